This is an optimization exercise on Yosys and OpenROAD, whose aim is small area, a short achievable clock period and few clock cycles per item, not a production implementation. At most, simulation tests tie the RTL to the original design; equivalence was not proved. Order is by start time. A run may have started before the one above it ended, and the first run may already hold edits. Not every run is shown, and edits may drop behaviour that the tests do not exercise. No functional check of the RTL was part of runs 13, 14, 16 and 17. Power is estimated from default activity; no workload was simulated.

[flow/config.mk]
export PLATFORM = sky130hd
export DESIGN_NAME = ws2812_axil_slave
export DESIGN_NICKNAME = ws2812_axil_slave
export VERILOG_FILES = /design/flow/design.v
export SDC_FILE = /design/flow/constraint.sdc
export NUM_CORES = 4
export LEC_CHECK = 0
export CAP_MARGIN = 20
export CORE_MARGIN = 2
export CORE_UTILIZATION = 40
export SLEW_MARGIN = 20
[flow/constraint.sdc]
create_clock -name core_clock -period 5.0 [get_ports {S_AXI_ACLK}]
set_input_delay 1.0000 -clock core_clock [delete_from_list [all_inputs] [get_ports {S_AXI_ACLK}]]
set_output_delay 1.0000 -clock core_clock [all_outputs]
set_load 0.01 [all_outputs]
[flow/design.v]
module ws2812_axil_slave #(
    parameter int unsigned C_S_AXI_DATA_WIDTH = 32,
    parameter int unsigned C_S_AXI_ADDR_WIDTH = 9,
    parameter int unsigned C_NUM_PIXELS       = 64
) (
    input  logic                            S_AXI_ACLK,
    input  logic                            S_AXI_ARESETN,
    input  logic [C_S_AXI_ADDR_WIDTH-1:0]   S_AXI_AWADDR,
    input  logic [2:0]                      S_AXI_AWPROT,
    input  logic                            S_AXI_AWVALID,
    output logic                            S_AXI_AWREADY,
    input  logic [C_S_AXI_DATA_WIDTH-1:0]   S_AXI_WDATA,
    input  logic [C_S_AXI_DATA_WIDTH/8-1:0] S_AXI_WSTRB,
    input  logic                            S_AXI_WVALID,
    output logic                            S_AXI_WREADY,
    output logic [1:0]                      S_AXI_BRESP,
    output logic                            S_AXI_BVALID,
    input  logic                            S_AXI_BREADY,
    input  logic [C_S_AXI_ADDR_WIDTH-1:0]   S_AXI_ARADDR,
    input  logic [2:0]                      S_AXI_ARPROT,
    input  logic                            S_AXI_ARVALID,
    output logic                            S_AXI_ARREADY,
    output logic [C_S_AXI_DATA_WIDTH-1:0]   S_AXI_RDATA,
    output logic [1:0]                      S_AXI_RRESP,
    output logic                            S_AXI_RVALID,
    input  logic                            S_AXI_RREADY,
    input  logic [5:0]                      px_addr,
    output logic [23:0]                     px_data,
    input  logic                            tx_busy,
    output logic                            tx_start,
    output logic [7:0]                      tx_len
);
    localparam int unsigned AW     = C_S_AXI_ADDR_WIDTH;
    localparam int unsigned DW     = C_S_AXI_DATA_WIDTH;
    localparam int unsigned PIX_AW = $clog2(C_NUM_PIXELS);
    localparam logic [1:0] RESP_OKAY   = 2'b00;
    localparam logic [1:0] RESP_SLVERR = 2'b10;
    typedef enum logic [1:0] {SEL_NONE, SEL_CTRL, SEL_STATUS, SEL_PIXEL} sel_t;
    typedef enum logic {W_IDLE, W_RESP} w_state_t;
    typedef enum logic {R_IDLE, R_DATA} r_state_t;
    w_state_t w_state, w_next;
    r_state_t r_state, r_next;
    logic     w_fire, r_fire;
    logic [7:0]        ctrl_len;
    logic [1:0]        busy_sync;
    logic [23:0]       pix_mem [C_NUM_PIXELS];
    logic [1:0]        w_sel, r_sel;
    logic [PIX_AW-1:0] w_idx, r_idx;
    function automatic logic [1:0] decode(input logic [AW-1:0] a);
        logic [6:0] pix_hi;
        logic [1:0] s;
        pix_hi = 7'({1'b0, a[7:2]} >> PIX_AW);
        s = SEL_NONE;
        if (a[8:2] == 7'd0)
            s = SEL_CTRL;
        else if (a[8:2] == 7'd1)
            s = SEL_STATUS;
        else if (a[8] && (pix_hi == 7'd0))
            s = SEL_PIXEL;
        decode = s;
    endfunction
    assign w_sel  = decode(S_AXI_AWADDR);
    assign r_sel  = decode(S_AXI_ARADDR);
    assign w_idx  = S_AXI_AWADDR[2 +: PIX_AW];
    assign r_idx  = S_AXI_ARADDR[2 +: PIX_AW];
    assign tx_len = ctrl_len;
    always_ff @(posedge S_AXI_ACLK or negedge S_AXI_ARESETN) begin
        if (!S_AXI_ARESETN)
            w_state <= W_IDLE;
        else
            w_state <= w_next;
    end
    always_comb begin
        w_next        = w_state;
        w_fire        = 1'b0;
        S_AXI_AWREADY = 1'b0;
        S_AXI_WREADY  = 1'b0;
        S_AXI_BVALID  = 1'b0;
        case (w_state)
            W_IDLE: begin
                if (S_AXI_AWVALID && S_AXI_WVALID) begin
                    S_AXI_AWREADY = 1'b1;
                    S_AXI_WREADY  = 1'b1;
                    w_fire        = 1'b1;
                    w_next        = W_RESP;
                end
            end
            W_RESP: begin
                S_AXI_BVALID = 1'b1;
                if (S_AXI_BREADY)
                    w_next = W_IDLE;
            end
        endcase
    end
    always_ff @(posedge S_AXI_ACLK or negedge S_AXI_ARESETN) begin
        if (!S_AXI_ARESETN)
            r_state <= R_IDLE;
        else
            r_state <= r_next;
    end
    always_comb begin
        r_next        = r_state;
        r_fire        = 1'b0;
        S_AXI_ARREADY = 1'b0;
        S_AXI_RVALID  = 1'b0;
        case (r_state)
            R_IDLE: begin
                if (S_AXI_ARVALID) begin
                    S_AXI_ARREADY = 1'b1;
                    r_fire        = 1'b1;
                    r_next        = R_DATA;
                end
            end
            R_DATA: begin
                S_AXI_RVALID = 1'b1;
                if (S_AXI_RREADY)
                    r_next = R_IDLE;
            end
        endcase
    end
    always_ff @(posedge S_AXI_ACLK or negedge S_AXI_ARESETN) begin
        if (!S_AXI_ARESETN) begin
            ctrl_len    <= 8'd0;
            tx_start    <= 1'b0;
            S_AXI_BRESP <= RESP_OKAY;
        end else begin
            tx_start <= 1'b0;
            if (w_fire) begin
                S_AXI_BRESP <= (w_sel == SEL_CTRL || w_sel == SEL_PIXEL) ? RESP_OKAY : RESP_SLVERR;
                if (w_sel == SEL_CTRL) begin
                    if (S_AXI_WSTRB[1])
                        ctrl_len <= S_AXI_WDATA[15:8];
                    tx_start <= S_AXI_WSTRB[0] & S_AXI_WDATA[0];
                end
            end
        end
    end
    always_ff @(posedge S_AXI_ACLK) begin
        if (w_fire && w_sel == SEL_PIXEL) begin
            for (int b = 0; b < 3; b++) begin
                if (S_AXI_WSTRB[b])
                    pix_mem[w_idx][8*b +: 8] <= S_AXI_WDATA[8*b +: 8];
            end
        end
    end
    always_ff @(posedge S_AXI_ACLK or negedge S_AXI_ARESETN) begin
        if (!S_AXI_ARESETN)
            px_data <= 24'd0;
        else
            px_data <= pix_mem[px_addr[PIX_AW-1:0]];
    end
    always_ff @(posedge S_AXI_ACLK or negedge S_AXI_ARESETN) begin
        if (!S_AXI_ARESETN)
            busy_sync <= 2'b00;
        else
            busy_sync <= {busy_sync[0], tx_busy};
    end
    always_ff @(posedge S_AXI_ACLK or negedge S_AXI_ARESETN) begin
        if (!S_AXI_ARESETN) begin
            S_AXI_RDATA <= '0;
            S_AXI_RRESP <= RESP_OKAY;
        end else if (r_fire) begin
            S_AXI_RRESP <= RESP_OKAY;
            case (r_sel)
                SEL_CTRL:   S_AXI_RDATA <= DW'({16'd0, ctrl_len, 8'd0});
                SEL_STATUS: S_AXI_RDATA <= DW'({31'd0, busy_sync[1]});
                SEL_PIXEL:  S_AXI_RDATA <= DW'({8'd0, pix_mem[r_idx]});
                default: begin
                    S_AXI_RDATA <= '0;
                    S_AXI_RRESP <= RESP_SLVERR;
                end
            endcase
        end
    end
    logic unused_ok;
    assign unused_ok = ^{S_AXI_AWPROT, S_AXI_ARPROT, S_AXI_AWADDR[1:0], S_AXI_ARADDR[1:0],
                         S_AXI_WDATA[31:24], S_AXI_WSTRB[3], px_addr};
endmodule
[flow/run.sh]
#!/bin/bash
# synth_recipe.tcl (not shown) runs the flow's synth.tcl, then flattens the netlist and writes it again
# the make line also repeats each setting of config.mk as NAME=value (left out here)
make -C /OpenROAD-flow-scripts/flow DESIGN_CONFIG=/design/flow/config.mk WORK_HOME=/design/flow/orfs CLKGATE_MAP_FILE= SYNTH_SCRIPT=/design/flow/synth_recipe.tcl finish
==> results.py, run 1 <==
metrics = {
    "run_status": {
        "status": "complete, no violations",
    },
    "worst_setup_path": {
        "rr_endpoint": "pix_mem[56][13]",
        "cp-start-kind": "input port",
        "cp_max_fo": 4,
        "timing.rr.start": "w_state",
        "regToRegSetupSlack_ns": 2.09,
        "arrival_ns": 2.82,
        "endpoint_kind": "output pin",
        "reg2regPathDepth": 5,
        "worstSetupPathType": "input port to output pin",
        "crit_required_ns": 4.00,
    },
    "detailed_routing": {
        "first_iter_violations": 5181,
        "wl_per_cell_um": 35.0,
        "detail-route-antenna-nets": 0,
        "first_pass_iters": 5,
        "drc": 0,
        "wirelength_um": 231000,
        "vias_per_cell": 6.27,
        "vias": 41500,
    },
    "synth": {
        "synth_cell_types": 51,
        "muxShareOfSynthArea_pct": 28.5,
        "netlist_area_um2": 74100,
        "ys_seq_area_share_pct": 64.4,
        "synthAdderAreaFrac_pct": 0,
        "synth_compound_area_share_pct": 2.22,
        "synth_comb_area_leader": "multiplexers",
        "yosysWarnings": 1,
        "synth_top_area_share_pct": 62.3,
        "yosys.area_share.simple_pct": 2.89,
        "synth_edf_count": 1536,
        "yosys.area.top_type": "edfxtp_1",
        "synthArstFlopShare_pct": 3.94,
        "ys_top_cells_by_area": "edfxtp_1, mux4_2, dfrtp_1",
        "synth_area_per_cell_um2": 20.3,
        "synth_xor_area_share_pct": 0,
        "ys_seq_elements": 1599,
        "synth_cells": 3655,
        "synthFlopType": "edfxtp_1",
    },
    "power": {
        "power.density_nw_per_um2": 355,
        "p_leak_nw": 27.3,
        "peakVddDrop_mv": 0.268,
    },
    "worst_hold_path": {
        "hold_class": "input port to async pin",
    },
    "global_route": {
        "grt_util_all_layers_pct": 24.6,
        "grt_max_degree": 84,
        "overflow": 0,
        "grt_pass1_vias": 41600,
        "grt_pass1_wl_um": 324000,
        "antenna_found_initial": 15,
    },
    "timing": {
        "fin_crit_sh_pct": 76.4,
        "finalSetupViolations": 0,
        "tightest_slew_ns": 0.981,
        "rsz0062_at_grt": "no",
        "max_clock_freq_mhz": 262,
        "hold_violations": 0,
        "fin_setup_tns_ns": 0,
        "skew_ns": 0.0349,
        "report.final.slew_viol_count": 0,
        "relSlewSlack_pct": 34.4,
        "period_needed_ns": 3.82,
    },
    "place": {
        "io_buffers": 118,
        "dpl.hpwl_um": 157000,
        "gp_congestion": 0.927,
        "dp_cells": 6296,
    },
    "clocking": {
        "cts_max_path_buffers": 3,
        "htreeDepth": 4,
        "clk_pin_slew_ns": 0.06,
        "cts_sinks": 1599,
        "insertion_delay_ns": 0.84,
        "cts_resized": 0,
        "cts_setup_buffers": 0,
        "cts_root_buf": "clkbuf_16",
        "numCtsBuffers": 170,
        "cts_tree": "done",
        "postCtsHoldBufs": 0,
    },
    "finish": {
        "fin_nets": 4078,
        "final_cells": 6617,
        "final_cell_mix": "edfxtp_1, mux4_2, buf_4",
        "final_common_cell": "edfxtp_1",
        "syn_to_final_growth_pct": 15.7,
        "drive_gt1_share_pct": 37.3,
    },
    "run": {
        "drv_cap": 0,
    },
    "floorplan": {
        "die_area_um2": 189000,
        "ioPinCount": 148,
        "die_x_um": 434,
        "start_util_pct": 40.4,
        "row_count": 157,
        "core_um2": 183000,
        "die_h_um": 434,
    },
}
-- per-stage QoR --
stage / utilization [%] / power, mW / hold WS (ns) / setup slack, ns / area [um^2]
after floorplan: - / 16.5 / 0.331 / 1.87 / 74100
after global placement: 43.5 / 17.7 / 0.338 / 0.978 / 79900
after detailed placement: 43.5 / 17.7 / 0.339 / 0.990 / 79900
after CTS: 46.7 / 30.6 / 0.288 / 1.23 / 85600
after global routing: 46.7 / 31.2 / 0.287 / 1.21 / 85700
final: 46.7 / 30.4 / 0.258 / 1.18 / 85700
-- critical path, stage by stage --
cell,delay [ns]
clkdlybuf4s50_1,0.69
nand2_2,0.09
inv_1,0.38
clkdlybuf4s50_1,0.63
-- kinds of logic (layout without fill, tap and decap cells) --
kind of cell           Yosys count  count (layout)
flip-flops                    1599            1599
multiplexers                  1038            1038
buffers and inverters          311             794
other                            1              16
AO/OA/AOI/OAI                  221             221
AND/OR/NAND/NOR                485             485
-- worst max path at each step --
stage | to | from | cells past startpoint
floorplan | px_data[10] | px_addr[1] | 8
global placement | S_AXI_RDATA[21] | S_AXI_ARADDR[2] | 9
finish | S_AXI_ARREADY | S_AXI_ARVALID | 4
detailed placement | S_AXI_RDATA[21] | S_AXI_ARADDR[2] | 9
global route | S_AXI_ARREADY | S_AXI_ARVALID | 4
CTS | S_AXI_ARREADY | S_AXI_ARVALID | 4
-- cell type report --
| cell class | instances | area [um^2] |
|---|---|---|
| clock inverters | 93 | 1190 |
| repair buffers | 474 | 4150 |
| diodes | 6 | 15.0 |
| inverters | 5 | 18.8 |
| fillers | 15300 | 97800 |
| clock buffers | 222 | 4580 |
| well taps | 2464 | 3080 |
| multi-input cells | 1754 | 24900 |
| flip-flops and latches | 1599 | 47700 |
-- cell usage after synthesis (all sizes together) (23+ instances only) --
library cell and instances:
a211oi 25, a22oi 23, buf 167, clkbuf 139
dfrtp 63, edfxtp 1536, mux2 47, mux2i 141
mux4 850, nand2 126, nand2b 26, nor2 231
nor2b 38, o211ai 43, o21ai 34
-- flip-flops by register name, indices dropped and copies added (netlist names), 2 cells and up --
signal and count:
S_AXI_RDATA 24, ctrl_len 8, px_data 24, busy_sync 2, pix_mem 1536
-- metal layers --
layer / vias to the layer above / GRT usage [%] / part of all wire, %
li1: 16400 / - / -
met1: 22600 / 33.1 / 39
met2: 2069 / 39.8 / 49
met3: 353 / 4.99 / 8.4
met4: 8 / 9.03 / 3.8
met5: - / 0.0781 / 0.025
-- where the power goes --
| part | leakage (nW) | switching, mW | total, mW | internal [mW] |
|---|---|---|---|---|
| logic | 9.89 | 1.43 | 2.52 | 1.09 |
| registers | 14.6 | 0.101 | 14.9 | 14.8 |
| clock network | 2.78 | 5.49 | 13.1 | 7.56 |
Testbench counts, summed over its fixed seeds: cycles 8,320, items 5,696.
==> run 2, diff against run 1 <==
==> flow/design.v (replaced) <==
module ws2812_axil_slave #(
    parameter int unsigned C_S_AXI_DATA_WIDTH = 32,
    parameter int unsigned C_S_AXI_ADDR_WIDTH = 9,
    parameter int unsigned C_NUM_PIXELS       = 64
) (
    input  logic                            S_AXI_ACLK,
    input  logic                            S_AXI_ARESETN,
    input  logic [C_S_AXI_ADDR_WIDTH-1:0]   S_AXI_AWADDR,
    input  logic [2:0]                      S_AXI_AWPROT,
    input  logic                            S_AXI_AWVALID,
    output logic                            S_AXI_AWREADY,
    input  logic [C_S_AXI_DATA_WIDTH-1:0]   S_AXI_WDATA,
    input  logic [C_S_AXI_DATA_WIDTH/8-1:0] S_AXI_WSTRB,
    input  logic                            S_AXI_WVALID,
    output logic                            S_AXI_WREADY,
    output logic [1:0]                      S_AXI_BRESP,
    output logic                            S_AXI_BVALID,
    input  logic                            S_AXI_BREADY,
    input  logic [C_S_AXI_ADDR_WIDTH-1:0]   S_AXI_ARADDR,
    input  logic [2:0]                      S_AXI_ARPROT,
    input  logic                            S_AXI_ARVALID,
    output logic                            S_AXI_ARREADY,
    output logic [C_S_AXI_DATA_WIDTH-1:0]   S_AXI_RDATA,
    output logic [1:0]                      S_AXI_RRESP,
    output logic                            S_AXI_RVALID,
    input  logic                            S_AXI_RREADY,
    input  logic [5:0]                      px_addr,
    output logic [23:0]                     px_data,
    input  logic                            tx_busy,
    output logic                            tx_start,
    output logic [7:0]                      tx_len
);
    localparam int unsigned AW     = C_S_AXI_ADDR_WIDTH;
    localparam int unsigned PIX_AW = $clog2(C_NUM_PIXELS);
    localparam logic [1:0] SEL_NONE   = 2'd0;
    localparam logic [1:0] SEL_CTRL   = 2'd1;
    localparam logic [1:0] SEL_STATUS = 2'd2;
    localparam logic [1:0] SEL_PIXEL  = 2'd3;
    function automatic logic [1:0] decode(input logic [AW-1:0] a);
        logic [1:0] s;
        s = SEL_NONE;
        if (a[8:2] == 7'd0)
            s = SEL_CTRL;
        else if (a[8:2] == 7'd1)
            s = SEL_STATUS;
        else if (a[8])
            s = SEL_PIXEL;
        decode = s;
    endfunction
    logic [7:0]        ctrl_len;
    logic [1:0]        busy_sync;
    logic [23:0]       pix_mem [C_NUM_PIXELS];
    logic              aw_v;
    logic [1:0]        aw_sel;
    logic [PIX_AW-1:0] aw_idx;
    logic              w_v;
    logic [23:0]       w_data;
    logic [2:0]        w_strb;
    logic [1:0]        b_cnt;
    logic              b_resp1;      
    logic              w_exec, aw_hs, w_hs, b_pop, new_err;
    assign w_exec        = aw_v & w_v & ~b_cnt[1];
    assign S_AXI_AWREADY = ~aw_v | w_exec;
    assign S_AXI_WREADY  = ~w_v | w_exec;
    assign aw_hs         = S_AXI_AWVALID & S_AXI_AWREADY;
    assign w_hs          = S_AXI_WVALID & S_AXI_WREADY;
    assign b_pop         = S_AXI_BVALID & S_AXI_BREADY;
    assign new_err       = ~aw_sel[0];    
    assign tx_len        = ctrl_len;
    always_ff @(posedge S_AXI_ACLK) begin
        if (aw_hs) begin
            aw_sel <= decode(S_AXI_AWADDR);
            aw_idx <= S_AXI_AWADDR[2 +: PIX_AW];
        end
        if (w_hs) begin
            w_data <= S_AXI_WDATA[23:0];
            w_strb <= S_AXI_WSTRB[2:0];
        end
    end
    always_ff @(posedge S_AXI_ACLK or negedge S_AXI_ARESETN) begin
        if (!S_AXI_ARESETN) begin
            aw_v         <= 1'b0;
            w_v          <= 1'b0;
            b_cnt        <= 2'd0;
            S_AXI_BVALID <= 1'b0;
            ctrl_len     <= 8'd0;
            tx_start     <= 1'b0;
        end else begin
            if (aw_hs)       aw_v <= 1'b1;
            else if (w_exec) aw_v <= 1'b0;
            if (w_hs)        w_v <= 1'b1;
            else if (w_exec) w_v <= 1'b0;
            b_cnt        <= b_cnt + {1'b0, w_exec} - {1'b0, b_pop};
            S_AXI_BVALID <= (b_cnt + {1'b0, w_exec} - {1'b0, b_pop}) != 2'd0;
            tx_start     <= w_exec && aw_sel == SEL_CTRL && w_strb[0] && w_data[0];
            if (w_exec && aw_sel == SEL_CTRL && w_strb[1])
                ctrl_len <= w_data[15:8];
        end
    end
    always_ff @(posedge S_AXI_ACLK) begin
        if (w_exec && (b_cnt == 2'd0 || (b_cnt == 2'd1 && b_pop)))
            S_AXI_BRESP <= {new_err, 1'b0};
        else if (b_pop)
            S_AXI_BRESP <= {b_resp1, 1'b0};
        if (w_exec)
            b_resp1 <= new_err;
    end
    always_ff @(posedge S_AXI_ACLK) begin
        if (w_exec && aw_sel == SEL_PIXEL) begin
            for (int b = 0; b < 3; b++) begin
                if (w_strb[b])
                    pix_mem[aw_idx][8*b +: 8] <= w_data[8*b +: 8];
            end
        end
    end
    always_ff @(posedge S_AXI_ACLK or negedge S_AXI_ARESETN) begin
        if (!S_AXI_ARESETN)
            px_data <= 24'd0;
        else
            px_data <= pix_mem[px_addr];
    end
    always_ff @(posedge S_AXI_ACLK or negedge S_AXI_ARESETN) begin
        if (!S_AXI_ARESETN)
            busy_sync <= 2'b00;
        else
            busy_sync <= {busy_sync[0], tx_busy};
    end
    logic [1:0]  r_sel;
    logic [23:0] r_data;
    logic        r_err;
    assign r_sel         = decode(S_AXI_ARADDR);
    assign S_AXI_ARREADY = ~S_AXI_RVALID;
    assign S_AXI_RDATA   = {8'd0, r_data};
    assign S_AXI_RRESP   = {r_err, 1'b0};
    always_ff @(posedge S_AXI_ACLK or negedge S_AXI_ARESETN) begin
        if (!S_AXI_ARESETN)
            S_AXI_RVALID <= 1'b0;
        else if (S_AXI_ARVALID && !S_AXI_RVALID)
            S_AXI_RVALID <= 1'b1;
        else if (S_AXI_RREADY)
            S_AXI_RVALID <= 1'b0;
    end
    always_ff @(posedge S_AXI_ACLK) begin
        if (S_AXI_ARVALID && !S_AXI_RVALID) begin
            r_err <= 1'b0;
            case (r_sel)
                SEL_CTRL:   r_data <= {8'd0, ctrl_len, 8'd0};
                SEL_STATUS: r_data <= {23'd0, busy_sync[1]};
                SEL_PIXEL:  r_data <= pix_mem[S_AXI_ARADDR[2 +: PIX_AW]];
                default: begin
                    r_data <= 24'd0;
                    r_err  <= 1'b1;
                end
            endcase
        end
    end
    logic unused_ok;
    assign unused_ok = ^{S_AXI_AWPROT, S_AXI_ARPROT, S_AXI_AWADDR[1:0], S_AXI_ARADDR[1:0],
                         S_AXI_WDATA[31:24], S_AXI_WSTRB[3]};
endmodule
==> run 2 against run 1 <==
Flip-flop and latch count is 40 higher. Utilization is 0.93 points lower. Via count is 0.70% lower. Still clean. Power is 5.6% higher. Clock-buffer cell count is 13 lower. Global-route usage is 0.43 points lower. Cell count is 0.62% lower. Sequential power is 8% higher. Critical path type is now flop to flop. Combinational power is 41% higher. Critical path depth is 1 lower.
==> results.py, run 2 <==
metrics = {
    "floorplan": {
        "core_um2": 188000,
        "die_h_um": 438,
        "die_area_um2": 192000,
        "row_count": 159,
        "ioPinCount": 148,
        "die_x_um": 438,
        "start_util_pct": 40.2,
    },
    "clocking": {
        "cts_sinks": 1639,
        "postCtsHoldBufs": 0,
        "cts_resized": 0,
        "cts_setup_buffers": 0,
        "htreeDepth": 4,
        "insertion_delay_ns": 0.85,
        "cts_tree": "done",
        "clk_pin_slew_ns": 0.06,
        "cts_max_path_buffers": 3,
        "cts_root_buf": "clkbuf_16",
        "numCtsBuffers": 171,
    },
    "synth": {
        "netlist_area_um2": 75400,
        "synth_cells": 3696,
        "synth_edf_count": 1598,
        "yosysWarnings": 1,
        "synth_top_area_share_pct": 63.6,
        "synth_cell_types": 45,
        "synthFlopType": "edfxtp_1",
        "synthArstFlopShare_pct": 2.50,
        "ys_seq_elements": 1639,
        "yosys.area.top_type": "edfxtp_1",
        "yosysMostFrequentCell": "edfxtp_1",
        "ys_seq_area_share_pct": 65.0,
        "ys_top_cells_by_area": "edfxtp_1, mux4_2, mux2i_1",
        "synth_common_cells": "edfxtp_1, mux4_2, nor2_1",
        "synth_area_per_cell_um2": 20.4,
    },
    "power": {
        "power.internal_mw": 24.2,
        "power.share.clock_pct": 38.9,
        "peakVddDrop_mv": 0.294,
        "swShare_pct": 24.7,
        "p_leak_nw": 26.9,
        "power.density_nw_per_um2": 374,
        "power_frac_comb_pct": 11.1,
        "p_total_mw": 32.1,
        "p_seq_share_pct": 50.0,
        "p_switching_mw": 7.95,
    },
    "place": {
        "gp_congestion": 0.865,
        "dpl-instance-area_um2": 80400,
        "dpl.hpwl_um": 155000,
        "io_buffers": 118,
        "pre_cts_ws_ns": 0.936,
        "dp_cells": 6254,
    },
    "timing": {
        "rsz0062_at_grt": "no",
        "postLayoutSetupSlackWorst_ns": 1.45,
        "fin_crit_sh_pct": 71.1,
        "relSlewSlack_pct": 21.8,
        "finalSetupViolations": 0,
        "hold_violations": 0,
        "period_needed_ns": 3.55,
        "report.final.slew_viol_count": 0,
        "tightest_slew_ns": 1.17,
        "fin_setup_tns_ns": 0,
        "skew_ns": 0.0306,
        "max_clock_freq_mhz": 281,
    },
    "global_route": {
        "grt_max_degree": 67,
        "overflow": 0,
        "grt_pass1_wl_um": 325000,
        "grt_util_all_layers_pct": 24.2,
        "grt_pass1_vias": 41100,
        "antenna_found_initial": 17,
    },
    "worst_setup_path": {
        "cp_max_fo": 8,
        "arrival_ns": 3.99,
        "critPathLaunch": "aw_idx[2]",
        "cp-start-kind": "flop",
        "crit_required_ns": 5.44,
        "endpoint_kind": "flop",
        "regToRegSetupSlack_ns": 1.45,
        "worstSetupPathType": "flop to flop",
        "rr_endpoint": "pix_mem[44][4]",
        "reg2regPathDepth": 3,
        "timing.rr.start": "aw_idx[2]",
        "cp-endpoint": "pix_mem[44][4]",
    },
    "detailed_routing": {
        "vias_per_cell": 6.27,
        "vias": 41200,
        "first_iter_violations": 5147,
        "first_pass_iters": 5,
        "detail-route-antenna-nets": 0,
        "wl_per_cell_um": 35.4,
        "wirelength_um": 233000,
        "drc": 0,
    },
    "finish": {
        "drive_gt1_share_pct": 34.8,
        "final_common_cell": "edfxtp_1",
        "syn_to_final_growth_pct": 13.8,
        "top_register": "pix_mem",
        "fin_nets": 4009,
        "largest_reg_flops": 1536,
        "final_cell_mix": "edfxtp_1, mux4_2, nor2_1",
        "final_cells": 6576,
        "stdcell_area_um2": 85900,
    },
    "run_status": {
        "status": "complete, no violations",
    },
    "worst_hold_path": {
        "hold_class": "input port to async pin",
    },
    "run": {
        "drv_cap": 0,
    },
}
-- run 2: changes by cell type in the layout (fill, tap and decap cells not counted), moves of 15 or more --
cell / delta
buf_4: -130
edfxtp_1: +62
a21oi_1: +28
nand2_1: -27
clkdlybuf4s50_1: +23
dfrtp_1: -22
o211ai_1: -20
clkinv_2: +17
nand4_1: -16
a211oi_1: -15
o21ai_0: +15
o22ai_1: +15
o31ai_1: +15
-- run 2: cell families (layout without fill, tap and decap cells) --
logic type	after synthesis	in the layout	share of synthesized area [%]
DFF	1639	1639	65.0
and+or+nand+nor	451	451	2.66
muxes	1036	1036	27.8
AOI/OAI and AO/OA	249	249	2.28
xor gates and xnor gates	2	2	0.0232
adders and majority gates	2	2	0.0332
other	1	19	0.00497
buffers and inverters	316	683	2.19
-- run 2: metal layers --
metal	share of wire, %	GRT usage, %
met1	39	32.4
met2	48	38.6
met3	8.6	4.97
met4	4.5	10.2
met5	0.037	0
-- run 2: power groups by stage --
stage / registers [mW] / logic, mW / clock network (mW)
floorplan: 16.7 / 1.63 / 0
detailed placement: 16.4 / 3.54 / 0
global route: 16.1 / 3.73 / 13.2
finish: 16.1 / 3.56 / 12.5
global placement: 16.4 / 3.50 / 0
CTS: 16.1 / 3.54 / 12.7
-- run 2: critical path, stage by stage, from the launching register on --
cell      delay [ns]
edfxtp_1        0.62
nor3b_1         0.80
nand2_1         0.73
nor2_1          0.98
-- run 2: per-stage QoR --
stage	hold WS (ns)	util (%)
6_report	0.186	45.8
5_1_grt	0.225	45.8
4_1_cts	0.190	45.7
3_5_place_dp	0.340	42.8
3_3_place_gp	0.338	42.8
2_1_floorplan	0.331	-
-- run 2: worst min path at each step --
stage / from / endpoint / slack [ns]
after floorplan: busy_sync[0] / busy_sync[1] / 0.33
after global placement: busy_sync[0] / busy_sync[1] / 0.34
after detailed placement: busy_sync[0] / busy_sync[1] / 0.34
after CTS: S_AXI_ARESETN / px_data[19] / 0.19
after global routing: S_AXI_ARESETN / px_data[17] / 0.22
final: S_AXI_ARESETN / px_data[19] / 0.19
-- run 2: layout make-up --
cell class	instances	area, um^2
clock buffers	209	4510
flip-flops and latches	1639	49000
clock inverters	103	932
inverters	14	52.6
multi-input cells	1750	24900
fillers	15600	102000
diodes	9	22.5
well taps	2495	3120
repair buffers	357	3360
Testbench counts for the RTL of run 2, summed over its fixed seeds: cycles 4,176, items 5,696.
==> run 3, diff against run 2 <==
--- a/flow/config.mk
+++ b/flow/config.mk
@@ -9,3 +9,4 @@
 export CORE_MARGIN = 2
 export CORE_UTILIZATION = 40
+export SETUP_SLACK_MARGIN = 2.5
 export SLEW_MARGIN = 20
==> run 3 against run 2 <==
Maximum frequency up 32%. Via count is 4.1% higher. Sequential power is essentially flat. Worst hold slack better by 0.12 ns. Highest routed layer unchanged. Clock-buffer cell count fell by 9. Synthesized cell count is the same. Flip-flop and latch count is the same. Clock power about the same. Area after synthesis unchanged.
==> results.py, run 3 <==
metrics = {
    "run_status": {
        "status": "complete, no violations",
    },
    "timing": {
        "hold_violations": 0,
        "max_clock_freq_mhz": 372,
        "rsz0062_at_grt": "yes",
        "relSlewSlack_pct": 33.4,
        "period_needed_ns": 2.69,
        "report.final.slew_viol_count": 0,
        "tightest_slew_ns": 0.999,
        "fin_setup_tns_ns": 0,
        "fin_crit_sh_pct": 53.8,
        "skew_ns": 0.0287,
        "finalSetupViolations": 0,
    },
    "synth": {
        "synthFlopType": "edfxtp_1",
        "ys_seq_area_share_pct": 65.0,
        "synth_cell_types": 45,
        "synthArstFlopShare_pct": 2.50,
        "synth_area_per_cell_um2": 20.4,
        "ys_seq_elements": 1639,
        "synth_common_cells": "edfxtp_1, mux4_2, nor2_1",
        "yosys.area.top_type": "edfxtp_1",
        "yosysMostFrequentCell": "edfxtp_1",
        "yosysWarnings": 1,
        "netlist_area_um2": 75400,
        "synth_edf_count": 1598,
        "synth_cells": 3696,
        "ys_top_cells_by_area": "edfxtp_1, mux4_2, mux2i_1",
        "synth_top_area_share_pct": 63.6,
    },
    "finish": {
        "fin_nets": 4210,
        "seqCellArea_um2": 49000,
        "largest_reg_flops": 1536,
        "final_common_cell": "edfxtp_1",
        "syn_to_final_growth_pct": 19.6,
        "final_cell_mix": "edfxtp_1, mux4_2, buf_4",
        "fill_cells": 15200,
        "top_register": "pix_mem",
        "multi_input_area_um2": 26000,
        "drive_gt1_share_pct": 43.4,
    },
    "detailed_routing": {
        "first_iter_violations": 6000,
        "first_pass_iters": 6,
        "drc": 0,
        "vias": 42900,
        "vias_per_cell": 6.33,
        "wirelength_um": 245000,
        "detail-route-antenna-nets": 0,
        "wl_per_cell_um": 36.2,
    },
    "worst_setup_path": {
        "worstSetupPathType": "flop to output pin",
        "regToRegSetupSlack_ns": 2.52,
        "rr_endpoint": "pix_mem[34][7]",
        "reg2regPathDepth": 4,
        "timing.rr.start": "aw_idx[0]",
        "cp_max_fo": 3,
        "cp-start-kind": "flop",
        "crit_required_ns": 4.00,
        "arrival_ns": 1.69,
        "endpoint_kind": "output pin",
    },
    "power": {
        "p_seq_share_pct": 48.6,
        "p_leak_nw": 28.8,
        "p_total_mw": 33.0,
        "power_frac_comb_pct": 12.6,
        "p_switching_mw": 8.19,
        "power.internal_mw": 24.8,
        "power.density_nw_per_um2": 366,
        "peakVddDrop_mv": 0.331,
        "swShare_pct": 24.8,
        "power.share.clock_pct": 38.8,
    },
    "clocking": {
        "numCtsBuffers": 170,
        "clk_pin_slew_ns": 0.06,
        "insertion_delay_ns": 0.84,
        "cts_root_buf": "clkbuf_16",
        "cts_tree": "done",
        "htreeDepth": 4,
        "cts_sinks": 1639,
        "cts_max_path_buffers": 3,
    },
    "global_route": {
        "grt_pass1_wl_um": 334000,
        "overflow": 0,
        "grt_pass1_vias": 42200,
        "antenna_found_initial": 9,
        "grt_util_all_layers_pct": 25.1,
        "grt_max_degree": 66,
    },
    "floorplan": {
        "die_h_um": 438,
        "core_um2": 188000,
        "ioPinCount": 148,
        "start_util_pct": 40.2,
        "die_area_um2": 192000,
        "row_count": 159,
        "die_x_um": 438,
    },
    "place": {
        "dpl.hpwl_um": 154000,
        "gp_congestion": 0.912,
        "io_buffers": 118,
    },
    "run": {
        "drv_cap": 0,
    },
    "worst_hold_path": {
        "hold_class": "input port to async pin",
    },
}
[run 3: changes by cell type in the layout (fill, tap and decap cells not counted), sizes merged]
cell           delta
buf             +217
clkdlybuf4s50    -65
clkdlybuf4s15    +28
bufbuf           +12
bufinv            +9
clkinv            +7
clkinvlp          -3
diode             -2
inv               -2
nand2             +2
clkbuf            -1
[run 3: layout make-up]
type	instances	share of cell area, %
Timing Repair Buffer	557	7.17
Clock buffer	200	4.86
Inverter	14	0.0610
Multi-Input combinational cell	1752	28.8
Antenna cell	7	0.0194
Sequential cell	1639	54.3
Tap cell	2495	3.46
Clock inverter	114	1.30
[run 3: critical path, cell delays in order, from the launching register on]
cell      delay, ns
dfrtp_1        0.40
nand3b_1       0.22
nand2_2        0.13
buf_6          0.11
[run 3: through the flow]
stage / setup WS (ns) / area (um^2) / util (%) / cells / hold WS (ns)
final: 2.31 / 90200 / 48.1 / 6778 / 0.306
after global routing: 2.23 / 90200 / 48.1 / 6771 / 0.350
after CTS: 2.17 / 88600 / 47.2 / 6679 / 0.293
after detailed placement: 0.971 / 80600 / 43.0 / 6285 / 0.335
after global placement: 0.975 / 80600 / 43.0 / 6283 / 0.337
after floorplan: 2.09 / 75900 / - / 3705 / 0.331
[run 3: how the worst max path moves through the flow]
stage	depth (start not counted)	slack [ns]	start	end
global placement	6	0.97	S_AXI_ARADDR[2]	r_data[19]
detailed placement	6	0.97	S_AXI_ARADDR[2]	r_data[19]
CTS	4	2.17	aw_idx[3]	pix_mem[29][2]
finish	3	2.31	b_cnt[1]	S_AXI_WREADY
floorplan	8	2.09	S_AXI_ARADDR[2]	r_data[23]
global route	3	2.23	b_cnt[1]	S_AXI_WREADY
[run 3: metal layers]
metal / vias to the layer above / part of all wire [%] / GRT usage, %
met1: 23100 / 38 / 34.2
met2: 2558 / 47 / 39.3
met5: - / 0.016 / 0
met3: 441 / 9.7 / 5.05
li1: 16800 / - / -
met4: 4 / 4.7 / 10.6
[run 3: kinds of logic after synthesis]
group,count (synthesis),share of synthesized area [%]
compound gates,249,2.28
fa+ha+maj,2,0.0332
other cells,1,0.00497
flops,1639,65.0
simple gates,451,2.66
mux,1036,27.8
xor+xnor,2,0.0232
buf+inv,316,2.19
[run 3: power by group through the flow]
stage / clock network [mW] / registers, mW / logic [mW]
6_report: 12.8 / 16.0 / 4.15
4_1_cts: 13.0 / 16.1 / 3.84
3_3_place_gp: 0 / 16.4 / 3.48
3_5_place_dp: 0 / 16.4 / 3.55
5_1_grt: 13.5 / 16.1 / 4.33
2_1_floorplan: 0 / 16.7 / 1.67
[run 3: what timing repair did]
| item | in CTS | in global routing |
|---|---|---|
| gates resized for setup | 534 | 128 |
| hold buffers | 0 | 0 |
| endpoints found under the hold margin | 0 | 0 |
| gates cloned | 29 | 11 |
| setup buffers | 51 | 81 |
| pin swaps | 27 | 32 |
| endpoints found under the setup margin | 1552 | 1350 |
==> run 4, diff against run 3 <==
==> flow/design.v (replaced) <==
module ws2812_axil_slave #(
    parameter int unsigned C_S_AXI_DATA_WIDTH = 32,
    parameter int unsigned C_S_AXI_ADDR_WIDTH = 9,
    parameter int unsigned C_NUM_PIXELS       = 64
) (
    input  logic                            S_AXI_ACLK,
    input  logic                            S_AXI_ARESETN,
    input  logic [C_S_AXI_ADDR_WIDTH-1:0]   S_AXI_AWADDR,
    input  logic [2:0]                      S_AXI_AWPROT,
    input  logic                            S_AXI_AWVALID,
    output logic                            S_AXI_AWREADY,
    input  logic [C_S_AXI_DATA_WIDTH-1:0]   S_AXI_WDATA,
    input  logic [C_S_AXI_DATA_WIDTH/8-1:0] S_AXI_WSTRB,
    input  logic                            S_AXI_WVALID,
    output logic                            S_AXI_WREADY,
    output logic [1:0]                      S_AXI_BRESP,
    output logic                            S_AXI_BVALID,
    input  logic                            S_AXI_BREADY,
    input  logic [C_S_AXI_ADDR_WIDTH-1:0]   S_AXI_ARADDR,
    input  logic [2:0]                      S_AXI_ARPROT,
    input  logic                            S_AXI_ARVALID,
    output logic                            S_AXI_ARREADY,
    output logic [C_S_AXI_DATA_WIDTH-1:0]   S_AXI_RDATA,
    output logic [1:0]                      S_AXI_RRESP,
    output logic                            S_AXI_RVALID,
    input  logic                            S_AXI_RREADY,
    input  logic [5:0]                      px_addr,
    output logic [23:0]                     px_data,
    input  logic                            tx_busy,
    output logic                            tx_start,
    output logic [7:0]                      tx_len
);
    localparam int unsigned NPX = 64;    
    logic [7:0]  ctrl_len;
    logic [1:0]  busy_sync;
    logic [23:0] pix_mem [NPX];
    function automatic logic is_ctrl(input logic [8:0] a);
        is_ctrl = a[8:2] == 7'd0;
    endfunction
    function automatic logic is_stat(input logic [8:0] a);
        is_stat = a[8:2] == 7'd1;
    endfunction
    logic        aw_v, w_v, exec;           
    logic [7:0]  aw_hi, aw_lo;              
    logic        aw_ctrl, aw_err;
    logic [23:0] w_data;
    logic [2:0]  w_strb;
    logic [1:0]  b_cnt;                     
    logic        b_err1;                    
    logic        aw_hs, w_hs, b_pop;
    logic        aw_v_n, w_v_n, exec_n;
    logic [1:0]  b_cnt_n;
    assign aw_hs   = S_AXI_AWVALID & S_AXI_AWREADY;
    assign w_hs    = S_AXI_WVALID & S_AXI_WREADY;
    assign b_pop   = S_AXI_BVALID & S_AXI_BREADY;
    assign aw_v_n  = aw_hs | (aw_v & ~exec);
    assign w_v_n   = w_hs | (w_v & ~exec);
    assign b_cnt_n = b_cnt + {1'b0, exec} - {1'b0, b_pop};
    assign exec_n  = aw_v_n & w_v_n & ~b_cnt_n[1];
    assign tx_len  = ctrl_len;
    always_ff @(posedge S_AXI_ACLK or negedge S_AXI_ARESETN) begin
        if (!S_AXI_ARESETN) begin
            aw_v          <= 1'b0;
            w_v           <= 1'b0;
            exec          <= 1'b0;
            b_cnt         <= 2'd0;
            S_AXI_BVALID  <= 1'b0;
            S_AXI_AWREADY <= 1'b1;
            S_AXI_WREADY  <= 1'b1;
            ctrl_len      <= 8'd0;
            tx_start      <= 1'b0;
        end else begin
            aw_v          <= aw_v_n;
            w_v           <= w_v_n;
            exec          <= exec_n;
            b_cnt         <= b_cnt_n;
            S_AXI_BVALID  <= b_cnt_n != 2'd0;
            S_AXI_AWREADY <= ~aw_v_n | exec_n;
            S_AXI_WREADY  <= ~w_v_n | exec_n;
            tx_start      <= exec & aw_ctrl & w_strb[0] & w_data[0];
            if (exec && aw_ctrl && w_strb[1])
                ctrl_len <= w_data[15:8];
        end
    end
    always_ff @(posedge S_AXI_ACLK) begin
        if (aw_hs) begin
            aw_hi   <= S_AXI_AWADDR[8] ? (8'd1 << S_AXI_AWADDR[7:5]) : 8'd0;
            aw_lo   <= 8'd1 << S_AXI_AWADDR[4:2];
            aw_ctrl <= is_ctrl(S_AXI_AWADDR);
            aw_err  <= ~S_AXI_AWADDR[8] & ~is_ctrl(S_AXI_AWADDR);
        end
        if (w_hs) begin
            w_data <= S_AXI_WDATA[23:0];
            w_strb <= S_AXI_WSTRB[2:0];
        end
    end
    always_ff @(posedge S_AXI_ACLK) begin
        if (exec && (b_cnt == 2'd0 || (b_cnt == 2'd1 && b_pop)))
            S_AXI_BRESP <= {aw_err, 1'b0};
        else if (b_pop)
            S_AXI_BRESP <= {b_err1, 1'b0};
        if (exec)
            b_err1 <= aw_err;
    end
    logic [2:0] lane_we;
    assign lane_we = {3{exec}} & w_strb;
    always_ff @(posedge S_AXI_ACLK) begin
        for (int i = 0; i < NPX; i++) begin
            for (int b = 0; b < 3; b++) begin
                if (lane_we[b] && aw_hi[i / 8] && aw_lo[i % 8])
                    pix_mem[i][8*b +: 8] <= w_data[8*b +: 8];
            end
        end
    end
    logic [23:0] px_next;
    always_comb begin
        logic [7:0]  lo, hi;
        logic [23:0] g;
        lo = 8'd1 << px_addr[2:0];
        hi = 8'd1 << px_addr[5:3];
        px_next = '0;
        for (int h = 0; h < 8; h++) begin
            g = '0;
            for (int l = 0; l < 8; l++)
                g = g | ({24{lo[l]}} & pix_mem[8*h + l]);
            px_next = px_next | ({24{hi[h]}} & g);
        end
    end
    always_ff @(posedge S_AXI_ACLK or negedge S_AXI_ARESETN) begin
        if (!S_AXI_ARESETN)
            px_data <= 24'd0;
        else
            px_data <= px_next;
    end
    always_ff @(posedge S_AXI_ACLK or negedge S_AXI_ARESETN) begin
        if (!S_AXI_ARESETN)
            busy_sync <= 2'b00;
        else
            busy_sync <= {busy_sync[0], tx_busy};
    end
    logic        ar_pend, ar_hs, r_move;
    logic [7:0]  ar_hi, ar_lo;              
    logic        ar_ctrl, ar_stat, ar_err;
    logic [23:0] r_data, ar_pix;
    logic        r_err;
    assign ar_hs       = S_AXI_ARVALID & S_AXI_ARREADY;
    assign r_move      = ar_pend & (~S_AXI_RVALID | S_AXI_RREADY);
    assign S_AXI_RDATA = {8'd0, r_data};
    assign S_AXI_RRESP = {r_err, 1'b0};
    always_ff @(posedge S_AXI_ACLK or negedge S_AXI_ARESETN) begin
        if (!S_AXI_ARESETN) begin
            ar_pend       <= 1'b0;
            S_AXI_ARREADY <= 1'b1;
            S_AXI_RVALID  <= 1'b0;
        end else begin
            ar_pend       <= ar_hs | (ar_pend & ~r_move);
            S_AXI_ARREADY <= ~(ar_hs | (ar_pend & ~r_move));
            S_AXI_RVALID  <= r_move | (S_AXI_RVALID & ~S_AXI_RREADY);
        end
    end
    always_ff @(posedge S_AXI_ACLK) begin
        if (ar_hs) begin
            ar_hi   <= S_AXI_ARADDR[8] ? (8'd1 << S_AXI_ARADDR[7:5]) : 8'd0;
            ar_lo   <= 8'd1 << S_AXI_ARADDR[4:2];
            ar_ctrl <= is_ctrl(S_AXI_ARADDR);
            ar_stat <= is_stat(S_AXI_ARADDR);
            ar_err  <= ~S_AXI_ARADDR[8] & ~is_ctrl(S_AXI_ARADDR) & ~is_stat(S_AXI_ARADDR);
        end
    end
    always_comb begin
        logic [23:0] g;
        ar_pix = '0;
        for (int h = 0; h < 8; h++) begin
            g = '0;
            for (int l = 0; l < 8; l++)
                g = g | ({24{ar_lo[l]}} & pix_mem[8*h + l]);
            ar_pix = ar_pix | ({24{ar_hi[h]}} & g);
        end
    end
    always_ff @(posedge S_AXI_ACLK) begin
        if (r_move) begin
            r_data <= ar_pix | {8'd0, {8{ar_ctrl}} & ctrl_len, 8'd0} | {23'd0, ar_stat & busy_sync[1]};
            r_err  <= ar_err;
        end
    end
    logic unused_ok;
    assign unused_ok = ^{S_AXI_AWPROT, S_AXI_ARPROT, S_AXI_AWADDR[1:0], S_AXI_ARADDR[1:0],
                         S_AXI_WDATA[31:24], S_AXI_WSTRB[3]};
endmodule
==> run 4 against run 3 <==
Still clean. Maximum frequency fell by 3.6%. Sequential power up 6%. Design area down 7.4%. Global-route usage up 6.3 points. Largest power group unchanged. Highest routed layer unchanged.
==> results.py, run 4 <==
metrics = {
    "global_route": {
        "grt_util_all_layers_pct": 31.3,
        "overflow": 0,
        "grt_pass1_wl_um": 402000,
        "grt_pass1_vias": 51600,
        "grt_max_degree": 93,
        "antenna_found_initial": 18,
    },
    "floorplan": {
        "start_util_pct": 40.2,
        "die_h_um": 424,
        "core_um2": 176000,
        "die_area_um2": 180000,
        "row_count": 154,
        "ioPinCount": 148,
        "die_x_um": 424,
    },
    "synth": {
        "synthAdderAreaFrac_pct": 0.0354,
        "ys_seq_area_share_pct": 70.8,
        "synth_cells": 4670,
        "synthFlopType": "edfxtp_1",
        "yosys.area_share.simple_pct": 4.61,
        "synth_edf_count": 1627,
        "synth_area_per_cell_um2": 15.1,
        "synth_xor_area_share_pct": 0.0248,
        "yosysMostFrequentCell": "edfxtp_1",
        "muxShareOfSynthArea_pct": 0.143,
        "synth_common_cells": "edfxtp_1, a22oi_1, a221oi_1",
        "yosysWarnings": 2,
        "synth_top_area_share_pct": 69.1,
        "ys_top_cells_by_area": "edfxtp_1, a22oi_1, a221oi_1",
        "synthArstFlopShare_pct": 2.75,
        "synth_cell_types": 33,
        "synth_compound_area_share_pct": 21.5,
        "ys_seq_elements": 1673,
        "netlist_area_um2": 70700,
        "yosys.area.top_type": "edfxtp_1",
        "synth_comb_area_leader": "compound AO/OA/AOI/OAI gates",
    },
    "worst_setup_path": {
        "cp_max_fo": 7,
        "slowest_delay_ns": 0.95,
        "timing.rr.start": "ar_lo[6]",
        "reg2regPathDepth": 8,
        "cp-start-kind": "flop",
        "rr_endpoint": "r_data[14]",
        "arrival_ns": 3.39,
        "path_cells": "buf_6 -> buf_12 -> buf_6 -> a22oi_2 -> nand4_1 -> a222oi_1 -> and3_1 -> nand2_1",
        "regToRegSetupSlack_ns": 2.21,
        "crit_required_ns": 5.59,
        "worst_path_max_delay_cell": "a222oi_1",
        "cp_top_family": "compound AO/OA/AOI/OAI gates",
        "path_common_cell": "buf_6",
        "endpoint_kind": "flop",
        "worstSetupPathType": "flop to flop",
        "path_buf_inv": 3,
    },
    "power": {
        "power.density_nw_per_um2": 419,
        "p_leak_nw": 26.4,
        "p_total_mw": 35.0,
        "peakVddDrop_mv": 0.444,
    },
    "clocking": {
        "htreeDepth": 4,
        "cts_tree": "done",
        "numCtsBuffers": 172,
        "cts_root_buf": "clkbuf_16",
        "insertion_delay_ns": 0.86,
        "cts_sinks": 1673,
        "postCtsHoldBufs": 0,
        "clk_pin_slew_ns": 0.06,
        "cts_max_path_buffers": 3,
    },
    "finish": {
        "final_common_cell": "edfxtp_1",
        "stdcell_area_um2": 83500,
        "multi_input_area_um2": 19400,
        "top_register": "pix_mem",
        "syn_to_final_growth_pct": 18.2,
        "drive_gt1_share_pct": 16.1,
        "final_cell_mix": "edfxtp_1, a22oi_1, a221oi_1",
        "seqCellArea_um2": 50000,
        "largest_reg_flops": 1536,
        "fin_nets": 4890,
        "fill_cells": 14800,
    },
    "timing": {
        "rsz0062_at_grt": "yes",
        "period_needed_ns": 2.79,
        "skew_ns": 0.0703,
        "relSlewSlack_pct": 23.0,
        "max_clock_freq_mhz": 358,
        "fin_setup_tns_ns": 0,
        "report.final.slew_viol_count": 0,
        "whs_ns": 0.0811,
        "finalSetupViolations": 0,
        "fin_crit_sh_pct": 55.9,
        "hold_violations": 0,
        "tightest_slew_ns": 1.15,
    },
    "place": {
        "dpl.hpwl_um": 163000,
        "dpl-instance-area_um2": 75200,
        "gp_congestion": 0.934,
        "io_buffers": 118,
    },
    "run_status": {
        "status": "complete, no violations",
    },
    "detailed_routing": {
        "first_pass_iters": 12,
        "detail-route-antenna-nets": 0,
        "drc": 0,
        "wl_per_cell_um": 40.9,
        "wirelength_um": 299000,
        "vias": 56200,
        "first_iter_violations": 12700,
        "vias_per_cell": 7.68,
    },
    "run": {
        "drv_cap": 0,
    },
    "worst_hold_path": {
        "hold_class": "input port to async pin",
    },
}
[run 4: layout make-up]
cell class / count / share of cell area (%)
Sequential cell: 1673 / 59.9
Multi-Input combinational cell: 2492 / 23.2
Timing Repair Buffer: 466 / 6.68
Clock buffer: 242 / 5.66
Tap cell: 2340 / 3.51
Clock inverter: 76 / 0.899
Antenna cell: 27 / 0.0809
Inverter: 9 / 0.0704
[run 4: repair_timing]
item | CTS | global route
gates cloned | 18 | 18
pin swaps | 45 | 96
resized for setup | 346 | 130
setup buffers | 55 | 43
endpoints found under the setup margin | 1144 | 353
[run 4: where the power goes]
group	switching [mW]	leakage [nW]	internal, mW	total (mW)
clock	5.71	2.65	6.93	12.6
combinational	3.85	8.54	1.46	5.30
sequential	0.443	15.2	16.6	17.0
[run 4: worst max-delay path by stage]
stage / start / depth (start not counted) / end / slack, ns
6_report: ar_lo[6] / 8 / r_data[14] / 2.21
5_1_grt: ar_lo[6] / 8 / r_data[15] / 2.32
4_1_cts: ar_lo[6] / 7 / r_data[15] / 2.37
3_5_place_dp: px_addr[0] / 6 / px_data[14] / 0.85
3_3_place_gp: px_addr[0] / 6 / px_data[14] / 0.82
2_1_floorplan: px_addr[2] / 8 / px_data[3] / 2.55
[run 4: metal layers]
| layer | global-route usage (%) | vias to the layer above | wire [um] |
|---|---|---|---|
| met4 | 17.4 | 4 | 20700 |
| met2 | 46.0 | 6253 | 128000 |
| met5 | 0 | - | 28 |
| li1 | - | 21000 | - |
| met3 | 10.3 | 1266 | 49400 |
| met1 | 40.9 | 27700 | 101000 |
[run 4: per-stage QoR]
stage	util, %	setup WS, ns	instances
3_5_place_dp	42.7	0.848	6846
5_1_grt	47.4	2.32	7298
2_1_floorplan	-	2.55	4679
6_report	47.5	2.21	7325
3_3_place_gp	42.7	0.825	6845
4_1_cts	46.7	2.37	7237
[run 4: kinds of logic after synthesis]
group / count (synthesis)
XOR/XNOR: 2
buffers and inverters: 519
adder cells (fa/ha/maj): 2
other: 1
AO/OA/AOI/OAI: 1926
multiplexers: 9
flip-flops: 1673
AND/OR/NAND/NOR: 538
[run 4: worst reg2reg max path: stages, from the launching register on]
cell      delay [ns]
edfxtp_1        0.47
buf_6           0.17
buf_12          0.13
buf_6           0.11
a22oi_2         0.12
nand4_1         0.16
a222oi_1        0.95
and3_1          0.35
nand2_1         0.09
Testbench counts for the RTL of run 4, summed over its fixed seeds: cycles 4,176, items 5,696.
==> run 5, diff against run 4 <==
--- a/flow/design.v
+++ b/flow/design.v
@@ -34,5 +34,7 @@
     logic [7:0]  ctrl_len;
     logic [1:0]  busy_sync;
-    logic [23:0] pix_mem [NPX];
+    logic [23:0] ring [NPX];             
+    logic [2:0]  rot;                    
+    logic [2:0]  rl [8];                 
     function automatic logic is_ctrl(input logic [8:0] a);
         is_ctrl = a[8:2] == 7'd0;
@@ -41,7 +43,18 @@
         is_stat = a[8:2] == 7'd1;
     endfunction
+    always_ff @(posedge S_AXI_ACLK or negedge S_AXI_ARESETN) begin
+        if (!S_AXI_ARESETN) begin
+            rot <= 3'd0;
+            for (int j = 0; j < 8; j++)
+                rl[j] <= 3'(j);
+        end else begin
+            rot <= rot + 3'd1;
+            for (int j = 0; j < 8; j++)
+                rl[j] <= rl[j] + 3'd1;
+        end
+    end
     logic        aw_v, w_v, exec;           
-    logic [7:0]  aw_hi, aw_lo;              
-    logic        aw_ctrl, aw_err;
+    logic [7:0]  d_lo, d_hi;
+    logic        aw_pix, aw_ctrl, aw_err;
     logic [23:0] w_data;
     logic [2:0]  w_strb;
@@ -51,4 +64,7 @@
     logic        aw_v_n, w_v_n, exec_n;
     logic [1:0]  b_cnt_n;
+    logic [2:0]  aw_slot;
+    logic [7:0]  d_lo_n;
+    logic        aw_pix_n;
     assign aw_hs   = S_AXI_AWVALID & S_AXI_AWREADY;
     assign w_hs    = S_AXI_WVALID & S_AXI_WREADY;
@@ -57,6 +73,9 @@
     assign w_v_n   = w_hs | (w_v & ~exec);
     assign b_cnt_n = b_cnt + {1'b0, exec} - {1'b0, b_pop};
-    assign exec_n  = aw_v_n & w_v_n & ~b_cnt_n[1];
-    assign tx_len  = ctrl_len;
+    assign aw_slot  = S_AXI_AWADDR[4:2] - rot - 3'd2;
+    assign d_lo_n   = aw_hs ? (8'd1 << aw_slot) : {d_lo[0], d_lo[7:1]};
+    assign aw_pix_n = aw_hs ? S_AXI_AWADDR[8] : aw_pix;
+    assign exec_n   = aw_v_n & w_v_n & ~b_cnt_n[1] & (~aw_pix_n | d_lo_n[0] | d_lo_n[4]);
+    assign tx_len   = ctrl_len;
     always_ff @(posedge S_AXI_ACLK or negedge S_AXI_ARESETN) begin
         if (!S_AXI_ARESETN) begin
@@ -84,7 +103,8 @@
     end
     always_ff @(posedge S_AXI_ACLK) begin
+        d_lo   <= d_lo_n;
+        aw_pix <= aw_pix_n;
         if (aw_hs) begin
-            aw_hi   <= S_AXI_AWADDR[8] ? (8'd1 << S_AXI_AWADDR[7:5]) : 8'd0;
-            aw_lo   <= 8'd1 << S_AXI_AWADDR[4:2];
+            d_hi    <= S_AXI_AWADDR[8] ? (8'd1 << S_AXI_AWADDR[7:5]) : 8'd0;
             aw_ctrl <= is_ctrl(S_AXI_AWADDR);
             aw_err  <= ~S_AXI_AWADDR[8] & ~is_ctrl(S_AXI_AWADDR);
@@ -106,8 +126,13 @@
     assign lane_we = {3{exec}} & w_strb;
     always_ff @(posedge S_AXI_ACLK) begin
-        for (int i = 0; i < NPX; i++) begin
-            for (int b = 0; b < 3; b++) begin
-                if (lane_we[b] && aw_hi[i / 8] && aw_lo[i % 8])
-                    pix_mem[i][8*b +: 8] <= w_data[8*b +: 8];
+        for (int h = 0; h < 8; h++) begin
+            for (int l = 0; l < 8; l++) begin
+                ring[8*h + l] <= ring[8*h + (l + 1) % 8];
+                if (l % 4 == 0) begin
+                    for (int b = 0; b < 3; b++) begin
+                        if (lane_we[b] && d_hi[h] && d_lo[l])
+                            ring[8*h + l][8*b +: 8] <= w_data[8*b +: 8];
+                    end
+                end
             end
         end
@@ -117,5 +142,6 @@
         logic [7:0]  lo, hi;
         logic [23:0] g;
-        lo = 8'd1 << px_addr[2:0];
+        for (int j = 0; j < 8; j++)
+            lo[j] = px_addr[2:0] == rl[j];
         hi = 8'd1 << px_addr[5:3];
         px_next = '0;
@@ -123,5 +149,5 @@
             g = '0;
             for (int l = 0; l < 8; l++)
-                g = g | ({24{lo[l]}} & pix_mem[8*h + l]);
+                g = g | ({24{lo[l]}} & ring[8*h + l]);
             px_next = px_next | ({24{hi[h]}} & g);
         end
@@ -141,9 +167,12 @@
     logic        ar_pend, ar_hs, r_move;
     logic [7:0]  ar_hi, ar_lo;              
+    logic [2:0]  ar_slot;
     logic        ar_ctrl, ar_stat, ar_err;
-    logic [23:0] r_data, ar_pix;
+    logic [23:0] r_data, r_pix;
+    logic        ar_pix;
     logic        r_err;
     assign ar_hs       = S_AXI_ARVALID & S_AXI_ARREADY;
-    assign r_move      = ar_pend & (~S_AXI_RVALID | S_AXI_RREADY);
+    assign ar_slot     = S_AXI_ARADDR[4:2] - rot - 3'd1;
+    assign r_move      = ar_pend & (~S_AXI_RVALID | S_AXI_RREADY) & (~ar_pix | ar_lo[0] | ar_lo[4]);
     assign S_AXI_RDATA = {8'd0, r_data};
     assign S_AXI_RRESP = {r_err, 1'b0};
@@ -160,7 +189,10 @@
     end
     always_ff @(posedge S_AXI_ACLK) begin
+        if (!ar_hs)
+            ar_lo <= {ar_lo[0], ar_lo[7:1]};
         if (ar_hs) begin
+            ar_pix  <= S_AXI_ARADDR[8];
             ar_hi   <= S_AXI_ARADDR[8] ? (8'd1 << S_AXI_ARADDR[7:5]) : 8'd0;
-            ar_lo   <= 8'd1 << S_AXI_ARADDR[4:2];
+            ar_lo   <= 8'd1 << ar_slot;
             ar_ctrl <= is_ctrl(S_AXI_ARADDR);
             ar_stat <= is_stat(S_AXI_ARADDR);
@@ -169,16 +201,12 @@
     end
     always_comb begin
-        logic [23:0] g;
-        ar_pix = '0;
-        for (int h = 0; h < 8; h++) begin
-            g = '0;
-            for (int l = 0; l < 8; l++)
-                g = g | ({24{ar_lo[l]}} & pix_mem[8*h + l]);
-            ar_pix = ar_pix | ({24{ar_hi[h]}} & g);
-        end
+        r_pix = '0;
+        for (int h = 0; h < 8; h++)
+            r_pix = r_pix | ({24{ar_hi[h] & ar_lo[0]}} & ring[8*h])
+                          | ({24{ar_hi[h] & ar_lo[4]}} & ring[8*h + 4]);
     end
     always_ff @(posedge S_AXI_ACLK) begin
         if (r_move) begin
-            r_data <= ar_pix | {8'd0, {8{ar_ctrl}} & ctrl_len, 8'd0} | {23'd0, ar_stat & busy_sync[1]};
+            r_data <= r_pix | {8'd0, {8{ar_ctrl}} & ctrl_len, 8'd0} | {23'd0, ar_stat & busy_sync[1]};
             r_err  <= ar_err;
         end
==> run 5 against run 4 <==
Still clean. Clock power is 5% higher. Cell count down 15%. Design area is 20% lower. Clock skew decreased by 0.021 ns. Clock-buffer cell count increased by 16. Non-clock buffer count is 66 lower. Largest power group unchanged.
==> results.py, run 5 <==
metrics = {
    "power": {
        "power.density_nw_per_um2": 491,
        "p_switching_mw": 8.64,
        "p_leak_nw": 25.0,
        "p_total_mw": 33.0,
        "power.share.clock_pct": 40.2,
        "swShare_pct": 26.2,
        "power.internal_mw": 24.3,
        "power_frac_comb_pct": 9.1,
        "p_seq_share_pct": 50.7,
        "peakVddDrop_mv": 0.350,
    },
    "floorplan": {
        "row_count": 134,
        "ioPinCount": 148,
        "core_um2": 134000,
        "die_x_um": 371,
        "start_util_pct": 40.3,
        "die_area_um2": 138000,
        "die_h_um": 371,
    },
    "synth": {
        "synth_top_area_share_pct": 57.7,
        "synthFlopType": "dfxtp_1",
        "yosysWarnings": 3,
        "ys_top_cells_by_area": "dfxtp_1, a22oi_1, mux2_2",
        "synth_area_per_cell_um2": 13.2,
        "ys_seq_area_share_pct": 65.4,
        "synth_cell_types": 49,
        "synth_common_cells": "dfxtp_1, a22oi_1, mux2_2",
        "synthArstFlopShare_pct": 4.29,
        "synth_cells": 4071,
        "synth_edf_count": 76,
        "netlist_area_um2": 53900,
        "ys_seq_elements": 1702,
        "yosys.area.top_type": "dfxtp_1",
        "yosysMostFrequentCell": "dfxtp_1",
    },
    "detailed_routing": {
        "wl_per_cell_um": 31.0,
        "first_pass_iters": 7,
        "detail-route-antenna-nets": 0,
        "vias_per_cell": 6.11,
        "wirelength_um": 194000,
        "first_iter_violations": 4447,
        "drc": 0,
        "vias": 38200,
    },
    "clocking": {
        "numCtsBuffers": 168,
        "cts_sinks": 1702,
        "cts_max_path_buffers": 3,
        "htreeDepth": 4,
        "insertion_delay_ns": 0.81,
        "cts_tree": "done",
        "clk_pin_slew_ns": 0.06,
        "postCtsHoldBufs": 0,
        "cts_root_buf": "clkbuf_16",
    },
    "finish": {
        "fin_nets": 4420,
        "fill_cells": 11400,
        "drive_gt1_share_pct": 26.8,
        "syn_to_final_growth_pct": 24.6,
        "largest_reg_flops": 1536,
        "final_common_cell": "dfxtp_1",
        "final_cell_mix": "dfxtp_1, a22oi_1, mux2_2",
        "top_register": "ring",
    },
    "worst_setup_path": {
        "endpoint_kind": "flop",
        "cp_top_family": "compound AO/OA/AOI/OAI gates",
        "path_buf_inv": 5,
        "slowest_delay_ns": 0.40,
        "path_cells": "buf_4 -> buf_6 -> xor2_4 -> buf_12 -> buf_4 -> buf_12 -> nor4b_1 -> a2111oi_4 -> a31oi_2 -> a2111oi_4 -> nand3_2",
        "crit_required_ns": 5.64,
        "cp-start-kind": "input port",
        "worstSetupPathType": "input port to flop",
        "worst_path_max_delay_cell": "a2111oi_4",
        "cp_max_fo": 14,
        "arrival_ns": 3.24,
    },
    "timing": {
        "tightest_slew_ns": 1.09,
        "period_needed_ns": 2.60,
        "hold_violations": 0,
        "finalSetupViolations": 0,
        "max_clock_freq_mhz": 384,
        "fin_setup_tns_ns": 0,
        "skew_ns": 0.0490,
        "rsz0062_at_grt": "yes",
        "report.final.slew_viol_count": 0,
        "relSlewSlack_pct": 27.3,
        "fin_crit_sh_pct": 52.1,
    },
    "global_route": {
        "antenna_found_initial": 3,
        "grt_pass1_vias": 37600,
        "grt_util_all_layers_pct": 26.9,
        "grt_pass1_wl_um": 269000,
        "grt_max_degree": 74,
        "overflow": 0,
    },
    "place": {
        "io_buffers": 118,
        "dpl.hpwl_um": 105000,
        "gp_congestion": 0.835,
    },
    "run": {
        "drv_cap": 0,
    },
    "worst_hold_path": {
        "hold_class": "input port to async pin",
    },
    "run_status": {
        "status": "complete, no violations",
    },
}
-- run 5: final timing paths --
path | startpoint | end | slack, ns | cells after the start
setup / recovery | px_addr[1] | px_data[19] | 2.40 | 11
max in group asynchronous | S_AXI_ARESETN | rl[2][0] | 3.64 | 2
hold reg to reg | ring[15][16] | ring[14][16] | 0.31 | 0
min in group core_clock | ring[15][16] | ring[14][16] | 0.31 | 0
setup reg to reg | rl[2][1] | px_data[19] | 2.40 | 9
hold / removal | S_AXI_ARESETN | rl[6][0] | 0.24 | 1
-- run 5: cell type report --
cell class	instances	area, um^2	share of cell area [%]
Clock inverter	57	781	1.16
Timing Repair Buffer	400	5260	7.83
Inverter	25	101	0.151
Sequential cell	1702	35200	52.4
Tap cell	1768	2210	3.29
Clock buffer	258	5110	7.60
Antenna cell	2	5.00	0.00745
Multi-Input combinational cell	2033	18500	27.5
-- run 5: cells by family after synthesis --
kind of cell | count (synthesis) | share of synthesized area [%]
buf+inv | 345 | 3.02
simple gates | 446 | 5.34
mux | 394 | 8.23
fa+ha+maj | 16 | 0.385
xor+xnor | 42 | 0.961
other cells | 1 | 0.00696
compound gates | 1125 | 16.7
flops | 1702 | 65.4
-- run 5: power groups by stage --
| stage | combinational, mW | clock [mW] | sequential (mW) |
|---|---|---|---|
| after detailed placement | 2.61 | 0 | 16.9 |
| after floorplan | 1.40 | 0 | 16.4 |
| final | 2.99 | 13.2 | 16.7 |
| after CTS | 2.85 | 13.3 | 16.6 |
| after global placement | 2.60 | 0 | 16.9 |
| after global routing | 3.10 | 13.9 | 16.9 |
-- run 5: what timing repair did --
action                     in CTS  in global routing
cloned                         25                 14
setup endpoints to repair      89                 54
pin swaps                      95                109
setup buffers                  82                 44
gates resized for setup       282                135
-- run 5: through the flow --
stage	setup slack [ns]	cells	utilization (%)	area (um^2)	hold slack [ns]
after floorplan	2.36	4080	-	54200	0.323
after global placement	0.651	5763	42.9	57300	0.325
after detailed placement	0.642	5763	42.9	57300	0.328
final	2.40	6245	50.3	67200	0.242
after global routing	2.37	6243	50.3	67200	0.286
after CTS	2.46	6185	49.2	65700	0.290
-- run 5: per-layer routing --
| metal | part of all wire (%) | global-route usage (%) | vias up |
|---|---|---|---|
| li1 | - | - | 16200 |
| met4 | 4.6 | 12.3 | 2 |
| met3 | 9.3 | 5.27 | 449 |
| met5 | 0.036 | 0 | - |
| met1 | 42 | 36.6 | 19300 |
| met2 | 44 | 41.2 | 2182 |
-- run 5: worst reg2reg max path, stage by stage, from the launching register on --
cell and delay, ns:
dfstp_2 0.58, xor2_4 0.17, buf_12 0.14, buf_4 0.12
buf_12 0.18, nor4b_1 0.13, a2111oi_4 0.34, a31oi_2 0.18
a2111oi_4 0.40, nand3_2 0.20
Testbench counts for the RTL of run 5, summed over its fixed seeds: cycles 4,352, items 5,696.
==> run 6, diff against run 5 <==
--- a/flow/config.mk
+++ b/flow/config.mk
@@ -8,5 +8,7 @@
 export CAP_MARGIN = 20
 export CORE_MARGIN = 2
-export CORE_UTILIZATION = 40
+export CORE_UTILIZATION = 55
+export CTS_CLUSTER_DIAMETER = 80
+export CTS_CLUSTER_SIZE = 30
 export SETUP_SLACK_MARGIN = 2.5
 export SLEW_MARGIN = 20
==> run 6 against run 5 <==
Still clean. Power fell by 19%. Sequential power about the same. Clock-buffer cell count is 156 lower. Utilization grew 13 points. Cell count fell by 13%. Via count shrank 0.94%. Clock power shrank 47%. Synthesized cell count is the same. Design area fell by 9.3%. Register-to-register slack barely moved. First-iteration DRC count rose by 18%. Worst hold slack improved by 0.062 ns.
==> results.py, run 6 <==
metrics = {
    "run_status": {
        "status": "complete, no violations",
    },
    "finish": {
        "final_common_cell": "dfxtp_1",
        "final_cell_mix": "dfxtp_1, a22oi_1, mux2_2",
        "drive_gt1_share_pct": 20.1,
        "final_cells": 5445,
        "syn_to_final_growth_pct": 13.0,
        "largest_reg_flops": 1536,
        "top_register": "ring",
        "fin_nets": 4221,
    },
    "floorplan": {
        "core_um2": 96900,
        "start_util_pct": 55.6,
        "ioPinCount": 148,
        "row_count": 114,
        "die_h_um": 317,
        "die_area_um2": 100000,
        "die_x_um": 317,
    },
    "synth": {
        "synth_top_area_share_pct": 57.7,
        "synth_comb_area_leader": "compound AO/OA/AOI/OAI gates",
        "yosysMostFrequentCell": "dfxtp_1",
        "synth_xor_area_share_pct": 0.961,
        "muxShareOfSynthArea_pct": 8.23,
        "synth_cell_types": 49,
        "synthFlopType": "dfxtp_1",
        "yosysWarnings": 3,
        "yosys.area_share.simple_pct": 5.34,
        "synth_cells": 4071,
        "synth_area_per_cell_um2": 13.2,
        "synth_compound_area_share_pct": 16.7,
        "netlist_area_um2": 53900,
        "synthAdderAreaFrac_pct": 0.385,
        "synth_common_cells": "dfxtp_1, a22oi_1, mux2_2",
        "synth_edf_count": 76,
        "yosys.area.top_type": "dfxtp_1",
        "synthArstFlopShare_pct": 4.29,
        "ys_seq_elements": 1702,
        "ys_seq_area_share_pct": 65.4,
        "ys_top_cells_by_area": "dfxtp_1, a22oi_1, mux2_2",
    },
    "detailed_routing": {
        "wirelength_um": 189000,
        "vias": 37800,
        "first_iter_violations": 5263,
        "vias_per_cell": 6.94,
        "wl_per_cell_um": 34.7,
        "first_pass_iters": 6,
        "drc": 0,
        "detail-route-antenna-nets": 0,
    },
    "timing": {
        "hold_violations": 0,
        "postLayoutSetupSlackWorst_ns": 2.40,
        "rsz0062_at_grt": "yes",
        "finalSetupViolations": 0,
        "report.final.slew_viol_count": 0,
        "tightest_slew_ns": 1.06,
        "skew_ns": 0.0392,
        "fin_setup_tns_ns": 0,
        "fin_crit_sh_pct": 52.1,
        "period_needed_ns": 2.60,
        "max_clock_freq_mhz": 384,
        "relSlewSlack_pct": 29.2,
    },
    "worst_setup_path": {
        "reg2regPathDepth": 8,
        "worst_path_max_delay_cell": "nor3_4",
        "path_buf_inv": 4,
        "path_common_cell": "buf_12",
        "cp_max_fo": 52,
        "worstSetupPathType": "input port to flop",
        "crit_required_ns": 5.61,
        "cp-start-kind": "input port",
        "cp_top_family": "buffers and inverters",
        "endpoint_kind": "flop",
        "cp_num_cells": 10,
        "arrival_ns": 3.21,
        "path_cells": "buf_6 -> buf_8 -> xor2_4 -> buf_12 -> nor3_4 -> buf_12 -> a22oi_1 -> a41oi_1 -> a2111oi_4 -> nand3_1",
        "slowest_delay_ns": 0.43,
    },
    "run": {
        "drv_cap": 0,
    },
    "power": {
        "power.density_nw_per_um2": 436,
        "p_leak_nw": 22.3,
        "peakVddDrop_mv": 0.355,
    },
    "worst_hold_path": {
        "hold_class": "input port to async pin",
    },
    "place": {
        "dp_cells": 5262,
        "pre_cts_ws_ns": 0.728,
        "io_buffers": 118,
        "gp_congestion": 0.883,
        "dpl.hpwl_um": 107000,
    },
    "clocking": {
        "cts_max_path_buffers": 3,
        "cts_tree": "done",
        "insertion_delay_ns": 0.70,
        "numCtsBuffers": 67,
        "clk_pin_slew_ns": 0.11,
        "postCtsHoldBufs": 0,
        "cts_sinks": 1702,
        "htreeDepth": 3,
        "cts_root_buf": "clkbuf_16",
    },
    "global_route": {
        "grt_pass1_vias": 38200,
        "antenna_found_initial": 1,
        "grt_pass1_wl_um": 268000,
        "grt_max_degree": 64,
        "grt_util_all_layers_pct": 36.8,
        "overflow": 0,
    },
}
run 6: worst register-to-register path, cell delays in order, from the launching register on:
cell and delay, ns:
dfstp_2 0.57, xor2_2 0.19, nor3_4 0.09, buf_12 0.17, buf_6 0.21, a2111oi_2 0.39, a31oi_1 0.20, a2111oi_4 0.48
nand3_2 0.15
run 6: final timing paths:
check                               from          end  slack (ns)
max in group asynchronous  S_AXI_ARESETN  ctrl_len[1]        3.44
min                        S_AXI_ARESETN       rot[0]        0.30
max reg2reg                     rl[6][2]   px_data[6]        2.41
min reg2reg                  ring[31][3]  ring[30][3]        0.33
max                           px_addr[0]  px_data[21]        2.40
min in group core_clock      ring[31][3]  ring[30][3]        0.33
run 6: logic make-up (layout without fill, tap and decap cells):
kind of cell	Yosys count	count (layout)
flip-flops	1702	1702
adder cells (fa/ha/maj)	16	16
other	1	12
XOR/XNOR	42	42
multiplexers	394	394
AO/OA/AOI/OAI	1125	1125
buffers and inverters	345	432
AND/OR/NAND/NOR	446	446
run 6: report_power, final:
group / internal (mW) / leakage [nW] / switching (mW)
Sequential: 15.4 / 14.2 / 1.30
Combinational: 1.09 / 7.19 / 1.75
Clock: 2.78 / 0.970 / 4.19
Total: 19.3 / 22.3 / 7.23
run 6: cell type report:
| cell class | instances | area [um^2] |
|---|---|---|
| fillers | 7330 | 36000 |
| flip-flops and latches | 1702 | 35200 |
| multi-input cells | 2033 | 18100 |
| repair buffers | 302 | 3880 |
| clock buffers | 102 | 1970 |
| well taps | 1276 | 1600 |
| inverters | 25 | 101 |
| clock inverters | 3 | 33.8 |
| diodes | 2 | 5.00 |
run 6: metrics by stage:
step	instance area (um^2)	power, mW	hold slack [ns]	utilization, %
after floorplan	54200	17.8	0.323	-
after global placement	56600	19.4	0.325	58.4
after detailed placement	56600	19.6	0.329	58.4
after CTS	60200	26.4	0.284	62.2
after global routing	60900	27.3	0.290	62.9
final	60900	26.5	0.304	62.9
run 6: timing repair:
item	CTS	global route
setup buffers	39	12
pin swaps	62	72
endpoints found under the setup margin	99	69
cloned	19	6
resized for setup	195	83
run 6: metal layers:
| metal | share of wire (%) | vias to the layer above | track usage (%) |
|---|---|---|---|
| met5 | 0.040 | - | 0 |
| met4 | 4.8 | 2 | 16.8 |
| met3 | 9.3 | 433 | 7.19 |
| met2 | 44 | 2241 | 56.1 |
| met1 | 42 | 19500 | 50.8 |
| li1 | - | 15700 | - |
==> run 7, diff against run 6 <==
--- a/flow/design.v
+++ b/flow/design.v
@@ -146,9 +146,9 @@
         hi = 8'd1 << px_addr[5:3];
         px_next = '0;
-        for (int h = 0; h < 8; h++) begin
+        for (int l = 0; l < 8; l++) begin
             g = '0;
-            for (int l = 0; l < 8; l++)
-                g = g | ({24{lo[l]}} & ring[8*h + l]);
-            px_next = px_next | ({24{hi[h]}} & g);
+            for (int h = 0; h < 8; h++)
+                g = g | ({24{hi[h]}} & ring[8*h + l]);
+            px_next = px_next | ({24{lo[l]}} & g);
         end
     end
--- a/flow/config.mk
+++ b/flow/config.mk
@@ -9,6 +9,6 @@
 export CORE_MARGIN = 2
 export CORE_UTILIZATION = 55
-export CTS_CLUSTER_DIAMETER = 80
-export CTS_CLUSTER_SIZE = 30
+export CTS_CLUSTER_DIAMETER = 60
+export CTS_CLUSTER_SIZE = 25
 export SETUP_SLACK_MARGIN = 2.5
 export SLEW_MARGIN = 20
==> run 7 against run 6 <==
First-iteration DRC count decreased by 0.40%. Worst hold slack better by 0.030 ns. Utilization rose by 0.24 points. Design area grew 5.1%. Combinational power rose by about 30%. Still clean on timing, DRC and antenna. Area after synthesis rose by 4.1%. Power rose by 17%. Sequential share of layout area is 2.8 points lower. Critical path type is now flop to flop. Worst setup slack got worse by 0.097 ns. Clock power is 52% higher. Cell count is 3.4% higher.
==> results.py, run 7 <==
metrics = {
    "timing": {
        "hold_violations": 0,
        "period_needed_ns": 2.70,
        "tightest_slew_ns": 1.16,
        "fin_setup_tns_ns": 0,
        "finalSetupViolations": 0,
        "max_clock_freq_mhz": 370,
        "fin_crit_sh_pct": 54.0,
        "relSlewSlack_pct": 22.5,
        "skew_ns": 0.0224,
        "rsz0062_at_grt": "yes",
        "report.final.slew_viol_count": 0,
    },
    "clocking": {
        "postCtsHoldBufs": 0,
        "cts_root_buf": "clkbuf_16",
        "numCtsBuffers": 116,
        "cts_max_path_buffers": 3,
        "clk_pin_slew_ns": 0.09,
        "htreeDepth": 3,
        "cts_sinks": 1702,
        "cts_tree": "done",
        "insertion_delay_ns": 0.74,
    },
    "synth": {
        "synth_common_cells": "dfxtp_1, mux2_2, mux2i_1",
        "synth_edf_count": 76,
        "netlist_area_um2": 56100,
        "synthAdderAreaFrac_pct": 0.370,
        "yosys.area.top_type": "dfxtp_1",
        "synth_area_per_cell_um2": 14.0,
        "synth_cells": 4017,
        "synth_xor_area_share_pct": 0.656,
        "yosys.area_share.simple_pct": 3.30,
        "yosysMostFrequentCell": "dfxtp_1",
        "synthFlopType": "dfxtp_1",
        "synthArstFlopShare_pct": 4.29,
        "ys_seq_area_share_pct": 62.8,
        "synth_comb_area_leader": "multiplexers",
        "synth_compound_area_share_pct": 8.48,
        "synth_top_area_share_pct": 55.4,
        "muxShareOfSynthArea_pct": 21.7,
        "synth_cell_types": 70,
        "yosysWarnings": 3,
        "ys_top_cells_by_area": "dfxtp_1, mux2_2, mux4_2",
        "ys_seq_elements": 1702,
    },
    "worst_setup_path": {
        "cp_max_fo": 12,
        "timing.rr.start": "exec",
        "worstSetupPathType": "flop to flop",
        "arrival_ns": 3.32,
        "regToRegSetupSlack_ns": 2.30,
        "rr_endpoint": "ring[16][10]",
        "endpoint_kind": "flop",
        "cp-endpoint": "ring[16][10]",
        "reg2regPathDepth": 3,
        "cp-start-kind": "flop",
        "crit_required_ns": 5.62,
        "critPathLaunch": "exec",
    },
    "power": {
        "power.share.clock_pct": 33.9,
        "p_seq_share_pct": 54.4,
        "p_leak_nw": 25.6,
        "power.internal_mw": 22.0,
        "p_total_mw": 31.2,
        "swShare_pct": 29.5,
        "peakVddDrop_mv": 0.421,
        "power.density_nw_per_um2": 487,
        "power_frac_comb_pct": 11.8,
        "p_switching_mw": 9.19,
    },
    "detailed_routing": {
        "first_iter_violations": 5242,
        "first_pass_iters": 9,
        "drc": 0,
        "detail-route-antenna-nets": 0,
        "vias_per_cell": 6.66,
        "wirelength_um": 205000,
        "vias": 37500,
        "wl_per_cell_um": 36.4,
    },
    "finish": {
        "final_common_cell": "dfxtp_1",
        "largest_reg_flops": 1536,
        "final_cell_mix": "dfxtp_1, mux2_2, mux2i_1",
        "fill_cells": 7734,
        "syn_to_final_growth_pct": 14.2,
        "top_register": "ring",
        "drive_gt1_share_pct": 25.6,
        "fin_nets": 4248,
    },
    "floorplan": {
        "die_x_um": 323,
        "die_area_um2": 105000,
        "core_um2": 101000,
        "die_h_um": 323,
        "ioPinCount": 148,
        "start_util_pct": 55.3,
        "row_count": 117,
    },
    "global_route": {
        "antenna_found_initial": 9,
        "grt_pass1_wl_um": 280000,
        "grt_max_degree": 87,
        "grt_pass1_vias": 37000,
        "grt_util_all_layers_pct": 38.4,
        "overflow": 0,
    },
    "place": {
        "gp_congestion": 0.948,
        "dpl.hpwl_um": 128000,
        "io_buffers": 118,
    },
    "worst_hold_path": {
        "hold_class": "flop to flop",
    },
    "run": {
        "drv_cap": 0,
    },
    "run_status": {
        "status": "complete, no violations",
    },
}
[run 7: area by class of cell]
cell class / instances / area [um^2] / share of cell area [%]
flip-flops and latches: 1702 / 35200 / 55.0
multi-input cells: 2026 / 19600 / 30.7
clock buffers: 129 / 3080 / 4.81
repair buffers: 280 / 3050 / 4.77
well taps: 1368 / 1710 / 2.67
clock inverters: 90 / 1170 / 1.83
inverters: 32 / 133 / 0.207
diodes: 5 / 12.5 / 0.0195
[run 7: timing repair]
| action | 4_1_cts | 5_1_grt |
|---|---|---|
| gates resized for setup | 178 | 27 |
| setup buffers | 41 | 2 |
| cloned | 10 | 6 |
| endpoints found under the setup margin | 175 | 144 |
| pin swaps | 6 | 1 |
[run 7: metal layers]
layer | wire [um] | global-route usage (%) | up-vias
met2 | 88800 | 57.1 | 2604
met5 | 44 | 0 | -
li1 | - | - | 15300
met1 | 81400 | 51.4 | 19000
met3 | 22700 | 10.5 | 636
met4 | 11900 | 20.2 | 6
[run 7: cell families after synthesis]
family / count (synthesis)
AOI/OAI and AO/OA: 644
xor gates and xnor gates: 42
adders and majority gates: 16
buffers and inverters: 298
DFF: 1702
muxes: 922
other: 1
and+or+nand+nor: 392
[run 7: worst max-delay path, stage by stage (launching register included)]
cell and delay (ns):
dfrtp_1 0.57, and3_1 0.62, nand2_1 0.81, mux2_2 0.55
[run 7: how the worst min path moves through the flow]
stage                             from           end  slack [ns]  cells after the start
after floorplan            ring[19][9]   ring[18][9]        0.32                      0
after global placement     ring[26][4]   ring[25][4]        0.33                      0
after detailed placement   ring[3][17]   ring[2][17]        0.33                      0
after CTS                 ring[55][22]  ring[54][22]        0.34                      0
after global routing       ring[59][9]   ring[58][9]        0.34                      0
final                      ring[59][9]   ring[58][9]        0.33                      0
[run 7: power by group through the flow]
stage	clock network [mW]	logic, mW	registers [mW]
CTS	10.6	3.54	16.9
floorplan	0	2.02	16.5
global route	11.1	3.75	17.1
detailed placement	0	3.42	17.2
global placement	0	3.40	17.2
finish	10.6	3.67	17.0
[run 7: metrics by stage]
stage,cells,cell area [um^2],hold slack (ns),utilization (%),worst slack (ns)
after detailed placement,5349,58600,0.332,57.8,0.992
after CTS,5619,63800,0.341,62.9,2.41
after global placement,5349,58600,0.328,57.8,0.989
after global routing,5627,64000,0.341,63.1,2.38
after floorplan,4026,56500,0.324,-,2.27
final,5632,64000,0.334,63.1,2.30
Testbench counts for the RTL of run 7, summed over its fixed seeds: cycles 4,352, items 5,696.
==> run 8, diff against run 7 <==
--- a/flow/design.v
+++ b/flow/design.v
@@ -65,6 +65,7 @@
     logic [1:0]  b_cnt_n;
     logic [2:0]  aw_slot;
-    logic [7:0]  d_lo_n;
+    logic [7:0]  d_lo_n, d_hi_n;
     logic        aw_pix_n;
+    logic [15:0] tap_en, tap_en_n;          
     assign aw_hs   = S_AXI_AWVALID & S_AXI_AWREADY;
     assign w_hs    = S_AXI_WVALID & S_AXI_WREADY;
@@ -76,6 +77,13 @@
     assign d_lo_n   = aw_hs ? (8'd1 << aw_slot) : {d_lo[0], d_lo[7:1]};
     assign aw_pix_n = aw_hs ? S_AXI_AWADDR[8] : aw_pix;
+    assign d_hi_n   = aw_hs ? (S_AXI_AWADDR[8] ? (8'd1 << S_AXI_AWADDR[7:5]) : 8'd0) : d_hi;
     assign exec_n   = aw_v_n & w_v_n & ~b_cnt_n[1] & (~aw_pix_n | d_lo_n[0] | d_lo_n[4]);
     assign tx_len   = ctrl_len;
+    always_comb begin
+        for (int h = 0; h < 8; h++) begin
+            tap_en_n[2*h]     = exec_n & d_hi_n[h] & d_lo_n[0];
+            tap_en_n[2*h + 1] = exec_n & d_hi_n[h] & d_lo_n[4];
+        end
+    end
     always_ff @(posedge S_AXI_ACLK or negedge S_AXI_ARESETN) begin
         if (!S_AXI_ARESETN) begin
@@ -83,4 +91,5 @@
             w_v           <= 1'b0;
             exec          <= 1'b0;
+            tap_en        <= '0;
             b_cnt         <= 2'd0;
             S_AXI_BVALID  <= 1'b0;
@@ -93,4 +102,5 @@
             w_v           <= w_v_n;
             exec          <= exec_n;
+            tap_en        <= tap_en_n;
             b_cnt         <= b_cnt_n;
             S_AXI_BVALID  <= b_cnt_n != 2'd0;
@@ -104,7 +114,7 @@
     always_ff @(posedge S_AXI_ACLK) begin
         d_lo   <= d_lo_n;
+        d_hi   <= d_hi_n;
         aw_pix <= aw_pix_n;
         if (aw_hs) begin
-            d_hi    <= S_AXI_AWADDR[8] ? (8'd1 << S_AXI_AWADDR[7:5]) : 8'd0;
             aw_ctrl <= is_ctrl(S_AXI_AWADDR);
             aw_err  <= ~S_AXI_AWADDR[8] & ~is_ctrl(S_AXI_AWADDR);
@@ -123,6 +133,4 @@
             b_err1 <= aw_err;
     end
-    logic [2:0] lane_we;
-    assign lane_we = {3{exec}} & w_strb;
     always_ff @(posedge S_AXI_ACLK) begin
         for (int h = 0; h < 8; h++) begin
@@ -131,5 +139,5 @@
                 if (l % 4 == 0) begin
                     for (int b = 0; b < 3; b++) begin
-                        if (lane_we[b] && d_hi[h] && d_lo[l])
+                        if (tap_en[2*h + l/4] && w_strb[b])
                             ring[8*h + l][8*b +: 8] <= w_data[8*b +: 8];
                     end
@@ -146,9 +154,9 @@
         hi = 8'd1 << px_addr[5:3];
         px_next = '0;
-        for (int l = 0; l < 8; l++) begin
+        for (int h = 0; h < 8; h++) begin
             g = '0;
-            for (int h = 0; h < 8; h++)
-                g = g | ({24{hi[h]}} & ring[8*h + l]);
-            px_next = px_next | ({24{lo[l]}} & g);
+            for (int l = 0; l < 8; l++)
+                g = g | ({24{lo[l]}} & ring[8*h + l]);
+            px_next = px_next | ({24{hi[h]}} & g);
         end
     end
==> run 8 against run 7 <==
Still clean on timing, DRC and antenna. Area after synthesis fell by 4.9%. Clock-buffer cell count fell by 6. Cell count rose by 0.66%. Clock power barely moved. Die area fell by 4.8%. Critical path type is now input port to flop.
==> results.py, run 8 <==
metrics = {
    "run_status": {
        "status": "complete, no violations",
    },
    "floorplan": {
        "start_util_pct": 55.3,
        "die_h_um": 315,
        "die_x_um": 315,
        "row_count": 114,
        "ioPinCount": 148,
        "die_area_um2": 99500,
        "core_um2": 96400,
    },
    "clocking": {
        "insertion_delay_ns": 0.73,
        "cts_max_path_buffers": 3,
        "cts_sinks": 1718,
        "htreeDepth": 3,
        "numCtsBuffers": 115,
        "clk_pin_slew_ns": 0.10,
        "cts_tree": "done",
        "cts_root_buf": "clkbuf_16",
    },
    "timing": {
        "max_clock_freq_mhz": 385,
        "fin_setup_tns_ns": 0,
        "fin_crit_sh_pct": 52.0,
        "relSlewSlack_pct": 18.5,
        "postLayoutSetupSlackWorst_ns": 2.40,
        "rsz0062_at_grt": "yes",
        "tightest_slew_ns": 1.22,
        "hold_violations": 0,
        "finalSetupViolations": 0,
        "report.final.slew_viol_count": 0,
        "whs_ns": 0.202,
        "period_needed_ns": 2.60,
        "skew_ns": 0.0282,
    },
    "synth": {
        "yosysMostFrequentCell": "dfxtp_1",
        "synthFlopType": "dfxtp_1",
        "ys_seq_elements": 1718,
        "ys_top_cells_by_area": "dfxtp_1, a22oi_1, mux2_2",
        "ys_seq_area_share_pct": 66.6,
        "netlist_area_um2": 53400,
        "synth_common_cells": "dfxtp_1, a22oi_1, mux2_2",
        "synth_cells": 4115,
        "synth_area_per_cell_um2": 13.0,
        "yosys.area.top_type": "dfxtp_1",
        "yosysWarnings": 3,
        "synth_edf_count": 68,
        "synth_top_area_share_pct": 58.6,
        "synthArstFlopShare_pct": 5.18,
        "synth_cell_types": 51,
    },
    "detailed_routing": {
        "first_iter_violations": 5660,
        "first_pass_iters": 7,
        "vias": 39900,
        "drc": 0,
        "detail-route-antenna-nets": 0,
        "vias_per_cell": 7.03,
        "wirelength_um": 212000,
        "wl_per_cell_um": 37.5,
    },
    "place": {
        "pre_cts_ws_ns": 0.194,
        "io_buffers": 118,
        "dpl.hpwl_um": 114000,
        "gp_congestion": 0.878,
    },
    "finish": {
        "syn_to_final_growth_pct": 19.5,
        "fin_nets": 4374,
        "top_register": "ring",
        "largest_reg_flops": 1536,
        "drive_gt1_share_pct": 25.3,
        "final_common_cell": "dfxtp_1",
        "final_cell_mix": "dfxtp_1, a22oi_1, mux2_2",
    },
    "worst_setup_path": {
        "cp_max_fo": 36,
        "timing.rr.start": "ar_lo[4]",
        "crit_required_ns": 5.56,
        "arrival_ns": 3.15,
        "endpoint_kind": "flop",
        "worstSetupPathType": "input port to flop",
        "critPathLaunch": "px_addr[2]",
        "cp-start-kind": "input port",
    },
    "global_route": {
        "antenna_found_initial": 15,
        "grt_pass1_vias": 39600,
        "grt_util_all_layers_pct": 41.4,
        "overflow": 0,
        "grt_max_degree": 77,
        "grt_pass1_wl_um": 293000,
    },
    "power": {
        "power.density_nw_per_um2": 440,
        "p_leak_nw": 23.6,
        "peakVddDrop_mv": 0.364,
        "p_total_mw": 28.1,
    },
    "run": {
        "drv_cap": 0,
    },
    "worst_hold_path": {
        "hold_class": "input port to async pin",
    },
}
==> run 8: final cells by class <==
cell class / instances / area [um^2]
Clock inverter: 97 / 1250
Multi-Input combinational cell: 2053 / 18000
Timing Repair Buffer: 327 / 4050
Clock buffer: 123 / 3010
Fill cell: 7011 / 32700
Tap cell: 1276 / 1600
Inverter: 69 / 272
Antenna cell: 6 / 15.0
Sequential cell: 1718 / 35600
==> run 8: what timing repair did <==
item                                    CTS  global route
hold buffers                              0             0
endpoints found under the setup margin  111            50
gates cloned                             31             9
setup buffers                            70            30
gates resized for setup                 242           116
pin swaps                                48            62
==> run 8: worst paths after layout <==
kind	endpoint	slack (ns)	cells after the start
max	px_data[19]	2.40	10
min	px_data[18]	0.20	1
max reg2reg	r_data[18]	2.42	5
min reg2reg	ring[50][14]	0.33	0
max in group asynchronous	ctrl_len[4]	3.82	2
min in group core_clock	ring[50][14]	0.33	0
==> run 8: critical path: stages <==
cell and delay, ns:
buf_6 0.14, buf_4 0.16, xnor2_4 0.16, buf_12 0.14, and3_4 0.26, buf_12 0.22, a22oi_1 0.20, a41oi_1 0.19
nor4_1 0.41, nand3_2 0.21
==> run 8: routing by layer <==
metal,GRT usage (%),share of wire [%],vias up
met2,60.0,42,2932
met1,55.1,39,20100
met4,23.1,6.3,14
met5,0,0.040,-
li1,-,-,16100
met3,12.8,12,734
==> run 8: kinds of logic after synthesis <==
family	share of synthesized area (%)
multiplexers	8.29
XOR/XNOR	0.774
AO/OA/AOI/OAI	16.6
other	0.00703
buffers and inverters	2.95
AND/OR/NAND/NOR	4.35
adder cells (fa/ha/maj)	0.389
flip-flops	66.6
==> run 8: metrics by stage <==
step | instance area, um^2 | instances | util [%]
floorplan | 54400 | 4124 | -
global placement | 56600 | 5303 | 58.7
detailed placement | 56600 | 5303 | 58.7
CTS | 62700 | 5624 | 65.0
global route | 63700 | 5663 | 66.1
finish | 63700 | 5669 | 66.1
==> run 8: power breakdown <==
group | internal (mW) | switching (mW)
clock network | 4.90 | 5.66
logic | 0.752 | 1.68
registers | 14.5 | 0.618
total | 20.1 | 7.95
Testbench counts for the RTL of run 8, summed over its fixed seeds: cycles 4,352, items 5,696.
==> run 9, diff against run 8 <==
--- a/flow/config.mk
+++ b/flow/config.mk
@@ -9,6 +9,7 @@
 export CORE_MARGIN = 2
 export CORE_UTILIZATION = 55
-export CTS_CLUSTER_DIAMETER = 60
-export CTS_CLUSTER_SIZE = 25
-export SETUP_SLACK_MARGIN = 2.5
+export CTS_CLUSTER_DIAMETER = 70
+export CTS_CLUSTER_SIZE = 28
+export SETUP_SLACK_MARGIN = 3.0
 export SLEW_MARGIN = 20
+export TNS_END_PERCENT = 10
==> run 9 against run 8 <==
Routed wire length down 4.4%. Clock power decreased by 26%. Sequential power barely moved. Area after synthesis is the same. Highest routed layer unchanged. Combinational power increased by 6%. Global-route usage fell by 2.1 points. Critical path type unchanged. Cell count down 0.49%. Still clean on timing, DRC and antenna.
==> results.py, run 9 <==
metrics = {
    "worst_setup_path": {
        "crit_required_ns": 5.62,
        "worstSetupPathType": "input port to flop",
        "reg2regPathDepth": 9,
        "regToRegSetupSlack_ns": 2.55,
        "cp-start-kind": "input port",
        "rr_endpoint": "px_data[7]",
        "timing.rr.start": "rl[4][1]",
        "arrival_ns": 3.10,
        "cp_max_fo": 21,
        "endpoint_kind": "flop",
    },
    "detailed_routing": {
        "first_pass_iters": 8,
        "vias_per_cell": 6.98,
        "drc": 0,
        "wirelength_um": 203000,
        "first_iter_violations": 5537,
        "vias": 39400,
        "detail-route-antenna-nets": 0,
        "wl_per_cell_um": 36.0,
    },
    "timing": {
        "fin_setup_tns_ns": 0,
        "max_clock_freq_mhz": 403,
        "whs_ns": 0.337,
        "report.final.slew_viol_count": 0,
        "skew_ns": 0.0326,
        "period_needed_ns": 2.48,
        "rsz0062_at_grt": "yes",
        "relSlewSlack_pct": 20.8,
        "tightest_slew_ns": 1.19,
        "hold_violations": 0,
        "finalSetupViolations": 0,
        "fin_crit_sh_pct": 49.6,
    },
    "finish": {
        "fin_util_pct": 65.2,
        "final_cell_mix": "dfxtp_1, a22oi_1, mux2_2",
        "diodes": 0,
        "final_common_cell": "dfxtp_1",
        "syn_to_final_growth_pct": 17.9,
        "largest_reg_flops": 1536,
        "drive_gt1_share_pct": 26.2,
        "fin_nets": 4402,
        "top_register": "ring",
    },
    "power": {
        "power.internal_mw": 18.7,
        "swShare_pct": 26.6,
        "p_leak_nw": 23.1,
        "power_frac_comb_pct": 10.1,
        "peakVddDrop_mv": 0.363,
        "p_seq_share_pct": 59.2,
        "p_switching_mw": 6.76,
        "power.density_nw_per_um2": 405,
        "power.share.clock_pct": 30.7,
    },
    "clocking": {
        "htreeDepth": 3,
        "cts_tree": "done",
        "cts_sinks": 1718,
        "clk_pin_slew_ns": 0.11,
        "insertion_delay_ns": 0.71,
        "postCtsHoldBufs": 0,
        "cts_max_path_buffers": 3,
        "numCtsBuffers": 77,
        "cts_root_buf": "clkbuf_16",
    },
    "global_route": {
        "antenna_found_initial": 8,
        "grt_max_degree": 60,
        "grt_pass1_vias": 39300,
        "overflow": 0,
        "gr-max-usage-layer": "met2",
        "grt_util_all_layers_pct": 39.3,
        "grt_use_met1_pct": 53.2,
        "grt_util_met3_pct": 11.6,
        "grtUsageMet2_pct": 57.7,
        "grt_pass1_wl_um": 282000,
    },
    "floorplan": {
        "ioPinCount": 148,
        "die_area_um2": 99500,
        "die_h_um": 315,
        "row_count": 114,
        "core_um2": 96400,
        "die_x_um": 315,
        "start_util_pct": 55.3,
    },
    "synth": {
        "synth_cells": 4115,
        "synthFlopType": "dfxtp_1",
        "synth_area_per_cell_um2": 13.0,
        "ys_top_cells_by_area": "dfxtp_1, a22oi_1, mux2_2",
        "yosysMostFrequentCell": "dfxtp_1",
        "netlist_area_um2": 53400,
        "synth_common_cells": "dfxtp_1, a22oi_1, mux2_2",
        "ys_seq_area_share_pct": 66.6,
        "ys_seq_elements": 1718,
        "synth_top_area_share_pct": 58.6,
        "yosys.area.top_type": "dfxtp_1",
        "synth_cell_types": 51,
        "synth_edf_count": 68,
        "synthArstFlopShare_pct": 5.18,
        "yosysWarnings": 3,
    },
    "worst_hold_path": {
        "min_to": "ring[10][7]",
        "holdPathStages": 0,
        "min_from": "ring[11][7]",
        "hold_class": "flop to flop",
    },
    "run_status": {
        "status": "complete, no violations",
    },
    "place": {
        "dpl.hpwl_um": 116000,
        "gp_congestion": 0.908,
        "io_buffers": 118,
    },
    "run": {
        "drv_cap": 0,
    },
}
==> run 9: layout make-up <==
cell class | instances | area (um^2)
Clock buffer | 114 | 2240
Clock inverter | 18 | 256
Fill cell | 7190 | 33500
Inverter | 69 | 274
Multi-Input combinational cell | 2047 | 18300
Sequential cell | 1718 | 35600
Tap cell | 1276 | 1600
Timing Repair Buffer | 399 | 4680
==> run 9: what timing repair did <==
| item | in CTS | in global routing |
|---|---|---|
| hold endpoints to repair | 0 | 0 |
| gates resized for setup | 424 | 204 |
| cloned | 24 | 6 |
| setup buffers | 92 | 37 |
| setup endpoints to repair | 365 | 478 |
| pin swaps | 96 | 99 |
==> run 9: how the worst max path moves through the flow <==
stage / end / start
4_1_cts: px_data[14] / rl[4][2]
3_3_place_gp: px_data[17] / px_addr[2]
2_1_floorplan: px_data[13] / px_addr[2]
6_report: px_data[13] / px_addr[2]
5_1_grt: px_data[13] / rl[4][2]
3_5_place_dp: px_data[17] / px_addr[2]
==> run 9: critical path, cell delays in order <==
cell	delay (ns)
buf_16	0.13
buf_12	0.15
xor2_4	0.18
nor3_4	0.32
buf_12	0.29
buf_16	0.23
a22oi_1	0.11
a41oi_1	0.31
nor4_2	0.09
buf_4	0.16
nand3_1	0.08
==> run 9: logic make-up (layout without fill, tap and decap cells) <==
group / after synthesis / in the layout / share of synthesized area, %
adders and majority gates: 16 / 16 / 0.389
AOI/OAI and AO/OA: 1146 / 1146 / 16.6
DFF: 1718 / 1718 / 66.6
xor gates and xnor gates: 42 / 43 / 0.774
buffers and inverters: 369 / 600 / 2.95
other: 1 / 10 / 0.00703
muxes: 393 / 393 / 8.29
and+or+nand+nor: 430 / 439 / 4.35
==> run 9: power by group through the flow <==
| stage | Sequential, mW | Combinational [mW] | Clock [mW] |
|---|---|---|---|
| after global routing | 15.1 | 2.59 | 8.31 |
| after floorplan | 15.1 | 0.898 | 0 |
| after detailed placement | 15.4 | 2.03 | 0 |
| after global placement | 15.3 | 2.00 | 0 |
| after CTS | 15.0 | 2.31 | 7.82 |
| final | 15.1 | 2.57 | 7.81 |
==> run 9: stage by stage <==
stage / power (mW) / cells / instance area (um^2) / worst slack [ns]
detailed placement: 17.4 / 5350 / 56500 / 0.776
floorplan: 16.0 / 4124 / 53600 / 2.37
finish: 25.5 / 5641 / 62900 / 2.52
global route: 26.0 / 5641 / 62900 / 2.48
CTS: 25.2 / 5598 / 61600 / 2.60
global placement: 17.3 / 5350 / 56500 / 0.840
==> run 9: routing by layer <==
layer  wire (um)  vias to the layer above
met3       24500                      601
met2       87100                     2666
met5         184                        -
li1            -                    16000
met4       11000                       10
met1       80400                    20100
==> run 10, diff against run 9 <==
==> flow/flow/run.sh (new file) <==
#!/bin/bash
# The standard layout (standard.sh), except that the port buffers that
# global placement inserts are plain sky130_fd_sc_hd__buf_4 cells rather than
# the default pick, a delay cell. Every port still gets its buffer.
set -euo pipefail
bash standard.sh 'BUFFER_PORTS_ARGS=-buffer_cell sky130_fd_sc_hd__buf_4' finish > standard.log 2>&1
==> flow/standard.sh (new file) <==
#!/bin/bash
# synth_recipe.tcl (not shown) runs the flow's synth.tcl, then flattens the netlist and writes it again
# the make line also repeats each setting of config.mk as NAME=value (left out here)
make -C /OpenROAD-flow-scripts/flow DESIGN_CONFIG=/design/flow/config.mk WORK_HOME=/design/flow/orfs CLKGATE_MAP_FILE= SYNTH_SCRIPT=/design/flow/synth_recipe.tcl "${@:-finish}"
--- a/flow/config.mk
+++ b/flow/config.mk
@@ -11,5 +11,5 @@
 export CTS_CLUSTER_DIAMETER = 70
 export CTS_CLUSTER_SIZE = 28
-export SETUP_SLACK_MARGIN = 3.0
+export SETUP_SLACK_MARGIN = 2.7
 export SLEW_MARGIN = 20
-export TNS_END_PERCENT = 10
+export TNS_END_PERCENT = 20
removed: flow/run.sh
==> run 10 against run 9 <==
Still clean. Clock-buffer cell count increased by 1. Synthesized cell count is the same. Cell count shrank 0.30%. Area after synthesis stayed put. Largest power group unchanged.
==> results.py, run 10 <==
metrics = {
    "synth": {
        "yosys.area.top_type": "dfxtp_1",
        "ys_seq_area_share_pct": 66.6,
        "synth_top_area_share_pct": 58.6,
        "yosysWarnings": 3,
        "synth_area_per_cell_um2": 13.0,
        "synthFlopType": "dfxtp_1",
        "netlist_area_um2": 53400,
        "synth_xor_area_share_pct": 0.774,
        "synth_compound_area_share_pct": 16.6,
        "synth_comb_area_leader": "compound AO/OA/AOI/OAI gates",
        "synthArstFlopShare_pct": 5.18,
        "yosys.area_share.simple_pct": 4.35,
        "yosysMostFrequentCell": "dfxtp_1",
        "ys_top_cells_by_area": "dfxtp_1, a22oi_1, mux2_2",
        "synth_cell_types": 51,
        "synth_edf_count": 68,
        "synth_common_cells": "dfxtp_1, a22oi_1, mux2_2",
        "muxShareOfSynthArea_pct": 8.29,
        "ys_seq_elements": 1718,
        "synthAdderAreaFrac_pct": 0.389,
        "synth_cells": 4115,
    },
    "worst_setup_path": {
        "slowest_delay_ns": 0.98,
        "crit_required_ns": 5.58,
        "cp-start-kind": "flop",
        "cp_top_family": "simple AND/OR/NAND/NOR gates",
        "path_buf_inv": 0,
        "cp_max_fo": 17,
        "worst_path_max_delay_cell": "nand2_1",
        "arrival_ns": 3.21,
        "worstSetupPathType": "flop to flop",
        "endpoint_kind": "flop",
        "path_cells": "nand2_1 -> mux2_2",
    },
    "clocking": {
        "cts_max_path_buffers": 3,
        "cts_tree": "done",
        "cts_root_buf": "clkbuf_16",
        "insertion_delay_ns": 0.71,
        "numCtsBuffers": 81,
        "postCtsHoldBufs": 0,
        "htreeDepth": 3,
        "clk_pin_slew_ns": 0.11,
        "cts_sinks": 1718,
    },
    "finish": {
        "fill_cells": 7118,
        "top_register": "ring",
        "final_cell_mix": "dfxtp_1, a22oi_1, mux2_2",
        "largest_reg_flops": 1536,
        "fin_nets": 4364,
        "drive_gt1_share_pct": 25.5,
        "final_common_cell": "dfxtp_1",
        "final_cells": 5624,
        "syn_to_final_growth_pct": 16.7,
        "stdcell_area_um2": 62300,
    },
    "timing": {
        "period_needed_ns": 2.63,
        "skew_ns": 0.0292,
        "fin_crit_sh_pct": 52.6,
        "finalSetupViolations": 0,
        "tightest_slew_ns": 1.20,
        "fin_setup_tns_ns": 0,
        "hold_violations": 0,
        "rsz0062_at_grt": "yes",
        "max_clock_freq_mhz": 380,
        "relSlewSlack_pct": 19.6,
        "report.final.slew_viol_count": 0,
    },
    "floorplan": {
        "die_area_um2": 99500,
        "core_um2": 96400,
        "ioPinCount": 148,
        "die_h_um": 315,
        "row_count": 114,
        "die_x_um": 315,
        "start_util_pct": 55.3,
    },
    "global_route": {
        "grt_pass1_wl_um": 289000,
        "overflow": 0,
        "grt_util_all_layers_pct": 40.7,
        "grt_pass1_vias": 39600,
        "grt_max_degree": 52,
        "antenna_found_initial": 6,
    },
    "detailed_routing": {
        "drc": 0,
        "wl_per_cell_um": 37.1,
        "vias_per_cell": 7.03,
        "first_pass_iters": 9,
        "vias": 39600,
        "first_iter_violations": 5629,
        "detail-route-antenna-nets": 0,
        "wirelength_um": 209000,
    },
    "place": {
        "dpl-instance-area_um2": 55900,
        "io_buffers": 118,
        "gp_congestion": 0.870,
        "dp_cells": 5304,
        "dpl.hpwl_um": 113000,
    },
    "power": {
        "p_seq_share_pct": 58.8,
        "swShare_pct": 27.3,
        "power.density_nw_per_um2": 411,
        "p_leak_nw": 23.0,
        "power.internal_mw": 18.6,
        "peakVddDrop_mv": 0.309,
        "p_switching_mw": 6.98,
        "power_frac_comb_pct": 9.5,
        "power.share.clock_pct": 31.6,
    },
    "worst_hold_path": {
        "hold_class": "flop to flop",
    },
    "run_status": {
        "status": "complete, no violations",
    },
    "run": {
        "drv_cap": 0,
    },
}
==> run 10: path summary, 6_finish.rpt <==
path	startpoint	to	slack, ns	depth (start not counted)
max in group asynchronous	S_AXI_ARESETN	ctrl_len[0]	3.46	2
worst min-delay path	ring[7][3]	ring[6][3]	0.34	0
min in group asynchronous	S_AXI_ARESETN	w_v	0.36	1
worst min register to register	ring[7][3]	ring[6][3]	0.34	0
worst max register to register	w_strb[1]	ring[32][8]	2.37	2
worst max-delay path	w_strb[1]	ring[32][8]	2.37	2
==> run 10: cell type report <==
type / instances / area [um^2] / share of cell area, %
timing repair buffer: 355 / 4340 / 6.96
multi-input combinational: 2049 / 17800 / 28.6
clock buffer: 115 / 2240 / 3.59
inverter: 69 / 272 / 0.436
clock inverter: 33 / 449 / 0.721
sequential: 1718 / 35600 / 57.1
tap: 1276 / 1600 / 2.56
antenna: 9 / 22.5 / 0.0362
==> run 10: per-layer routing <==
| layer | share of wire (%) | vias to the layer above | wire length, um | track usage (%) |
|---|---|---|---|---|
| met5 | 0.020 | - | 41 | 0 |
| met4 | 6.6 | 6 | 13800 | 24.0 |
| met3 | 11 | 701 | 24000 | 12.1 |
| met2 | 43 | 2834 | 89800 | 60.0 |
| met1 | 39 | 20000 | 81000 | 53.2 |
| li1 | - | 16000 | - | - |
==> run 10: what timing repair did <==
action | CTS | global route
pin swaps | 68 | 60
setup buffers | 79 | 42
cloned | 35 | 7
hold endpoints to repair | 0 | 0
setup endpoints to repair | 107 | 191
gates resized for setup | 165 | 116
==> run 10: logic make-up after synthesis <==
logic type	count (synthesis)
flops	1718
compound gates	1146
simple gates	430
mux	393
buf+inv	369
xor+xnor	42
fa+ha+maj	16
other cells	1
==> run 10: power by group through the flow <==
stage	Sequential, mW	Clock, mW	Combinational (mW)
global placement	15.3	0	1.94
global route	15.1	8.60	2.45
floorplan	15.1	0	0.898
finish	15.1	8.10	2.44
detailed placement	15.3	0	1.97
CTS	15.0	8.10	2.23
==> run 10: through the flow <==
| step | power, mW | util (%) | setup WS (ns) | hold WS, ns |
|---|---|---|---|---|
| after floorplan | 16.0 | - | 2.37 | 0.330 |
| after global placement | 17.3 | 58.0 | 1.34 | 0.332 |
| after detailed placement | 17.3 | 58.0 | 1.31 | 0.335 |
| after CTS | 25.4 | 63.4 | 2.58 | 0.341 |
| after global routing | 26.2 | 64.6 | 2.53 | 0.342 |
| final | 25.6 | 64.6 | 2.37 | 0.336 |
==> run 10: worst register-to-register path: stages, from the launching register on <==
cell and delay, ns:
edfxtp_1 0.91, nand2_1 1.00, mux2_2 0.59
==> run 11, diff against run 10 <==
==> flow/flow/run.sh (replaced) <==
#!/bin/bash
# The standard layout (standard.sh), except that the port buffers that
# global placement inserts are plain sky130_fd_sc_hd__buf_2 cells rather than
# the default pick, a delay cell. Every port still gets its buffer.
set -euo pipefail
bash standard.sh 'BUFFER_PORTS_ARGS=-buffer_cell sky130_fd_sc_hd__buf_2' finish > standard.log 2>&1
==> run 11 against run 10 <==
Still clean on timing, DRC and antenna. Sequential power barely moved. Utilization fell by 1.1 points. Synthesized cell count unchanged. Non-clock buffer count shrank 17. Worst setup slack better by 0.12 ns. Combinational power is 11% lower. Largest power group unchanged. Highest routed layer unchanged. Sequential share of layout area up 0.98 points. Power is 1.3% lower.
==> results.py, run 11 <==
metrics = {
    "power": {
        "power.density_nw_per_um2": 413,
        "peakVddDrop_mv": 0.297,
        "p_leak_nw": 22.8,
    },
    "detailed_routing": {
        "vias": 38200,
        "wirelength_um": 197000,
        "wl_per_cell_um": 35.1,
        "first_iter_violations": 5438,
        "drc": 0,
        "detail-route-antenna-nets": 0,
        "vias_per_cell": 6.82,
        "first_pass_iters": 6,
    },
    "synth": {
        "synth_common_cells": "dfxtp_1, a22oi_1, mux2_2",
        "netlist_area_um2": 53400,
        "ys_top_cells_by_area": "dfxtp_1, a22oi_1, mux2_2",
        "ys_seq_area_share_pct": 66.6,
        "yosysMostFrequentCell": "dfxtp_1",
        "synth_cells": 4115,
        "ys_seq_elements": 1718,
        "synth_top_area_share_pct": 58.6,
        "synth_area_per_cell_um2": 13.0,
        "yosys.area.top_type": "dfxtp_1",
        "synth_edf_count": 68,
        "synthArstFlopShare_pct": 5.18,
        "synth_cell_types": 51,
        "synthFlopType": "dfxtp_1",
        "yosysWarnings": 3,
    },
    "clocking": {
        "insertion_delay_ns": 0.71,
        "cts_tree": "done",
        "cts_max_path_buffers": 3,
        "postCtsHoldBufs": 0,
        "cts_sinks": 1718,
        "numCtsBuffers": 80,
        "cts_root_buf": "clkbuf_16",
        "clk_pin_slew_ns": 0.11,
        "htreeDepth": 3,
    },
    "timing": {
        "tightest_slew_ns": 1.10,
        "whs_ns": 0.338,
        "report.final.slew_viol_count": 0,
        "rsz0062_at_grt": "yes",
        "hold_violations": 0,
        "fin_setup_tns_ns": 0,
        "period_needed_ns": 2.51,
        "finalSetupViolations": 0,
        "max_clock_freq_mhz": 399,
        "fin_crit_sh_pct": 50.1,
        "skew_ns": 0.0330,
        "relSlewSlack_pct": 26.2,
    },
    "global_route": {
        "grt_pass1_vias": 36300,
        "antenna_found_initial": 8,
        "grt_max_degree": 60,
        "grt_pass1_wl_um": 271000,
        "overflow": 0,
        "grt_util_all_layers_pct": 38.1,
    },
    "floorplan": {
        "die_area_um2": 99500,
        "start_util_pct": 55.3,
        "row_count": 114,
        "ioPinCount": 148,
        "die_h_um": 315,
        "core_um2": 96400,
        "die_x_um": 315,
    },
    "worst_setup_path": {
        "endpoint_kind": "flop",
        "worstSetupPathType": "input port to flop",
        "arrival_ns": 3.15,
        "cp-start-kind": "input port",
        "crit_required_ns": 5.64,
        "cp_max_fo": 19,
    },
    "place": {
        "io_buffers": 118,
        "gp_congestion": 0.878,
        "dpl.hpwl_um": 108000,
    },
    "worst_hold_path": {
        "hold_class": "flop to flop",
    },
    "finish": {
        "top_register": "ring",
        "final_cell_mix": "dfxtp_1, a22oi_1, mux2_2",
        "syn_to_final_growth_pct": 14.7,
        "drive_gt1_share_pct": 24.8,
        "fin_nets": 4352,
        "largest_reg_flops": 1536,
        "final_common_cell": "dfxtp_1",
    },
    "run_status": {
        "status": "complete, no violations",
    },
    "run": {
        "drv_cap": 0,
    },
}
run 11: cell types whose count changed in the layout (fill, tap and decap cells not counted), sizes merged:
cell / delta
buf: -16
inv: +1
diode: -8
clkinvlp: +2
clkbuf: -1
clkinv: -4
and3: +6
bufbuf: -2
run 11: final timing paths:
kind                                      end  slack, ns           from  depth (start not counted)
worst min-delay path              ring[6][19]       0.34    ring[7][19]                          0
min in group asynchronous              rot[0]       0.42  S_AXI_ARESETN                          1
worst max-delay path               px_data[5]       2.49     px_addr[0]                          9
max in group asynchronous       S_AXI_ARREADY       3.53  S_AXI_ARESETN                          2
worst max register to register     px_data[5]       2.52       rl[6][0]                          8
worst min register to register    ring[6][19]       0.34    ring[7][19]                          0
run 11: cells by family after synthesis:
family                     after synthesis  share of synthesized area, %
AOI/OAI and AO/OA                     1146                          16.6
xor gates and xnor gates                42                         0.774
adders and majority gates               16                         0.389
buffers and inverters                  369                          2.95
DFF                                   1718                          66.6
muxes                                  393                          8.29
other                                    1                       0.00703
and+or+nand+nor                        430                          4.35
run 11: cell type report:
class / instances / area [um^2]
antenna: 1 / 2.50
clock buffer: 113 / 2290
clock inverter: 32 / 369
fill: 7510 / 35200
inverter: 69 / 272
multi-input combinational: 2055 / 17700
sequential: 1718 / 35500
tap: 1276 / 1600
timing repair buffer: 338 / 3420
run 11: worst max-delay path, stage by stage:
cell     delay [ns]
buf_8          0.17
xnor2_4        0.43
and3_4         0.37
buf_6          0.17
buf_6          0.25
a22oi_1        0.13
a41oi_1        0.43
nor4_4         0.09
nand3_1        0.09
run 11: report_power, final:
part	internal, mW	switching, mW
sequential	14.5	0.589
clock	3.43	4.65
combinational	0.631	1.54
total	18.5	6.78
run 11: per-stage QoR:
stage / instances / utilization, % / setup slack, ns / instance area (um^2) / total power, mW
6_report: 5602 / 63.5 / 2.49 / 61200 / 25.3
3_3_place_gp: 5310 / 57.6 / 0.719 / 55500 / 17.2
3_5_place_dp: 5312 / 57.6 / 0.660 / 55500 / 17.2
4_1_cts: 5560 / 62.4 / 2.60 / 60200 / 25.2
5_1_grt: 5601 / 63.5 / 2.51 / 61200 / 25.9
2_1_floorplan: 4124 / - / 2.37 / 53600 / 16.0
run 11: metal layers:
layer / track usage, % / up-vias / part of all wire [%]
met4: 15.1 / 6 / 4.5
met5: 0 / - / 0.019
li1: - / 16000 / -
met2: 54.5 / 2466 / 42
met1: 56.1 / 19300 / 42
met3: 8.43 / 482 / 11
run 11: timing repair:
item / 4_1_cts / 5_1_grt
endpoints found under the setup margin: 89 / 96
setup buffers: 70 / 32
cloned: 33 / 9
pin swaps: 58 / 49
resized for setup: 146 / 103
==> run 12, diff against run 11 <==
==> flow/run.sh (new file) <==
#!/bin/bash
# synth_recipe.tcl (not shown) runs the flow's synth.tcl, then flattens the netlist and writes it again
# the make line also repeats each setting of config.mk as NAME=value (left out here)
make -C /OpenROAD-flow-scripts/flow DESIGN_CONFIG=/design/flow/config.mk WORK_HOME=/design/flow/orfs CLKGATE_MAP_FILE= SYNTH_SCRIPT=/design/flow/synth_recipe.tcl finish
removed: flow/flow/run.sh
removed: flow/standard.sh
==> run 12 against run 11 <==
Flip-flop and latch count did not move. Synthesized cell count did not move. Routed wire length rose by 3.7%. Worst setup slack got worse by 0.021 ns. Design area rose by 0.80%. Sequential share of layout area fell by 0.46 points. Worst hold slack got worse by 0.0049 ns. Sequential power barely moved.
==> results.py, run 12 <==
metrics = {
    "run_status": {
        "status": "complete, no violations",
    },
    "worst_setup_path": {
        "crit_required_ns": 5.54,
        "rr_endpoint": "r_data[0]",
        "reg2regPathDepth": 6,
        "worstSetupPathType": "input port to flop",
        "endpoint_kind": "flop",
        "timing.rr.start": "ar_lo[4]",
        "cp-start-kind": "input port",
        "arrival_ns": 3.07,
        "cp_max_fo": 13,
        "regToRegSetupSlack_ns": 2.48,
    },
    "place": {
        "io_buffers": 118,
        "pre_cts_ws_ns": 0.643,
        "gp_congestion": 0.894,
        "dpl.hpwl_um": 114000,
    },
    "timing": {
        "report.final.slew_viol_count": 0,
        "fin_crit_sh_pct": 50.5,
        "rsz0062_at_grt": "yes",
        "period_needed_ns": 2.53,
        "skew_ns": 0.0371,
        "fin_setup_tns_ns": 0,
        "postLayoutSetupSlackWorst_ns": 2.47,
        "relSlewSlack_pct": 18.9,
        "max_clock_freq_mhz": 396,
        "hold_violations": 0,
        "finalSetupViolations": 0,
        "tightest_slew_ns": 1.21,
    },
    "synth": {
        "yosysMostFrequentCell": "dfxtp_1",
        "synth_cells": 4115,
        "ys_top_cells_by_area": "dfxtp_1, a22oi_1, mux2_2",
        "netlist_area_um2": 53400,
        "synth_area_per_cell_um2": 13.0,
        "synth_cell_types": 51,
        "synth_top_area_share_pct": 58.6,
        "ys_seq_elements": 1718,
        "yosys.area.top_type": "dfxtp_1",
        "ys_seq_area_share_pct": 66.6,
        "synthArstFlopShare_pct": 5.18,
        "synth_edf_count": 68,
        "synthFlopType": "dfxtp_1",
        "yosysWarnings": 3,
        "synth_common_cells": "dfxtp_1, a22oi_1, mux2_2",
    },
    "power": {
        "power.internal_mw": 18.5,
        "p_leak_nw": 22.8,
        "p_switching_mw": 6.83,
        "swShare_pct": 26.9,
        "p_total_mw": 25.3,
        "p_seq_share_pct": 59.4,
        "power.density_nw_per_um2": 411,
        "power_frac_comb_pct": 9.4,
        "power.share.clock_pct": 31.2,
        "peakVddDrop_mv": 0.366,
    },
    "worst_hold_path": {
        "min_to": "ring[9][6]",
        "min_from": "ring[10][6]",
        "holdPathStages": 0,
        "hold_class": "flop to flop",
    },
    "detailed_routing": {
        "first_pass_iters": 12,
        "maxUsedRoutingLayer": "met5",
        "vias_per_cell": 6.99,
        "wl_per_cell_um": 36.5,
        "drc": 0,
        "vias": 39100,
        "route.met2.wl_um": 86800,
        "first_iter_violations": 5916,
        "detail-route-antenna-nets": 0,
        "wirelength_um": 204000,
        "met1_length_um": 80300,
        "dr_wl_met3_um": 24100,
    },
    "clocking": {
        "cts_tree": "done",
        "htreeDepth": 3,
        "clk_pin_slew_ns": 0.11,
        "numCtsBuffers": 79,
        "insertion_delay_ns": 0.72,
        "cts_max_path_buffers": 3,
        "cts_sinks": 1718,
        "cts_root_buf": "clkbuf_16",
    },
    "finish": {
        "syn_to_final_growth_pct": 15.6,
        "fin_nets": 4343,
        "largest_reg_flops": 1536,
        "final_common_cell": "dfxtp_1",
        "final_cell_mix": "dfxtp_1, a22oi_1, mux2_2",
        "top_register": "ring",
        "drive_gt1_share_pct": 22.1,
    },
    "floorplan": {
        "ioPinCount": 148,
        "die_x_um": 315,
        "core_um2": 96400,
        "die_h_um": 315,
        "die_area_um2": 99500,
        "row_count": 114,
        "start_util_pct": 55.3,
    },
    "run": {
        "drv_cap": 0,
    },
    "global_route": {
        "grt_pass1_vias": 38900,
        "antenna_found_initial": 12,
        "grt_max_degree": 90,
        "overflow": 0,
        "grt_util_all_layers_pct": 40.0,
        "grt_pass1_wl_um": 285000,
    },
}
## run 12: changes by cell type in the layout (fill, tap and decap cells not counted), moves of 5 or more
| cell | change |
|---|---|
| and3_4 | -7 |
| buf_12 | +18 |
| buf_2 | -111 |
| buf_4 | -11 |
| clkbuf_1 | +5 |
| clkbuf_16 | -7 |
| clkdlybuf4s15_2 | +5 |
| clkdlybuf4s50_1 | +44 |
| dlygate4sd2_1 | +56 |
| xnor2_2 | +5 |
## run 12: power groups by stage
stage / sequential, mW / clock, mW / combinational [mW]
2_1_floorplan: 15.1 / 0 / 0.898
3_3_place_gp: 15.3 / 0 / 2.03
3_5_place_dp: 15.3 / 0 / 2.04
4_1_cts: 15.0 / 7.92 / 2.22
5_1_grt: 15.1 / 8.39 / 2.40
6_report: 15.1 / 7.91 / 2.38
## run 12: area by class of cell
cell class                 instances  area (um^2)
antenna                            4         10.0
clock buffer                     114         2250
clock inverter                    26          309
fill                            7289        34700
inverter                          69          272
multi-input combinational       2046        17600
sequential                      1718        35600
tap                             1276         1600
timing repair buffer             339         4090
## run 12: how the worst max path moves through the flow
stage / depth (start not counted) / to / slack (ns) / startpoint
final: 11 / px_data[9] / 2.47 / px_addr[2]
after global routing: 12 / px_data[12] / 2.45 / px_addr[2]
after CTS: 11 / px_data[9] / 2.49 / px_addr[2]
after detailed placement: 8 / px_data[3] / 0.64 / px_addr[2]
after global placement: 10 / px_data[14] / 0.64 / px_addr[2]
after floorplan: 10 / px_data[13] / 2.37 / px_addr[2]
## run 12: cells by family after synthesis
family / count (synthesis) / synth area share, %
multiplexers: 393 / 8.29
AND/OR/NAND/NOR: 430 / 4.35
flip-flops: 1718 / 66.6
adder cells (fa/ha/maj): 16 / 0.389
other: 1 / 0.00703
buffers and inverters: 369 / 2.95
AO/OA/AOI/OAI: 1146 / 16.6
XOR/XNOR: 42 / 0.774
## run 12: per-stage QoR
stage / std cells / utilization, % / instance area [um^2] / hold slack, ns
floorplan: 4124 / - / 53600 / 0.330
global placement: 5324 / 58.4 / 56400 / 0.332
detailed placement: 5324 / 58.4 / 56400 / 0.335
CTS: 5553 / 63.1 / 60800 / 0.335
global route: 5589 / 64.0 / 61700 / 0.338
finish: 5592 / 64.0 / 61700 / 0.334
## run 12: critical path, stage by stage
cell       delay, ns
buf_12          0.11
buf_12          0.16
buf_4           0.15
xor2_2          0.15
nor3_2          0.07
buf_12          0.17
buf_16          0.19
a22oi_1         0.25
a41oi_2         0.17
a2111oi_2       0.37
nand4_1         0.21
## run 12: layer usage
metal | global-route usage (%) | vias up
met1 | 53.3 | 19700
met5 | 0 | -
met3 | 11.4 | 682
met4 | 22.0 | 12
met2 | 58.9 | 2762
li1 | - | 15900
## run 12: repair_timing
item                       CTS  global route
hold endpoints to repair     0             0
setup endpoints to repair  141           184
hold buffers                 0             0
gates resized for setup    258           108
gates cloned                27             3
pin swaps                   49            52
setup buffers               62            31
==> run 13, diff against run 12 <==
--- a/flow/design.v
+++ b/flow/design.v
@@ -43,15 +43,9 @@
         is_stat = a[8:2] == 7'd1;
     endfunction
-    always_ff @(posedge S_AXI_ACLK or negedge S_AXI_ARESETN) begin
-        if (!S_AXI_ARESETN) begin
-            rot <= 3'd0;
-            for (int j = 0; j < 8; j++)
-                rl[j] <= 3'(j);
-        end else begin
-            rot <= rot + 3'd1;
-            for (int j = 0; j < 8; j++)
-                rl[j] <= rl[j] + 3'd1;
-        end
-    end
+    always_ff @(posedge S_AXI_ACLK) begin
+        for (int j = 0; j < 8; j++)
+            rl[j] <= S_AXI_ARESETN ? rl[j] + 3'd1 : 3'(j);
+    end
+    assign rot = rl[0];
     logic        aw_v, w_v, exec;           
     logic [7:0]  d_lo, d_hi;
@@ -67,5 +61,6 @@
     logic [7:0]  d_lo_n, d_hi_n;
     logic        aw_pix_n;
-    logic [15:0] tap_en, tap_en_n;          
+    logic [2:0]  w_strb_n;
+    logic [47:0] tap_en, tap_en_n;          
     assign aw_hs   = S_AXI_AWVALID & S_AXI_AWREADY;
     assign w_hs    = S_AXI_WVALID & S_AXI_WREADY;
@@ -80,8 +75,9 @@
     assign exec_n   = aw_v_n & w_v_n & ~b_cnt_n[1] & (~aw_pix_n | d_lo_n[0] | d_lo_n[4]);
     assign tx_len   = ctrl_len;
+    assign w_strb_n = w_hs ? S_AXI_WSTRB[2:0] : w_strb;
     always_comb begin
         for (int h = 0; h < 8; h++) begin
-            tap_en_n[2*h]     = exec_n & d_hi_n[h] & d_lo_n[0];
-            tap_en_n[2*h + 1] = exec_n & d_hi_n[h] & d_lo_n[4];
+            tap_en_n[6*h +: 3]     = {3{exec_n & d_hi_n[h] & d_lo_n[0]}} & w_strb_n;
+            tap_en_n[6*h + 3 +: 3] = {3{exec_n & d_hi_n[h] & d_lo_n[4]}} & w_strb_n;
         end
     end
@@ -91,5 +87,4 @@
             w_v           <= 1'b0;
             exec          <= 1'b0;
-            tap_en        <= '0;
             b_cnt         <= 2'd0;
             S_AXI_BVALID  <= 1'b0;
@@ -102,5 +97,4 @@
             w_v           <= w_v_n;
             exec          <= exec_n;
-            tap_en        <= tap_en_n;
             b_cnt         <= b_cnt_n;
             S_AXI_BVALID  <= b_cnt_n != 2'd0;
@@ -115,4 +109,5 @@
         d_lo   <= d_lo_n;
         d_hi   <= d_hi_n;
+        tap_en <= tap_en_n;    
         aw_pix <= aw_pix_n;
         if (aw_hs) begin
@@ -139,5 +134,5 @@
                 if (l % 4 == 0) begin
                     for (int b = 0; b < 3; b++) begin
-                        if (tap_en[2*h + l/4] && w_strb[b])
+                        if (tap_en[3*(2*h + l/4) + b])
                             ring[8*h + l][8*b +: 8] <= w_data[8*b +: 8];
                     end
@@ -176,4 +171,6 @@
     logic [7:0]  ar_hi, ar_lo;              
     logic [2:0]  ar_slot;
+    logic [7:0]  ar_lo_n, ar_hi_n;
+    logic [15:0] r_tap;                     
     logic        ar_ctrl, ar_stat, ar_err;
     logic [23:0] r_data, r_pix;
@@ -182,4 +179,6 @@
     assign ar_hs       = S_AXI_ARVALID & S_AXI_ARREADY;
     assign ar_slot     = S_AXI_ARADDR[4:2] - rot - 3'd1;
+    assign ar_lo_n     = ar_hs ? 8'd1 << ar_slot : {ar_lo[0], ar_lo[7:1]};
+    assign ar_hi_n     = ar_hs ? (S_AXI_ARADDR[8] ? (8'd1 << S_AXI_ARADDR[7:5]) : 8'd0) : ar_hi;
     assign r_move      = ar_pend & (~S_AXI_RVALID | S_AXI_RREADY) & (~ar_pix | ar_lo[0] | ar_lo[4]);
     assign S_AXI_RDATA = {8'd0, r_data};
@@ -197,10 +196,12 @@
     end
     always_ff @(posedge S_AXI_ACLK) begin
-        if (!ar_hs)
-            ar_lo <= {ar_lo[0], ar_lo[7:1]};
+        ar_lo <= ar_lo_n;
+        ar_hi <= ar_hi_n;
+        for (int h = 0; h < 8; h++) begin
+            r_tap[2*h]     <= ar_hi_n[h] & ar_lo_n[0];
+            r_tap[2*h + 1] <= ar_hi_n[h] & ar_lo_n[4];
+        end
         if (ar_hs) begin
             ar_pix  <= S_AXI_ARADDR[8];
-            ar_hi   <= S_AXI_ARADDR[8] ? (8'd1 << S_AXI_ARADDR[7:5]) : 8'd0;
-            ar_lo   <= 8'd1 << ar_slot;
             ar_ctrl <= is_ctrl(S_AXI_ARADDR);
             ar_stat <= is_stat(S_AXI_ARADDR);
@@ -211,6 +212,6 @@
         r_pix = '0;
         for (int h = 0; h < 8; h++)
-            r_pix = r_pix | ({24{ar_hi[h] & ar_lo[0]}} & ring[8*h])
-                          | ({24{ar_hi[h] & ar_lo[4]}} & ring[8*h + 4]);
+            r_pix = r_pix | ({24{r_tap[2*h]}} & ring[8*h])
+                          | ({24{r_tap[2*h + 1]}} & ring[8*h + 4]);
     end
     always_ff @(posedge S_AXI_ACLK) begin
==> flow/flow/run.sh (new file) <==
#!/bin/bash
# The standard layout (standard.sh), except that the port buffers that
# global placement inserts are plain sky130_fd_sc_hd__buf_4 cells rather than
# the default pick, a delay cell. Every port still gets its buffer.
set -euo pipefail
bash standard.sh 'BUFFER_PORTS_ARGS=-buffer_cell sky130_fd_sc_hd__buf_4' finish > standard.log 2>&1
==> flow/standard.sh (new file) <==
#!/bin/bash
# synth_recipe.tcl (not shown) runs the flow's synth.tcl, then flattens the netlist and writes it again
# the make line also repeats each setting of config.mk as NAME=value (left out here)
make -C /OpenROAD-flow-scripts/flow DESIGN_CONFIG=/design/flow/config.mk WORK_HOME=/design/flow/orfs CLKGATE_MAP_FILE= SYNTH_SCRIPT=/design/flow/synth_recipe.tcl "${@:-finish}"
removed: flow/run.sh
==> run 13 against run 12 <==
Sequential power increased by 3%. Maximum frequency shrank 0.95%. Via count decreased by 4.4%. Critical path depth down 3. Cell count about the same. First-iteration DRC count decreased by 16%. Worst setup slack lost 0.024 ns. Synthesized cell count up 1.2%. Register-to-register slack improved by 0.07 ns. Global-route usage decreased by 3.2 points. Area after synthesis rose by 1.1%. Power is 4.9% higher. Critical path type unchanged. Largest power group unchanged. Highest routed layer is now met4.
==> results.py, run 13 <==
metrics = {
    "place": {
        "dp_cells": 5324,
        "io_buffers": 118,
        "dpl.hpwl_um": 101000,
        "gp_congestion": 0.802,
    },
    "power": {
        "peakVddDrop_mv": 0.299,
        "p_total_mw": 26.6,
        "power.density_nw_per_um2": 432,
        "p_leak_nw": 22.9,
    },
    "clocking": {
        "clk_pin_slew_ns": 0.11,
        "htreeDepth": 3,
        "cts_max_path_buffers": 3,
        "cts_tree": "done",
        "cts_sinks": 1763,
        "numCtsBuffers": 81,
        "postCtsHoldBufs": 0,
        "insertion_delay_ns": 0.71,
        "cts_root_buf": "clkbuf_16",
    },
    "worst_setup_path": {
        "critPathLaunch": "px_addr[1]",
        "crit_required_ns": 5.51,
        "timing.rr.start": "rl[2][1]",
        "regToRegSetupSlack_ns": 2.55,
        "reg2regPathDepth": 7,
        "cp-start-kind": "input port",
        "rr_endpoint": "px_data[1]",
        "arrival_ns": 3.06,
        "worstSetupPathType": "input port to flop",
        "cp-endpoint": "px_data[1]",
        "cp_max_fo": 11,
        "endpoint_kind": "flop",
    },
    "detailed_routing": {
        "vias_per_cell": 6.69,
        "vias": 37400,
        "detail-route-antenna-nets": 0,
        "first_iter_violations": 4960,
        "wirelength_um": 189000,
        "first_pass_iters": 7,
        "drc": 0,
        "wl_per_cell_um": 33.9,
    },
    "finish": {
        "final_cells": 5591,
        "largest_reg_flops": 1536,
        "fin_util_pct": 63.4,
        "syn_to_final_growth_pct": 14.0,
        "fill_cells": 7575,
        "final_cell_mix": "dfxtp_1, a22oi_1, mux2_2",
        "top_register": "ring",
        "final_common_cell": "dfxtp_1",
        "reg.largest.list": "ring (1536), tap_en (48)",
        "fin_nets": 4343,
        "drive_gt1_share_pct": 23.3,
    },
    "synth": {
        "yosysMostFrequentCell": "dfxtp_1",
        "synth_cell_types": 54,
        "synth_xor_area_share_pct": 0.874,
        "synth_cells": 4165,
        "synth_area_per_cell_um2": 13.0,
        "synth_top_area_share_pct": 61.6,
        "yosys.area_share.simple_pct": 3.70,
        "muxShareOfSynthArea_pct": 8.28,
        "yosysWarnings": 3,
        "synth_comb_area_leader": "compound AO/OA/AOI/OAI gates",
        "netlist_area_um2": 54000,
        "yosys.area.top_type": "dfxtp_1",
        "synthFlopType": "dfxtp_1",
        "synth_compound_area_share_pct": 16.9,
        "synth_common_cells": "dfxtp_1, a22oi_1, mux2_2",
        "synthAdderAreaFrac_pct": 0.362,
        "ys_seq_area_share_pct": 66.9,
        "ys_top_cells_by_area": "dfxtp_1, a22oi_1, mux2_2",
        "synth_edf_count": 57,
        "ys_seq_elements": 1763,
        "synthArstFlopShare_pct": 2.61,
    },
    "timing": {
        "relSlewSlack_pct": 20.4,
        "hold_violations": 0,
        "tightest_slew_ns": 1.19,
        "report.final.slew_viol_count": 0,
        "fin_crit_sh_pct": 51.0,
        "period_needed_ns": 2.55,
        "whs_ns": 0.329,
        "fin_setup_tns_ns": 0,
        "max_clock_freq_mhz": 392,
        "finalSetupViolations": 0,
        "rsz0062_at_grt": "yes",
        "skew_ns": 0.0356,
    },
    "floorplan": {
        "row_count": 114,
        "start_util_pct": 55.6,
        "die_area_um2": 101000,
        "ioPinCount": 148,
        "die_x_um": 317,
        "die_h_um": 317,
        "core_um2": 97000,
    },
    "global_route": {
        "grt_pass1_wl_um": 264000,
        "grt_max_degree": 53,
        "grt_util_all_layers_pct": 36.8,
        "grt_pass1_vias": 36100,
        "overflow": 0,
        "antenna_found_initial": 5,
    },
    "worst_hold_path": {
        "hold_class": "flop to flop",
        "holdPathStages": 0,
    },
    "run": {
        "drv_cap": 0,
    },
    "run_status": {
        "status": "complete, no violations",
    },
}
run 13: changes by cell type after synthesis, sizes merged, moves of 27 or more:
cell,before,now
a22oi,746,813
nor2,34,77
a31oi,36,9
dfxtp,1561,1660
o21ai,21,52
dfrtp,74,43
o2111a,36,8
nand4,182,113
run 13: final cells by class:
class                           instances  area, um^2  share of cell area [%]
Antenna cell                            3        7.51                  0.0122
Clock buffer                          113        2330                    3.78
Clock inverter                         28         315                   0.512
Inverter                               50         188                   0.305
Multi-Input combinational cell       2065       17600                    28.6
Sequential cell                      1763       36100                    58.7
Tap cell                             1276        1600                    2.59
Timing Repair Buffer                  293        3400                    5.52
run 13: metrics by stage:
step / worst slack (ns) / cell area (um^2)
2_1_floorplan: 2.28 / 54300
3_3_place_gp: 1.21 / 56100
3_5_place_dp: 1.19 / 56100
4_1_cts: 2.56 / 61000
5_1_grt: 2.45 / 61500
6_report: 2.45 / 61500
run 13: per-layer routing:
layer	track usage [%]	vias to the layer above	part of all wire [%]	wire [um]
li1	-	15900	-	-
met1	54.2	19100	43	82300
met2	53.6	2095	42	80000
met3	7.21	400	10	19100
met4	13.7	0	4.2	7990
met5	0	-	0	0
run 13: critical path: stages:
cell,delay [ns]
buf_16,0.16
xnor2_4,0.21
buf_12,0.17
and3_2,0.40
a22oi_1,0.26
nand4_1,0.18
a2111oi_2,0.41
nand4_1,0.25
run 13: how the worst min path moves through the flow:
stage	start	to	slack (ns)
after floorplan	ring[15][12]	ring[14][12]	0.33
after global placement	ring[34][3]	ring[33][3]	0.33
after detailed placement	ring[59][20]	ring[58][20]	0.34
after CTS	ring[47][21]	ring[46][21]	0.34
after global routing	ring[38][22]	ring[37][22]	0.34
final	ring[54][22]	ring[53][22]	0.33
run 13: kinds of logic (layout without fill, tap and decap cells):
kind of cell / Yosys count / count (layout)
compound gates: 1185 / 1185
fa+ha+maj: 15 / 15
mux: 397 / 397
xor+xnor: 41 / 41
flops: 1763 / 1763
simple gates: 400 / 417
buf+inv: 363 / 484
other cells: 1 / 13
run 13: timing repair:
| action | 4_1_cts | 5_1_grt |
|---|---|---|
| pin swaps | 71 | 24 |
| cloned | 34 | 5 |
| setup buffers | 62 | 22 |
| endpoints found under the setup margin | 115 | 129 |
| hold endpoints to repair | 0 | 0 |
| gates resized for setup | 173 | 45 |
run 13: power by group:
group / switching, mW / internal (mW)
Sequential: 0.612 / 14.8
Combinational: 1.96 / 1.07
Clock: 4.69 / 3.41
==> run 14, diff against run 13 <==
==> flow/flow/run.sh (replaced) <==
#!/bin/bash
# The standard layout (standard.sh), except that the port buffers that
# global placement inserts are plain sky130_fd_sc_hd__buf_2 cells rather than
# the default pick, a delay cell. Every port still gets its buffer.
set -euo pipefail
bash standard.sh 'BUFFER_PORTS_ARGS=-buffer_cell sky130_fd_sc_hd__buf_2' finish > standard.log 2>&1
==> run 14 against run 13 <==
Critical path depth increased by 1. Critical endpoint is now px_data[20]. Power is 0.56% lower. Global-route usage fell by 0.050 points. Flip-flop and latch count did not move. Register-to-register slack barely moved. Still clean. Clock power fell by 1%. Non-clock buffer count up 27.
==> results.py, run 14 <==
metrics = {
    "clocking": {
        "clk_pin_slew_ns": 0.10,
        "postCtsHoldBufs": 0,
        "insertion_delay_ns": 0.70,
        "numCtsBuffers": 80,
        "cts_tree": "done",
        "cts_max_path_buffers": 3,
        "cts_root_buf": "clkbuf_16",
        "cts_sinks": 1763,
        "htreeDepth": 3,
    },
    "finish": {
        "fin_nets": 4363,
        "drive_gt1_share_pct": 24.2,
        "final_cell_mix": "dfxtp_1, a22oi_1, mux2_2",
        "stdcell_area_um2": 61500,
        "final_cells": 5612,
        "fin_util_pct": 63.4,
        "syn_to_final_growth_pct": 13.9,
        "fill_cells": 7523,
        "final_common_cell": "dfxtp_1",
        "top_register": "ring",
        "largest_reg_flops": 1536,
        "reg.largest.list": "ring (1536), tap_en (48)",
    },
    "worst_setup_path": {
        "worst_path_max_delay_cell": "a2111oi_2",
        "timing.rr.start": "rl[6][1]",
        "cp-start-kind": "input port",
        "arrival_ns": 3.02,
        "path_cells": "buf_12 -> xnor2_4 -> and3_4 -> buf_6 -> buf_12 -> a22oi_2 -> a41oi_2 -> a2111oi_2 -> nand4_1",
        "regToRegSetupSlack_ns": 2.55,
        "crit_required_ns": 5.48,
        "critPathLaunch": "px_addr[0]",
        "cp_max_fo": 14,
        "path_common_cell": "buf_12",
        "worstSetupPathType": "input port to flop",
        "endpoint_kind": "flop",
        "slowest_delay_ns": 0.34,
    },
    "timing": {
        "max_clock_freq_mhz": 395,
        "finalSetupViolations": 0,
        "hold_violations": 0,
        "whs_ns": 0.332,
        "report.final.slew_viol_count": 0,
        "relSlewSlack_pct": 10.7,
        "postLayoutSetupSlackWorst_ns": 2.47,
        "rsz0062_at_grt": "yes",
        "tightest_slew_ns": 1.34,
        "period_needed_ns": 2.53,
        "skew_ns": 0.0362,
        "fin_crit_sh_pct": 50.7,
        "fin_setup_tns_ns": 0,
    },
    "power": {
        "p_total_mw": 26.4,
        "p_seq_share_pct": 58.4,
        "power.density_nw_per_um2": 430,
        "p_leak_nw": 23.0,
        "peakVddDrop_mv": 0.297,
        "power.share.clock_pct": 30.4,
        "swShare_pct": 27.2,
        "p_switching_mw": 7.20,
        "power_frac_comb_pct": 11.2,
        "power.internal_mw": 19.2,
    },
    "synth": {
        "synth_common_cells": "dfxtp_1, a22oi_1, mux2_2",
        "synthFlopType": "dfxtp_1",
        "ys_seq_area_share_pct": 66.9,
        "synth_cell_types": 54,
        "synth_top_area_share_pct": 61.6,
        "synth_edf_count": 57,
        "synthArstFlopShare_pct": 2.61,
        "netlist_area_um2": 54000,
        "ys_seq_elements": 1763,
        "synth_area_per_cell_um2": 13.0,
        "yosys.area_share.simple_pct": 3.70,
        "synth_xor_area_share_pct": 0.874,
        "yosysMostFrequentCell": "dfxtp_1",
        "yosysWarnings": 3,
        "muxShareOfSynthArea_pct": 8.28,
        "synth_cells": 4165,
        "synthAdderAreaFrac_pct": 0.362,
        "synth_comb_area_leader": "compound AO/OA/AOI/OAI gates",
        "yosys.area.top_type": "dfxtp_1",
        "ys_top_cells_by_area": "dfxtp_1, a22oi_1, mux2_2",
        "synth_compound_area_share_pct": 16.9,
    },
    "global_route": {
        "overflow": 0,
        "grt_pass1_vias": 35900,
        "grt_pass1_wl_um": 264000,
        "antenna_found_initial": 5,
        "grt_max_degree": 52,
        "grt_util_all_layers_pct": 36.7,
    },
    "floorplan": {
        "die_area_um2": 101000,
        "start_util_pct": 55.6,
        "row_count": 114,
        "die_x_um": 317,
        "die_h_um": 317,
        "core_um2": 97000,
        "ioPinCount": 148,
    },
    "place": {
        "dpl-instance-area_um2": 56100,
        "dpl.hpwl_um": 105000,
        "dp_cells": 5364,
        "io_buffers": 118,
        "pre_cts_ws_ns": 1.09,
        "gp_congestion": 0.834,
    },
    "run_status": {
        "status": "complete, no violations",
    },
    "detailed_routing": {
        "wl_per_cell_um": 33.5,
        "first_iter_violations": 4823,
        "wirelength_um": 188000,
        "first_pass_iters": 6,
        "vias_per_cell": 6.62,
        "drc": 0,
        "vias": 37200,
        "detail-route-antenna-nets": 0,
    },
    "run": {
        "drv_cap": 0,
    },
    "worst_hold_path": {
        "min_from": "ring[15][11]",
        "hold_class": "flop to flop",
    },
}
-- run 14: cell types whose count changed in the layout (fill, tap and decap cells not counted), moves of 6 or more --
| cell | change |
|---|---|
| a22oi_1 | -8 |
| a2111oi_4 | +8 |
| buf_2 | +113 |
| a2111oi_2 | -8 |
| clkbuf_16 | -7 |
| buf_6 | +9 |
| buf_16 | -6 |
| a41oi_2 | +13 |
| buf_4 | -90 |
| a22oi_2 | +8 |
| a41oi_1 | -13 |
| and3_2 | -6 |
| clkbuf_1 | +6 |
-- run 14: kinds of logic (layout without fill, tap and decap cells) --
| kind of cell | Yosys count | after routing |
|---|---|---|
| muxes | 397 | 397 |
| adders and majority gates | 15 | 15 |
| buffers and inverters | 363 | 513 |
| and+or+nand+nor | 400 | 411 |
| xor gates and xnor gates | 41 | 41 |
| other | 1 | 11 |
| DFF | 1763 | 1763 |
| AOI/OAI and AO/OA | 1185 | 1185 |
-- run 14: final timing paths --
path | end | cells after the start
max reg2reg | px_data[20] | 8
min | ring[14][11] | 0
min in group asynchronous | px_data[20] | 1
max in group asynchronous | px_data[16] | 2
min reg2reg | ring[14][11] | 0
max | px_data[20] | 9
-- run 14: critical path, delay by kind of cell --
family | cells | cell delay [ns]
simple gates | 2 | 0.60
buf+inv | 3 | 0.50
compound gates | 3 | 0.73
xor+xnor | 1 | 0.16
-- run 14: area by class of cell --
type | count | area, um^2 | area share (%)
diodes | 1 | 2.50 | 0.00407
clock buffers | 115 | 2240 | 3.64
repair buffers | 320 | 3250 | 5.29
multi-input cells | 2059 | 17700 | 28.8
well taps | 1276 | 1600 | 2.60
inverters | 50 | 188 | 0.305
clock inverters | 28 | 342 | 0.556
flip-flops and latches | 1763 | 36100 | 58.8
-- run 14: routing by layer --
layer | share of wire (%) | GRT usage (%)
met3 | 9.5 | 7.18
met4 | 3.6 | 11.9
met1 | 44 | 53.9
met2 | 43 | 54.6
met5 | 0.018 | 0
-- run 14: repair_timing --
item                       CTS  global route
setup buffers               67             9
cloned                      27             1
pin swaps                   81            21
setup endpoints to repair  113           114
resized for setup          209            46
-- run 14: power groups by stage --
| stage | clock (mW) | sequential, mW | combinational [mW] |
|---|---|---|---|
| detailed placement | 0 | 15.7 | 2.21 |
| finish | 8.03 | 15.4 | 2.96 |
| global route | 8.60 | 15.5 | 3.04 |
| global placement | 0 | 15.7 | 2.17 |
| CTS | 8.09 | 15.4 | 2.81 |
| floorplan | 0 | 15.5 | 1.18 |
==> run 15, diff against run 14 <==
--- a/flow/design.v
+++ b/flow/design.v
@@ -171,6 +171,4 @@
     logic [7:0]  ar_hi, ar_lo;              
     logic [2:0]  ar_slot;
-    logic [7:0]  ar_lo_n, ar_hi_n;
-    logic [15:0] r_tap;                     
     logic        ar_ctrl, ar_stat, ar_err;
     logic [23:0] r_data, r_pix;
@@ -179,6 +177,4 @@
     assign ar_hs       = S_AXI_ARVALID & S_AXI_ARREADY;
     assign ar_slot     = S_AXI_ARADDR[4:2] - rot - 3'd1;
-    assign ar_lo_n     = ar_hs ? 8'd1 << ar_slot : {ar_lo[0], ar_lo[7:1]};
-    assign ar_hi_n     = ar_hs ? (S_AXI_ARADDR[8] ? (8'd1 << S_AXI_ARADDR[7:5]) : 8'd0) : ar_hi;
     assign r_move      = ar_pend & (~S_AXI_RVALID | S_AXI_RREADY) & (~ar_pix | ar_lo[0] | ar_lo[4]);
     assign S_AXI_RDATA = {8'd0, r_data};
@@ -196,12 +192,10 @@
     end
     always_ff @(posedge S_AXI_ACLK) begin
-        ar_lo <= ar_lo_n;
-        ar_hi <= ar_hi_n;
-        for (int h = 0; h < 8; h++) begin
-            r_tap[2*h]     <= ar_hi_n[h] & ar_lo_n[0];
-            r_tap[2*h + 1] <= ar_hi_n[h] & ar_lo_n[4];
-        end
+        if (!ar_hs)
+            ar_lo <= {ar_lo[0], ar_lo[7:1]};
         if (ar_hs) begin
             ar_pix  <= S_AXI_ARADDR[8];
+            ar_hi   <= S_AXI_ARADDR[8] ? (8'd1 << S_AXI_ARADDR[7:5]) : 8'd0;
+            ar_lo   <= 8'd1 << ar_slot;
             ar_ctrl <= is_ctrl(S_AXI_ARADDR);
             ar_stat <= is_stat(S_AXI_ARADDR);
@@ -212,6 +206,6 @@
         r_pix = '0;
         for (int h = 0; h < 8; h++)
-            r_pix = r_pix | ({24{r_tap[2*h]}} & ring[8*h])
-                          | ({24{r_tap[2*h + 1]}} & ring[8*h + 4]);
+            r_pix = r_pix | ({24{ar_hi[h] & ar_lo[0]}} & ring[8*h])
+                          | ({24{ar_hi[h] & ar_lo[4]}} & ring[8*h + 4]);
     end
     always_ff @(posedge S_AXI_ACLK) begin
==> flow/flow/run.sh (replaced) <==
#!/bin/bash
# The standard layout (standard.sh), except that the port buffers that
# global placement inserts are plain sky130_fd_sc_hd__buf_4 cells rather than
# the default pick, a delay cell. Every port still gets its buffer.
set -euo pipefail
bash standard.sh 'BUFFER_PORTS_ARGS=-buffer_cell sky130_fd_sc_hd__buf_4' finish > standard.log 2>&1
==> run 15 against run 14 <==
Still clean. Flip-flop and latch count is 16 lower. Global-route usage up 0.15 points. Synthesized cell count grew 0.24%. Area after synthesis down 0.49%. First-iteration DRC count shrank 1.9%. Via count down 0.28%. Design area down 1.1%. Critical path type is now flop to output pin. Critical endpoint is now S_AXI_RDATA[16]. Largest cell class unchanged. Largest power group unchanged.
==> results.py, run 15 <==
metrics = {
    "power": {
        "power.internal_mw": 19.5,
        "power.density_nw_per_um2": 449,
        "p_seq_share_pct": 56.3,
        "p_total_mw": 27.3,
        "p_leak_nw": 22.3,
        "power_frac_comb_pct": 13.0,
        "swShare_pct": 28.7,
        "p_switching_mw": 7.83,
        "peakVddDrop_mv": 0.388,
        "power.share.clock_pct": 30.6,
    },
    "worst_setup_path": {
        "slowest_delay_ns": 0.54,
        "arrival_ns": 1.44,
        "regToRegSetupSlack_ns": 2.58,
        "cp_max_fo": 1,
        "crit_required_ns": 4.00,
        "worst_path_max_delay_cell": "edfxtp_1",
        "path_buf_inv": 1,
        "endpoint_kind": "output pin",
        "cp-start-kind": "flop",
        "cp_top_family": "flip-flops",
        "path_cells": "buf_6",
        "worstSetupPathType": "flop to output pin",
    },
    "finish": {
        "drive_gt1_share_pct": 21.8,
        "fin_util_pct": 62.9,
        "fin_nets": 4299,
        "top_register": "ring",
        "fill_cells": 7544,
        "syn_to_final_growth_pct": 13.2,
        "final_cell_mix": "dfxtp_1, a22oi_1, mux2_2",
        "final_common_cell": "dfxtp_1",
        "reg.largest.list": "ring (1536), tap_en (48)",
        "largest_reg_flops": 1536,
    },
    "clocking": {
        "insertion_delay_ns": 0.70,
        "cts_max_path_buffers": 3,
        "cts_sinks": 1747,
        "htreeDepth": 3,
        "clk_pin_slew_ns": 0.11,
        "numCtsBuffers": 83,
        "cts_tree": "done",
        "cts_root_buf": "clkbuf_16",
    },
    "timing": {
        "fin_setup_tns_ns": 0,
        "report.final.slew_viol_count": 0,
        "max_clock_freq_mhz": 410,
        "finalSetupViolations": 0,
        "relSlewSlack_pct": 24.9,
        "fin_crit_sh_pct": 48.7,
        "rsz0062_at_grt": "yes",
        "skew_ns": 0.0278,
        "tightest_slew_ns": 1.12,
        "hold_violations": 0,
        "period_needed_ns": 2.44,
    },
    "detailed_routing": {
        "wirelength_um": 191000,
        "vias_per_cell": 6.67,
        "wl_per_cell_um": 34.4,
        "first_iter_violations": 4731,
        "first_pass_iters": 9,
        "drc": 0,
        "detail-route-antenna-nets": 0,
        "vias": 37100,
    },
    "place": {
        "io_buffers": 118,
        "gp_congestion": 0.837,
        "dpl.hpwl_um": 106000,
    },
    "run_status": {
        "status": "complete, no violations",
    },
    "global_route": {
        "grt_pass1_vias": 35800,
        "grt_pass1_wl_um": 263000,
        "grt_util_all_layers_pct": 36.9,
        "overflow": 0,
        "antenna_found_initial": 4,
        "grt_max_degree": 69,
    },
    "worst_hold_path": {
        "hold_class": "flop to flop",
    },
    "synth": {
        "synth_top_area_share_pct": 61.0,
        "yosysMostFrequentCell": "dfxtp_1",
        "synth_area_per_cell_um2": 12.9,
        "synth_cell_types": 50,
        "synthArstFlopShare_pct": 2.63,
        "netlist_area_um2": 53700,
        "ys_seq_elements": 1747,
        "synth_cells": 4175,
        "yosys.area.top_type": "dfxtp_1",
        "synthFlopType": "dfxtp_1",
        "synth_common_cells": "dfxtp_1, a22oi_1, mux2_2",
        "synth_edf_count": 65,
        "yosysWarnings": 3,
        "ys_seq_area_share_pct": 66.8,
        "ys_top_cells_by_area": "dfxtp_1, a22oi_1, mux2_2",
    },
    "run": {
        "drv_cap": 0,
    },
    "floorplan": {
        "ioPinCount": 148,
        "die_h_um": 316,
        "row_count": 114,
        "die_area_um2": 100000,
        "core_um2": 96700,
        "start_util_pct": 55.5,
        "die_x_um": 316,
    },
}
## run 15: cell count changes after synthesis, sizes merged, moves of 6 or more
cell / delta
a2111oi: -20
a32oi: -6
a41oi: +20
and2: +18
and3: -6
buf: +25
clkbuf: -6
dfxtp: -24
edfxtp: +8
inv: -22
nand2: +34
nand4: -20
nor2: -10
nor4: +17
## run 15: power by group through the flow
stage	sequential, mW	combinational (mW)	clock (mW)
3_3_place_gp	15.6	2.68	0
4_1_cts	15.3	3.15	8.39
3_5_place_dp	15.6	2.68	0
2_1_floorplan	15.4	1.30	0
6_report	15.4	3.56	8.36
5_1_grt	15.4	3.61	8.88
## run 15: through the flow
| stage | hold slack (ns) | instance area, um^2 | instances | worst slack [ns] |
|---|---|---|---|---|
| detailed placement | 0.335 | 55700 | 5321 | 1.33 |
| CTS | 0.337 | 60000 | 5521 | 2.57 |
| floorplan | 0.330 | 53800 | 4184 | 2.37 |
| global route | 0.337 | 60800 | 5550 | 2.56 |
| global placement | 0.332 | 55700 | 5321 | 1.20 |
| finish | 0.338 | 60800 | 5552 | 2.56 |
## run 15: final timing paths
kind / startpoint / to / cells past startpoint
worst min register to register: ring[14][19] / ring[13][19] / 0
worst max-delay path: r_data[16] / S_AXI_RDATA[16] / 1
max in group asynchronous: S_AXI_ARESETN / px_data[13] / 2
worst min-delay path: ring[14][19] / ring[13][19] / 0
min in group asynchronous: S_AXI_ARESETN / px_data[2] / 1
worst max register to register: ar_lo[4] / r_data[10] / 6
## run 15: logic make-up (layout without fill, tap and decap cells)
family | after synthesis | count (layout) | synth area share (%)
fa+ha+maj | 15 | 15 | 0.363
simple gates | 440 | 450 | 4.05
xor+xnor | 41 | 41 | 0.774
buf+inv | 360 | 440 | 3.03
compound gates | 1174 | 1174 | 16.7
mux | 397 | 397 | 8.33
flops | 1747 | 1747 | 66.8
other cells | 1 | 12 | 0.00698
## run 15: repair_timing
| item | 4_1_cts | 5_1_grt |
|---|---|---|
| pin swaps | 33 | 31 |
| resized for setup | 125 | 84 |
| endpoints found under the setup margin | 129 | 121 |
| setup buffers | 31 | 16 |
| gates cloned | 20 | 13 |
| hold buffers | 0 | 0 |
## run 15: area by class of cell
class,instances,area [um^2],share of cell area (%)
Timing Repair Buffer,263,3190,5.25
Sequential cell,1747,35900,59.0
Tap cell,1276,1600,2.63
Multi-Input combinational cell,2087,17200,28.3
Clock buffer,117,2370,3.89
Antenna cell,2,5.00,0.00823
Inverter,28,113,0.185
Clock inverter,32,445,0.732
## run 15: metal layers
metal / vias up / global-route usage (%) / wire, um
met3: 445 / 6.61 / 17000
met5: - / 0 / 13
met1: 18800 / 50.7 / 79100
met4: 2 / 16.7 / 10400
met2: 2061 / 57.1 / 84700
li1: 15700 / - / -
Testbench counts for the RTL of run 15, summed over its fixed seeds: cycles 4,352, items 5,696.
==> run 16, diff against run 15 <==
--- a/flow/design.v
+++ b/flow/design.v
@@ -171,4 +171,6 @@
     logic [7:0]  ar_hi, ar_lo;              
     logic [2:0]  ar_slot;
+    logic [7:0]  ar_lo_n, ar_hi_n;
+    logic [15:0] r_tap;                     
     logic        ar_ctrl, ar_stat, ar_err;
     logic [23:0] r_data, r_pix;
@@ -177,4 +179,6 @@
     assign ar_hs       = S_AXI_ARVALID & S_AXI_ARREADY;
     assign ar_slot     = S_AXI_ARADDR[4:2] - rot - 3'd1;
+    assign ar_lo_n     = ar_hs ? 8'd1 << ar_slot : {ar_lo[0], ar_lo[7:1]};
+    assign ar_hi_n     = ar_hs ? (S_AXI_ARADDR[8] ? (8'd1 << S_AXI_ARADDR[7:5]) : 8'd0) : ar_hi;
     assign r_move      = ar_pend & (~S_AXI_RVALID | S_AXI_RREADY) & (~ar_pix | ar_lo[0] | ar_lo[4]);
     assign S_AXI_RDATA = {8'd0, r_data};
@@ -192,10 +196,12 @@
     end
     always_ff @(posedge S_AXI_ACLK) begin
-        if (!ar_hs)
-            ar_lo <= {ar_lo[0], ar_lo[7:1]};
+        ar_lo <= ar_lo_n;
+        ar_hi <= ar_hi_n;
+        for (int h = 0; h < 8; h++) begin
+            r_tap[2*h]     <= ar_hi_n[h] & ar_lo_n[0];
+            r_tap[2*h + 1] <= ar_hi_n[h] & ar_lo_n[4];
+        end
         if (ar_hs) begin
             ar_pix  <= S_AXI_ARADDR[8];
-            ar_hi   <= S_AXI_ARADDR[8] ? (8'd1 << S_AXI_ARADDR[7:5]) : 8'd0;
-            ar_lo   <= 8'd1 << ar_slot;
             ar_ctrl <= is_ctrl(S_AXI_ARADDR);
             ar_stat <= is_stat(S_AXI_ARADDR);
@@ -206,6 +212,6 @@
         r_pix = '0;
         for (int h = 0; h < 8; h++)
-            r_pix = r_pix | ({24{ar_hi[h] & ar_lo[0]}} & ring[8*h])
-                          | ({24{ar_hi[h] & ar_lo[4]}} & ring[8*h + 4]);
+            r_pix = r_pix | ({24{r_tap[2*h]}} & ring[8*h])
+                          | ({24{r_tap[2*h + 1]}} & ring[8*h + 4]);
     end
     always_ff @(posedge S_AXI_ACLK) begin
==> flow/flow/run.sh (replaced) <==
#!/bin/bash
# The standard layout (standard.sh), except that the port buffers that
# global placement inserts are plain sky130_fd_sc_hd__buf_2 cells rather than
# the default pick, a delay cell. Every port still gets its buffer.
set -euo pipefail
bash standard.sh 'BUFFER_PORTS_ARGS=-buffer_cell sky130_fd_sc_hd__buf_2' finish > standard.log 2>&1
--- a/flow/config.mk
+++ b/flow/config.mk
@@ -11,5 +11,5 @@
 export CTS_CLUSTER_DIAMETER = 70
 export CTS_CLUSTER_SIZE = 28
-export SETUP_SLACK_MARGIN = 2.7
+export SETUP_SLACK_MARGIN = 2.8
 export SLEW_MARGIN = 20
-export TNS_END_PERCENT = 20
+export TNS_END_PERCENT = 100
==> run 16 against run 15 <==
Synthesized cell count decreased by 0.24%. Combinational power is 11% lower. Power fell by 0.55%. Worst hold slack got worse by 0.031 ns.
==> results.py, run 16 <==
metrics = {
    "finish": {
        "multi_input_area_um2": 18400,
        "final_cell_mix": "dfxtp_1, a22oi_1, mux2_2",
        "fin_nets": 4389,
        "final_cells": 5643,
        "largest_reg_flops": 1536,
        "seqCellArea_um2": 36100,
        "stdcell_area_um2": 62800,
        "fill_cells": 7467,
        "syn_to_final_growth_pct": 16.3,
        "final_common_cell": "dfxtp_1",
        "reg.largest.list": "ring (1536), tap_en (48)",
        "top_register": "ring",
        "drive_gt1_share_pct": 27.1,
    },
    "clocking": {
        "cts_max_path_buffers": 3,
        "cts_sinks": 1763,
        "insertion_delay_ns": 0.72,
        "postCtsHoldBufs": 0,
        "cts_root_buf": "clkbuf_16",
        "clk_pin_slew_ns": 0.11,
        "htreeDepth": 3,
        "numCtsBuffers": 85,
        "cts_tree": "done",
    },
    "worst_setup_path": {
        "path_cells": "buf_12 -> buf_12 -> xnor2_4 -> and3_4 -> buf_12 -> buf_16 -> a22oi_2 -> a41oi_2 -> a2111oi_4 -> nand4_1",
        "reg2regPathDepth": 7,
        "rr_endpoint": "px_data[20]",
        "slowest_delay_ns": 0.40,
        "regToRegSetupSlack_ns": 2.48,
        "timing.rr.start": "rl[1][2]",
        "path_common_cell": "buf_12",
        "cp_max_fo": 6,
        "worstSetupPathType": "input port to flop",
        "worst_path_max_delay_cell": "a2111oi_4",
        "arrival_ns": 3.13,
        "cp-start-kind": "input port",
        "crit_required_ns": 5.52,
        "endpoint_kind": "flop",
    },
    "synth": {
        "synth_area_per_cell_um2": 13.0,
        "synth_common_cells": "dfxtp_1, a22oi_1, mux2_2",
        "netlist_area_um2": 54000,
        "synthArstFlopShare_pct": 2.61,
        "yosysMostFrequentCell": "dfxtp_1",
        "yosysWarnings": 3,
        "ys_seq_area_share_pct": 66.9,
        "synth_top_area_share_pct": 61.6,
        "synth_cells": 4165,
        "synthFlopType": "dfxtp_1",
        "yosys.area.top_type": "dfxtp_1",
        "synth_cell_types": 54,
        "ys_seq_elements": 1763,
        "ys_top_cells_by_area": "dfxtp_1, a22oi_1, mux2_2",
        "synth_edf_count": 57,
    },
    "global_route": {
        "grt_max_degree": 48,
        "antenna_found_initial": 3,
        "grt_util_all_layers_pct": 36.6,
        "overflow": 0,
        "grt_pass1_wl_um": 264000,
        "grt_pass1_vias": 36000,
    },
    "timing": {
        "fin_setup_tns_ns": 0,
        "skew_ns": 0.0341,
        "report.final.slew_viol_count": 0,
        "max_clock_freq_mhz": 383,
        "fin_crit_sh_pct": 52.3,
        "hold_violations": 0,
        "relSlewSlack_pct": 16.0,
        "rsz0062_at_grt": "yes",
        "tightest_slew_ns": 1.26,
        "finalSetupViolations": 0,
        "period_needed_ns": 2.61,
    },
    "detailed_routing": {
        "wirelength_um": 188000,
        "first_iter_violations": 4358,
        "wl_per_cell_um": 33.3,
        "detail-route-antenna-nets": 0,
        "vias": 37200,
        "first_pass_iters": 6,
        "drc": 0,
        "vias_per_cell": 6.60,
    },
    "worst_hold_path": {
        "hold_class": "input port to async pin",
    },
    "power": {
        "peakVddDrop_mv": 0.362,
        "swShare_pct": 27.7,
        "p_leak_nw": 23.3,
        "power.internal_mw": 19.6,
        "power_frac_comb_pct": 11.7,
        "p_switching_mw": 7.52,
        "power.density_nw_per_um2": 433,
        "power.share.clock_pct": 31.4,
        "p_seq_share_pct": 56.9,
        "p_total_mw": 27.2,
    },
    "floorplan": {
        "die_h_um": 317,
        "die_area_um2": 101000,
        "row_count": 114,
        "core_um2": 97000,
        "ioPinCount": 148,
        "start_util_pct": 55.6,
        "die_x_um": 317,
    },
    "run": {
        "drv_cap": 0,
    },
    "place": {
        "gp_congestion": 0.830,
        "dpl-instance-area_um2": 56100,
        "dpl.hpwl_um": 105000,
        "dp_cells": 5345,
        "io_buffers": 118,
    },
    "run_status": {
        "status": "complete, no violations",
    },
}
-- run 16: worst max-delay path by stage --
stage	to	cells after the start	slack, ns	startpoint
global route	px_data[20]	8	2.40	px_addr[2]
global placement	px_data[5]	8	1.03	px_addr[1]
detailed placement	px_data[7]	8	1.01	px_addr[1]
CTS	px_data[2]	10	2.52	px_addr[0]
floorplan	px_data[1]	10	2.28	px_addr[1]
finish	px_data[2]	10	2.39	px_addr[0]
-- run 16: critical path, delay by kind of cell --
family          cells  cell delay [ns]
xor+xnor            1             0.20
simple gates        2             0.59
buf+inv             4             0.59
compound gates      3             0.71
-- run 16: final cells by class --
| class | instances | area share, % |
|---|---|---|
| timing repair buffer | 337 | 5.64 |
| tap | 1276 | 2.54 |
| sequential | 1763 | 57.6 |
| multi-input combinational | 2063 | 29.3 |
| clock inverter | 37 | 0.839 |
| clock buffer | 113 | 3.76 |
| inverter | 50 | 0.323 |
| antenna | 4 | 0.0160 |
-- run 16: cell families (layout without fill, tap and decap cells) --
group / after synthesis / after routing / synth area share, %
xor gates and xnor gates: 41 / 41 / 0.874
and+or+nand+nor: 400 / 415 / 3.70
adders and majority gates: 15 / 15 / 0.362
buffers and inverters: 363 / 537 / 3.00
AOI/OAI and AO/OA: 1185 / 1185 / 16.9
other: 1 / 14 / 0.00695
DFF: 1763 / 1763 / 66.9
muxes: 397 / 397 / 8.28
-- run 16: timing repair --
| item | 4_1_cts | 5_1_grt |
|---|---|---|
| cloned | 31 | 1 |
| gates resized for setup | 259 | 138 |
| endpoints found under the setup margin | 139 | 159 |
| setup buffers | 87 | 25 |
| pin swaps | 125 | 76 |
-- run 16: metal layers --
metal  global-route usage, %  up-vias  wire (um)
met5                       0        -          0
met4                    13.3        0       7200
met3                    7.33      356      18100
met2                    53.6     1951      79700
met1                    53.7    19000      82600
li1                        -    16000          -
-- run 16: power by group through the flow --
| stage | combinational [mW] | clock, mW | sequential, mW |
|---|---|---|---|
| after floorplan | 1.25 | 0 | 15.5 |
| after global placement | 2.20 | 0 | 15.7 |
| after detailed placement | 2.22 | 0 | 15.7 |
| after CTS | 2.95 | 8.59 | 15.4 |
| after global routing | 3.27 | 9.10 | 15.5 |
| final | 3.17 | 8.53 | 15.4 |
-- run 16: metrics by stage --
step | hold WS [ns] | utilization (%) | setup WS, ns
finish | 0.307 | 64.7 | 2.39
global placement | 0.332 | 57.9 | 1.03
CTS | 0.307 | 63.7 | 2.52
global route | 0.336 | 64.7 | 2.40
detailed placement | 0.335 | 57.9 | 1.01
floorplan | 0.330 | - | 2.28
==> run 17, diff against run 16 <==
--- a/flow/config.mk
+++ b/flow/config.mk
@@ -11,5 +11,5 @@
 export CTS_CLUSTER_DIAMETER = 70
 export CTS_CLUSTER_SIZE = 28
-export SETUP_SLACK_MARGIN = 2.8
+export SETUP_SLACK_MARGIN = 3.0
 export SLEW_MARGIN = 20
-export TNS_END_PERCENT = 100
+export TNS_END_PERCENT = 10
==> run 17 against run 16 <==
Non-clock buffer count rose by 61. Worst hold slack improved by 0.029 ns. Still clean on timing, DRC and antenna. Largest power group unchanged. Via count rose by 2.4%. Sequential share of layout area fell by 0.62 points. Largest cell class unchanged. Routed wire length rose by 3.7%.
==> results.py, run 17 <==
metrics = {
    "clocking": {
        "cts_sinks": 1763,
        "numCtsBuffers": 81,
        "cts_tree": "done",
        "cts_root_buf": "clkbuf_16",
        "insertion_delay_ns": 0.71,
        "clk_pin_slew_ns": 0.10,
        "cts_max_path_buffers": 3,
        "htreeDepth": 3,
    },
    "worst_setup_path": {
        "cp_max_fo": 8,
        "endpoint_kind": "flop",
        "cp-start-kind": "input port",
        "path_common_cell": "buf_12",
        "rr_endpoint": "px_data[11]",
        "arrival_ns": 3.01,
        "timing.rr.start": "rl[1][2]",
        "worstSetupPathType": "input port to flop",
        "path_cells": "buf_16 -> xnor2_4 -> and3_4 -> buf_12 -> buf_12 -> a22oi_2 -> a41oi_2 -> a2111oi_4 -> nand4_1",
        "regToRegSetupSlack_ns": 2.63,
        "reg2regPathDepth": 8,
        "worst_path_max_delay_cell": "a2111oi_4",
        "crit_required_ns": 5.54,
        "slowest_delay_ns": 0.41,
    },
    "synth": {
        "synth_cell_types": 54,
        "ys_seq_area_share_pct": 66.9,
        "synthArstFlopShare_pct": 2.61,
        "synth_area_per_cell_um2": 13.0,
        "ys_top_cells_by_area": "dfxtp_1, a22oi_1, mux2_2",
        "synth_top_area_share_pct": 61.6,
        "synth_cells": 4165,
        "ys_seq_elements": 1763,
        "yosysMostFrequentCell": "dfxtp_1",
        "yosys.area.top_type": "dfxtp_1",
        "yosysWarnings": 3,
        "synth_edf_count": 57,
        "synthFlopType": "dfxtp_1",
        "netlist_area_um2": 54000,
        "synth_common_cells": "dfxtp_1, a22oi_1, mux2_2",
    },
    "finish": {
        "final_cells": 5702,
        "top_register": "ring",
        "final_cell_mix": "dfxtp_1, a22oi_1, mux2_2",
        "reg.largest.list": "ring (1536), tap_en (48)",
        "syn_to_final_growth_pct": 17.6,
        "final_common_cell": "dfxtp_1",
        "largest_reg_flops": 1536,
        "fin_nets": 4451,
        "drive_gt1_share_pct": 27.5,
    },
    "detailed_routing": {
        "drc": 0,
        "first_pass_iters": 6,
        "wirelength_um": 195000,
        "detail-route-antenna-nets": 0,
        "vias": 38100,
        "first_iter_violations": 5006,
        "vias_per_cell": 6.69,
        "wl_per_cell_um": 34.1,
    },
    "timing": {
        "relSlewSlack_pct": 18.9,
        "finalSetupViolations": 0,
        "hold_violations": 0,
        "report.final.slew_viol_count": 0,
        "fin_setup_tns_ns": 0,
        "rsz0062_at_grt": "yes",
        "skew_ns": 0.0334,
        "max_clock_freq_mhz": 405,
        "tightest_slew_ns": 1.22,
        "period_needed_ns": 2.47,
        "fin_crit_sh_pct": 49.4,
    },
    "power": {
        "power.density_nw_per_um2": 427,
        "power_frac_comb_pct": 12.6,
        "p_leak_nw": 23.7,
        "p_seq_share_pct": 57.2,
        "swShare_pct": 27.6,
        "p_switching_mw": 7.47,
        "power.share.clock_pct": 30.2,
        "power.internal_mw": 19.6,
        "peakVddDrop_mv": 0.350,
    },
    "floorplan": {
        "start_util_pct": 55.6,
        "die_x_um": 317,
        "die_h_um": 317,
        "ioPinCount": 148,
        "core_um2": 97000,
        "die_area_um2": 101000,
        "row_count": 114,
    },
    "place": {
        "dpl.hpwl_um": 104000,
        "dp_cells": 5342,
        "gp_congestion": 0.833,
        "io_buffers": 118,
    },
    "run_status": {
        "status": "complete, no violations",
    },
    "global_route": {
        "grt_pass1_wl_um": 272000,
        "antenna_found_initial": 5,
        "overflow": 0,
        "grt_pass1_vias": 36400,
        "grt_max_degree": 51,
        "grt_util_all_layers_pct": 37.9,
    },
    "worst_hold_path": {
        "hold_class": "flop to flop",
        "holdPathStages": 0,
        "min_from": "ring[19][6]",
        "min_to": "ring[18][6]",
    },
    "run": {
        "drv_cap": 0,
    },
}
==> run 17: cell counts after synthesis <==
No cell type changed its count.
==> run 17: timing repair <==
item,in CTS,in global routing
setup buffers,131,20
cloned,60,2
setup endpoints to repair,196,220
pin swaps,120,41
hold buffers,0,0
resized for setup,342,54
==> run 17: worst max-delay path by stage <==
stage                        startpoint            end  cells past startpoint
after floorplan              px_addr[1]    px_data[13]                     10
final                        px_addr[0]    px_data[11]                      9
after detailed placement     px_addr[2]     px_data[1]                      8
after CTS                 S_AXI_AWREADY  S_AXI_AWREADY                      1
after global routing         px_addr[1]     px_data[2]                      9
after global placement       px_addr[1]     px_data[1]                      8
==> run 17: routing by layer <==
layer | wire, um | vias up | track usage, %
li1 | - | 16100 | -
met1 | 84300 | 19500 | 55.4
met2 | 83600 | 2051 | 56.2
met3 | 18800 | 462 | 7.22
met4 | 7900 | 5 | 13.3
met5 | 57 | - | 0
==> run 17: area by class of cell <==
type | count | area (um^2)
diodes | 1 | 2.50
flip-flops and latches | 1763 | 36100
repair buffers | 398 | 4610
fillers | 7319 | 33500
clock buffers | 122 | 2370
well taps | 1276 | 1600
inverters | 50 | 188
multi-input cells | 2068 | 18200
clock inverters | 24 | 299
==> run 17: power by group through the flow <==
stage	sequential [mW]	clock [mW]	combinational, mW
after global routing	15.5	8.69	3.48
final	15.5	8.18	3.41
after floorplan	15.5	0	1.18
after detailed placement	15.7	0	2.17
after CTS	15.4	8.20	3.23
after global placement	15.7	0	2.16
==> run 17: worst max-delay path: cells and delay by family <==
kind	cells	cell delay, ns
compound gates	3	0.82
simple gates	2	0.50
buf+inv	3	0.46
xor+xnor	1	0.20
==> run 17: cells by family (layout without fill, tap and decap cells) <==
group / Yosys count / in the layout / synth area share, %
xor gates and xnor gates: 41 / 42 / 0.874
and+or+nand+nor: 400 / 419 / 3.70
DFF: 1763 / 1763 / 66.9
buffers and inverters: 363 / 594 / 3.00
other: 1 / 11 / 0.00695
adders and majority gates: 15 / 15 / 0.362
muxes: 397 / 397 / 8.28
AOI/OAI and AO/OA: 1185 / 1185 / 16.9
==> run 17: metrics by stage <==
step	total power [mW]	hold WS [ns]	area, um^2	util (%)	setup WS (ns)
after global placement	17.9	0.332	55900	57.7	1.04
after detailed placement	17.9	0.335	55900	57.7	1.03
after CTS	26.9	0.336	63000	64.9	2.57
after floorplan	16.7	0.330	54300	-	2.28
final	27.1	0.336	63400	65.4	2.53
after global routing	27.7	0.338	63400	65.4	2.52
==> run 18, diff against run 17 <==
--- a/flow/design.v
+++ b/flow/design.v
@@ -171,6 +171,4 @@
     logic [7:0]  ar_hi, ar_lo;              
     logic [2:0]  ar_slot;
-    logic [7:0]  ar_lo_n, ar_hi_n;
-    logic [15:0] r_tap;                     
     logic        ar_ctrl, ar_stat, ar_err;
     logic [23:0] r_data, r_pix;
@@ -179,6 +177,4 @@
     assign ar_hs       = S_AXI_ARVALID & S_AXI_ARREADY;
     assign ar_slot     = S_AXI_ARADDR[4:2] - rot - 3'd1;
-    assign ar_lo_n     = ar_hs ? 8'd1 << ar_slot : {ar_lo[0], ar_lo[7:1]};
-    assign ar_hi_n     = ar_hs ? (S_AXI_ARADDR[8] ? (8'd1 << S_AXI_ARADDR[7:5]) : 8'd0) : ar_hi;
     assign r_move      = ar_pend & (~S_AXI_RVALID | S_AXI_RREADY) & (~ar_pix | ar_lo[0] | ar_lo[4]);
     assign S_AXI_RDATA = {8'd0, r_data};
@@ -196,12 +192,10 @@
     end
     always_ff @(posedge S_AXI_ACLK) begin
-        ar_lo <= ar_lo_n;
-        ar_hi <= ar_hi_n;
-        for (int h = 0; h < 8; h++) begin
-            r_tap[2*h]     <= ar_hi_n[h] & ar_lo_n[0];
-            r_tap[2*h + 1] <= ar_hi_n[h] & ar_lo_n[4];
-        end
+        if (!ar_hs)
+            ar_lo <= {ar_lo[0], ar_lo[7:1]};
         if (ar_hs) begin
             ar_pix  <= S_AXI_ARADDR[8];
+            ar_hi   <= S_AXI_ARADDR[8] ? (8'd1 << S_AXI_ARADDR[7:5]) : 8'd0;
+            ar_lo   <= 8'd1 << ar_slot;
             ar_ctrl <= is_ctrl(S_AXI_ARADDR);
             ar_stat <= is_stat(S_AXI_ARADDR);
@@ -212,6 +206,6 @@
         r_pix = '0;
         for (int h = 0; h < 8; h++)
-            r_pix = r_pix | ({24{r_tap[2*h]}} & ring[8*h])
-                          | ({24{r_tap[2*h + 1]}} & ring[8*h + 4]);
+            r_pix = r_pix | ({24{ar_hi[h] & ar_lo[0]}} & ring[8*h])
+                          | ({24{ar_hi[h] & ar_lo[4]}} & ring[8*h + 4]);
     end
     always_ff @(posedge S_AXI_ACLK) begin
==> flow/flow/run.sh (replaced) <==
#!/bin/bash
# The standard layout (standard.sh), except that the port buffers that
# global placement inserts are plain sky130_fd_sc_hd__buf_4 cells rather than
# the default pick, a delay cell. Every port still gets its buffer.
set -euo pipefail
bash standard.sh 'BUFFER_PORTS_ARGS=-buffer_cell sky130_fd_sc_hd__buf_4' finish > standard.log 2>&1
--- a/flow/config.mk
+++ b/flow/config.mk
@@ -10,6 +10,6 @@
 export CORE_UTILIZATION = 55
 export CTS_CLUSTER_DIAMETER = 70
-export CTS_CLUSTER_SIZE = 28
-export SETUP_SLACK_MARGIN = 3.0
+export CTS_CLUSTER_SIZE = 30
+export SETUP_SLACK_MARGIN = 2.7
 export SLEW_MARGIN = 20
-export TNS_END_PERCENT = 10
+export TNS_END_PERCENT = 20
==> run 18 against run 17 <==
Flip-flop and latch count decreased by 16. Die area fell by 0.49%. Routed wire length shrank 3.1%. Via count is 3.3% lower. Clock skew increased by 0.0039 ns. Clock-buffer cell count fell by 15. Largest power group unchanged.
==> results.py, run 18 <==
metrics = {
    "synth": {
        "netlist_area_um2": 53700,
        "yosysMostFrequentCell": "dfxtp_1",
        "ys_seq_area_share_pct": 66.8,
        "synth_common_cells": "dfxtp_1, a22oi_1, mux2_2",
        "synthFlopType": "dfxtp_1",
        "yosysWarnings": 3,
        "synthArstFlopShare_pct": 2.63,
        "synth_cell_types": 50,
        "synth_edf_count": 65,
        "synth_top_area_share_pct": 61.0,
        "ys_top_cells_by_area": "dfxtp_1, a22oi_1, mux2_2",
        "ys_seq_elements": 1747,
        "synth_area_per_cell_um2": 12.9,
        "yosys.area.top_type": "dfxtp_1",
        "synth_cells": 4175,
    },
    "clocking": {
        "cts_sinks": 1747,
        "clk_pin_slew_ns": 0.11,
        "numCtsBuffers": 78,
        "cts_tree": "done",
        "cts_root_buf": "clkbuf_16",
        "htreeDepth": 3,
        "cts_max_path_buffers": 3,
        "insertion_delay_ns": 0.71,
    },
    "worst_setup_path": {
        "path_cells": "and2_4 -> buf_4 -> a22o_1 -> a221oi_1 -> nand4_1",
        "cp-start-kind": "flop",
        "arrival_ns": 2.75,
        "path_buf_inv": 1,
        "crit_required_ns": 5.30,
        "cp_max_fo": 13,
        "cp_top_family": "simple AND/OR/NAND/NOR gates",
        "endpoint_kind": "flop",
        "worst_path_max_delay_cell": "dfxtp_1",
        "worstSetupPathType": "flop to flop",
        "slowest_delay_ns": 0.45,
    },
    "global_route": {
        "grt_pass1_vias": 35600,
        "grt_pass1_wl_um": 259000,
        "grt_max_degree": 80,
        "grt_util_all_layers_pct": 36.2,
        "overflow": 0,
        "antenna_found_initial": 4,
    },
    "detailed_routing": {
        "wl_per_cell_um": 34.0,
        "drc": 0,
        "first_iter_violations": 4794,
        "vias_per_cell": 6.64,
        "detail-route-antenna-nets": 0,
        "wirelength_um": 189000,
        "vias": 36800,
        "first_pass_iters": 6,
    },
    "place": {
        "dp_cells": 5321,
        "gp_congestion": 0.837,
        "dpl.hpwl_um": 106000,
        "pre_cts_ws_ns": 1.33,
        "io_buffers": 118,
    },
    "finish": {
        "syn_to_final_growth_pct": 12.7,
        "drive_gt1_share_pct": 21.6,
        "final_common_cell": "dfxtp_1",
        "fill_cells": 7633,
        "seqCellArea_um2": 35900,
        "final_cells": 5551,
        "multi_input_area_um2": 17100,
        "largest_reg_flops": 1536,
        "top_register": "ring",
        "fin_util_pct": 62.6,
        "reg.largest.list": "ring (1536), tap_en (48)",
        "final_cell_mix": "dfxtp_1, a22oi_1, mux2_2",
        "fin_nets": 4303,
        "diodes": 0,
    },
    "timing": {
        "relSlewSlack_pct": 19.5,
        "period_needed_ns": 2.45,
        "rsz0062_at_grt": "yes",
        "skew_ns": 0.0372,
        "report.final.slew_viol_count": 0,
        "max_clock_freq_mhz": 408,
        "fin_setup_tns_ns": 0,
        "postLayoutSetupSlackWorst_ns": 2.55,
        "hold_violations": 0,
        "tightest_slew_ns": 1.21,
        "fin_crit_sh_pct": 49.1,
        "finalSetupViolations": 0,
    },
    "run_status": {
        "status": "complete, no violations",
    },
    "power": {
        "p_total_mw": 27.0,
        "p_leak_nw": 22.3,
        "peakVddDrop_mv": 0.366,
        "power.density_nw_per_um2": 446,
    },
    "floorplan": {
        "die_area_um2": 100000,
        "core_um2": 96700,
        "die_h_um": 316,
        "row_count": 114,
        "ioPinCount": 148,
        "die_x_um": 316,
        "start_util_pct": 55.5,
    },
    "worst_hold_path": {
        "hold_class": "flop to flop",
    },
    "run": {
        "drv_cap": 0,
    },
}
run 18: path summary, 6_finish.rpt:
kind / start / endpoint / slack (ns) / depth (start not counted)
max reg2reg: ar_lo[0] / r_data[22] / 2.55 / 5
min reg2reg: ring[50][4] / ring[49][4] / 0.33 / 0
max: ar_lo[0] / r_data[22] / 2.55 / 5
min in group asynchronous: S_AXI_ARESETN / px_data[2] / 0.43 / 1
min: ring[50][4] / ring[49][4] / 0.33 / 0
max in group asynchronous: S_AXI_ARESETN / px_data[21] / 3.59 / 2
run 18: report_power, final:
part / total (mW) / internal [mW] / switching [mW]
Combinational: 3.47 / 1.09 / 2.37
Sequential: 15.4 / 14.7 / 0.644
Clock: 8.16 / 3.48 / 4.69
Total: 27.0 / 19.3 / 7.70
run 18: repair_timing:
item | CTS | global route
pin swaps | 29 | 25
endpoints found under the setup margin | 130 | 132
hold buffers | 0 | 0
setup buffers | 30 | 32
gates cloned | 12 | 15
resized for setup | 103 | 70
run 18: through the flow:
step,cell area [um^2],hold WS [ns]
after floorplan,53800,0.330
after global placement,55700,0.332
after detailed placement,55700,0.335
after CTS,59500,0.336
after global routing,60500,0.333
final,60500,0.334
run 18: area by class of cell:
class | count | share of cell area [%]
repair buffers | 274 | 5.21
clock buffers | 107 | 3.68
clock inverters | 34 | 0.747
multi-input cells | 2085 | 28.2
flip-flops and latches | 1747 | 59.3
well taps | 1276 | 2.64
inverters | 28 | 0.186
run 18: cells by family (layout without fill, tap and decap cells):
| logic type | after synthesis | after routing | synth area share [%] |
|---|---|---|---|
| DFF | 1747 | 1747 | 66.8 |
| adders and majority gates | 15 | 15 | 0.363 |
| and+or+nand+nor | 440 | 448 | 4.05 |
| muxes | 397 | 397 | 8.33 |
| xor gates and xnor gates | 41 | 41 | 0.774 |
| AOI/OAI and AO/OA | 1174 | 1174 | 16.7 |
| other | 1 | 10 | 0.00698 |
| buffers and inverters | 360 | 443 | 3.03 |
run 18: routing by layer:
metal  routed length [um]  vias up  global-route usage, %
li1                     -    15800                      -
met1                78300    18600                   50.1
met2                84400     2028                   55.8
met3                16300      396                   6.34
met4                 9510        8                   16.5
met5                   50        -                      0
Testbench counts for the RTL of run 18, summed over its fixed seeds: cycles 4,352, items 5,696.
==> run 19, diff against run 18 <==
==> flow/flow/run.sh (replaced) <==
#!/bin/bash
# The standard layout (standard.sh), except that the port buffers that
# global placement inserts are plain sky130_fd_sc_hd__buf_2 cells rather than
# the default pick, a delay cell. Every port still gets its buffer.
set -euo pipefail
bash standard.sh 'BUFFER_PORTS_ARGS=-buffer_cell sky130_fd_sc_hd__buf_2' finish > standard.log 2>&1
--- a/flow/config.mk
+++ b/flow/config.mk
@@ -10,5 +10,5 @@
 export CORE_UTILIZATION = 55
 export CTS_CLUSTER_DIAMETER = 70
-export CTS_CLUSTER_SIZE = 30
+export CTS_CLUSTER_SIZE = 28
 export SETUP_SLACK_MARGIN = 2.7
 export SLEW_MARGIN = 20
==> run 19 against run 18 <==
Still clean. Synthesized cell count did not move. Die area did not move. Worst hold slack improved by 0.0087 ns. Cell count barely moved. Non-clock buffer count rose by 1. Largest power group unchanged.
==> results.py, run 19 <==
metrics = {
    "run_status": {
        "status": "complete, no violations",
    },
    "finish": {
        "fin_nets": 4304,
        "reg.largest.list": "ring (1536), tap_en (48)",
        "syn_to_final_growth_pct": 12.3,
        "final_common_cell": "dfxtp_1",
        "final_cells": 5554,
        "drive_gt1_share_pct": 22.2,
        "fill_cells": 7701,
        "top_register": "ring",
        "final_cell_mix": "dfxtp_1, a22oi_1, mux2_2",
        "largest_reg_flops": 1536,
    },
    "timing": {
        "rsz0062_at_grt": "yes",
        "report.final.slew_viol_count": 0,
        "hold_violations": 0,
        "relSlewSlack_pct": 19.5,
        "max_clock_freq_mhz": 411,
        "fin_setup_tns_ns": 0,
        "fin_crit_sh_pct": 48.7,
        "whs_ns": 0.343,
        "skew_ns": 0.0300,
        "finalSetupViolations": 0,
        "tightest_slew_ns": 1.21,
        "period_needed_ns": 2.43,
    },
    "clocking": {
        "numCtsBuffers": 78,
        "cts_sinks": 1747,
        "htreeDepth": 3,
        "insertion_delay_ns": 0.70,
        "clk_pin_slew_ns": 0.10,
        "postCtsHoldBufs": 0,
        "cts_max_path_buffers": 3,
        "cts_root_buf": "clkbuf_16",
        "cts_tree": "done",
    },
    "floorplan": {
        "die_area_um2": 100000,
        "core_um2": 96700,
        "start_util_pct": 55.5,
        "ioPinCount": 148,
        "row_count": 114,
        "die_h_um": 316,
        "die_x_um": 316,
    },
    "power": {
        "swShare_pct": 28.7,
        "power.internal_mw": 19.0,
        "peakVddDrop_mv": 0.494,
        "p_switching_mw": 7.63,
        "power.density_nw_per_um2": 441,
        "p_seq_share_pct": 57.8,
        "power.share.clock_pct": 29.3,
        "power_frac_comb_pct": 12.9,
        "p_leak_nw": 22.2,
    },
    "global_route": {
        "grtUsageMet2_pct": 56.3,
        "grt_max_degree": 63,
        "grt_use_met1_pct": 51.0,
        "grt_util_all_layers_pct": 37.1,
        "overflow": 0,
        "grt_pass1_vias": 35400,
        "grt_pass1_wl_um": 264000,
        "antenna_found_initial": 9,
        "gr-max-usage-layer": "met2",
        "grt_util_met3_pct": 7.38,
    },
    "worst_setup_path": {
        "slowest_delay_ns": 0.58,
        "cp_top_family": "simple AND/OR/NAND/NOR gates",
        "path_buf_inv": 1,
        "cp_max_fo": 17,
        "cp-start-kind": "flop",
        "path_cells": "and2_2 -> buf_6 -> a22oi_1 -> nand4_1 -> nor2_1 -> nand2_1",
        "worstSetupPathType": "flop to flop",
        "crit_required_ns": 5.47,
        "arrival_ns": 2.91,
        "endpoint_kind": "flop",
        "worst_path_max_delay_cell": "and2_2",
    },
    "detailed_routing": {
        "vias_per_cell": 6.72,
        "first_iter_violations": 4815,
        "wl_per_cell_um": 35.1,
        "detail-route-antenna-nets": 0,
        "wirelength_um": 195000,
        "vias": 37300,
        "drc": 0,
        "first_pass_iters": 6,
    },
    "synth": {
        "synth_common_cells": "dfxtp_1, a22oi_1, mux2_2",
        "ys_top_cells_by_area": "dfxtp_1, a22oi_1, mux2_2",
        "synth_top_area_share_pct": 61.0,
        "netlist_area_um2": 53700,
        "yosys.area.top_type": "dfxtp_1",
        "ys_seq_area_share_pct": 66.8,
        "yosysWarnings": 3,
        "synthFlopType": "dfxtp_1",
        "ys_seq_elements": 1747,
        "synth_edf_count": 65,
        "synth_cells": 4175,
        "synth_area_per_cell_um2": 12.9,
        "synth_cell_types": 50,
        "synthArstFlopShare_pct": 2.63,
        "yosysMostFrequentCell": "dfxtp_1",
    },
    "run": {
        "drv_cap": 0,
    },
    "place": {
        "dp_cells": 5326,
        "dpl.hpwl_um": 108000,
        "io_buffers": 118,
        "gp_congestion": 0.847,
    },
    "worst_hold_path": {
        "hold_class": "flop to flop",
    },
}
==> run 19: layout make-up <==
| class | instances | area, um^2 | share of cell area, % |
|---|---|---|---|
| inverters | 28 | 113 | 0.187 |
| well taps | 1276 | 1600 | 2.65 |
| diodes | 3 | 7.51 | 0.0125 |
| clock inverters | 24 | 251 | 0.417 |
| flip-flops and latches | 1747 | 35900 | 59.5 |
| multi-input cells | 2085 | 17300 | 28.7 |
| clock buffers | 116 | 2220 | 3.68 |
| repair buffers | 275 | 2910 | 4.82 |
==> run 19: per-layer routing <==
layer | share of wire, % | up-vias
met5 | 0.016 | -
met4 | 5.5 | 6
met3 | 9.5 | 422
met2 | 44 | 2158
met1 | 41 | 19000
li1 | - | 15800
==> run 19: what timing repair did <==
item                                    4_1_cts  5_1_grt
endpoints found under the setup margin      128      127
pin swaps                                    37       27
gates cloned                                 15       16
setup buffers                                36       18
resized for setup                           135      107
==> run 19: power by group through the flow <==
stage | sequential [mW] | clock, mW | combinational, mW
after floorplan | 15.4 | 0 | 1.30
after global placement | 15.6 | 0 | 2.61
after detailed placement | 15.6 | 0 | 2.63
after CTS | 15.3 | 7.83 | 3.03
after global routing | 15.4 | 8.32 | 3.45
final | 15.4 | 7.78 | 3.43
==> run 19: final timing paths <==
kind	cells past startpoint	end	startpoint	slack [ns]
max	6	r_data[10]	ar_lo[4]	2.57
min	0	ring[14][2]	ring[15][2]	0.34
max reg2reg	6	r_data[10]	ar_lo[4]	2.57
min reg2reg	0	ring[14][2]	ring[15][2]	0.34
max in group asynchronous	2	px_data[13]	S_AXI_ARESETN	3.46
min in group asynchronous	1	px_data[2]	S_AXI_ARESETN	0.43
==> run 19: kinds of logic (layout without fill, tap and decap cells) <==
kind of cell / after synthesis / count (layout) / share of synthesized area [%]
AO/OA/AOI/OAI: 1174 / 1174 / 16.7
XOR/XNOR: 41 / 41 / 0.774
adder cells (fa/ha/maj): 15 / 15 / 0.363
buffers and inverters: 360 / 443 / 3.03
flip-flops: 1747 / 1747 / 66.8
multiplexers: 397 / 397 / 8.33
other: 1 / 13 / 0.00698
AND/OR/NAND/NOR: 440 / 448 / 4.05
==> run 19: metrics by stage <==
step | utilization [%] | instance area (um^2) | power [mW] | setup WS, ns
finish | 62.3 | 60300 | 26.6 | 2.57
global route | 62.3 | 60300 | 27.2 | 2.55
CTS | 61.3 | 59300 | 26.2 | 2.56
detailed placement | 57.3 | 55400 | 18.3 | 1.26
global placement | 57.3 | 55400 | 18.2 | 1.25
floorplan | - | 53800 | 16.7 | 2.37
==> run 20, diff against run 19 <==
--- a/flow/config.mk
+++ b/flow/config.mk
@@ -11,4 +11,5 @@
 export CTS_CLUSTER_DIAMETER = 70
 export CTS_CLUSTER_SIZE = 28
+export PLACE_DENSITY = 0.75
 export SETUP_SLACK_MARGIN = 2.7
 export SLEW_MARGIN = 20
==> run 20 against run 19 <==
Synthesized cell count unchanged. Power shrank 2.6%. Sequential power about the same. Combinational power down 4%. Clock-buffer cell count is 6 lower. Flip-flop and latch count did not move. Clock power is 7.1% lower. Register-to-register slack worse by 0.03 ns. First-iteration DRC count up 17%. Critical path type is now input port to flop. Critical endpoint is now px_data[20].
==> results.py, run 20 <==
metrics = {
    "floorplan": {
        "start_util_pct": 55.5,
        "row_count": 114,
        "core_um2": 96700,
        "die_x_um": 316,
        "die_area_um2": 100000,
        "ioPinCount": 148,
        "die_h_um": 316,
    },
    "clocking": {
        "cts_sinks": 1747,
        "cts_tree": "done",
        "cts_max_path_buffers": 3,
        "htreeDepth": 3,
        "insertion_delay_ns": 0.70,
        "clk_pin_slew_ns": 0.11,
        "numCtsBuffers": 73,
        "cts_root_buf": "clkbuf_16",
    },
    "synth": {
        "synthArstFlopShare_pct": 2.63,
        "ys_seq_elements": 1747,
        "synth_top_area_share_pct": 61.0,
        "synth_cell_types": 50,
        "synth_edf_count": 65,
        "yosys.area.top_type": "dfxtp_1",
        "synthFlopType": "dfxtp_1",
        "synth_area_per_cell_um2": 12.9,
        "yosysWarnings": 3,
        "synth_cells": 4175,
        "yosysMostFrequentCell": "dfxtp_1",
        "synth_common_cells": "dfxtp_1, a22oi_1, mux2_2",
        "ys_top_cells_by_area": "dfxtp_1, a22oi_1, mux2_2",
        "netlist_area_um2": 53700,
        "ys_seq_area_share_pct": 66.8,
    },
    "detailed_routing": {
        "vias": 38000,
        "first_iter_violations": 5631,
        "drc": 0,
        "first_pass_iters": 7,
        "vias_per_cell": 6.87,
        "wirelength_um": 182000,
        "wl_per_cell_um": 32.8,
        "detail-route-antenna-nets": 0,
    },
    "finish": {
        "reg.largest.list": "ring (1536), tap_en (48)",
        "final_cell_mix": "dfxtp_1, a22oi_1, mux2_2",
        "syn_to_final_growth_pct": 11.5,
        "final_common_cell": "dfxtp_1",
        "fin_nets": 4292,
        "drive_gt1_share_pct": 21.5,
        "top_register": "ring",
        "largest_reg_flops": 1536,
    },
    "place": {
        "gp_congestion": 0.866,
        "dpl.hpwl_um": 99300,
        "io_buffers": 118,
    },
    "timing": {
        "max_clock_freq_mhz": 402,
        "hold_violations": 0,
        "rsz0062_at_grt": "yes",
        "relSlewSlack_pct": 17.0,
        "period_needed_ns": 2.48,
        "fin_setup_tns_ns": 0,
        "skew_ns": 0.0393,
        "finalSetupViolations": 0,
        "tightest_slew_ns": 1.24,
        "report.final.slew_viol_count": 0,
        "fin_crit_sh_pct": 49.7,
    },
    "worst_setup_path": {
        "arrival_ns": 2.98,
        "slowest_delay_ns": 0.34,
        "worstSetupPathType": "input port to flop",
        "cp_max_fo": 8,
        "endpoint_kind": "flop",
        "worst_path_max_delay_cell": "nor4_2",
        "crit_required_ns": 5.50,
        "cp-start-kind": "input port",
        "cp_top_family": "simple AND/OR/NAND/NOR gates",
        "path_buf_inv": 4,
        "path_cells": "buf_16 -> buf_12 -> xnor2_4 -> and3_4 -> buf_6 -> buf_4 -> a22oi_1 -> a41oi_1 -> nor4_2 -> nand4_1",
    },
    "run": {
        "drv_cap": 0,
    },
    "global_route": {
        "grt_max_degree": 72,
        "grt_util_all_layers_pct": 35.4,
        "grt_pass1_vias": 37000,
        "overflow": 0,
        "grt_pass1_wl_um": 257000,
        "antenna_found_initial": 7,
    },
    "run_status": {
        "status": "complete, no violations",
    },
    "worst_hold_path": {
        "hold_class": "input port to async pin",
    },
    "power": {
        "peakVddDrop_mv": 0.416,
        "p_leak_nw": 21.9,
        "p_total_mw": 25.9,
        "power.density_nw_per_um2": 432,
    },
}
[run 20: path summary, 6_finish.rpt]
check / from / end / slack [ns] / cells after the start
min in group core_clock: ring[54][2] / ring[53][2] / 0.33 / 0
max in group asynchronous: S_AXI_ARESETN / px_data[14] / 3.54 / 2
worst max register to register: ar_lo[0] / r_data[20] / 2.54 / 5
worst min-delay path: S_AXI_ARESETN / px_data[6] / 0.33 / 1
worst max-delay path: px_addr[2] / px_data[20] / 2.52 / 10
worst min register to register: ring[54][2] / ring[53][2] / 0.33 / 0
[run 20: cell type report]
cell class / instances / area (um^2)
multi-input cells: 2086 / 17400
well taps: 1276 / 1600
diodes: 11 / 27.5
clock inverters: 6 / 67.6
inverters: 28 / 108
flip-flops and latches: 1747 / 35900
fillers: 7194 / 36800
clock buffers: 110 / 2070
repair buffers: 267 / 2760
[run 20: cells by family after synthesis]
| group | after synthesis | share of synthesized area, % |
|---|---|---|
| compound gates | 1174 | 16.7 |
| xor+xnor | 41 | 0.774 |
| fa+ha+maj | 15 | 0.363 |
| buf+inv | 360 | 3.03 |
| flops | 1747 | 66.8 |
| mux | 397 | 8.33 |
| other cells | 1 | 0.00698 |
| simple gates | 440 | 4.05 |
[run 20: power breakdown]
part           switching, mW  internal, mW  total (mW)
logic                   2.32         0.977        3.30
registers              0.633          14.7        15.4
clock network           4.29          2.94        7.23
total                   7.25          18.6        25.9
[run 20: per-layer routing]
metal | GRT usage, % | share of wire, % | vias up
met5 | 0 | 0 | -
met4 | 19.3 | 6.7 | 0
met3 | 10.6 | 13 | 658
met2 | 52.0 | 42 | 2901
met1 | 47.0 | 38 | 18800
li1 | - | - | 15700
[run 20: repair_timing]
action                                  CTS  global route
gates cloned                             24             2
setup buffers                            60             5
gates resized for setup                 173            52
pin swaps                                60            16
endpoints found under the setup margin  120           121
hold buffers                              0             0
[run 20: through the flow]
step	setup WS, ns	area, um^2	hold WS [ns]	instances	utilization, %
after floorplan	2.37	53800	0.330	4184	-
after global placement	1.21	55300	0.332	5312	57.2
after detailed placement	1.14	55300	0.335	5312	57.2
after CTS	2.57	59500	0.321	5512	61.6
after global routing	2.48	59900	0.341	5523	61.9
final	2.52	59900	0.327	5531	61.9
==> run 21, diff against run 20 <==
--- a/flow/config.mk
+++ b/flow/config.mk
@@ -8,5 +8,5 @@
 export CAP_MARGIN = 20
 export CORE_MARGIN = 2
-export CORE_UTILIZATION = 55
+export CORE_UTILIZATION = 65
 export CTS_CLUSTER_DIAMETER = 70
 export CTS_CLUSTER_SIZE = 28
==> run 21 against run 20 <==
Critical path type is now flop to flop. Largest cell class unchanged. Largest power group unchanged. Still clean. Synthesized cell count unchanged. Design area about the same. Clock skew down 0.0023 ns. Clock power about the same.
==> results.py, run 21 <==
metrics = {
    "detailed_routing": {
        "route.met2.wl_um": 78600,
        "vias": 37900,
        "wirelength_um": 182000,
        "wl_per_cell_um": 34.1,
        "maxUsedRoutingLayer": "met5",
        "vias_per_cell": 7.12,
        "first_iter_violations": 4963,
        "first_pass_iters": 6,
        "met1_length_um": 67400,
        "drc": 0,
        "detail-route-antenna-nets": 0,
        "dr_wl_met3_um": 21800,
    },
    "worst_hold_path": {
        "holdPathStages": 0,
        "min_from": "ring[31][8]",
        "min_to": "ring[30][8]",
        "hold_class": "flop to flop",
    },
    "clocking": {
        "cts_sinks": 1747,
        "cts_tree": "done",
        "clk_pin_slew_ns": 0.11,
        "postCtsHoldBufs": 0,
        "insertion_delay_ns": 0.67,
        "numCtsBuffers": 73,
        "cts_root_buf": "clkbuf_16",
        "cts_max_path_buffers": 3,
        "htreeDepth": 3,
    },
    "worst_setup_path": {
        "worst_path_max_delay_cell": "and2_2",
        "timing.rr.start": "ar_lo[4]",
        "regToRegSetupSlack_ns": 2.52,
        "endpoint_kind": "flop",
        "worstSetupPathType": "flop to flop",
        "cp_max_fo": 17,
        "path_buf_inv": 1,
        "crit_required_ns": 5.45,
        "cp_top_family": "simple AND/OR/NAND/NOR gates",
        "reg2regPathDepth": 4,
        "cp-start-kind": "flop",
        "rr_endpoint": "r_data[18]",
        "path_cells": "and2_2 -> buf_4 -> a221oi_1 -> nand4_1",
        "arrival_ns": 2.92,
        "slowest_delay_ns": 0.85,
    },
    "finish": {
        "final_cell_mix": "dfxtp_1, a22oi_1, mux2_2",
        "fill_cells": 5416,
        "stdcell_area_um2": 59900,
        "largest_reg_flops": 1536,
        "syn_to_final_growth_pct": 11.6,
        "final_cells": 5327,
        "top_register": "ring",
        "fin_util_pct": 73.1,
        "drive_gt1_share_pct": 21.9,
        "final_common_cell": "dfxtp_1",
        "reg.largest.list": "ring (1536), tap_en (48)",
        "fin_nets": 4295,
    },
    "power": {
        "peakVddDrop_mv": 0.374,
        "p_leak_nw": 22.1,
        "p_total_mw": 25.9,
        "power.density_nw_per_um2": 431,
    },
    "timing": {
        "fin_crit_sh_pct": 49.5,
        "rsz0062_at_grt": "yes",
        "fin_setup_tns_ns": 0,
        "whs_ns": 0.331,
        "tightest_slew_ns": 1.13,
        "hold_violations": 0,
        "report.final.slew_viol_count": 0,
        "max_clock_freq_mhz": 404,
        "skew_ns": 0.0370,
        "relSlewSlack_pct": 24.8,
        "period_needed_ns": 2.48,
        "postLayoutSetupSlackWorst_ns": 2.52,
        "finalSetupViolations": 0,
    },
    "global_route": {
        "grt_max_degree": 61,
        "antenna_found_initial": 7,
        "overflow": 0,
        "grt_pass1_vias": 36800,
        "grt_pass1_wl_um": 255000,
        "grt_util_all_layers_pct": 41.4,
    },
    "floorplan": {
        "ioPinCount": 148,
        "die_area_um2": 84900,
        "start_util_pct": 65.5,
        "row_count": 105,
        "core_um2": 82000,
        "die_h_um": 291,
        "die_x_um": 291,
    },
    "run": {
        "drv_cap": 0,
    },
    "synth": {
        "synthArstFlopShare_pct": 2.63,
        "ys_top_cells_by_area": "dfxtp_1, a22oi_1, mux2_2",
        "synth_area_per_cell_um2": 12.9,
        "ys_seq_elements": 1747,
        "synth_cells": 4175,
        "yosysWarnings": 3,
        "netlist_area_um2": 53700,
        "yosys.area.top_type": "dfxtp_1",
        "synth_edf_count": 65,
        "synth_common_cells": "dfxtp_1, a22oi_1, mux2_2",
        "yosysMostFrequentCell": "dfxtp_1",
        "ys_seq_area_share_pct": 66.8,
        "synth_top_area_share_pct": 61.0,
        "synthFlopType": "dfxtp_1",
        "synth_cell_types": 50,
    },
    "place": {
        "pre_cts_ws_ns": 1.19,
        "gp_congestion": 0.870,
        "dp_cells": 5108,
        "dpl-instance-area_um2": 55100,
        "dpl.hpwl_um": 98700,
        "io_buffers": 118,
    },
    "run_status": {
        "status": "complete, no violations",
    },
}
-- run 21: cell counts after synthesis --
Identical to the previous run, type by type.
-- run 21: what timing repair did --
| item | in CTS | in global routing |
|---|---|---|
| setup endpoints to repair | 114 | 112 |
| gates cloned | 28 | 4 |
| gates resized for setup | 139 | 90 |
| pin swaps | 39 | 30 |
| endpoints found under the hold margin | 0 | 0 |
| setup buffers | 53 | 8 |
-- run 21: kinds of logic after synthesis --
logic type      count (synthesis)  share of synthesized area [%]
other cells                     1                        0.00698
simple gates                  440                           4.05
compound gates               1174                           16.7
buf+inv                       360                           3.03
fa+ha+maj                      15                          0.363
flops                        1747                           66.8
xor+xnor                       41                          0.774
mux                           397                           8.33
-- run 21: power by group --
part           leakage, nW  total [mW]  internal [mW]  switching [mW]
Sequential            14.4        15.4           14.7           0.633
Clock                 1.04        7.21           2.96            4.25
Combinational         6.62        3.29           1.01            2.28
Total                 22.1        25.9           18.7            7.16
-- run 21: worst max path at each step --
stage,startpoint,endpoint,cells past startpoint
4_1_cts,px_data[12],px_data[12],1
3_5_place_dp,px_addr[1],px_data[17],8
6_report,ar_lo[4],r_data[18],4
2_1_floorplan,px_addr[2],px_data[6],10
5_1_grt,ar_lo[0],r_data[8],6
3_3_place_gp,px_addr[1],px_data[17],8
-- run 21: worst register-to-register path: cells and delay by family, from the launching register on --
family                 cells  cell delay, ns
buffers and inverters      1            0.43
flip-flops                 1            0.54
AND/OR/NAND/NOR            2            1.16
AO/OA/AOI/OAI              1            0.13
-- run 21: layout make-up --
class | instances | area [um^2] | share of cell area (%)
antenna | 7 | 17.5 | 0.0292
timing repair buffer | 269 | 2950 | 4.91
multi-input combinational | 2087 | 17500 | 29.2
inverter | 28 | 111 | 0.186
tap | 1070 | 1340 | 2.23
clock buffer | 114 | 2100 | 3.50
sequential | 1747 | 35900 | 59.9
clock inverter | 5 | 67.6 | 0.113
-- run 21: routing by layer --
metal  vias to the layer above  GRT usage (%)
met5                         -              0
met4                        12           27.8
met3                       686           10.4
met2                      2773           61.6
met1                     18700           53.6
li1                      15700              -

## re-timing with driven ports
The results above use ideal ports. As a check the final layouts listed here were re-extracted and re-timed, cells and wires unchanged. Step 1 (the two cells are an assumption about what drives the block):
set clk [get_ports {S_AXI_ACLK}]
set_driving_cell -lib_cell sky130_fd_sc_hd__clkbuf_16 $clk
set_driving_cell -lib_cell sky130_fd_sc_hd__buf_2 [delete_from_list [all_inputs] $clk]
Step 2, shift: input delay + t, output delay - t, t = (earliest + latest rising clock arrival at the registers) / 2. This alone moves slack from input paths to output paths. a / b / c = no drivers / after step 1 / after step 2; a / b = the first two.
run | shift t [ns] | slack for setup (ns) | pins driven straight from the clock port
run 1 | 0.902 | 1.180 / 1.154 / 0.959 | 1
run 2 | 0.908 | 1.446 / 1.446 / 0.890 | 1
run 3 | 0.907 | 2.309 / 2.109 / 1.201 | 1
run 4 | 0.915 | 2.207 / 2.162 / 1.247 | 1
run 5 | 0.867 | 2.397 / 2.405 / 1.577 | 1
run 6 | 0.750 | 2.397 / 2.406 / 1.687 | 1
run 7 | 0.803 | 2.301 / 2.301 / 1.498 | 1
run 8 | 0.796 | 2.402 / 2.397 / 1.601 | 1
run 9 | 0.763 | 2.518 / 2.524 / 1.761 | 1
run 10 | 0.772 | 2.371 / 2.371 / 1.819 | 1
run 11 | 0.767 | 2.494 / 2.515 / 1.761 | 1
run 12 | 0.768 | 2.473 / 2.423 / 1.725 | 1
run 13 | 0.766 | 2.449 / 2.425 / 1.658 | 1
run 14 | 0.768 | 2.467 / 2.422 / 1.654 | 1
run 15 | 0.770 | 2.563 / 2.484 / 1.842 | 1
run 16 | 0.782 | 2.387 / 2.419 / 1.636 | 1
run 17 | 0.766 | 2.528 / 2.477 / 1.710 | 1
run 18 | 0.770 | 2.547 / 2.490 / 1.817 | 1
run 19 | 0.758 | 2.565 / 2.499 / 1.852 | 1
run 20 | 0.755 | 2.515 / 2.469 / 1.776 | 1
run 21 | 0.732 | 2.523 / 2.523 / 1.880 | 1
After both steps setup and hold are still met in every run listed. For run 3, which loses most, drivers alone change the setup slack by -0.200 ns; drivers and shift together by -1.108 ns.
